Background: an optimization exercise with open tools, aiming at small area, a short achievable clock period and few clock cycles. Do not read the settings as production practice. Where RTL was checked, it was by simulation tests only, not by an equivalence proof against the original. Runs are listed by start time; runs that overlapped did not see each other's results, and the first one shown may already differ from the original design. The series may have gaps, and a smaller design here may also do less where the tests do not look. The RTL of runs 2 and 3 was laid out without a check of its function. Power and IR drop assume default switching activity.

$ cat config.mk
export PLATFORM = sky130hd
export DESIGN_NAME = rv_core_top
export DESIGN_NICKNAME = rv_core_top
export VERILOG_FILES = /design/flow/design.v
export SDC_FILE = /design/flow/constraint.sdc
export NUM_CORES = 4
export LEC_CHECK = 0
export CAP_MARGIN = 20
export CORE_MARGIN = 2
export CORE_UTILIZATION = 40
export SLEW_MARGIN = 20
$ cat constraint.sdc
create_clock -name core_clock -period 8.0 [get_ports {clk}]
set_input_delay 1.6000 -clock core_clock [delete_from_list [all_inputs] [get_ports {clk}]]
set_output_delay 1.6000 -clock core_clock [all_outputs]
set_load 0.01 [all_outputs]
$ cat design.v
`timescale 1ns/100ps
`default_nettype none
package rv_pkg;
    localparam int XLEN       = 32;
    localparam int REG_ADDR_W = 5;
    localparam logic [XLEN-1:0] NOP_INSTR = 32'h0000_0013;  
    localparam logic [6:0] OPC_OP     = 7'b0110011;  
    localparam logic [6:0] OPC_OP_IMM = 7'b0010011;  
    localparam logic [6:0] OPC_LOAD   = 7'b0000011;  
    localparam logic [6:0] OPC_STORE  = 7'b0100011;  
    localparam logic [6:0] OPC_BRANCH = 7'b1100011;  
    typedef enum logic {
        alu_add = 1'b0,
        alu_sub = 1'b1
    } alu_op_e;
    typedef enum logic [1:0] {
        fwd_none     = 2'b00,
        fwd_from_mem = 2'b01,  
        fwd_from_wb  = 2'b10   
    } fwd_sel_e;
    typedef struct packed {
        logic [6:0]            funct7;
        logic [REG_ADDR_W-1:0] rs2;
        logic [REG_ADDR_W-1:0] rs1;
        logic [2:0]            funct3;
        logic [REG_ADDR_W-1:0] rd;
        logic [6:0]            opcode;
    } r_fmt_t;
    typedef struct packed {
        logic [11:0]           imm_11_0;
        logic [REG_ADDR_W-1:0] rs1;
        logic [2:0]            funct3;
        logic [REG_ADDR_W-1:0] rd;
        logic [6:0]            opcode;
    } i_fmt_t;
    typedef struct packed {
        logic [6:0]            imm_11_5;
        logic [REG_ADDR_W-1:0] rs2;
        logic [REG_ADDR_W-1:0] rs1;
        logic [2:0]            funct3;
        logic [4:0]            imm_4_0;
        logic [6:0]            opcode;
    } s_fmt_t;
    typedef struct packed {
        logic                  imm_12;
        logic [5:0]            imm_10_5;
        logic [REG_ADDR_W-1:0] rs2;
        logic [REG_ADDR_W-1:0] rs1;
        logic [2:0]            funct3;
        logic [3:0]            imm_4_1;
        logic                  imm_11;
        logic [6:0]            opcode;
    } b_fmt_t;
    typedef union packed {
        r_fmt_t r;
        i_fmt_t i;
        s_fmt_t s;
        b_fmt_t b;
    } instr_u;
    typedef struct packed {
        logic    reg_write;
        logic    mem_read;
        logic    mem_write;
        logic    mem_to_reg;
        logic    alu_src;    
        logic    is_branch;
        logic    branch_ne;  
        alu_op_e alu_op;
    } ctrl_t;
    typedef struct packed {
        logic [XLEN-1:0] pc;
        instr_u          instr;
    } if_id_t;
    typedef struct packed {
        logic [XLEN-1:0]       pc;
        logic [XLEN-1:0]       rs1_data;
        logic [XLEN-1:0]       rs2_data;
        logic [XLEN-1:0]       imm;
        logic [REG_ADDR_W-1:0] rs1;
        logic [REG_ADDR_W-1:0] rs2;
        logic [REG_ADDR_W-1:0] rd;
        ctrl_t                 ctrl;
    } id_ex_t;
    typedef struct packed {
        logic [XLEN-1:0]       alu_result;
        logic [XLEN-1:0]       store_data;
        logic [REG_ADDR_W-1:0] rd;
        ctrl_t                 ctrl;
    } ex_mem_t;
    typedef struct packed {
        logic [XLEN-1:0]       alu_result;
        logic [XLEN-1:0]       load_data;
        logic [REG_ADDR_W-1:0] rd;
        ctrl_t                 ctrl;
    } mem_wb_t;
    typedef struct packed {
        logic            taken;
        logic [XLEN-1:0] target;
    } redirect_t;
    typedef struct packed {
        logic                  we;
        logic [REG_ADDR_W-1:0] rd;
        logic [XLEN-1:0]       data;
    } wb_t;
    typedef struct packed {
        logic            valid;
        logic            write;
        logic [XLEN-1:0] addr;
        logic [XLEN-1:0] wdata;
    } dmem_req_t;
endpackage
`default_nettype wire
`timescale 1ns/100ps
`default_nettype none
module reg_file (
    input  logic                          clk,
    input  logic                          rst,
    input  logic [rv_pkg::REG_ADDR_W-1:0] rs1,
    input  logic [rv_pkg::REG_ADDR_W-1:0] rs2,
    input  rv_pkg::wb_t                   wb,
    output logic [rv_pkg::XLEN-1:0]       rs1_data,
    output logic [rv_pkg::XLEN-1:0]       rs2_data
);
    logic [rv_pkg::XLEN-1:0] regs [32];
    logic                    wr_live;
    assign wr_live = wb.we && (wb.rd != '0);  
    always_ff @(posedge clk or posedge rst) begin
        if (rst) begin
            for (int k = 0; k < 32; k++) begin
                regs[k] <= '0;
            end
        end else if (wr_live) begin
            regs[wb.rd] <= wb.data;
        end
    end
    assign rs1_data = (wr_live && (wb.rd == rs1)) ? wb.data : regs[rs1];
    assign rs2_data = (wr_live && (wb.rd == rs2)) ? wb.data : regs[rs2];
endmodule
`default_nettype wire
`timescale 1ns/100ps
`default_nettype none
module fetch_stage #(
    parameter logic [rv_pkg::XLEN-1:0] RESET_PC = '0
) (
    input  logic                    clk,
    input  logic                    rst,
    input  logic                    hold,
    input  logic                    squash,
    input  logic                    mem_stall,
    input  rv_pkg::redirect_t       redirect,
    output logic [rv_pkg::XLEN-1:0] imem_addr,
    input  logic [rv_pkg::XLEN-1:0] imem_data,
    output rv_pkg::if_id_t          if_id
);
    logic [rv_pkg::XLEN-1:0] pc;
    logic [rv_pkg::XLEN-1:0] pc_next;
    assign imem_addr = pc;  
    assign pc_next   = redirect.taken ? redirect.target : pc + rv_pkg::XLEN'(4);
    always_ff @(posedge clk or posedge rst) begin
        if (rst) begin
            pc <= RESET_PC;
        end else if (!mem_stall && (redirect.taken || !hold)) begin
            pc <= pc_next;
        end
    end
    always_ff @(posedge clk or posedge rst) begin
        if (rst) begin
            if_id.pc    <= RESET_PC;
            if_id.instr <= rv_pkg::NOP_INSTR;
        end else if (!mem_stall) begin
            if (squash) begin
                if_id.instr <= rv_pkg::NOP_INSTR;  
            end else if (!hold) begin
                if_id.pc    <= pc;
                if_id.instr <= imem_data;
            end
        end
    end
endmodule
`default_nettype wire
`timescale 1ns/100ps
`default_nettype none
module decode_stage (
    input  logic           clk,
    input  logic           rst,
    input  rv_pkg::if_id_t if_id,
    input  rv_pkg::wb_t    wb,
    input  logic           bubble,
    input  logic           squash,
    input  logic           mem_stall,
    output rv_pkg::id_ex_t id_ex
);
    rv_pkg::instr_u          instr;
    rv_pkg::ctrl_t           ctrl;
    logic [rv_pkg::XLEN-1:0] imm;
    logic [rv_pkg::XLEN-1:0] rs1_data;
    logic [rv_pkg::XLEN-1:0] rs2_data;
    assign instr = if_id.instr;
    reg_file i_reg_file (
        .clk      (clk),
        .rst      (rst),
        .rs1      (instr.r.rs1),
        .rs2      (instr.r.rs2),
        .wb       (wb),
        .rs1_data (rs1_data),
        .rs2_data (rs2_data)
    );
    always_comb begin
        ctrl = '0;  
        case (instr.r.opcode)
            rv_pkg::OPC_OP: begin
                ctrl.reg_write = 1'b1;
                if (instr.r.funct7[5]) begin
                    ctrl.alu_op = rv_pkg::alu_sub;
                end
            end
            rv_pkg::OPC_OP_IMM: begin
                ctrl.reg_write = 1'b1;
                ctrl.alu_src   = 1'b1;
            end
            rv_pkg::OPC_LOAD: begin
                ctrl.reg_write  = 1'b1;
                ctrl.mem_read   = 1'b1;
                ctrl.mem_to_reg = 1'b1;
                ctrl.alu_src    = 1'b1;  
            end
            rv_pkg::OPC_STORE: begin
                ctrl.mem_write = 1'b1;
                ctrl.alu_src   = 1'b1;
            end
            rv_pkg::OPC_BRANCH: begin
                ctrl.is_branch = (instr.b.funct3[2:1] == 2'b00);
                ctrl.branch_ne = instr.b.funct3[0];
            end
            default: ;
        endcase
    end
    always_comb begin
        case (instr.r.opcode)
            rv_pkg::OPC_OP_IMM, rv_pkg::OPC_LOAD:
                imm = {{20{instr.i.imm_11_0[11]}}, instr.i.imm_11_0};
            rv_pkg::OPC_STORE:
                imm = {{20{instr.s.imm_11_5[6]}}, instr.s.imm_11_5, instr.s.imm_4_0};
            rv_pkg::OPC_BRANCH:
                imm = {{19{instr.b.imm_12}}, instr.b.imm_12, instr.b.imm_11,
                       instr.b.imm_10_5, instr.b.imm_4_1, 1'b0};
            default:
                imm = '0;  
        endcase
    end
    always_ff @(posedge clk or posedge rst) begin
        if (rst) begin
            id_ex <= '0;
        end else if (!mem_stall) begin
            id_ex.pc       <= if_id.pc;
            id_ex.rs1_data <= rs1_data;
            id_ex.rs2_data <= rs2_data;
            id_ex.imm      <= imm;
            id_ex.rs1      <= instr.r.rs1;
            id_ex.rs2      <= instr.r.rs2;
            id_ex.rd       <= instr.r.rd;
            if (bubble || squash) begin
                id_ex.ctrl <= '0;
            end else begin
                id_ex.ctrl <= ctrl;
            end
        end
    end
endmodule
`default_nettype wire
`timescale 1ns/100ps
`default_nettype none
module hazard_unit (
    input  rv_pkg::if_id_t    if_id,
    input  rv_pkg::id_ex_t    id_ex,
    input  rv_pkg::ex_mem_t   ex_mem,
    input  rv_pkg::mem_wb_t   mem_wb,
    input  rv_pkg::redirect_t redirect,
    input  logic              dmem_req_valid,
    input  logic              dmem_ready,
    output rv_pkg::fwd_sel_e  fwd_a,
    output rv_pkg::fwd_sel_e  fwd_b,
    output logic              hold,
    output logic              bubble,
    output logic              squash,
    output logic              mem_stall
);
    logic load_use;
    function automatic rv_pkg::fwd_sel_e pick_source(
        input logic [rv_pkg::REG_ADDR_W-1:0] rs
    );
        if (ex_mem.ctrl.reg_write && (ex_mem.rd != '0) && (ex_mem.rd == rs)) begin
            pick_source = rv_pkg::fwd_from_mem;
        end else if (mem_wb.ctrl.reg_write && (mem_wb.rd != '0) && (mem_wb.rd == rs)) begin
            pick_source = rv_pkg::fwd_from_wb;
        end else begin
            pick_source = rv_pkg::fwd_none;
        end
    endfunction
    always_comb begin
        fwd_a = pick_source(id_ex.rs1);
        fwd_b = pick_source(id_ex.rs2);
    end
    assign load_use = id_ex.ctrl.mem_read && (id_ex.rd != '0)
                   && ((id_ex.rd == if_id.instr.r.rs1) || (id_ex.rd == if_id.instr.r.rs2));
    assign hold      = load_use;  
    assign bubble    = load_use;
    assign squash    = redirect.taken;
    assign mem_stall = dmem_req_valid && !dmem_ready;
endmodule
`default_nettype wire
`timescale 1ns/100ps
`default_nettype none
module execute_stage (
    input  logic                    clk,
    input  logic                    rst,
    input  rv_pkg::id_ex_t          id_ex,
    input  rv_pkg::fwd_sel_e        fwd_a,
    input  rv_pkg::fwd_sel_e        fwd_b,
    input  logic [rv_pkg::XLEN-1:0] fwd_mem_data,
    input  logic [rv_pkg::XLEN-1:0] fwd_wb_data,
    input  logic                    mem_stall,
    output rv_pkg::redirect_t       redirect,
    output rv_pkg::ex_mem_t         ex_mem
);
    logic [rv_pkg::XLEN-1:0] op_a;
    logic [rv_pkg::XLEN-1:0] op_b;   
    logic [rv_pkg::XLEN-1:0] alu_b;
    logic [rv_pkg::XLEN-1:0] alu_result;
    function automatic logic [rv_pkg::XLEN-1:0] operand(
        input rv_pkg::fwd_sel_e        sel,
        input logic [rv_pkg::XLEN-1:0] reg_val
    );
        case (sel)
            rv_pkg::fwd_from_mem: operand = fwd_mem_data;
            rv_pkg::fwd_from_wb:  operand = fwd_wb_data;
            default:              operand = reg_val;
        endcase
    endfunction
    always_comb begin
        op_a = operand(fwd_a, id_ex.rs1_data);
        op_b = operand(fwd_b, id_ex.rs2_data);
    end
    assign alu_b = id_ex.ctrl.alu_src ? id_ex.imm : op_b;
    always_comb begin
        case (id_ex.ctrl.alu_op)
            rv_pkg::alu_sub: alu_result = op_a - alu_b;
            default:         alu_result = op_a + alu_b;
        endcase
    end
    always_comb begin
        redirect.taken  = id_ex.ctrl.is_branch && ((op_a == op_b) != id_ex.ctrl.branch_ne);
        redirect.target = id_ex.pc + id_ex.imm;
    end
    always_ff @(posedge clk or posedge rst) begin
        if (rst) begin
            ex_mem <= '0;
        end else if (!mem_stall) begin
            ex_mem.alu_result <= alu_result;
            ex_mem.store_data <= op_b;
            ex_mem.rd         <= id_ex.rd;
            ex_mem.ctrl       <= id_ex.ctrl;
        end
    end
endmodule
`default_nettype wire
`timescale 1ns/100ps
`default_nettype none
module memory_stage (
    input  logic                    clk,
    input  logic                    rst,
    input  rv_pkg::ex_mem_t         ex_mem,
    output rv_pkg::dmem_req_t       dmem_req,
    input  logic                    dmem_ready,
    input  logic [rv_pkg::XLEN-1:0] dmem_rdata,
    output rv_pkg::mem_wb_t         mem_wb_q,
    output rv_pkg::wb_t             wb
);
    logic stall;  
    always_comb begin
        dmem_req.valid = ex_mem.ctrl.mem_read || ex_mem.ctrl.mem_write;
        dmem_req.write = ex_mem.ctrl.mem_write;
        dmem_req.addr  = ex_mem.alu_result;
        dmem_req.wdata = ex_mem.store_data;
    end
    assign stall = dmem_req.valid && !dmem_ready;
    always_ff @(posedge clk or posedge rst) begin
        if (rst) begin
            mem_wb_q <= '0;
        end else if (!stall) begin
            mem_wb_q.alu_result <= ex_mem.alu_result;
            if (ex_mem.ctrl.mem_read) begin
                mem_wb_q.load_data <= dmem_rdata;  
            end
            mem_wb_q.rd   <= ex_mem.rd;
            mem_wb_q.ctrl <= ex_mem.ctrl;
        end
    end
    always_comb begin
        wb.we   = mem_wb_q.ctrl.reg_write && !stall;  
        wb.rd   = mem_wb_q.rd;
        wb.data = mem_wb_q.ctrl.mem_to_reg ? mem_wb_q.load_data : mem_wb_q.alu_result;
    end
endmodule
`default_nettype wire
`timescale 1ns/100ps
`default_nettype none
module rv_core_top #(
    parameter logic [rv_pkg::XLEN-1:0] RESET_PC = '0
) (
    input  logic                    clk,
    input  logic                    rst,
    output logic [rv_pkg::XLEN-1:0] imem_addr,
    input  logic [rv_pkg::XLEN-1:0] imem_data,
    output logic                    dmem_valid,
    output logic                    dmem_write,
    output logic [rv_pkg::XLEN-1:0] dmem_addr,
    output logic [rv_pkg::XLEN-1:0] dmem_wdata,
    input  logic                    dmem_ready,
    input  logic [rv_pkg::XLEN-1:0] dmem_rdata
);
    rv_pkg::if_id_t    if_id;
    rv_pkg::id_ex_t    id_ex;
    rv_pkg::ex_mem_t   ex_mem;
    rv_pkg::mem_wb_t   mem_wb;
    rv_pkg::redirect_t redirect;
    rv_pkg::wb_t       wb;
    rv_pkg::dmem_req_t dmem_req;
    rv_pkg::fwd_sel_e  fwd_a;
    rv_pkg::fwd_sel_e  fwd_b;
    logic              hold;
    logic              bubble;
    logic              squash;
    logic              mem_stall;
    fetch_stage #(
        .RESET_PC (RESET_PC)
    ) i_fetch_stage (
        .clk       (clk),
        .rst       (rst),
        .hold      (hold),
        .squash    (squash),
        .mem_stall (mem_stall),
        .redirect  (redirect),
        .imem_addr (imem_addr),
        .imem_data (imem_data),
        .if_id     (if_id)
    );
    decode_stage i_decode_stage (
        .clk       (clk),
        .rst       (rst),
        .if_id     (if_id),
        .wb        (wb),
        .bubble    (bubble),
        .squash    (squash),
        .mem_stall (mem_stall),
        .id_ex     (id_ex)
    );
    hazard_unit i_hazard_unit (
        .if_id          (if_id),
        .id_ex          (id_ex),
        .ex_mem         (ex_mem),
        .mem_wb         (mem_wb),
        .redirect       (redirect),
        .dmem_req_valid (dmem_req.valid),
        .dmem_ready     (dmem_ready),
        .fwd_a          (fwd_a),
        .fwd_b          (fwd_b),
        .hold           (hold),
        .bubble         (bubble),
        .squash         (squash),
        .mem_stall      (mem_stall)
    );
    execute_stage i_execute_stage (
        .clk          (clk),
        .rst          (rst),
        .id_ex        (id_ex),
        .fwd_a        (fwd_a),
        .fwd_b        (fwd_b),
        .fwd_mem_data (ex_mem.alu_result),
        .fwd_wb_data  (wb.data),
        .mem_stall    (mem_stall),
        .redirect     (redirect),
        .ex_mem       (ex_mem)
    );
    memory_stage i_memory_stage (
        .clk        (clk),
        .rst        (rst),
        .ex_mem     (ex_mem),
        .dmem_req   (dmem_req),
        .dmem_ready (dmem_ready),
        .dmem_rdata (dmem_rdata),
        .mem_wb_q   (mem_wb),
        .wb         (wb)
    );
    assign dmem_valid = dmem_req.valid;
    assign dmem_write = dmem_req.write;
    assign dmem_addr  = dmem_req.addr;
    assign dmem_wdata = dmem_req.wdata;
endmodule
`default_nettype wire
$ cat run.sh
#!/bin/bash
# synth_recipe.tcl (not shown) runs the flow's synth.tcl, then flattens the netlist and writes it again
# the make line also repeats each setting of config.mk as NAME=value (left out here)
make -C /OpenROAD-flow-scripts/flow DESIGN_CONFIG=/design/flow/config.mk WORK_HOME=/design/flow/orfs CLKGATE_MAP_FILE= SYNTH_SCRIPT=/design/flow/synth_recipe.tcl finish
==> results of run 1 <==
worst register-to-register path, cell delays in order, from the launching register on:
cell and delay, ps:
sky130_fd_sc_hd__dfrtp_1 670, sky130_fd_sc_hd__or4_4 260, sky130_fd_sc_hd__o211a_4 440, sky130_fd_sc_hd__and2_2 920, sky130_fd_sc_hd__a211oi_1 290, sky130_fd_sc_hd__o31ai_2 400, sky130_fd_sc_hd__nand4_1 320, sky130_fd_sc_hd__or3_1 520
sky130_fd_sc_hd__nor3_1 560, sky130_fd_sc_hd__nor2_1 110, sky130_fd_sc_hd__xnor2_1 150, sky130_fd_sc_hd__nor2_1 100, sky130_fd_sc_hd__a21oi_1 50, sky130_fd_sc_hd__ha_1 380, sky130_fd_sc_hd__nand2_1 90, sky130_fd_sc_hd__nor3_1 180
sky130_fd_sc_hd__a21boi_0 270, sky130_fd_sc_hd__or4_1 670, sky130_fd_sc_hd__a211oi_1 330, sky130_fd_sc_hd__nor3_1 110, sky130_fd_sc_hd__xnor2_1 130, sky130_fd_sc_hd__mux2_2 260
cells by family (layout without fill, tap and decap cells):
group           count (synthesis)  after routing
other cells                     0             19
fa+ha+maj                      73             73
xor+xnor                      154            154
compound gates               2799           2799
mux                           199            199
simple gates                 2257           2257
buf+inv                       817            705
flops                        1394           1394
final timing paths:
path | from | depth (start not counted) | end
setup reg to reg | i_memory_stage.mem_wb_q[9] | 21 | i_execute_stage.ex_mem[74]
min in group asynchronous | rst | 2 | i_decode_stage.i_reg_file.regs[31][18]
setup / recovery | i_memory_stage.mem_wb_q[9] | 21 | i_execute_stage.ex_mem[74]
hold / removal | i_decode_stage.i_reg_file.regs[0][27] | 0 | i_decode_stage.i_reg_file.regs[0][27]
hold reg to reg | i_decode_stage.i_reg_file.regs[0][27] | 0 | i_decode_stage.i_reg_file.regs[0][27]
max in group asynchronous | rst | 4 | i_decode_stage.id_ex[127]
sequential cells by signal (all words and copies together), names as in the netlist:
name / cells
i_execute_stage.ex_mem: 72
i_fetch_stage.if_id: 64
i_decode_stage.id_ex: 131
i_memory_stage.mem_wb_q: 71
i_decode_stage.i_reg_file.regs: 1024
i_fetch_stage.pc: 32
synth_stat cells, drive strengths merged (6+ instances only):
master / number / area [um^2]
a211oi: 10 / 75.1
nand3b: 6 / 45.0
a22oi: 322 / 2420
o22ai: 11 / 68.8
mux2i: 75 / 751
nor4: 9 / 77.6
nor2: 987 / 3700
inv: 34 / 128
a21oi: 934 / 4670
mux2: 124 / 1410
a221oi: 356 / 3120
nand2: 823 / 3100
and3: 15 / 93.8
a22o: 358 / 3140
o32a: 7 / 70.1
ha: 71 / 888
clkbuf: 622 / 2340
o32ai: 65 / 569
o21a: 14 / 105
nand2b: 32 / 200
xor2: 69 / 604
a31oi: 20 / 125
o221ai: 31 / 272
buf: 161 / 923
o221a: 30 / 338
or3: 22 / 138
or4: 6 / 48.8
nand4: 151 / 945
o21bai: 14 / 105
dfrtp: 1391 / 34800
a21o: 23 / 173
o22a: 24 / 210
o31ai: 8 / 65.1
nand3: 130 / 651
nor3: 35 / 175
xnor2: 85 / 744
a31o: 6 / 52.6
and2: 6 / 37.5
or2: 9 / 56.3
nor2b: 15 / 93.8
o21ai: 532 / 2750
per-layer routing:
layer	share of wire	up-vias	GRT usage
met1	0.37	32900	0.464
met3	0.15	1764	0.157
met4	0.083	38	0.231
li1	-	27600	-
met5	0.0013	-	0.00873
met2	0.40	5442	0.496
power by group:
part | internal [uW] | leakage (uW) | total, uW | switching, uW
clock network | 4160 | 0.00246 | 7300 | 3140
logic | 1260 | 0.0134 | 3640 | 2380
registers | 7560 | 0.0190 | 8270 | 716
area by class of cell:
type                       instances  area [um^2]  share of cell area
antenna                           19         47.5            0.000592
clock buffer                     226         4410              0.0550
clock inverter                    44          628             0.00782
inverter                          34          131             0.00164
multi-input combinational       5482        33500               0.418
sequential                      1394        34900               0.435
tap                             2340         2930              0.0365
timing repair buffer             401         3700              0.0461
placed cells by master (no fill, tap or decap), drive strengths merged, types with 23 or more instances in the layout:
cell,n
nand2b,32
clkdlybuf4s50,164
ha,71
o21ai,532
a22oi,322
clkbuf,228
a221oi,356
nand2,823
dfrtp,1391
nor2,987
mux2i,75
o32ai,65
nor3,35
xor2,69
nand3,130
inv,42
mux2,124
xnor2,85
buf,235
o221a,30
a21o,23
a22o,358
a21oi,934
o221ai,31
nand4,151
o22a,24
through the flow:
step	total power, uW	util	hold slack (ps)
after floorplan	10400	-	438
after global placement	11800	0.426	388
after detailed placement	11900	0.427	393
after CTS	19100	0.455	408
after global routing	19800	0.456	414
final	19200	0.456	407
==> results by group, run 1 <==
Yosys
  – Number of enable-type register cells in the synthesized netlist: 0
  – Number of instances in the synthesized netlist: 7693
  – Simple-gate portion of the synthesized area: 0.134
  – Mapped cell area: 70800 um^2
  – Compound-cell area share of the yosys netlist: 0.263
  – Mean instance size in the synthesized netlist: 9.20 um^2
  – Area share of fa/ha/maj cells after synthesis: 0.0131
  – Predominant post-synthesis flop cell: sky130_fd_sc_hd__dfrtp_1
  – Proportion of synthesized flip-flops having asynchronous set or reset: 1.00
  – Proportion of synthesized chip area in sequential cells: 0.493
  – Nets in the synthesized netlist: 7833
  – Proportion of synthesized area in mux cells: 0.0305
  – Synth unique cells: 79
  – Combinational family with the most area after synthesis: compound AO/OA/AOI/OAI gates
  – Synthesis Warnings: 7
  – #FFs+latches synth: 1394
  – XOR/XNOR share of the synthesized area: 0.0190

Clocking
  – Insertion delay to the later sink of the worst-skew pair: 830 ps
  – Hold-fix buffer count after cts: 0
  – Post-CTS Setup Inserts: 0
  – Root buffer selected by CTS: sky130_fd_sc_hd__clkbuf_16
  – Clock buffers created by TritonCTS: 151
  – Total number of H-tree levels: 4
  – Count of clock tree sinks: 1394
  – Clock-pin slew on the worst setup and hold paths: 60 ps
  – Clock tree from TritonCTS: done
  – Number of gates resized after CTS: 0
  – Longest Clk Path Bufs: 3

Place
  – GP Congestion: 0.968
  – Placed cell count: 9647
  – Worst setup slack after placement: 909 ps
  – Number of input and output port buffers inserted: 164
  – Detailed Place HPWL: 196000 um
  – Placement-stage cell area: 75000 um^2

Critical path
  – Most common cell on crit path: sky130_fd_sc_hd__nor3_1
  – Number of buffers and inverters on the critical path: 0
  – Setup slack on the worst flop-to-flop path: 680 ps
  – Delay of the slowest cell on the worst path: 900 ps
  – Critical path arrival: 8020 ps
  – Worst Path Required: 8700 ps
  – Delay-heaviest family, CP: simple AND/OR/NAND/NOR gates
  – CP max FO: 34
  – Critical path, cell by cell: or4_4 > o211a_4 > and2_2 > a211oi_1 > o31ai_2 > nand4_1 > or3_1 > nor3_1 > nor2_1 > xnor2_1 > nor2_1 > a21oi_1 > ha_1 > nand2_1 > nor3_1 > a21boi_0 > or4_1 > a211oi_1 > nor3_1 > xnor2_1 > mux2_2
  – Kind of start point of the critical path: flop
  – Cell type of the slowest stage on the worst timing path: sky130_fd_sc_hd__and2_2
  – Critical Path Sink Type: flop
  – Category of the critical setup timing path: flop to flop

Die
  – Effective utilization at floorplan: 0.402
  – CORE AREA: 176000 um^2
  – Num ports: 165
  – Chip Height: 425 um
  – Die extent in x: 425 um
  – FP Rows: 154
  – Die area: 180000 um^2

Run
  – Number of max-capacitance violations reported: 0

Final layout
  – Layout overhead on the synthesized area: 13.4%
  – Fin cells: 9940
  – Number of nets in the layout: 7604
  – Final Cell Area: 80300 um^2
  – Fraction of layout instances using a drive strength above 1: 0.108
  – Number of filler cells placed in the layout: 16700

Pwr
  – Power density over the cells: 239 nW/um^2
  – Maximum vdd drop: 0.000142 V
  – Leak pwr: 0.0349 uW

STA
  – RSZ-0062 raised after global routing: no
  – Setup clock skew after layout: 39.1 ps
  – Slew margin rel.: 0.101
  – Number of pins exceeding their max-slew limit in the final report: 0
  – Count of final hold-check violations: 0
  – Clock period minus final worst setup slack: 7320 ps
  – Setup-violating endpoint count in the final report: 0
  – Final WS setup: 682 ps
  – Peak Freq: 137 MHz
  – Total Neg Setup Slack: 0 ps
  – Fin crit share: 0.915
  – Least-Margin Pin Slew: 1340 ps

Run status
  – Result of the run: no timing/DRC/antenna violations

Detailed routing
  – Vias/cell: 6.82
  – Via count: 67800
  – DRC violations left: 0
  – DRT Wirelength: 336000 um
  – Mean routed wirelength per cell: 33.8 um
  – Antenna-violating nets left: 0
  – First-iteration detailed-routing DRC count: 11800
  – TritonRoute pass-1 iters: 10

Global route
  – Global-route wire length before repair: 472000 um
  – Antenna violations before repair: 22
  – Pin count of the biggest net entering global routing: 206
  – GRT overflow: 0
  – Global-route usage over all layers: 0.362
  – Vias in the first global route: 63400

Worst hold path
  – Path type of the worst min-delay path: flop to flop
Testbench counts, summed over its fixed seeds: cycles 39,955.
==> run 2: changes to the inputs <==
==> design.v (replaced) <==
`timescale 1ns/100ps
`default_nettype none
package rv_pkg;
    localparam int XLEN       = 32;
    localparam int REG_ADDR_W = 5;
    localparam logic [6:0] OPC_OP     = 7'b0110011;  
    localparam logic [6:0] OPC_OP_IMM = 7'b0010011;  
    localparam logic [6:0] OPC_LOAD   = 7'b0000011;  
    localparam logic [6:0] OPC_STORE  = 7'b0100011;  
    localparam logic [6:0] OPC_BRANCH = 7'b1100011;  
endpackage
`default_nettype wire
`timescale 1ns/100ps
`default_nettype none
module reg_file (
    input  logic        clk,
    input  logic        we,
    input  logic [4:0]  rd,
    input  logic [31:0] wdata,
    input  logic [4:0]  rs1,
    input  logic [4:0]  rs2,
    output logic [31:0] rs1_data,
    output logic [31:0] rs2_data
);
    logic [31:0] regs [1:31];
    always_ff @(posedge clk) begin
        if (we) begin
            regs[rd] <= wdata;
        end
    end
    assign rs1_data = (rs1 == 5'd0) ? 32'd0 : regs[rs1];
    assign rs2_data = (rs2 == 5'd0) ? 32'd0 : regs[rs2];
endmodule
`default_nettype wire
`timescale 1ns/100ps
`timescale 1ns/100ps
`timescale 1ns/100ps
`timescale 1ns/100ps
`timescale 1ns/100ps
`timescale 1ns/100ps
`default_nettype none
module rv_core_top #(
    parameter logic [31:0] RESET_PC = '0
) (
    input  logic        clk,
    input  logic        rst,
    output logic [31:0] imem_addr,
    input  logic [31:0] imem_data,
    output logic        dmem_valid,
    output logic        dmem_write,
    output logic [31:0] dmem_addr,
    output logic [31:0] dmem_wdata,
    input  logic        dmem_ready,
    input  logic [31:0] dmem_rdata
);
    logic [31:1] pc;             
    logic        d_valid;
    logic [31:0] d_w;
    logic [31:1] d_pc;
    logic        d_pred;
    logic        e_we;           
    logic        e_ld;
    logic        e_st;
    logic        e_br;           
    logic        e_bne;
    logic        e_pred;
    logic        e_sub;
    logic [4:0]  e_rd;
    logic [31:0] e_a;            
    logic [31:0] e_b;            
    logic [31:0] e_s;            
    logic        e_fa;           
    logic        e_fb;
    logic        e_fs;
    logic [31:1] e_alt;          
    logic        m_we;
    logic        m_ld;
    logic [4:0]  m_rd;
    logic [31:0] m_alu;
    logic        p_valid;
    logic        p_write;
    logic [31:0] p_addr;
    logic [31:0] p_wdata;
    logic stall;       
    logic hz;          
    logic redirect;    
    logic [31:0] f_w;
    logic        f_pred;
    logic [31:1] f_immb;
    logic [31:1] pc_next;
    assign f_w       = imem_data;
    assign imem_addr = {pc, 1'b0};
    assign f_pred    = (f_w[6:0] == rv_pkg::OPC_BRANCH) && (f_w[14:13] == 2'b00) && f_w[31];
    assign f_immb    = {{20{f_w[31]}}, f_w[7], f_w[30:25], f_w[11:8]};
    assign pc_next   = f_pred ? (pc + f_immb) : (pc + 31'd2);
    always_ff @(posedge clk or posedge rst) begin
        if (rst) begin
            pc <= RESET_PC[31:1];
        end else if (!stall) begin
            if (redirect) begin
                pc <= e_alt;
            end else if (!hz) begin
                pc <= pc_next;
            end
        end
    end
    always_ff @(posedge clk or posedge rst) begin
        if (rst) begin
            d_valid <= 1'b0;
        end else if (!stall) begin
            if (redirect) begin
                d_valid <= 1'b0;
            end else if (!hz) begin
                d_valid <= 1'b1;
            end
        end
    end
    always_ff @(posedge clk) begin
        if (!stall && !hz) begin
            d_w    <= f_w;
            d_pc   <= pc;
            d_pred <= f_pred;
        end
    end
    logic [6:0]  opc;
    logic [4:0]  rs1, rs2, rd;
    logic        is_op, is_opi, is_ld, is_st, is_br;
    logic        use1, use2, wr;
    logic [31:0] imm;
    logic [31:0] rf1, rf2;
    logic [31:0] wb_data;
    logic [31:0] r1, r2;
    logic [31:1] alt;
    assign opc = d_w[6:0];
    assign rd  = d_w[11:7];
    assign rs1 = d_w[19:15];
    assign rs2 = d_w[24:20];
    assign is_op  = (opc == rv_pkg::OPC_OP);
    assign is_opi = (opc == rv_pkg::OPC_OP_IMM);
    assign is_ld  = (opc == rv_pkg::OPC_LOAD);
    assign is_st  = (opc == rv_pkg::OPC_STORE);
    assign is_br  = (opc == rv_pkg::OPC_BRANCH) && (d_w[14:13] == 2'b00);
    assign use1   = is_op | is_opi | is_ld | is_st | is_br;
    assign use2   = is_op | is_st | is_br;
    assign wr     = (is_op | is_opi | is_ld) && (rd != 5'd0);
    assign imm = is_st ? {{20{d_w[31]}}, d_w[31:25], d_w[11:7]}
                       : {{20{d_w[31]}}, d_w[31:20]};
    reg_file i_reg_file (
        .clk      (clk),
        .we       (m_we),
        .rd       (m_rd),
        .wdata    (wb_data),
        .rs1      (rs1),
        .rs2      (rs2),
        .rs1_data (rf1),
        .rs2_data (rf2)
    );
    assign wb_data = m_ld ? dmem_rdata : m_alu;
    assign r1 = (m_we && (m_rd == rs1)) ? wb_data : rf1;
    assign r2 = (m_we && (m_rd == rs2)) ? wb_data : rf2;
    assign alt = d_pc + (d_pred ? 31'd2
                                : {{20{d_w[31]}}, d_w[7], d_w[30:25], d_w[11:8]});
    assign hz = d_valid && e_ld && e_we
             && (((e_rd == rs1) && use1) || ((e_rd == rs2) && use2));
    always_ff @(posedge clk or posedge rst) begin
        if (rst) begin
            e_we <= 1'b0;
            e_ld <= 1'b0;
            e_st <= 1'b0;
            e_br <= 1'b0;
        end else if (!stall) begin
            if (redirect || hz || !d_valid) begin
                e_we <= 1'b0;
                e_ld <= 1'b0;
                e_st <= 1'b0;
                e_br <= 1'b0;
            end else begin
                e_we <= wr;
                e_ld <= is_ld;
                e_st <= is_st;
                e_br <= is_br;
            end
        end
    end
    always_ff @(posedge clk) begin
        if (!stall) begin
            e_bne  <= d_w[12];
            e_pred <= d_pred;
            e_sub  <= is_op && d_w[30];
            e_rd   <= rd;
            e_a    <= r1;
            e_b    <= is_op ? r2 : imm;
            e_s    <= r2;
            e_fa   <= e_we && !e_ld && (e_rd == rs1);
            e_fb   <= e_we && !e_ld && (e_rd == rs2) && is_op;
            e_fs   <= e_we && !e_ld && (e_rd == rs2);
            e_alt  <= alt;
        end
    end
    logic [31:0] x_a, x_b, x_s, x_sum;
    logic        x_taken;
    assign x_a   = e_fa ? m_alu : e_a;
    assign x_b   = e_fb ? m_alu : e_b;
    assign x_s   = e_fs ? m_alu : e_s;
    assign x_sum = e_sub ? (x_a - x_b) : (x_a + x_b);
    assign x_taken  = (x_a == x_s) != e_bne;
    assign redirect = e_br && (x_taken != e_pred);
    always_ff @(posedge clk or posedge rst) begin
        if (rst) begin
            m_we <= 1'b0;
            m_ld <= 1'b0;
        end else if (!stall) begin
            m_we <= e_we;
            m_ld <= e_ld;
        end
    end
    always_ff @(posedge clk) begin
        if (!stall) begin
            m_rd  <= e_rd;
            m_alu <= x_sum;
        end
    end
    assign stall = p_valid && !dmem_ready && (m_ld || e_ld || e_st);
    always_ff @(posedge clk or posedge rst) begin
        if (rst) begin
            p_valid <= 1'b0;
        end else if (!stall && (e_ld || e_st)) begin
            p_valid <= 1'b1;
        end else if (dmem_ready) begin
            p_valid <= 1'b0;
        end
    end
    always_ff @(posedge clk) begin
        if (!stall && (e_ld || e_st)) begin
            p_write <= e_st;
            p_addr  <= x_sum;
            p_wdata <= x_s;
        end
    end
    assign dmem_valid = p_valid;
    assign dmem_write = p_write;
    assign dmem_addr  = p_addr;
    assign dmem_wdata = p_wdata;
endmodule
`default_nettype wire
==> run 2 against run 1 <==
First-iteration DRC count shrank 63%. Clock-buffer cell count down 50. Still clean. Sequential cell count down 49. Register-to-register slack gained 1500 ps.
==> results by group, run 2 <==
Critical path
  – Worst Path Required: 8530 ps
  – Critical path, cell by cell: buf_4 > a21oi_1 > o41ai_1 > o21a_1 > nor2b_1 > nor2_1 > xor2_1 > ha_1 > a21o_1 > a21oi_1 > nand2b_1 > a311oi_1 > o31ai_1 > a211oi_1 > o21ai_0 > a21oi_1 > xnor2_1
  – Delay of the slowest cell on the worst path: 730 ps
  – Critical path arrival: 6350 ps
  – Most common cell on crit path: sky130_fd_sc_hd__a21oi_1
  – Cell type of the slowest stage on the worst timing path: sky130_fd_sc_hd__edfxtp_1
  – CP max FO: 74
  – Category of the critical setup timing path: flop to flop
  – Kind of start point of the critical path: flop
  – Delay-heaviest family, CP: compound AO/OA/AOI/OAI gates
  – Critical Path Sink Type: flop
  – Setup slack on the worst flop-to-flop path: 2180 ps
  – Number of buffers and inverters on the critical path: 1

Die
  – Effective utilization at floorplan: 0.403
  – CORE AREA: 167000 um^2
  – Die extent in x: 414 um
  – FP Rows: 150
  – Chip Height: 414 um
  – Die area: 172000 um^2
  – Num ports: 165

Yosys
  – Most repeated cell in the gate-level netlist after synthesis: sky130_fd_sc_hd__edfxtp_1
  – Synth unique cells: 86
  – Cell taking the most area after synthesis: sky130_fd_sc_hd__edfxtp_1
  – Mean instance size in the synthesized netlist: 15.9 um^2
  – Nets in the synthesized netlist: 4409
  – Number of instances in the synthesized netlist: 4246
  – Mapped cell area: 67400 um^2
  – Number of enable-type register cells in the synthesized netlist: 1296
  – Proportion of synthesized flip-flops having asynchronous set or reset: 0.0290
  – Synthesis Warnings: 2
  – Top cell types by occurrence after synthesis: 1296 x sky130_fd_sc_hd__edfxtp_1, 554 x sky130_fd_sc_hd__mux4_2, 270 x sky130_fd_sc_hd__nor2_1
  – Predominant post-synthesis flop cell: sky130_fd_sc_hd__edfxtp_1
  – Largest cells by area after synthesis: sky130_fd_sc_hd__edfxtp_1 58%, sky130_fd_sc_hd__mux4_2 19%, sky130_fd_sc_hd__mux2i_1 3.1%, sky130_fd_sc_hd__ha_1 1.7%, sky130_fd_sc_hd__nor2_1 1.5%
  – #FFs+latches synth: 1345
  – Proportion of synthesized chip area in sequential cells: 0.595
  – Share of the synthesized area in the top cell type: 0.577

Detailed routing
  – Antenna-violating nets left: 0
  – DRC violations left: 0
  – Via count: 40900
  – DRT Wirelength: 196000 um
  – TritonRoute pass-1 iters: 6
  – First-iteration detailed-routing DRC count: 4416
  – Vias/cell: 6.13
  – Mean routed wirelength per cell: 29.3 um

Final layout
  – Number of antenna repair diodes: 0
  – Most common cell after layout, fill and taps aside: sky130_fd_sc_hd__edfxtp_1
  – Number of flip-flops under the largest register name: 992
  – Utilization after layout: 0.457
  – Number of nets in the layout: 4517
  – Number of filler cells placed in the layout: 14300
  – Register name with the most flops: i_reg_file.regs
  – Fraction of layout instances using a drive strength above 1: 0.211
  – Layout overhead on the synthesized area: 13.4%
  – Most frequent cells in the layout: 1296 x sky130_fd_sc_hd__edfxtp_1, 554 x sky130_fd_sc_hd__mux4_2, 237 x sky130_fd_sc_hd__nor2_1, 210 x sky130_fd_sc_hd__mux2i_1, 183 x sky130_fd_sc_hd__nand2_1

STA
  – Setup-violating endpoint count in the final report: 0
  – Number of pins exceeding their max-slew limit in the final report: 0
  – Least-Margin Pin Slew: 1060 ps
  – Setup clock skew after layout: 41.4 ps
  – Total Neg Setup Slack: 0 ps
  – Peak Freq: 172 MHz
  – Clock period minus final worst setup slack: 5820 ps
  – Count of final hold-check violations: 0
  – Slew margin rel.: 0.274
  – RSZ-0062 raised after global routing: no
  – Fin crit share: 0.728

Global route
  – Antenna violations before repair: 6
  – Global-route usage over all layers: 0.225
  – Global-route wire length before repair: 283000 um
  – Vias in the first global route: 40300
  – GRT overflow: 0
  – Pin count of the biggest net entering global routing: 122

Clocking
  – Number of gates resized after CTS: 0
  – Root buffer selected by CTS: sky130_fd_sc_hd__clkbuf_16
  – Hold-fix buffer count after cts: 0
  – Insertion delay to the later sink of the worst-skew pair: 810 ps
  – Clock-pin slew on the worst setup and hold paths: 60 ps
  – Post-CTS Setup Inserts: 0
  – Longest Clk Path Bufs: 3
  – Clock buffers created by TritonCTS: 144
  – Count of clock tree sinks: 1345
  – Clock tree from TritonCTS: done
  – Total number of H-tree levels: 4

Place
  – GP Congestion: 0.894
  – Number of input and output port buffers inserted: 163
  – Detailed Place HPWL: 120000 um

Pwr
  – Sequential group share of total power: 0.485
  – Power density over the cells: 249 nW/um^2
  – Maximum vdd drop: 0.000276 V
  – Combinational Power Share: 0.160
  – Cell internal pwr: 13700 uW
  – Share of power burned in the clock network: 0.355
  – Leak pwr: 0.0250 uW
  – Final Total Pwr: 19000 uW
  – Sw Pwr: 5290 uW
  – Net switching share of the total power: 0.278

Run status
  – Result of the run: no timing/DRC/antenna violations

Run
  – Number of max-capacitance violations reported: 0

Worst hold path
  – Path type of the worst min-delay path: flop to flop
-- run 2: power groups by stage --
stage / registers, uW / logic (uW) / clock network [uW]
2_1_floorplan: 9040 / 2110 / 0
6_report: 9210 / 3050 / 6740
5_1_grt: 9250 / 3330 / 7110
3_5_place_dp: 9340 / 3020 / 0
3_3_place_gp: 9340 / 2980 / 0
4_1_cts: 9200 / 3030 / 6850
-- run 2: worst reg2reg max path: cells and delay by family, from the launching register on --
| kind | cells | cell delay (ps) |
|---|---|---|
| flip-flops | 1 | 730 |
| AND/OR/NAND/NOR | 3 | 350 |
| adder cells (fa/ha/maj) | 1 | 400 |
| buffers and inverters | 1 | 730 |
| XOR/XNOR | 2 | 300 |
| AO/OA/AOI/OAI | 10 | 3070 |
-- run 2: final cells by class --
cell class                 instances  area, um^2  share of cell area
tap                             2204        2760              0.0361
clock buffer                     176        3790              0.0496
clock inverter                    87         960              0.0126
multi-input combinational       2489       25900               0.339
inverter                         124         474             0.00621
timing repair buffer             250        2370              0.0311
sequential                      1345       40100               0.525
-- run 2: logic make-up after synthesis --
family,synth area share
multiplexers,0.221
other,0.0000556
adder cells (fa/ha/maj),0.0182
AO/OA/AOI/OAI,0.0715
flip-flops,0.595
AND/OR/NAND/NOR,0.0466
buffers and inverters,0.0245
XOR/XNOR,0.0237
-- run 2: final timing paths --
path | start | to | depth (start not counted)
max | e_fb | m_alu[30] | 17
max in group asynchronous | rst | m_ld | 2
min | d_w[12] | e_bne | 0
min in group asynchronous | rst | pc[29] | 2
max reg2reg | e_fb | m_alu[30] | 17
min reg2reg | d_w[12] | e_bne | 0
-- run 2: per-layer routing --
layer  track usage  vias to the layer above  share of wire  wire [um]
li1              -                    17500              -          -
met1         0.307                    21300           0.41      80500
met2         0.364                     1753           0.48      94000
met3        0.0366                      322          0.072      14100
met4        0.0816                        4          0.036       7080
met5             0                        -        0.00014         27
-- run 2: per-stage QoR --
stage          setup slack [ps]  hold WS, ps  cells  cell area (um^2)
2_1_floorplan              1860          400   4246             67400
3_3_place_gp               2130          428   6412             71600
3_5_place_dp               2200          425   6412             71600
4_1_cts                    2210          438   6675             76400
5_1_grt                    1680          455   6675             76400
6_report                   2180          440   6675             76400
==> run 3: changes to the inputs <==
--- a/design.v
+++ b/design.v
@@ -25,9 +25,20 @@
     logic [31:0] regs [1:31];
-    always_ff @(posedge clk) begin
-        if (we) begin
-            regs[rd] <= wdata;
-        end
-    end
-    assign rs1_data = (rs1 == 5'd0) ? 32'd0 : regs[rs1];
-    assign rs2_data = (rs2 == 5'd0) ? 32'd0 : regs[rs2];
+    logic [31:1] sel1, sel2;
+    for (genvar k = 1; k < 32; k++) begin : g_reg
+        always_ff @(posedge clk) begin
+            if (we && (rd == k)) begin
+                regs[k] <= wdata;
+            end
+        end
+        assign sel1[k] = (rs1 == k);
+        assign sel2[k] = (rs2 == k);
+    end
+    always_comb begin
+        rs1_data = '0;
+        rs2_data = '0;
+        for (int k = 1; k < 32; k++) begin
+            rs1_data = rs1_data | ({32{sel1[k]}} & regs[k]);
+            rs2_data = rs2_data | ({32{sel2[k]}} & regs[k]);
+        end
+    end
 endmodule
@@ -58,3 +69,3 @@
     logic [31:0] d_w;
-    logic [31:1] d_pc;
+    logic [31:1] d_alt;          
     logic        d_pred;
@@ -74,3 +85,4 @@
     logic        e_fs;
-    logic [31:1] e_alt;          
+    logic        e_off4;         
+    logic        e_off8;         
     logic        m_we;
@@ -86,2 +98,3 @@
     logic redirect;    
+    logic kill;        
     logic [31:0] f_w;
@@ -89,2 +102,4 @@
     logic [31:1] f_immb;
+    logic [31:1] f_p4;
+    logic [31:1] f_tgt;
     logic [31:1] pc_next;
@@ -94,3 +109,5 @@
     assign f_immb    = {{20{f_w[31]}}, f_w[7], f_w[30:25], f_w[11:8]};
-    assign pc_next   = f_pred ? (pc + f_immb) : (pc + 31'd2);
+    assign f_p4      = pc + 31'd2;
+    assign f_tgt     = pc + f_immb;
+    assign pc_next   = f_pred ? f_tgt : f_p4;
     always_ff @(posedge clk or posedge rst) begin
@@ -100,3 +117,3 @@
             if (redirect) begin
-                pc <= e_alt;
+                pc <= e_b[31:1];
             end else if (!hz) begin
@@ -120,3 +137,3 @@
             d_w    <= f_w;
-            d_pc   <= pc;
+            d_alt  <= f_pred ? f_p4 : f_tgt;
             d_pred <= f_pred;
@@ -132,3 +149,2 @@
     logic [31:0] r1, r2;
-    logic [31:1] alt;
     assign opc = d_w[6:0];
@@ -160,4 +176,2 @@
     assign r2 = (m_we && (m_rd == rs2)) ? wb_data : rf2;
-    assign alt = d_pc + (d_pred ? 31'd2
-                                : {{20{d_w[31]}}, d_w[7], d_w[30:25], d_w[11:8]});
     assign hz = d_valid && e_ld && e_we
@@ -171,3 +185,3 @@
         end else if (!stall) begin
-            if (redirect || hz || !d_valid) begin
+            if (redirect || kill || hz || !d_valid) begin
                 e_we <= 1'b0;
@@ -191,3 +205,3 @@
             e_a    <= r1;
-            e_b    <= is_op ? r2 : imm;
+            e_b    <= is_br ? {d_alt, 1'b0} : (is_op ? r2 : imm);
             e_s    <= r2;
@@ -196,3 +210,4 @@
             e_fs   <= e_we && !e_ld && (e_rd == rs2);
-            e_alt  <= alt;
+            e_off4 <= (d_w[31] == 1'b0) && (d_w[7] == 1'b0) && (d_w[30:25] == 6'd0) && (d_w[11:8] == 4'd2);
+            e_off8 <= (d_w[31] == 1'b0) && (d_w[7] == 1'b0) && (d_w[30:25] == 6'd0) && (d_w[11:8] == 4'd4);
         end
@@ -206,3 +221,4 @@
     assign x_taken  = (x_a == x_s) != e_bne;
-    assign redirect = e_br && (x_taken != e_pred);
+    assign kill     = e_br && x_taken && e_off8 && d_valid && !d_pred;
+    assign redirect = e_br && (x_taken != e_pred) && !(x_taken && e_off4) && !kill;
     always_ff @(posedge clk or posedge rst) begin
--- a/config.mk
+++ b/config.mk
@@ -7,2 +7,3 @@
 export LEC_CHECK = 0
+export ABC_CLOCK_PERIOD_IN_PS = 2800
 export CAP_MARGIN = 20
@@ -10,2 +11,3 @@
 export CORE_UTILIZATION = 40
+export SETUP_SLACK_MARGIN = 5
 export SLEW_MARGIN = 20
==> run 3 against run 2 <==
Global-route usage increased by 16 points. Setup slack better by 1600 ps. Clock-buffer cell count fell by 11. Sequential power fell by 2.3%. Sequential share of layout area fell by 3.2 points. Hold slack better by 15 ps. Via count rose by 33%. Register-to-register slack improved by 1600 ps. Non-clock buffer count increased by 561. Utilization is 7.1 points higher. Routed wire length increased by 59%. Sequential cell count decreased by 39. Largest cell class unchanged. Largest power group unchanged.
==> results by group, run 3 <==
Critical path
  – Reg2reg path depth: 19
  – Worst Path Required: 8570 ps
  – CP max FO: 8
  – Critical Path Sink Type: flop
  – Category of the critical setup timing path: flop to flop
  – Worst reg2reg path endpoint: p_addr[28]
  – Worst r2r src: e_fb
  – Kind of start point of the critical path: flop
  – Critical path arrival: 4790 ps
  – Setup slack on the worst flop-to-flop path: 3780 ps

Final layout
  – Most frequent cells in the layout: 1267 x sky130_fd_sc_hd__edfxtp_1, 426 x sky130_fd_sc_hd__a22oi_1, 369 x sky130_fd_sc_hd__buf_4, 298 x sky130_fd_sc_hd__nand2_1, 245 x sky130_fd_sc_hd__a221oi_1
  – Fraction of layout instances using a drive strength above 1: 0.300
  – Utilization after layout: 0.528
  – Number of filler cells placed in the layout: 12200
  – Most common cell after layout, fill and taps aside: sky130_fd_sc_hd__edfxtp_1
  – Multi-input gate area: 23800 um^2
  – Layout overhead on the synthesized area: 30.9%
  – Number of nets in the layout: 5366
  – Number of flip-flops under the largest register name: 992
  – Register cell area after layout: 39100 um^2
  – Register name with the most flops: i_reg_file.regs

Die
  – Die extent in x: 393 um
  – Effective utilization at floorplan: 0.403
  – Chip Height: 393 um
  – Num ports: 165
  – FP Rows: 142
  – Die area: 154000 um^2
  – CORE AREA: 150000 um^2

Place
  – Worst setup slack after placement: 2650 ps
  – Number of input and output port buffers inserted: 163
  – GP Congestion: 0.998
  – Detailed Place HPWL: 170000 um

Yosys
  – Number of enable-type register cells in the synthesized netlist: 1267
  – Synth unique cells: 76
  – Most repeated cell in the gate-level netlist after synthesis: sky130_fd_sc_hd__edfxtp_1
  – Proportion of synthesized chip area in sequential cells: 0.645
  – Nets in the synthesized netlist: 4706
  – Synthesis Warnings: 3
  – Mean instance size in the synthesized netlist: 13.2 um^2
  – Share of the synthesized area in the top cell type: 0.629
  – #FFs+latches synth: 1306
  – Largest cells by area after synthesis: sky130_fd_sc_hd__edfxtp_1 63%, sky130_fd_sc_hd__a22oi_1 5.6%, sky130_fd_sc_hd__a221oi_1 3.7%, sky130_fd_sc_hd__a22o_1 3.3%, sky130_fd_sc_hd__nand2_1 1.9%
  – Top cell types by occurrence after synthesis: 1267 x sky130_fd_sc_hd__edfxtp_1, 448 x sky130_fd_sc_hd__a22oi_1, 312 x sky130_fd_sc_hd__nand2_1
  – Proportion of synthesized flip-flops having asynchronous set or reset: 0.0299
  – Cell taking the most area after synthesis: sky130_fd_sc_hd__edfxtp_1
  – Predominant post-synthesis flop cell: sky130_fd_sc_hd__edfxtp_1
  – Mapped cell area: 60500 um^2
  – Number of instances in the synthesized netlist: 4574

Clocking
  – Root buffer selected by CTS: sky130_fd_sc_hd__clkbuf_16
  – Insertion delay to the later sink of the worst-skew pair: 840 ps
  – Longest Clk Path Bufs: 3
  – Count of clock tree sinks: 1306
  – Clock-pin slew on the worst setup and hold paths: 60 ps
  – Total number of H-tree levels: 4
  – Clock tree from TritonCTS: done
  – Hold-fix buffer count after cts: 0
  – Clock buffers created by TritonCTS: 140

Pwr
  – Power density over the cells: 250 nW/um^2
  – Leak pwr: 0.0269 uW
  – Final Total Pwr: 19800 uW
  – Maximum vdd drop: 0.000235 V

STA
  – Slew margin rel.: 0.0665
  – Total Neg Setup Slack: 0 ps
  – RSZ-0062 raised after global routing: yes
  – Fin crit share: 0.528
  – Least-Margin Pin Slew: 1390 ps
  – Number of pins exceeding their max-slew limit in the final report: 0
  – Setup clock skew after layout: 41.8 ps
  – Peak Freq: 237 MHz
  – Setup-violating endpoint count in the final report: 0
  – Count of final hold-check violations: 0
  – Final WS setup: 3780 ps
  – Clock period minus final worst setup slack: 4220 ps

Run status
  – Result of the run: no timing/DRC/antenna violations

Detailed routing
  – TritonRoute pass-1 iters: 14
  – First-iteration detailed-routing DRC count: 11000
  – Via count: 54500
  – Vias/cell: 7.38
  – DRC violations left: 0
  – DRT Wirelength: 311000 um
  – Antenna-violating nets left: 0
  – Mean routed wirelength per cell: 42.1 um

Global route
  – GRT overflow: 0
  – Global-route wire length before repair: 404000 um
  – Vias in the first global route: 49400
  – Global-route usage over all layers: 0.382
  – Pin count of the biggest net entering global routing: 98
  – Antenna violations before repair: 15

Worst hold path
  – Min-Delay Endpoint: e_pred
  – Instance count along the most critical hold path: 0
  – Hold path start: d_pred
  – Path type of the worst min-delay path: flop to flop

Run
  – Number of max-capacitance violations reported: 0
run 3: changes by cell type after synthesis, moves of 87 or more:
| cell | previous run | this run |
|---|---|---|
| sky130_fd_sc_hd__nand4_1 | 15 | 128 |
| sky130_fd_sc_hd__a22oi_1 | 4 | 448 |
| sky130_fd_sc_hd__nand2_1 | 184 | 312 |
| sky130_fd_sc_hd__nor2_1 | 270 | 183 |
| sky130_fd_sc_hd__a22o_1 | 0 | 227 |
| sky130_fd_sc_hd__mux4_2 | 554 | 0 |
| sky130_fd_sc_hd__mux2i_1 | 210 | 81 |
| sky130_fd_sc_hd__a221oi_1 | 23 | 253 |
run 3: through the flow:
step / std cells / instance area [um^2] / hold WS [ps]
after global placement: 6599 / 65900 / 437
after detailed placement: 6602 / 66000 / 437
after CTS: 7196 / 75700 / 451
final: 7385 / 79200 / 455
after global routing: 7365 / 79100 / 463
after floorplan: 4574 / 61200 / 400
run 3: cells by family after synthesis:
family | after synthesis | share of synthesized area
compound gates | 1534 | 0.192
flops | 1306 | 0.645
simple gates | 958 | 0.0760
buf+inv | 425 | 0.0278
xor+xnor | 166 | 0.0242
mux | 119 | 0.0210
fa+ha+maj | 65 | 0.0137
other cells | 1 | 0.0000620
run 3: repair_timing:
action | 4_1_cts | 5_1_grt
resized for setup | 948 | 411
setup buffers | 321 | 150
setup endpoints to repair | 873 | 928
pin swaps | 176 | 241
gates cloned | 21 | 14
run 3: metal layers:
layer | share of wire | GRT usage | up-vias
li1 | - | - | 20100
met1 | 0.31 | 0.443 | 26400
met2 | 0.40 | 0.544 | 6008
met3 | 0.17 | 0.177 | 1919
met4 | 0.11 | 0.298 | 25
met5 | 0.0026 | 0.0233 | -
run 3: final cells by class:
cell class                      instances  share of cell area
Timing Repair inverter                  8            0.000648
Inverter                              118             0.00642
Clock buffer                          165              0.0466
Timing Repair Buffer                  811               0.108
Multi-Input combinational cell       2849               0.300
Antenna cell                           25            0.000790
Clock inverter                         87              0.0121
Tap cell                             2016              0.0319
Sequential cell                      1306               0.493
run 3: power breakdown:
group          leakage (uW)  switching, uW  internal [uW]
registers            0.0122            408           8590
clock network       0.00227           2860           3840
logic                0.0125           2660           1440
run 3: worst max-delay path by stage:
| stage | from | end |
|---|---|---|
| 6_report | e_fb | p_addr[28] |
| 3_5_place_dp | e_fs | pc[7] |
| 4_1_cts | e_fb | m_alu[31] |
| 5_1_grt | e_fb | p_addr[28] |
| 2_1_floorplan | e_fb | m_alu[31] |
| 3_3_place_gp | e_fs | pc[10] |
run 3: critical path: stages (launching register included):
cell and delay (ps):
sky130_fd_sc_hd__edfxtp_1 420, sky130_fd_sc_hd__buf_6 150, sky130_fd_sc_hd__buf_12 130, sky130_fd_sc_hd__o32ai_4 220, sky130_fd_sc_hd__o211ai_1 200, sky130_fd_sc_hd__buf_4 190, sky130_fd_sc_hd__buf_6 110, sky130_fd_sc_hd__nor2_4 90
sky130_fd_sc_hd__nor2_1 50, sky130_fd_sc_hd__xor2_1 160, sky130_fd_sc_hd__ha_1 370, sky130_fd_sc_hd__a21o_1 190, sky130_fd_sc_hd__a21o_1 200, sky130_fd_sc_hd__o31a_1 340, sky130_fd_sc_hd__a221oi_4 300, sky130_fd_sc_hd__buf_12 160
sky130_fd_sc_hd__o311ai_4 110, sky130_fd_sc_hd__a31o_2 270, sky130_fd_sc_hd__a21o_1 160, sky130_fd_sc_hd__xor2_1 150
==> run 4: changes to the inputs <==
--- a/design.v
+++ b/design.v
@@ -49,2 +49,35 @@
 `timescale 1ns/100ps
+`default_nettype none
+module fast_add #(
+    parameter int W = 32
+) (
+    input  logic [W-1:0] a,
+    input  logic [W-1:0] b,
+    input  logic         cin,
+    output logic [W-1:0] sum
+);
+    localparam int L = (W > 32) ? 6 : (W > 16) ? 5 : (W > 8) ? 4 : (W > 4) ? 3 : (W > 2) ? 2 : 1;
+    logic [W-1:0] g [L+1];
+    logic [W-1:0] p [L+1];
+    logic [W:0]   c;
+    assign g[0] = a & b;
+    assign p[0] = a ^ b;
+    for (genvar l = 0; l < L; l++) begin : g_lvl
+        for (genvar i = 0; i < W; i++) begin : g_bit
+            if (i >= (1 << l)) begin : g_op
+                assign g[l+1][i] = g[l][i] | (p[l][i] & g[l][i-(1<<l)]);
+                assign p[l+1][i] = p[l][i] & p[l][i-(1<<l)];
+            end else begin : g_pass
+                assign g[l+1][i] = g[l][i];
+                assign p[l+1][i] = p[l][i];
+            end
+        end
+    end
+    assign c[0] = cin;
+    for (genvar i = 0; i < W; i++) begin : g_c
+        assign c[i+1] = g[L][i] | (p[L][i] & cin);
+    end
+    assign sum = p[0] ^ c[W-1:0];
+endmodule
+`default_nettype wire
 `timescale 1ns/100ps
@@ -85,6 +118,3 @@
     logic        e_fs;
-    logic        e_off4;         
-    logic        e_off8;         
     logic        m_we;
-    logic        m_ld;
     logic [4:0]  m_rd;
@@ -93,2 +123,4 @@
     logic        p_write;
+    logic        p_we;           
+    logic [4:0]  p_rd;
     logic [31:0] p_addr;
@@ -98,3 +130,2 @@
     logic redirect;    
-    logic kill;        
     logic [31:0] f_w;
@@ -107,3 +138,4 @@
     assign imem_addr = {pc, 1'b0};
-    assign f_pred    = (f_w[6:0] == rv_pkg::OPC_BRANCH) && (f_w[14:13] == 2'b00) && f_w[31];
+    assign f_pred    = (f_w[6:0] == rv_pkg::OPC_BRANCH) && (f_w[14:13] == 2'b00)
+                    && (f_w[31] || (f_w[12] != (f_w[19:15] == f_w[24:20])));
     assign f_immb    = {{20{f_w[31]}}, f_w[7], f_w[30:25], f_w[11:8]};
@@ -163,6 +195,17 @@
                        : {{20{d_w[31]}}, d_w[31:20]};
+    logic        lw;       
+    logic        lcw;      
+    logic        w_sel_p;
+    logic        w_en;
+    logic [4:0]  w_rd;
+    assign lw      = p_valid && !p_write && p_we;
+    assign lcw     = lw && dmem_ready;
+    assign w_sel_p = lcw || !m_we;
+    assign w_en    = m_we || lw;
+    assign w_rd    = w_sel_p ? p_rd : m_rd;
+    assign wb_data = w_sel_p ? dmem_rdata : m_alu;
     reg_file i_reg_file (
         .clk      (clk),
-        .we       (m_we),
-        .rd       (m_rd),
+        .we       (w_en),
+        .rd       (w_rd),
         .wdata    (wb_data),
@@ -173,7 +216,9 @@
     );
-    assign wb_data = m_ld ? dmem_rdata : m_alu;
-    assign r1 = (m_we && (m_rd == rs1)) ? wb_data : rf1;
-    assign r2 = (m_we && (m_rd == rs2)) ? wb_data : rf2;
-    assign hz = d_valid && e_ld && e_we
-             && (((e_rd == rs1) && use1) || ((e_rd == rs2) && use2));
+    assign r1 = (lw && (p_rd == rs1)) ? dmem_rdata : (m_we && (m_rd == rs1)) ? m_alu : rf1;
+    assign r2 = (lw && (p_rd == rs2)) ? dmem_rdata : (m_we && (m_rd == rs2)) ? m_alu : rf2;
+    assign hz = d_valid && (
+                   (e_ld && e_we
+                    && (((e_rd == rs1) && use1) || ((e_rd == rs2) && use2) || ((e_rd == rd) && wr)))
+                || (lw && !dmem_ready
+                    && (((p_rd == rs1) && use1) || ((p_rd == rs2) && use2) || ((p_rd == rd) && wr))));
     always_ff @(posedge clk or posedge rst) begin
@@ -185,3 +230,3 @@
         end else if (!stall) begin
-            if (redirect || kill || hz || !d_valid) begin
+            if (redirect || hz || !d_valid) begin
                 e_we <= 1'b0;
@@ -210,4 +255,2 @@
             e_fs   <= e_we && !e_ld && (e_rd == rs2);
-            e_off4 <= (d_w[31] == 1'b0) && (d_w[7] == 1'b0) && (d_w[30:25] == 6'd0) && (d_w[11:8] == 4'd2);
-            e_off8 <= (d_w[31] == 1'b0) && (d_w[7] == 1'b0) && (d_w[30:25] == 6'd0) && (d_w[11:8] == 4'd4);
         end
@@ -219,6 +262,22 @@
     assign x_s   = e_fs ? m_alu : e_s;
-    assign x_sum = e_sub ? (x_a - x_b) : (x_a + x_b);
-    assign x_taken  = (x_a == x_s) != e_bne;
-    assign kill     = e_br && x_taken && e_off8 && d_valid && !d_pred;
-    assign redirect = e_br && (x_taken != e_pred) && !(x_taken && e_off4) && !kill;
+    fast_add #(.W(32)) i_alu_add (
+        .a   (x_a),
+        .b   (x_b ^ {32{e_sub}}),
+        .cin (e_sub),
+        .sum (x_sum)
+    );
+    logic eq_as, eq_ms, eq_am, x_eq;
+    assign eq_as = (e_a == e_s);
+    assign eq_ms = (m_alu == e_s);
+    assign eq_am = (e_a == m_alu);
+    always_comb begin
+        case ({e_fa, e_fs})
+            2'b00:   x_eq = eq_as;
+            2'b10:   x_eq = eq_ms;
+            2'b01:   x_eq = eq_am;
+            default: x_eq = 1'b1;
+        endcase
+    end
+    assign x_taken  = x_eq != e_bne;
+    assign redirect = e_br && (x_taken != e_pred);
     always_ff @(posedge clk or posedge rst) begin
@@ -226,6 +285,4 @@
             m_we <= 1'b0;
-            m_ld <= 1'b0;
         end else if (!stall) begin
-            m_we <= e_we;
-            m_ld <= e_ld;
+            m_we <= e_we && !e_ld;
         end
@@ -238,3 +295,3 @@
     end
-    assign stall = p_valid && !dmem_ready && (m_ld || e_ld || e_st);
+    assign stall = (p_valid && !dmem_ready && (e_ld || e_st)) || (lcw && m_we);
     always_ff @(posedge clk or posedge rst) begin
@@ -251,2 +308,4 @@
             p_write <= e_st;
+            p_we    <= e_we;
+            p_rd    <= e_rd;
             p_addr  <= x_sum;
--- a/config.mk
+++ b/config.mk
@@ -10,3 +10,5 @@
 export CORE_MARGIN = 2
-export CORE_UTILIZATION = 40
+export CORE_UTILIZATION = 65
+export CTS_BUF_LIST = sky130_fd_sc_hd__clkbuf_4 sky130_fd_sc_hd__clkbuf_8
+export CTS_CLUSTER_SIZE = 30
 export SETUP_SLACK_MARGIN = 5
==> run 4 against run 3 <==
The flow now stops in global routing (5_1_grt). Synthesized cell count increased by 4.4%. Synthesized area increased by 1.6%.
==> results by group, run 4 <==
Run status
  – Result of the run: did not finish
  – Stage reached: global routing (5_1_grt)
  – Run-stopping error: [ERROR GRT-0232] Routing congestion too high. Check the congestion heatmap in the GUI.

Place
  – Worst setup slack after placement: 1990 ps
  – Placed cell count: 5993
  – Detailed Place HPWL: 166000 um
  – Number of input and output port buffers inserted: 163
  – GP Congestion: 1.02

STA
  – Worst Endpoint after GRT Repair: m_alu[31]$_DFFE_PN_/D
  – Pin category terminating the worst setup path after the last repair: register data pin

Yosys
  – Number of instances in the synthesized netlist: 4773
  – Cell taking the most area after synthesis: sky130_fd_sc_hd__edfxtp_1
  – Top cell types by occurrence after synthesis: 1271 x sky130_fd_sc_hd__edfxtp_1, 572 x sky130_fd_sc_hd__a22oi_1, 361 x sky130_fd_sc_hd__nand2_1
  – Proportion of synthesized flip-flops having asynchronous set or reset: 0.0290
  – Predominant post-synthesis flop cell: sky130_fd_sc_hd__edfxtp_1
  – Synth unique cells: 86
  – #FFs+latches synth: 1309
  – Nets in the synthesized netlist: 4903
  – Most repeated cell in the gate-level netlist after synthesis: sky130_fd_sc_hd__edfxtp_1
  – Largest cells by area after synthesis: sky130_fd_sc_hd__edfxtp_1 62%, sky130_fd_sc_hd__a22oi_1 7.0%, sky130_fd_sc_hd__nand2_1 2.2%, sky130_fd_sc_hd__a22o_1 1.9%, sky130_fd_sc_hd__a221oi_1 1.9%
  – Share of the synthesized area in the top cell type: 0.621
  – Mapped cell area: 61500 um^2
  – Mean instance size in the synthesized netlist: 12.9 um^2
  – Synthesis Warnings: 6
  – Proportion of synthesized chip area in sequential cells: 0.636
  – Number of enable-type register cells in the synthesized netlist: 1271

Die
  – Chip Height: 312 um
  – FP Rows: 112
  – Num ports: 165
  – Die extent in x: 312 um
  – Effective utilization at floorplan: 0.658

Global route
  – Pin count of the biggest net entering global routing: 72
  – GRT overflow: 3
  – Global-route usage over all layers: 0.776

Clocking
  – Total number of H-tree levels: 4
  – Clock buffers created by TritonCTS: 202
  – Longest Clk Path Bufs: 3
  – Root buffer selected by CTS: sky130_fd_sc_hd__clkbuf_8
  – Hold-fix buffer count after cts: 0
  – Count of clock tree sinks: 1309
==> run 4: cell count changes after synthesis, moves of 60 or more <==
cell	previous run	this run
sky130_fd_sc_hd__a21oi_1	160	76
sky130_fd_sc_hd__a221oi_1	253	132
sky130_fd_sc_hd__clkbuf_1	239	299
sky130_fd_sc_hd__and3_1	50	110
sky130_fd_sc_hd__a22oi_1	448	572
sky130_fd_sc_hd__nand3_1	62	160
sky130_fd_sc_hd__a22o_1	227	134
==> run 4: power by group through the flow <==
stage / sequential [uW] / clock [uW] / combinational [uW]
after detailed placement: 8520 / 0 / 2190
after global placement: 8520 / 0 / 2170
after floorplan: 8160 / 0 / 1400
after CTS: 8280 / 5700 / 2730
==> run 4: cells by family after synthesis <==
| group | Yosys count | share of synthesized area |
|---|---|---|
| XOR/XNOR | 210 | 0.0299 |
| AND/OR/NAND/NOR | 1188 | 0.0942 |
| flip-flops | 1309 | 0.636 |
| other | 1 | 0.0000610 |
| buffers and inverters | 419 | 0.0262 |
| multiplexers | 157 | 0.0271 |
| AO/OA/AOI/OAI | 1426 | 0.173 |
| adder cells (fa/ha/maj) | 63 | 0.0129 |
==> run 4: timing repair <==
item	4_1_cts
pin swaps	192
resized for setup	1116
cloned	34
setup buffers	335
setup endpoints to repair	2292
endpoints found under the hold margin	0
==> run 4: per-stage QoR <==
step,total power [uW],area [um^2]
detailed placement,10700,65800
CTS,16700,75900
floorplan,9560,62500
global placement,10700,65700
==> run 4: how the worst max path moves through the flow <==
stage / start / to / slack [ps] / depth (start not counted)
2_1_floorplan: dmem_ready / pc[11] / 2350 / 9
3_3_place_gp: dmem_ready / pc[26] / 2080 / 9
3_5_place_dp: dmem_ready / pc[2] / 1990 / 9
4_1_cts: e_fb / m_alu[31] / 4430 / 12
==> run 4: metal layers <==
layer,overflow,track usage
met4,2,0.722
met3,0,0.686
met1,0,0.780
met5,0,0.478
met2,1,0.895
Testbench counts for the RTL of run 4, summed over its fixed seeds: cycles 32,981.
==> run 5: changes to the inputs <==
--- a/design.v
+++ b/design.v
@@ -51,3 +51,4 @@
 module fast_add #(
-    parameter int W = 32
+    parameter int W      = 32,
+    parameter int SPARSE = 0
 ) (
@@ -56,3 +57,4 @@
     input  logic         cin,
-    output logic [W-1:0] sum
+    output logic [W-1:0] sum,
+    output logic         cout
 );
@@ -66,5 +68,8 @@
         for (genvar i = 0; i < W; i++) begin : g_bit
-            if (i >= (1 << l)) begin : g_op
+            if (SPARSE == 0 && i >= (1 << l)) begin : g_ks
                 assign g[l+1][i] = g[l][i] | (p[l][i] & g[l][i-(1<<l)]);
                 assign p[l+1][i] = p[l][i] & p[l][i-(1<<l)];
+            end else if (SPARSE != 0 && ((i >> l) & 1) == 1) begin : g_sk
+                assign g[l+1][i] = g[l][i] | (p[l][i] & g[l][((i >> l) << l) - 1]);
+                assign p[l+1][i] = p[l][i] & p[l][((i >> l) << l) - 1];
             end else begin : g_pass
@@ -79,3 +84,4 @@
     end
-    assign sum = p[0] ^ c[W-1:0];
+    assign sum  = p[0] ^ c[W-1:0];
+    assign cout = c[W];
 endmodule
@@ -102,3 +108,3 @@
     logic [31:0] d_w;
-    logic [31:1] d_alt;          
+    logic [31:1] d_pc;
     logic        d_pred;
@@ -121,2 +127,6 @@
     logic [31:0] m_alu;
+    logic        x_inc;
+    logic        x_dec;
+    logic        r_mis;
+    logic [31:1] r_tgt;
     logic        p_valid;
@@ -129,8 +139,9 @@
     logic hz;          
-    logic redirect;    
     logic [31:0] f_w;
     logic        f_pred;
-    logic [31:1] f_immb;
+    logic [12:1] f_lo;           
+    logic        f_c;
+    logic [31:13] pc_hi_inc;
+    logic [31:13] pc_hi_dec;
     logic [31:1] f_p4;
-    logic [31:1] f_tgt;
     logic [31:1] pc_next;
@@ -140,6 +151,31 @@
                     && (f_w[31] || (f_w[12] != (f_w[19:15] == f_w[24:20])));
-    assign f_immb    = {{20{f_w[31]}}, f_w[7], f_w[30:25], f_w[11:8]};
-    assign f_p4      = pc + 31'd2;
-    assign f_tgt     = pc + f_immb;
-    assign pc_next   = f_pred ? f_tgt : f_p4;
+    fast_add #(.W(12), .SPARSE(1)) i_tgt_add (
+        .a    (pc[12:1]),
+        .b    ({f_w[31], f_w[7], f_w[30:25], f_w[11:8]}),
+        .cin  (1'b0),
+        .sum  (f_lo),
+        .cout (f_c)
+    );
+    fast_add #(.W(19), .SPARSE(0)) i_hi_inc (
+        .a    (pc[31:13]),
+        .b    (19'd0),
+        .cin  (1'b1),
+        .sum  (pc_hi_inc),
+        .cout ()
+    );
+    fast_add #(.W(19), .SPARSE(0)) i_hi_dec (
+        .a    (pc[31:13]),
+        .b    ({19{1'b1}}),
+        .cin  (1'b0),
+        .sum  (pc_hi_dec),
+        .cout ()
+    );
+    fast_add #(.W(31), .SPARSE(0)) i_p4 (
+        .a    (pc),
+        .b    (31'd2),
+        .cin  (1'b0),
+        .sum  (f_p4),
+        .cout ()
+    );
+    assign pc_next   = f_pred ? {pc[31:13], f_lo} : f_p4;
     always_ff @(posedge clk or posedge rst) begin
@@ -147,8 +183,17 @@
             pc <= RESET_PC[31:1];
-        end else if (!stall) begin
-            if (redirect) begin
-                pc <= e_b[31:1];
-            end else if (!hz) begin
-                pc <= pc_next;
-            end
+        end else if (r_mis) begin
+            pc <= r_tgt;
+        end else if (x_inc || x_dec) begin
+            pc <= {x_inc ? pc_hi_inc : pc_hi_dec, pc[12:1]};
+        end else if (!stall && !hz) begin
+            pc <= pc_next;
+        end
+    end
+    always_ff @(posedge clk or posedge rst) begin
+        if (rst) begin
+            x_inc <= 1'b0;
+            x_dec <= 1'b0;
+        end else begin
+            x_inc <= !r_mis && !x_inc && !x_dec && !stall && !hz && f_pred && f_c && !f_w[31];
+            x_dec <= !r_mis && !x_inc && !x_dec && !stall && !hz && f_pred && !f_c && f_w[31];
         end
@@ -158,8 +203,6 @@
             d_valid <= 1'b0;
-        end else if (!stall) begin
-            if (redirect) begin
-                d_valid <= 1'b0;
-            end else if (!hz) begin
-                d_valid <= 1'b1;
-            end
+        end else if (r_mis) begin
+            d_valid <= 1'b0;
+        end else if (!stall && !hz) begin
+            d_valid <= !(x_inc || x_dec);  
         end
@@ -169,3 +212,3 @@
             d_w    <= f_w;
-            d_alt  <= f_pred ? f_p4 : f_tgt;
+            d_pc   <= pc;
             d_pred <= f_pred;
@@ -176,3 +219,3 @@
     logic        is_op, is_opi, is_ld, is_st, is_br;
-    logic        use1, use2, wr;
+    logic        use1, use2, wr, sub;
     logic [31:0] imm;
@@ -181,2 +224,4 @@
     logic [31:0] r1, r2;
+    logic        fa_n, fb_n, fs_n;
+    logic [31:1] alt;
     assign opc = d_w[6:0];
@@ -193,2 +238,3 @@
     assign wr     = (is_op | is_opi | is_ld) && (rd != 5'd0);
+    assign sub    = is_op && d_w[30];
     assign imm = is_st ? {{20{d_w[31]}}, d_w[31:25], d_w[11:7]}
@@ -219,6 +265,14 @@
     assign hz = d_valid && (
-                   (e_ld && e_we
-                    && (((e_rd == rs1) && use1) || ((e_rd == rs2) && use2) || ((e_rd == rd) && wr)))
-                || (lw && !dmem_ready
-                    && (((p_rd == rs1) && use1) || ((p_rd == rs2) && use2) || ((p_rd == rd) && wr))));
+                   (e_ld && e_we && (((e_rd == rs1) && use1) || ((e_rd == rs2) && use2)))
+                || (lw && !dmem_ready && (((p_rd == rs1) && use1) || ((p_rd == rs2) && use2))));
+    fast_add #(.W(31), .SPARSE(1)) i_alt_add (
+        .a    (d_pc),
+        .b    (d_pred ? 31'd2 : {{20{d_w[31]}}, d_w[7], d_w[30:25], d_w[11:8]}),
+        .cin  (1'b0),
+        .sum  (alt),
+        .cout ()
+    );
+    assign fa_n = e_we && !e_ld && (e_rd == rs1);
+    assign fb_n = e_we && !e_ld && (e_rd == rs2) && is_op;
+    assign fs_n = e_we && !e_ld && (e_rd == rs2);
     always_ff @(posedge clk or posedge rst) begin
@@ -229,14 +283,12 @@
             e_br <= 1'b0;
+        end else if (r_mis || (!stall && (hz || !d_valid))) begin
+            e_we <= 1'b0;
+            e_ld <= 1'b0;
+            e_st <= 1'b0;
+            e_br <= 1'b0;
         end else if (!stall) begin
-            if (redirect || hz || !d_valid) begin
-                e_we <= 1'b0;
-                e_ld <= 1'b0;
-                e_st <= 1'b0;
-                e_br <= 1'b0;
-            end else begin
-                e_we <= wr;
-                e_ld <= is_ld;
-                e_st <= is_st;
-                e_br <= is_br;
-            end
+            e_we <= wr;
+            e_ld <= is_ld;
+            e_st <= is_st;
+            e_br <= is_br;
         end
@@ -247,10 +299,12 @@
             e_pred <= d_pred;
-            e_sub  <= is_op && d_w[30];
+            e_sub  <= sub;
             e_rd   <= rd;
-            e_a    <= r1;
-            e_b    <= is_br ? {d_alt, 1'b0} : (is_op ? r2 : imm);
+            e_a    <= fa_n ? 32'd0 : r1;
+            e_b    <= is_br ? {alt, 1'b0}
+                    : is_op ? (fb_n ? 32'd0 : (r2 ^ {32{sub}}))
+                    : imm;
             e_s    <= r2;
-            e_fa   <= e_we && !e_ld && (e_rd == rs1);
-            e_fb   <= e_we && !e_ld && (e_rd == rs2) && is_op;
-            e_fs   <= e_we && !e_ld && (e_rd == rs2);
+            e_fa   <= fa_n;
+            e_fb   <= fb_n;
+            e_fs   <= fs_n;
         end
@@ -258,26 +312,27 @@
     logic [31:0] x_a, x_b, x_s, x_sum;
+    logic        x_cout;
     logic        x_taken;
-    assign x_a   = e_fa ? m_alu : e_a;
-    assign x_b   = e_fb ? m_alu : e_b;
-    assign x_s   = e_fs ? m_alu : e_s;
-    fast_add #(.W(32)) i_alu_add (
-        .a   (x_a),
-        .b   (x_b ^ {32{e_sub}}),
-        .cin (e_sub),
-        .sum (x_sum)
+    logic        x_mis;
+    assign x_a = e_a | (m_alu & {32{e_fa}});
+    assign x_b = e_b | ((m_alu ^ {32{e_sub}}) & {32{e_fb}});
+    assign x_s = e_fs ? m_alu : e_s;
+    fast_add #(.W(32), .SPARSE(1)) i_alu_add (
+        .a    (x_a),
+        .b    (x_b),
+        .cin  (e_sub),
+        .sum  (x_sum),
+        .cout (x_cout)
     );
-    logic eq_as, eq_ms, eq_am, x_eq;
-    assign eq_as = (e_a == e_s);
-    assign eq_ms = (m_alu == e_s);
-    assign eq_am = (e_a == m_alu);
-    always_comb begin
-        case ({e_fa, e_fs})
-            2'b00:   x_eq = eq_as;
-            2'b10:   x_eq = eq_ms;
-            2'b01:   x_eq = eq_am;
-            default: x_eq = 1'b1;
-        endcase
+    assign x_taken = (x_a == x_s) != e_bne;
+    assign x_mis   = e_br && (x_taken != e_pred);
+    always_ff @(posedge clk or posedge rst) begin
+        if (rst) begin
+            r_mis <= 1'b0;
+        end else begin
+            r_mis <= x_mis && !stall && !r_mis;
+        end
+    end
+    always_ff @(posedge clk) begin
+        r_tgt <= e_b[31:1];
     end
-    assign x_taken  = x_eq != e_bne;
-    assign redirect = e_br && (x_taken != e_pred);
     always_ff @(posedge clk or posedge rst) begin
@@ -285,2 +340,4 @@
             m_we <= 1'b0;
+        end else if (r_mis) begin
+            m_we <= 1'b0;
         end else if (!stall) begin
@@ -295,3 +352,5 @@
     end
-    assign stall = (p_valid && !dmem_ready && (e_ld || e_st)) || (lcw && m_we);
+    assign stall = (p_valid && !dmem_ready && (e_ld || e_st) && !r_mis) || (lcw && m_we);
+    logic kill;
+    assign kill = !stall && !r_mis && e_we && !e_ld && lw && (p_rd == e_rd);
     always_ff @(posedge clk or posedge rst) begin
@@ -299,3 +358,3 @@
             p_valid <= 1'b0;
-        end else if (!stall && (e_ld || e_st)) begin
+        end else if (!stall && (e_ld || e_st) && !r_mis) begin
             p_valid <= 1'b1;
@@ -306,5 +365,4 @@
     always_ff @(posedge clk) begin
-        if (!stall && (e_ld || e_st)) begin
+        if (!stall && (e_ld || e_st) && !r_mis) begin
             p_write <= e_st;
-            p_we    <= e_we;
             p_rd    <= e_rd;
@@ -313,2 +371,9 @@
         end
+    end
+    always_ff @(posedge clk) begin
+        if (!stall && (e_ld || e_st) && !r_mis) begin
+            p_we <= e_we;
+        end else if (kill) begin
+            p_we <= 1'b0;
+        end
     end
==> config.mk (replaced) <==
export PLATFORM = sky130hd
export DESIGN_NAME = rv_core_top
export DESIGN_NICKNAME = rv_core_top
export VERILOG_FILES = /design/flow/design.v
export SDC_FILE = /design/flow/constraint.sdc
export NUM_CORES = 4
export LEC_CHECK = 0
export CAP_MARGIN = 20
export CORE_MARGIN = 2
export CORE_UTILIZATION = 45
export CTS_BUF_LIST = sky130_fd_sc_hd__clkbuf_16
export CTS_CLUSTER_DIAMETER = 70
export CTS_CLUSTER_SIZE = 20
export SETUP_SLACK_MARGIN = 4.7
export SLEW_MARGIN = 20
export TNS_END_PERCENT = 0
==> run 5 against run 4 <==
Now clean on timing, DRC and antenna. Synthesized area up 2.5%. Synthesized cell count up 5.0%.
==> results by group, run 5 <==
Run status
  – Result of the run: no timing/DRC/antenna violations

Clocking
  – Total number of H-tree levels: 3
  – Insertion delay to the later sink of the worst-skew pair: 750 ps
  – Clock-pin slew on the worst setup and hold paths: 80 ps
  – Root buffer selected by CTS: sky130_fd_sc_hd__clkbuf_16
  – Count of clock tree sinks: 1343
  – Hold-fix buffer count after cts: 0
  – Longest Clk Path Bufs: 3
  – Clock buffers created by TritonCTS: 95
  – Clock tree from TritonCTS: done

Global route
  – Global-route usage over all layers: 0.416
  – Pin count of the biggest net entering global routing: 133
  – Global routing usage on met1: 0.498
  – Met3 GRT Util: 0.192
  – Vias in the first global route: 49300
  – GRT overflow: 0
  – Gr busiest metal: met2
  – Global-route wire length before repair: 408000 um
  – Met2 Track Usage GR: 0.583
  – Antenna violations before repair: 21

Detailed routing
  – Mean routed wirelength per cell: 43.2 um
  – Antenna-violating nets left: 0
  – TritonRoute pass-1 iters: 9
  – First-iteration detailed-routing DRC count: 12100
  – Vias/cell: 7.57
  – DRC violations left: 0
  – Via count: 54400
  – DRT Wirelength: 310000 um

Yosys
  – Proportion of synthesized chip area in sequential cells: 0.632
  – Nets in the synthesized netlist: 5164
  – Most repeated cell in the gate-level netlist after synthesis: sky130_fd_sc_hd__edfxtp_1
  – #FFs+latches synth: 1343
  – Predominant post-synthesis flop cell: sky130_fd_sc_hd__edfxtp_1
  – Compound-cell area share of the yosys netlist: 0.152
  – Proportion of synthesized flip-flops having asynchronous set or reset: 0.0305
  – Proportion of synthesized area in mux cells: 0.0169
  – Mapped cell area: 63000 um^2
  – Area share of fa/ha/maj cells after synthesis: 0.0179
  – Synthesis Warnings: 18
  – Simple-gate portion of the synthesized area: 0.131
  – Number of instances in the synthesized netlist: 5013
  – XOR/XNOR share of the synthesized area: 0.0227
  – Synth unique cells: 93
  – Mean instance size in the synthesized netlist: 12.6 um^2
  – Largest cells by area after synthesis: sky130_fd_sc_hd__edfxtp_1 61%, sky130_fd_sc_hd__a22oi_1 7.0%, sky130_fd_sc_hd__nand3_1 3.8%, sky130_fd_sc_hd__nand4_1 1.7%, sky130_fd_sc_hd__dfrtp_1 1.6%
  – Combinational family with the most area after synthesis: compound AO/OA/AOI/OAI gates
  – Top cell types by occurrence after synthesis: 1271 x sky130_fd_sc_hd__edfxtp_1, 591 x sky130_fd_sc_hd__a22oi_1, 473 x sky130_fd_sc_hd__nand3_1
  – Number of enable-type register cells in the synthesized netlist: 1271
  – Cell taking the most area after synthesis: sky130_fd_sc_hd__edfxtp_1
  – Share of the synthesized area in the top cell type: 0.606

STA
  – Count of final hold-check violations: 0
  – Least-Margin Pin Slew: 1180 ps
  – Number of pins exceeding their max-slew limit in the final report: 0
  – Peak Freq: 276 MHz
  – Clock period minus final worst setup slack: 3620 ps
  – RSZ-0062 raised after global routing: yes
  – Total Neg Setup Slack: 0 ps
  – Final WS setup: 4380 ps
  – Fin crit share: 0.453
  – Slew margin rel.: 0.205
  – Setup-violating endpoint count in the final report: 0
  – Setup clock skew after layout: 39.0 ps

Final layout
  – Register cell area after layout: 39800 um^2
  – Number of filler cells placed in the layout: 11700
  – Multi-input gate area: 23300 um^2
  – Most frequent cells in the layout: 1271 x sky130_fd_sc_hd__edfxtp_1, 589 x sky130_fd_sc_hd__a22oi_1, 468 x sky130_fd_sc_hd__nand3_1, 260 x sky130_fd_sc_hd__nand2_1, 212 x sky130_fd_sc_hd__buf_4
  – Most common cell after layout, fill and taps aside: sky130_fd_sc_hd__edfxtp_1
  – Register name with the most flops: i_reg_file.regs
  – Layout overhead on the synthesized area: 17.0%
  – Number of nets in the layout: 5372
  – Fraction of layout instances using a drive strength above 1: 0.162
  – Number of flip-flops under the largest register name: 992

Critical path
  – Category of the critical setup timing path: flop to flop
  – Critical path, cell by cell: buf_12 > nor3b_4 > buf_12 > and2_4 > buf_8 > a22oi_1 > nand4_1 > nor4_4 > a21oi_4 > mux2i_1 > a21oi_1
  – Worst Path Required: 8500 ps
  – Kind of start point of the critical path: flop
  – Delay of the slowest cell on the worst path: 900 ps
  – CP max FO: 31
  – Cell type of the slowest stage on the worst timing path: sky130_fd_sc_hd__nor4_4
  – Critical Path Sink Type: flop
  – Most common cell on crit path: sky130_fd_sc_hd__buf_12
  – Delay-heaviest family, CP: simple AND/OR/NAND/NOR gates
  – Critical path arrival: 4120 ps
  – Number of buffers and inverters on the critical path: 3

Run
  – Number of max-capacitance violations reported: 0

Place
  – GP Congestion: 0.981
  – Worst setup slack after placement: 2570 ps
  – Detailed Place HPWL: 181000 um
  – Number of input and output port buffers inserted: 163

Pwr
  – Sequential group share of total power: 0.532
  – Cell internal pwr: 11300 uW
  – Maximum vdd drop: 0.000152 V
  – Share of power burned in the clock network: 0.328
  – Combinational Power Share: 0.140
  – Net switching share of the total power: 0.291
  – Power density over the cells: 215 nW/um^2
  – Leak pwr: 0.0255 uW
  – Sw Pwr: 4620 uW

Die
  – Die area: 143000 um^2
  – Num ports: 165
  – CORE AREA: 139000 um^2
  – Effective utilization at floorplan: 0.453
  – Chip Height: 378 um
  – FP Rows: 137
  – Die extent in x: 378 um

Worst hold path
  – Path type of the worst min-delay path: flop to flop
run 5: changes by cell type after synthesis, sizes merged, moves of 47 or more:
cell and delta:
nand3 +313, nor2 -51, a21oi +82, o21ai -97, a21o +47, nand2 -93
nand4 +88, buf +63, a22o -77, a221oi -84, xnor2 -70, mux2i -51
run 5: path summary, 6_finish.rpt:
kind,to,from,slack [ps],cells past startpoint
setup / recovery,e_b[20],d_w[22],4380,11
hold / removal,r_tgt[24],e_b[24],380,0
setup reg to reg,e_b[20],d_w[22],4380,11
hold reg to reg,r_tgt[24],e_b[24],380,0
max in group asynchronous,pc[15],rst,5930,2
min in group asynchronous,pc[29],rst,1390,2
run 5: stage by stage:
step           hold WS, ps  instance area, um^2  cells  total power [uW]  utilization
2_1_floorplan          350                63100   5013              9490            -
3_3_place_gp           371                67400   6840             10500        0.484
3_5_place_dp           369                67400   6840             10500        0.484
4_1_cts                396                72100   7086             15600        0.518
5_1_grt                405                73700   7166             16200        0.530
6_report               382                73800   7178             15900        0.530
run 5: logic make-up after synthesis:
kind of cell,count (synthesis)
XOR/XNOR,163
multiplexers,98
AND/OR/NAND/NOR,1575
AO/OA/AOI/OAI,1313
other,1
adder cells (fa/ha/maj),84
flip-flops,1343
buffers and inverters,436
run 5: power by group through the flow:
stage	clock (uW)	sequential, uW	combinational [uW]
2_1_floorplan	0	8350	1140
3_3_place_gp	0	8580	1900
3_5_place_dp	0	8580	1910
4_1_cts	5180	8420	2010
5_1_grt	5430	8460	2300
6_report	5210	8440	2220
run 5: area by class of cell:
type | instances | share of cell area
Multi-Input combinational cell | 3242 | 0.316
Timing Repair Buffer | 479 | 0.0656
Timing Repair inverter | 1 | 0.0000679
Sequential cell | 1343 | 0.540
Inverter | 59 | 0.00322
Clock buffer | 98 | 0.0333
Tap cell | 1876 | 0.0318
Antenna cell | 14 | 0.000475
Clock inverter | 66 | 0.00950
run 5: routing by layer:
layer	vias to the layer above	part of all wire
met5	-	0.00038
met4	14	0.10
met3	1715	0.17
met2	5911	0.40
met1	26200	0.33
li1	20500	-
run 5: timing repair:
item | CTS | global route
pin swaps | 29 | 65
endpoints found under the setup margin | 2307 | 1289
resized for setup | 202 | 240
setup buffers | 75 | 69
cloned | 7 | 8
run 5: worst reg2reg max path, stage by stage (launching register included):
cell and delay [ps]:
sky130_fd_sc_hd__edfxtp_1 420, sky130_fd_sc_hd__buf_12 190, sky130_fd_sc_hd__nor3b_4 230, sky130_fd_sc_hd__buf_12 180, sky130_fd_sc_hd__and2_4 310, sky130_fd_sc_hd__buf_8 210, sky130_fd_sc_hd__a22oi_1 260, sky130_fd_sc_hd__nand4_1 180
sky130_fd_sc_hd__nor4_4 900, sky130_fd_sc_hd__a21oi_4 190, sky130_fd_sc_hd__mux2i_1 240, sky130_fd_sc_hd__a21oi_1 60
Testbench counts for the RTL of run 5, summed over its fixed seeds: cycles 33,010.
==> run 6: changes to the inputs <==
--- a/config.mk
+++ b/config.mk
@@ -7,2 +7,3 @@
 export LEC_CHECK = 0
+export ABC_AREA = 1
 export CAP_MARGIN = 20
@@ -13,3 +14,4 @@
 export CTS_CLUSTER_SIZE = 20
-export SETUP_SLACK_MARGIN = 4.7
+export PLACE_DENSITY = 0.72
+export SETUP_SLACK_MARGIN = 5
 export SLEW_MARGIN = 20
==> run 6 against run 5 <==
Still clean on timing, DRC and antenna. Via count increased by 21%. Synthesized area is 6.3% higher. Hold slack gained 21 ps. Synthesized cell count rose by 41%. Clock skew is 30 ps higher. Sequential power shrank 3.1%. Clock power is 9.4% higher. Routed wire length is 15% higher. Sequential share of layout area is 5.3 points lower. Power up 4.0%. Non-clock buffer count rose by 219. Critical endpoint is now e_b[8]. Largest power group unchanged.
==> results by group, run 6 <==
Run status
  – Result of the run: no timing/DRC/antenna violations

Critical path
  – Worst r2r src: d_w[20]
  – Cell type of the slowest stage on the worst timing path: sky130_fd_sc_hd__o21ai_0
  – Kind of start point of the critical path: flop
  – Reg2reg path depth: 15
  – Critical path arrival: 3810 ps
  – Category of the critical setup timing path: flop to flop
  – Critical Path Sink Type: flop
  – Crit path to: e_b[8]
  – Delay of the slowest cell on the worst path: 520 ps
  – Setup slack on the worst flop-to-flop path: 4680 ps
  – Worst Path Required: 8500 ps
  – Critical path, cell by cell: buf_4 > inv_4 > nand2_4 > nor2_4 > nand2_2 > o21ai_0 > nor2_1 > nand2_1 > nor2_2 > nand3_4 > nand2_1 > nand2_1 > nand2_1 > nand3_2 > a21oi_2
  – CP max FO: 10
  – Worst reg2reg path endpoint: e_b[8]
  – Most common cell on crit path: sky130_fd_sc_hd__nand2_1
  – Timing startpoint of the critical path: d_w[20]

Global route
  – GRT overflow: 0
  – Antenna violations before repair: 39
  – Pin count of the biggest net entering global routing: 79
  – Vias in the first global route: 57500
  – Global-route wire length before repair: 464000 um
  – Global-route usage over all layers: 0.446

Yosys
  – Largest cells by area after synthesis: sky130_fd_sc_hd__edfxtp_1 57%, sky130_fd_sc_hd__nand2_1 14%, sky130_fd_sc_hd__nor2_1 3.7%, sky130_fd_sc_hd__nand3_1 2.9%, sky130_fd_sc_hd__inv_1 2.4%
  – Proportion of synthesized flip-flops having asynchronous set or reset: 0.0305
  – Mapped cell area: 67000 um^2
  – Mean instance size in the synthesized netlist: 9.47 um^2
  – Top cell types by occurrence after synthesis: 2512 x sky130_fd_sc_hd__nand2_1, 1271 x sky130_fd_sc_hd__edfxtp_1, 662 x sky130_fd_sc_hd__nor2_1
  – Nets in the synthesized netlist: 7223
  – Share of the synthesized area in the top cell type: 0.570
  – #FFs+latches synth: 1343
  – Number of enable-type register cells in the synthesized netlist: 1271
  – Cell taking the most area after synthesis: sky130_fd_sc_hd__edfxtp_1
  – Predominant post-synthesis flop cell: sky130_fd_sc_hd__edfxtp_1
  – Most repeated cell in the gate-level netlist after synthesis: sky130_fd_sc_hd__nand2_1
  – Proportion of synthesized chip area in sequential cells: 0.594
  – Number of instances in the synthesized netlist: 7072
  – Synth unique cells: 68
  – Synthesis Warnings: 18

Pwr
  – Sw Pwr: 4950 uW
  – Net switching share of the total power: 0.299
  – Cell internal pwr: 11600 uW
  – Share of power burned in the clock network: 0.345
  – Maximum vdd drop: 0.000176 V
  – Power density over the cells: 202 nW/um^2
  – Sequential group share of total power: 0.495
  – Combinational Power Share: 0.160
  – Leak pwr: 0.0323 uW

STA
  – Least-Margin Pin Slew: 1100 ps
  – Count of final hold-check violations: 0
  – Total Neg Setup Slack: 0 ps
  – Peak Freq: 302 MHz
  – Clock period minus final worst setup slack: 3320 ps
  – Fin crit share: 0.414
  – Setup clock skew after layout: 69.3 ps
  – Setup-violating endpoint count in the final report: 0
  – Number of pins exceeding their max-slew limit in the final report: 0
  – Slew margin rel.: 0.264
  – Minimum hold slack: 403 ps
  – RSZ-0062 raised after global routing: yes

Final layout
  – Fraction of layout instances using a drive strength above 1: 0.162
  – Number of flip-flops under the largest register name: 992
  – Register name with the most flops: i_reg_file.regs
  – Most frequent cells in the layout: 2463 x sky130_fd_sc_hd__nand2_1, 1271 x sky130_fd_sc_hd__edfxtp_1, 588 x sky130_fd_sc_hd__nor2_1, 405 x sky130_fd_sc_hd__inv_1, 331 x sky130_fd_sc_hd__buf_4
  – Utilization after layout: 0.554
  – Layout overhead on the synthesized area: 22.2%
  – Number of nets in the layout: 7751
  – Most common cell after layout, fill and taps aside: sky130_fd_sc_hd__nand2_1

Clocking
  – Clock-pin slew on the worst setup and hold paths: 90 ps
  – Total number of H-tree levels: 3
  – Longest Clk Path Bufs: 3
  – Insertion delay to the later sink of the worst-skew pair: 800 ps
  – Clock tree from TritonCTS: done
  – Root buffer selected by CTS: sky130_fd_sc_hd__clkbuf_16
  – Clock buffers created by TritonCTS: 102
  – Count of clock tree sinks: 1343

Detailed routing
  – DRC violations left: 0
  – First-iteration detailed-routing DRC count: 13100
  – Via count: 65500
  – DRT Wirelength: 358000 um
  – TritonRoute pass-1 iters: 14
  – Antenna-violating nets left: 0
  – Mean routed wirelength per cell: 37.0 um
  – Vias/cell: 6.78

Place
  – Detailed Place HPWL: 212000 um
  – Number of input and output port buffers inserted: 163
  – GP Congestion: 1.05

Die
  – FP Rows: 141
  – Num ports: 165
  – Die area: 152000 um^2
  – Die extent in x: 390 um
  – Effective utilization at floorplan: 0.453
  – CORE AREA: 148000 um^2
  – Chip Height: 390 um

Run
  – Number of max-capacitance violations reported: 0

Worst hold path
  – Path type of the worst min-delay path: flop to flop
## run 6: cell type report
cell class                 count  area, um^2
timing repair inverter         4        33.8
timing repair buffer         698        7710
tap                         1930        2410
clock inverter                78         945
antenna                       60         150
fill                       12700       66000
inverter                     452        1970
multi-input combinational   4999       26200
sequential                  1343       39900
clock buffer                 105        2630
## run 6: power by group through the flow
| stage | logic [uW] | registers [uW] | clock network (uW) |
|---|---|---|---|
| detailed placement | 2070 | 8400 | 0 |
| finish | 2640 | 8180 | 5700 |
| floorplan | 1210 | 8300 | 0 |
| CTS | 2320 | 8170 | 5630 |
| global placement | 2010 | 8410 | 0 |
| global route | 2750 | 8190 | 5880 |
## run 6: logic make-up after synthesis
group                      count (synthesis)  share of synthesized area
buffers and inverters                    738                     0.0487
AOI/OAI and AO/OA                        829                     0.0771
adders and majority gates                 84                     0.0168
DFF                                     1343                      0.594
xor gates and xnor gates                 124                     0.0162
other                                      1                  0.0000560
and+or+nand+nor                         3953                      0.247
## run 6: timing repair
| action | 4_1_cts | 5_1_grt |
|---|---|---|
| cloned | 16 | 17 |
| gates resized for setup | 514 | 327 |
| setup buffers | 186 | 140 |
| endpoints found under the setup margin | 2506 | 1679 |
| hold buffers | 0 | 0 |
| pin swaps | 65 | 73 |
## run 6: worst min path at each step
stage | startpoint | to | cells past startpoint
2_1_floorplan | e_b[10] | r_tgt[10] | 0
3_3_place_gp | e_b[28] | r_tgt[28] | 0
3_5_place_dp | e_b[6] | r_tgt[6] | 0
4_1_cts | e_b[31] | r_tgt[31] | 0
5_1_grt | e_b[31] | r_tgt[31] | 0
6_report | e_b[31] | r_tgt[31] | 0
## run 6: per-stage QoR
| step | setup slack, ps | cells | area (um^2) | total power [uW] |
|---|---|---|---|---|
| 2_1_floorplan | 3010 | 7072 | 67100 | 9510 |
| 3_3_place_gp | 2430 | 9055 | 71400 | 10400 |
| 3_5_place_dp | 2510 | 9067 | 71800 | 10500 |
| 4_1_cts | 4880 | 9452 | 78800 | 16100 |
| 5_1_grt | 4810 | 9617 | 81700 | 16800 |
| 6_report | 4680 | 9669 | 81900 | 16500 |
## run 6: layer usage
metal  wire (um)  share of wire  global-route usage  vias to the layer above
li1            -              -                   -                    25400
met1      112000           0.31               0.519                    30500
met2      141000           0.39               0.613                     7320
met3       66700           0.19               0.230                     2271
met4       38000           0.11               0.354                       52
met5         908         0.0025             0.00893                        -
## run 6: critical path: cells and delay by family, from the launching register on
| kind | cells | cell delay [ps] |
|---|---|---|
| AOI/OAI and AO/OA | 2 | 590 |
| buffers and inverters | 2 | 280 |
| DFF | 1 | 450 |
| and+or+nand+nor | 11 | 1720 |
==> run 7: changes to the inputs <==
--- a/config.mk
+++ b/config.mk
@@ -7,3 +7,2 @@
 export LEC_CHECK = 0
-export ABC_AREA = 1
 export CAP_MARGIN = 20
@@ -15,3 +14,3 @@
 export PLACE_DENSITY = 0.72
-export SETUP_SLACK_MARGIN = 5
+export SETUP_SLACK_MARGIN = 4.7
 export SLEW_MARGIN = 20
==> run 7 against run 6 <==
Clock skew fell by 24 ps. Setup slack lost 340 ps. Critical path depth shrank 5. Die area is 5.9% lower. Largest cell class unchanged. Sequential share of layout area is 5.6 points higher. Cell area decreased by 10%. Synthesized cell count is 29% lower. Highest routed layer unchanged. Utilization fell by 2.7 points. Final cell count decreased by 26%.
==> results by group, run 7 <==
Yosys
  – Mapped cell area: 63000 um^2
  – Number of enable-type register cells in the synthesized netlist: 1271
  – Largest cells by area after synthesis: sky130_fd_sc_hd__edfxtp_1 61%, sky130_fd_sc_hd__a22oi_1 7.0%, sky130_fd_sc_hd__nand3_1 3.8%, sky130_fd_sc_hd__nand4_1 1.7%, sky130_fd_sc_hd__dfrtp_1 1.6%
  – Top cell types by occurrence after synthesis: 1271 x sky130_fd_sc_hd__edfxtp_1, 591 x sky130_fd_sc_hd__a22oi_1, 473 x sky130_fd_sc_hd__nand3_1
  – Predominant post-synthesis flop cell: sky130_fd_sc_hd__edfxtp_1
  – Most repeated cell in the gate-level netlist after synthesis: sky130_fd_sc_hd__edfxtp_1
  – Proportion of synthesized flip-flops having asynchronous set or reset: 0.0305
  – #FFs+latches synth: 1343
  – Number of instances in the synthesized netlist: 5013
  – Synth unique cells: 93
  – Nets in the synthesized netlist: 5164
  – Share of the synthesized area in the top cell type: 0.606
  – Proportion of synthesized chip area in sequential cells: 0.632
  – Synthesis Warnings: 18
  – Mean instance size in the synthesized netlist: 12.6 um^2
  – Cell taking the most area after synthesis: sky130_fd_sc_hd__edfxtp_1

STA
  – RSZ-0062 raised after global routing: yes
  – Peak Freq: 273 MHz
  – Clock period minus final worst setup slack: 3660 ps
  – Setup-violating endpoint count in the final report: 0
  – Slew margin rel.: 0.156
  – Total Neg Setup Slack: 0 ps
  – Least-Margin Pin Slew: 1270 ps
  – Number of pins exceeding their max-slew limit in the final report: 0
  – Setup clock skew after layout: 45.2 ps
  – Count of final hold-check violations: 0
  – Minimum hold slack: 386 ps
  – Fin crit share: 0.457

Worst hold path
  – Path type of the worst min-delay path: flop to flop

Detailed routing
  – Mean routed wirelength per cell: 40.9 um
  – TritonRoute pass-1 iters: 14
  – DRC violations left: 0
  – Antenna-violating nets left: 0
  – Via count: 55700
  – DRT Wirelength: 293000 um
  – First-iteration detailed-routing DRC count: 12900
  – Vias/cell: 7.79

Final layout
  – Register name with the most flops: i_reg_file.regs
  – Layout overhead on the synthesized area: 16.4%
  – Number of nets in the layout: 5356
  – Register cell area after layout: 39800 um^2
  – Number of filler cells placed in the layout: 11500
  – Most common cell after layout, fill and taps aside: sky130_fd_sc_hd__edfxtp_1
  – Multi-input gate area: 23300 um^2
  – Number of flip-flops under the largest register name: 992
  – Most frequent cells in the layout: 1271 x sky130_fd_sc_hd__edfxtp_1, 590 x sky130_fd_sc_hd__a22oi_1, 467 x sky130_fd_sc_hd__nand3_1, 255 x sky130_fd_sc_hd__nand2_1, 202 x sky130_fd_sc_hd__buf_4
  – Fraction of layout instances using a drive strength above 1: 0.159

Global route
  – Pin count of the biggest net entering global routing: 83
  – Vias in the first global route: 51200
  – Antenna violations before repair: 20
  – Global-route usage over all layers: 0.394
  – GRT overflow: 0
  – Global-route wire length before repair: 394000 um

Critical path
  – Critical path, cell by cell: buf_12 > nand3b_1 > nor3_2 > buf_4 > buf_4 > a22oi_1 > nand3_1 > or3_1 > o221ai_1 > a21oi_1
  – Delay of the slowest cell on the worst path: 650 ps
  – Delay-heaviest family, CP: buffers and inverters
  – CP max FO: 21
  – Number of buffers and inverters on the critical path: 3
  – Cell type of the slowest stage on the worst timing path: sky130_fd_sc_hd__buf_4
  – Most common cell on crit path: sky130_fd_sc_hd__buf_4
  – Critical path arrival: 4150 ps
  – Kind of start point of the critical path: flop
  – Category of the critical setup timing path: flop to flop
  – Critical Path Sink Type: flop
  – Worst Path Required: 8490 ps

Run
  – Number of max-capacitance violations reported: 0

Pwr
  – Sw Pwr: 4430 uW
  – Net switching share of the total power: 0.286
  – Final Total Pwr: 15500 uW
  – Power density over the cells: 211 nW/um^2
  – Sequential group share of total power: 0.546
  – Maximum vdd drop: 0.000207 V
  – Combinational Power Share: 0.147
  – Cell internal pwr: 11000 uW
  – Share of power burned in the clock network: 0.307
  – Leak pwr: 0.0253 uW

Place
  – Detailed Place HPWL: 173000 um
  – GP Congestion: 1.02
  – Number of input and output port buffers inserted: 163

Die
  – Num ports: 165
  – Chip Height: 378 um
  – Die area: 143000 um^2
  – Die extent in x: 378 um
  – CORE AREA: 139000 um^2
  – Effective utilization at floorplan: 0.453
  – FP Rows: 137

Run status
  – Result of the run: no timing/DRC/antenna violations

Clocking
  – Root buffer selected by CTS: sky130_fd_sc_hd__clkbuf_16
  – Clock buffers created by TritonCTS: 87
  – Longest Clk Path Bufs: 3
  – Clock tree from TritonCTS: done
  – Hold-fix buffer count after cts: 0
  – Clock-pin slew on the worst setup and hold paths: 90 ps
  – Count of clock tree sinks: 1343
  – Total number of H-tree levels: 3
  – Insertion delay to the later sink of the worst-skew pair: 770 ps
[run 7: cell count changes in the layout (fill, tap and decap cells not counted), sizes merged, moves of 176 or more]
| cell | delta |
|---|---|
| o21ai | -176 |
| nor2 | -516 |
| nand2 | -2268 |
| buf | -214 |
| a22oi | +577 |
| inv | -395 |
[run 7: power groups by stage]
stage	combinational [uW]	sequential, uW	clock, uW
floorplan	1140	8350	0
finish	2280	8450	4750
CTS	2010	8420	4680
global route	2340	8450	4920
global placement	1830	8580	0
detailed placement	1860	8580	0
[run 7: repair_timing]
| item | 4_1_cts | 5_1_grt |
|---|---|---|
| setup endpoints to repair | 1997 | 1239 |
| pin swaps | 37 | 49 |
| gates cloned | 5 | 7 |
| gates resized for setup | 266 | 235 |
| setup buffers | 91 | 53 |
[run 7: area by class of cell]
class | count | share of cell area
tap | 1876 | 0.0320
sequential | 1343 | 0.543
multi-input combinational | 3240 | 0.318
antenna | 22 | 0.000750
inverter | 59 | 0.00324
timing repair buffer | 474 | 0.0658
clock inverter | 44 | 0.00670
clock buffer | 88 | 0.0300
[run 7: kinds of logic after synthesis]
kind of cell             Yosys count  share of synthesized area
XOR/XNOR                         163                     0.0227
buffers and inverters            436                     0.0278
adder cells (fa/ha/maj)           84                     0.0179
AO/OA/AOI/OAI                   1313                      0.152
flip-flops                      1343                      0.632
other                              1                  0.0000595
AND/OR/NAND/NOR                 1575                      0.131
multiplexers                      98                     0.0169
[run 7: path summary, 6_finish.rpt]
check / startpoint / end / slack (ps) / cells past startpoint
max: d_w[19] / e_a[21] / 4340 / 10
max in group asynchronous: rst / m_we / 5920 / 2
max reg2reg: d_w[19] / e_a[21] / 4340 / 10
min reg2reg: e_b[26] / r_tgt[26] / 390 / 0
min in group asynchronous: rst / pc[27] / 1380 / 2
min: e_b[26] / r_tgt[26] / 390 / 0
[run 7: metrics by stage]
stage | std cells | util | setup slack [ps] | area, um^2
3_3_place_gp | 6834 | 0.483 | 2350 | 67200
3_5_place_dp | 6836 | 0.484 | 2380 | 67300
5_1_grt | 7125 | 0.527 | 4410 | 73300
4_1_cts | 7064 | 0.516 | 4500 | 71800
6_report | 7146 | 0.527 | 4340 | 73400
2_1_floorplan | 5013 | - | 1690 | 63100
[run 7: routing by layer]
| metal | part of all wire | track usage |
|---|---|---|
| met5 | 0.0023 | 0.0244 |
| met1 | 0.30 | 0.450 |
| met2 | 0.39 | 0.543 |
| met4 | 0.11 | 0.323 |
| met3 | 0.19 | 0.208 |
==> run 8: changes to the inputs <==
--- a/design.v
+++ b/design.v
@@ -19,4 +19,4 @@
     input  logic [31:0] wdata,
-    input  logic [4:0]  rs1,
-    input  logic [4:0]  rs2,
+    input  logic [31:1] sel1,
+    input  logic [31:1] sel2,
     output logic [31:0] rs1_data,
@@ -25,3 +25,2 @@
     logic [31:0] regs [1:31];
-    logic [31:1] sel1, sel2;
     for (genvar k = 1; k < 32; k++) begin : g_reg
@@ -32,4 +31,2 @@
         end
-        assign sel1[k] = (rs1 == k);
-        assign sel2[k] = (rs2 == k);
     end
@@ -110,2 +107,4 @@
     logic        d_pred;
+    logic [31:1] d_sel1;         
+    logic [31:1] d_sel2;
     logic        e_we;           
@@ -133,3 +132,3 @@
     logic        p_write;
-    logic        p_we;           
+    logic        p_lw;           
     logic [4:0]  p_rd;
@@ -213,2 +212,6 @@
             d_pc   <= pc;
+            for (int k = 1; k < 32; k++) begin
+                d_sel1[k] <= (f_w[19:15] == 5'(k));
+                d_sel2[k] <= (f_w[24:20] == 5'(k));
+            end
             d_pred <= f_pred;
@@ -246,3 +249,3 @@
     logic [4:0]  w_rd;
-    assign lw      = p_valid && !p_write && p_we;
+    assign lw      = p_valid && p_lw;
     assign lcw     = lw && dmem_ready;
@@ -257,4 +260,4 @@
         .wdata    (wb_data),
-        .rs1      (rs1),
-        .rs2      (rs2),
+        .sel1     (d_sel1),
+        .sel2     (d_sel2),
         .rs1_data (rf1),
@@ -374,5 +377,5 @@
         if (!stall && (e_ld || e_st) && !r_mis) begin
-            p_we <= e_we;
+            p_lw <= e_ld && e_we;
         end else if (kill) begin
-            p_we <= 1'b0;
+            p_lw <= 1'b0;
         end
--- a/config.mk
+++ b/config.mk
@@ -13,3 +13,2 @@
 export CTS_CLUSTER_SIZE = 20
-export PLACE_DENSITY = 0.72
 export SETUP_SLACK_MARGIN = 4.7
==> run 8 against run 7 <==
Synthesized area shrank 0.76%. Still clean. Clock skew shrank 8.0 ps. Critical path depth shrank 1. Sequential share of layout area grew 4.5 points. Clock power grew 8.2%. Hold slack gained 7.6 ps. Largest cell class unchanged. Non-clock buffer count shrank 120. Sequential power grew 3.4%. Cell area shrank 3.4%. Combinational power shrank 13%. Fmax shrank 4.8%.
==> results by group, run 8 <==
Yosys
  – Proportion of synthesized flip-flops having asynchronous set or reset: 0.0292
  – Synth unique cells: 85
  – Share of the synthesized area in the top cell type: 0.640
  – Nets in the synthesized netlist: 4651
  – Number of enable-type register cells in the synthesized netlist: 1333
  – Most repeated cell in the gate-level netlist after synthesis: sky130_fd_sc_hd__edfxtp_1
  – Mean instance size in the synthesized netlist: 13.9 um^2
  – Synthesis Warnings: 18
  – #FFs+latches synth: 1405
  – Number of instances in the synthesized netlist: 4500
  – Largest cells by area after synthesis: sky130_fd_sc_hd__edfxtp_1 64%, sky130_fd_sc_hd__a22oi_1 5.1%, sky130_fd_sc_hd__a221oi_1 3.4%, sky130_fd_sc_hd__a22o_1 3.3%, sky130_fd_sc_hd__nor2_1 1.7%
  – Proportion of synthesized chip area in sequential cells: 0.666
  – Top cell types by occurrence after synthesis: 1333 x sky130_fd_sc_hd__edfxtp_1, 423 x sky130_fd_sc_hd__a22oi_1, 284 x sky130_fd_sc_hd__nor2_1
  – Predominant post-synthesis flop cell: sky130_fd_sc_hd__edfxtp_1
  – Mapped cell area: 62500 um^2
  – Cell taking the most area after synthesis: sky130_fd_sc_hd__edfxtp_1

Die
  – Effective utilization at floorplan: 0.454
  – CORE AREA: 138000 um^2
  – Die extent in x: 377 um
  – Chip Height: 377 um
  – Die area: 142000 um^2
  – Num ports: 165
  – FP Rows: 136

Clocking
  – Insertion delay to the later sink of the worst-skew pair: 740 ps
  – Count of clock tree sinks: 1405
  – Root buffer selected by CTS: sky130_fd_sc_hd__clkbuf_16
  – Total number of H-tree levels: 3
  – Longest Clk Path Bufs: 3
  – Clock tree from TritonCTS: done
  – Clock buffers created by TritonCTS: 95
  – Clock-pin slew on the worst setup and hold paths: 90 ps
  – Hold-fix buffer count after cts: 0

Detailed routing
  – Mean routed wirelength per cell: 41.8 um
  – Via count: 49500
  – First-iteration detailed-routing DRC count: 10500
  – DRT Wirelength: 273000 um
  – TritonRoute pass-1 iters: 12
  – Vias/cell: 7.59
  – Antenna-violating nets left: 0
  – DRC violations left: 0

STA
  – Setup clock skew after layout: 37.2 ps
  – RSZ-0062 raised after global routing: yes
  – Peak Freq: 260 MHz
  – Total Neg Setup Slack: 0 ps
  – Fin crit share: 0.481
  – Count of final hold-check violations: 0
  – Clock period minus final worst setup slack: 3850 ps
  – Setup-violating endpoint count in the final report: 0
  – Least-Margin Pin Slew: 1280 ps
  – Final WS setup: 4150 ps
  – Slew margin rel.: 0.141
  – Number of pins exceeding their max-slew limit in the final report: 0
  – Minimum hold slack: 394 ps

Critical path
  – Kind of start point of the critical path: flop
  – Category of the critical setup timing path: flop to flop
  – Instance count on the critical path: 9
  – Worst Path Required: 8460 ps
  – Critical Path Sink Type: flop
  – Critical path arrival: 4310 ps
  – Critical path, cell by cell: buf_4 > a222oi_1 > nand4_1 > nor3_2 > a211oi_1 > a21o_1 > xor2_1 > a21oi_1 > a21oi_1
  – Most common cell on crit path: sky130_fd_sc_hd__a21oi_1
  – Delay of the slowest cell on the worst path: 750 ps
  – CP max FO: 22
  – Number of buffers and inverters on the critical path: 1
  – Reg2reg path depth: 9
  – Delay-heaviest family, CP: compound AO/OA/AOI/OAI gates
  – Cell type of the slowest stage on the worst timing path: sky130_fd_sc_hd__edfxtp_1

Global route
  – Global-route wire length before repair: 370000 um
  – GRT overflow: 0
  – Vias in the first global route: 45800
  – Global-route usage over all layers: 0.376
  – Pin count of the biggest net entering global routing: 146
  – Antenna violations before repair: 15

Final layout
  – Fraction of layout instances using a drive strength above 1: 0.116
  – Final Cell Area: 70900 um^2
  – Number of nets in the layout: 4807
  – Most frequent cells in the layout: 1333 x sky130_fd_sc_hd__edfxtp_1, 423 x sky130_fd_sc_hd__a22oi_1, 247 x sky130_fd_sc_hd__nor2_1, 246 x sky130_fd_sc_hd__a221oi_1, 238 x sky130_fd_sc_hd__a22o_1
  – Layout overhead on the synthesized area: 13.3%
  – Fin cells: 6524
  – Register name with the most flops: i_reg_file.regs
  – Number of flip-flops under the largest register name: 992
  – Most common cell after layout, fill and taps aside: sky130_fd_sc_hd__edfxtp_1

Pwr
  – Share of power burned in the clock network: 0.324
  – Sequential group share of total power: 0.551
  – Combinational Power Share: 0.125
  – Power density over the cells: 224 nW/um^2
  – Cell internal pwr: 11500 uW
  – Sw Pwr: 4340 uW
  – Maximum vdd drop: 0.000164 V
  – Leak pwr: 0.0237 uW
  – Net switching share of the total power: 0.273

Worst hold path
  – Instance count along the most critical hold path: 0
  – Path type of the worst min-delay path: flop to flop

Run
  – Number of max-capacitance violations reported: 0

Place
  – GP Congestion: 0.982
  – Worst setup slack after placement: 2710 ps
  – Detailed Place HPWL: 159000 um
  – Number of input and output port buffers inserted: 163
  – Placed cell count: 6313
  – Placement-stage cell area: 66800 um^2

Run status
  – Result of the run: no timing/DRC/antenna violations
-- run 8: timing repair --
action,CTS,global route
cloned,2,0
endpoints found under the setup margin,1771,1322
setup buffers,37,0
resized for setup,157,11
pin swaps,30,12
-- run 8: layout make-up --
class | instances | area, um^2
Sequential cell | 1405 | 41700
Tap cell | 1794 | 2240
Clock buffer | 100 | 2500
Antenna cell | 14 | 35.0
Timing Repair inverter | 1 | 7.51
Clock inverter | 57 | 543
Inverter | 48 | 191
Fill cell | 11500 | 66800
Timing Repair Buffer | 354 | 3410
Multi-Input combinational cell | 2751 | 20200
-- run 8: worst paths after layout --
kind / startpoint / to / slack (ps)
max in group asynchronous: rst / pc[4] / 6370
worst min register to register: e_b[24] / r_tgt[24] / 390
worst max register to register: d_sel2[8] / e_b[17] / 4150
worst min-delay path: e_b[24] / r_tgt[24] / 390
worst max-delay path: d_sel2[8] / e_b[17] / 4150
min in group asynchronous: rst / pc[17] / 1130
-- run 8: power groups by stage --
stage | Sequential, uW | Combinational, uW | Clock, uW
after floorplan | 8720 | 1120 | 0
after global routing | 8770 | 2100 | 5400
final | 8740 | 1990 | 5140
after detailed placement | 8890 | 1830 | 0
after CTS | 8730 | 1900 | 5150
after global placement | 8890 | 1820 | 0
-- run 8: logic make-up after synthesis --
logic type / share of synthesized area
AOI/OAI and AO/OA: 0.182
DFF: 0.666
and+or+nand+nor: 0.0735
buffers and inverters: 0.0214
xor gates and xnor gates: 0.0251
adders and majority gates: 0.0180
muxes: 0.0141
other: 0.0000600
-- run 8: through the flow --
stage | power, uW | util
floorplan | 9830 | -
global placement | 10700 | 0.485
detailed placement | 10700 | 0.485
CTS | 15800 | 0.514
global route | 16300 | 0.515
finish | 15900 | 0.515
-- run 8: per-layer routing --
| metal | vias to the layer above | global-route usage | share of wire |
|---|---|---|---|
| li1 | 18800 | - | - |
| met1 | 23900 | 0.451 | 0.33 |
| met2 | 5214 | 0.554 | 0.42 |
| met3 | 1549 | 0.161 | 0.16 |
| met4 | 14 | 0.242 | 0.089 |
| met5 | - | 0.000343 | 0.0010 |
Testbench counts for the RTL of run 8, summed over its fixed seeds: cycles 33,010.
==> run 9: changes to the inputs <==
--- a/config.mk
+++ b/config.mk
@@ -10,6 +10,6 @@
 export CORE_UTILIZATION = 45
-export CTS_BUF_LIST = sky130_fd_sc_hd__clkbuf_16
-export CTS_CLUSTER_DIAMETER = 70
-export CTS_CLUSTER_SIZE = 20
-export SETUP_SLACK_MARGIN = 4.7
+export CTS_BUF_LIST = sky130_fd_sc_hd__clkbuf_8
+export CTS_CLUSTER_DIAMETER = 50
+export CTS_CLUSTER_SIZE = 12
+export SETUP_SLACK_MARGIN = 4.5
 export SLEW_MARGIN = 20
==> run 9 against run 8 <==
Sequential cell count did not move. Utilization fell by 0.11 points. Still clean on timing, DRC and antenna. Non-clock buffer count fell by 6. Clock skew rose by 9.1 ps. Clock power fell by 1%. Power fell by 0.33%.
==> results by group, run 9 <==
Critical path
  – Instance count on the critical path: 10
  – Critical path arrival: 4500 ps
  – Worst Path Required: 8670 ps
  – Delay-heaviest family, CP: compound AO/OA/AOI/OAI gates
  – CP max FO: 26
  – Most common cell on crit path: sky130_fd_sc_hd__a21oi_1
  – Critical Path Sink Type: flop
  – Setup slack on the worst flop-to-flop path: 4160 ps
  – Worst reg2reg path endpoint: e_b[27]
  – Number of buffers and inverters on the critical path: 1
  – Crit path to: e_b[27]
  – Category of the critical setup timing path: flop to flop
  – Kind of start point of the critical path: flop
  – Reg2reg path depth: 10
  – Worst r2r src: d_sel2[27]
  – Delay of the slowest cell on the worst path: 700 ps
  – Timing startpoint of the critical path: d_sel2[27]
  – Cell type of the slowest stage on the worst timing path: sky130_fd_sc_hd__nor3_1
  – Critical path, cell by cell: buf_4 > a22o_1 > a221oi_1 > nand4_1 > nor3_1 > a211oi_1 > a21o_1 > xor2_1 > a21oi_1 > a21oi_1

Die
  – Effective utilization at floorplan: 0.454
  – Die extent in x: 377 um
  – FP Rows: 136
  – CORE AREA: 138000 um^2
  – Chip Height: 377 um
  – Die area: 142000 um^2
  – Num ports: 165

Place
  – Number of input and output port buffers inserted: 163
  – Placed cell count: 6313
  – Detailed Place HPWL: 159000 um
  – GP Congestion: 0.982

Detailed routing
  – DRT Wirelength: 273000 um
  – DRC violations left: 0
  – Mean routed wirelength per cell: 41.3 um
  – TritonRoute pass-1 iters: 10
  – Antenna-violating nets left: 0
  – Via count: 49700
  – Vias/cell: 7.52
  – First-iteration detailed-routing DRC count: 10100

Final layout
  – Fraction of layout instances using a drive strength above 1: 0.131
  – Number of nets in the layout: 4864
  – Register name with the most flops: i_reg_file.regs
  – Layout overhead on the synthesized area: 13.1%
  – Most common cell after layout, fill and taps aside: sky130_fd_sc_hd__edfxtp_1
  – Number of flip-flops under the largest register name: 992
  – Most frequent cells in the layout: 1333 x sky130_fd_sc_hd__edfxtp_1, 423 x sky130_fd_sc_hd__a22oi_1, 247 x sky130_fd_sc_hd__nor2_1, 246 x sky130_fd_sc_hd__a221oi_1, 238 x sky130_fd_sc_hd__a22o_1
  – Utilization after layout: 0.514
  – Fin cells: 6613

Global route
  – Antenna violations before repair: 13
  – Global-route wire length before repair: 370000 um
  – Global-route usage over all layers: 0.376
  – Vias in the first global route: 46100
  – GRT overflow: 0
  – Pin count of the biggest net entering global routing: 146

STA
  – Least-Margin Pin Slew: 1220 ps
  – Number of pins exceeding their max-slew limit in the final report: 0
  – Peak Freq: 261 MHz
  – Clock period minus final worst setup slack: 3840 ps
  – RSZ-0062 raised after global routing: yes
  – Setup-violating endpoint count in the final report: 0
  – Fin crit share: 0.479
  – Total Neg Setup Slack: 0 ps
  – Minimum hold slack: 384 ps
  – Setup clock skew after layout: 46.2 ps
  – Count of final hold-check violations: 0
  – Slew margin rel.: 0.180

Clocking
  – Longest Clk Path Bufs: 3
  – Clock-pin slew on the worst setup and hold paths: 90 ps
  – Clock buffers created by TritonCTS: 158
  – Count of clock tree sinks: 1405
  – Hold-fix buffer count after cts: 0
  – Total number of H-tree levels: 4
  – Root buffer selected by CTS: sky130_fd_sc_hd__clkbuf_8
  – Insertion delay to the later sink of the worst-skew pair: 940 ps
  – Clock tree from TritonCTS: done

Worst hold path
  – Path type of the worst min-delay path: flop to flop
  – Instance count along the most critical hold path: 0

Yosys
  – Share of the synthesized area in the top cell type: 0.640
  – Top cell types by occurrence after synthesis: 1333 x sky130_fd_sc_hd__edfxtp_1, 423 x sky130_fd_sc_hd__a22oi_1, 284 x sky130_fd_sc_hd__nor2_1
  – Number of enable-type register cells in the synthesized netlist: 1333
  – Cell taking the most area after synthesis: sky130_fd_sc_hd__edfxtp_1
  – Largest cells by area after synthesis: sky130_fd_sc_hd__edfxtp_1 64%, sky130_fd_sc_hd__a22oi_1 5.1%, sky130_fd_sc_hd__a221oi_1 3.4%, sky130_fd_sc_hd__a22o_1 3.3%, sky130_fd_sc_hd__nor2_1 1.7%
  – Proportion of synthesized chip area in sequential cells: 0.666
  – Most repeated cell in the gate-level netlist after synthesis: sky130_fd_sc_hd__edfxtp_1
  – Nets in the synthesized netlist: 4651
  – #FFs+latches synth: 1405
  – Predominant post-synthesis flop cell: sky130_fd_sc_hd__edfxtp_1
  – Mapped cell area: 62500 um^2
  – Proportion of synthesized flip-flops having asynchronous set or reset: 0.0292
  – Synth unique cells: 85
  – Number of instances in the synthesized netlist: 4500
  – Mean instance size in the synthesized netlist: 13.9 um^2
  – Synthesis Warnings: 18

Run
  – Number of max-capacitance violations reported: 0

Pwr
  – Leak pwr: 0.0237 uW
  – Power density over the cells: 224 nW/um^2
  – Final Total Pwr: 15800 uW
  – Maximum vdd drop: 0.000173 V

Run status
  – Result of the run: no timing/DRC/antenna violations
run 9: cell types whose count changed in the layout (fill, tap and decap cells not counted), sizes merged:
cell           delta
clkinvlp          +7
buf              -11
clkbuf           +67
inv               +6
clkdlybuf4s50     +4
bufinv            +8
dlymetal6s2s      +3
dlygate4sd2       -5
diode             +1
clkinv            +9
run 9: power breakdown:
part / internal, uW / switching, uW / total [uW]
combinational: 741 / 1260 / 2000
clock: 2300 / 2780 / 5080
sequential: 8370 / 370 / 8740
total: 11400 / 4410 / 15800
run 9: routing by layer:
metal	up-vias	routed length [um]	share of wire	GRT usage
met2	5170	115000	0.42	0.554
met3	1583	44400	0.16	0.166
met4	20	23100	0.085	0.233
met5	-	330	0.0012	0.0103
li1	18900	-	-	-
met1	24000	90000	0.33	0.451
run 9: logic make-up (layout without fill, tap and decap cells):
| group | count (synthesis) | in the layout | synth area share |
|---|---|---|---|
| flops | 1405 | 1405 | 0.666 |
| buf+inv | 345 | 648 | 0.0214 |
| other cells | 1 | 16 | 0.0000600 |
| compound gates | 1480 | 1481 | 0.182 |
| mux | 79 | 79 | 0.0141 |
| xor+xnor | 179 | 179 | 0.0251 |
| simple gates | 927 | 927 | 0.0735 |
| fa+ha+maj | 84 | 84 | 0.0180 |
run 9: what timing repair did:
action,4_1_cts,5_1_grt
gates cloned,2,0
resized for setup,35,93
endpoints found under the setup margin,1206,1265
setup buffers,18,13
pin swaps,12,8
run 9: per-stage QoR:
stage / cell area, um^2 / setup WS [ps]
after floorplan: 62600 / 2520
after global placement: 66700 / 2720
after detailed placement: 66800 / 2710
after CTS: 70100 / 4180
after global routing: 70700 / 4230
final: 70700 / 4160
run 9: worst min-delay path by stage:
| stage | slack [ps] | startpoint | to |
|---|---|---|---|
| after floorplan | 350 | e_b[10] | r_tgt[10] |
| after global placement | 360 | e_b[26] | r_tgt[26] |
| after detailed placement | 370 | e_b[24] | r_tgt[24] |
| after CTS | 390 | e_b[26] | r_tgt[26] |
| after global routing | 390 | e_b[24] | r_tgt[24] |
| final | 380 | e_b[26] | r_tgt[26] |
run 9: area by class of cell:
cell class,count,area [um^2]
diodes,15,37.5
clock buffers,164,2260
clock inverters,87,820
fillers,11500,67000
inverters,48,191
multi-input cells,2751,20200
flip-flops and latches,1405,41700
well taps,1794,2240
repair buffers,348,3240
repair inverters,1,5.00
run 9: worst reg2reg max path: cells and delay by family (launching register included):
family / cells / cell delay (ps)
xor gates and xnor gates: 1 / 160
buffers and inverters: 1 / 510
AOI/OAI and AO/OA: 6 / 1330
and+or+nand+nor: 2 / 910
DFF: 1 / 690
==> run 10: changes to the inputs <==
--- a/config.mk
+++ b/config.mk
@@ -10,6 +10,6 @@
 export CORE_UTILIZATION = 45
-export CTS_BUF_LIST = sky130_fd_sc_hd__clkbuf_8
-export CTS_CLUSTER_DIAMETER = 50
-export CTS_CLUSTER_SIZE = 12
-export SETUP_SLACK_MARGIN = 4.5
+export CTS_BUF_LIST = sky130_fd_sc_hd__clkbuf_16
+export CTS_CLUSTER_DIAMETER = 70
+export CTS_CLUSTER_SIZE = 20
+export SETUP_SLACK_MARGIN = 5
 export SLEW_MARGIN = 20
==> run 10 against run 9 <==
Synthesized area stayed put. Clock-buffer cell count decreased by 64. Global-route usage barely moved. Final cell count decreased by 1.3%. Hold slack better by 9.7 ps. Setup slack got worse by 10 ps. Via count shrank 0.39%. Synthesized cell count did not move. Fmax shrank 0.26%. Utilization up 0.11 points. Sequential power hardly changed. Critical endpoint is now e_b[17]. Largest cell class unchanged. Largest power group unchanged.
==> results by group, run 10 <==
STA
  – Setup clock skew after layout: 37.2 ps
  – Slew margin rel.: 0.141
  – Least-Margin Pin Slew: 1280 ps
  – Peak Freq: 260 MHz
  – Total Neg Setup Slack: 0 ps
  – Fin crit share: 0.481
  – Clock period minus final worst setup slack: 3850 ps
  – RSZ-0062 raised after global routing: yes
  – Setup-violating endpoint count in the final report: 0
  – Number of pins exceeding their max-slew limit in the final report: 0
  – Count of final hold-check violations: 0

Pwr
  – Sequential group share of total power: 0.551
  – Sw Pwr: 4340 uW
  – Leak pwr: 0.0237 uW
  – Cell internal pwr: 11500 uW
  – Power density over the cells: 224 nW/um^2
  – Share of power burned in the clock network: 0.324
  – Net switching share of the total power: 0.273
  – Combinational Power Share: 0.125
  – Maximum vdd drop: 0.000164 V

Yosys
  – Mean instance size in the synthesized netlist: 13.9 um^2
  – XOR/XNOR share of the synthesized area: 0.0251
  – Share of the synthesized area in the top cell type: 0.640
  – Number of enable-type register cells in the synthesized netlist: 1333
  – Top cell types by occurrence after synthesis: 1333 x sky130_fd_sc_hd__edfxtp_1, 423 x sky130_fd_sc_hd__a22oi_1, 284 x sky130_fd_sc_hd__nor2_1
  – Nets in the synthesized netlist: 4651
  – Mapped cell area: 62500 um^2
  – Proportion of synthesized area in mux cells: 0.0141
  – Most repeated cell in the gate-level netlist after synthesis: sky130_fd_sc_hd__edfxtp_1
  – #FFs+latches synth: 1405
  – Largest cells by area after synthesis: sky130_fd_sc_hd__edfxtp_1 64%, sky130_fd_sc_hd__a22oi_1 5.1%, sky130_fd_sc_hd__a221oi_1 3.4%, sky130_fd_sc_hd__a22o_1 3.3%, sky130_fd_sc_hd__nor2_1 1.7%
  – Simple-gate portion of the synthesized area: 0.0735
  – Combinational family with the most area after synthesis: compound AO/OA/AOI/OAI gates
  – Synthesis Warnings: 18
  – Synth unique cells: 85
  – Area share of fa/ha/maj cells after synthesis: 0.0180
  – Proportion of synthesized chip area in sequential cells: 0.666
  – Compound-cell area share of the yosys netlist: 0.182
  – Number of instances in the synthesized netlist: 4500
  – Cell taking the most area after synthesis: sky130_fd_sc_hd__edfxtp_1
  – Predominant post-synthesis flop cell: sky130_fd_sc_hd__edfxtp_1
  – Proportion of synthesized flip-flops having asynchronous set or reset: 0.0292

Final layout
  – Number of flip-flops under the largest register name: 992
  – Most common cell after layout, fill and taps aside: sky130_fd_sc_hd__edfxtp_1
  – Number of nets in the layout: 4807
  – Most frequent cells in the layout: 1333 x sky130_fd_sc_hd__edfxtp_1, 423 x sky130_fd_sc_hd__a22oi_1, 247 x sky130_fd_sc_hd__nor2_1, 246 x sky130_fd_sc_hd__a221oi_1, 238 x sky130_fd_sc_hd__a22o_1
  – Fraction of layout instances using a drive strength above 1: 0.116
  – Utilization after layout: 0.515
  – Register name with the most flops: i_reg_file.regs
  – Layout overhead on the synthesized area: 13.3%

Global route
  – Pin count of the biggest net entering global routing: 146
  – Global-route wire length before repair: 370000 um
  – Vias in the first global route: 45800
  – Antenna violations before repair: 15
  – GRT overflow: 0
  – Global-route usage over all layers: 0.376

Critical path
  – Critical path arrival: 4310 ps
  – Crit path to: e_b[17]
  – Worst reg2reg path endpoint: e_b[17]
  – Worst Path Required: 8460 ps
  – Timing startpoint of the critical path: d_sel2[8]
  – Setup slack on the worst flop-to-flop path: 4150 ps
  – CP max FO: 22
  – Worst r2r src: d_sel2[8]
  – Category of the critical setup timing path: flop to flop
  – Critical Path Sink Type: flop
  – Reg2reg path depth: 9
  – Kind of start point of the critical path: flop

Clocking
  – Hold-fix buffer count after cts: 0
  – Insertion delay to the later sink of the worst-skew pair: 740 ps
  – Root buffer selected by CTS: sky130_fd_sc_hd__clkbuf_16
  – Longest Clk Path Bufs: 3
  – Total number of H-tree levels: 3
  – Clock buffers created by TritonCTS: 95
  – Clock-pin slew on the worst setup and hold paths: 90 ps
  – Clock tree from TritonCTS: done
  – Count of clock tree sinks: 1405

Detailed routing
  – First-iteration detailed-routing DRC count: 10500
  – DRT Wirelength: 273000 um
  – Mean routed wirelength per cell: 41.8 um
  – DRC violations left: 0
  – Vias/cell: 7.59
  – Antenna-violating nets left: 0
  – Via count: 49500
  – TritonRoute pass-1 iters: 12

Die
  – Chip Height: 377 um
  – FP Rows: 136
  – Num ports: 165
  – Die area: 142000 um^2
  – CORE AREA: 138000 um^2
  – Effective utilization at floorplan: 0.454
  – Die extent in x: 377 um

Place
  – GP Congestion: 0.982
  – Number of input and output port buffers inserted: 163
  – Detailed Place HPWL: 159000 um

Run
  – Number of max-capacitance violations reported: 0

Run status
  – Result of the run: no timing/DRC/antenna violations

Worst hold path
  – Path type of the worst min-delay path: flop to flop
## run 10: cell counts after synthesis
Identical to the previous run, type by type.
## run 10: worst min-delay path by stage
stage | endpoint | slack, ps | cells past startpoint | from
after CTS | r_tgt[24] | 390 | 0 | e_b[24]
after global routing | r_tgt[24] | 390 | 0 | e_b[24]
after global placement | r_tgt[26] | 360 | 0 | e_b[26]
after floorplan | r_tgt[10] | 350 | 0 | e_b[10]
final | r_tgt[24] | 390 | 0 | e_b[24]
after detailed placement | r_tgt[24] | 370 | 0 | e_b[24]
## run 10: cells by family (layout without fill, tap and decap cells)
kind of cell    after synthesis  after routing
other cells                   1             15
buf+inv                     345            560
xor+xnor                    179            179
mux                          79             79
compound gates             1480           1481
simple gates                927            927
flops                      1405           1405
fa+ha+maj                    84             84
## run 10: area by class of cell
class / count / area [um^2]
clock inverter: 57 / 543
clock buffer: 100 / 2500
tap: 1794 / 2240
inverter: 48 / 191
timing repair buffer: 354 / 3410
timing repair inverter: 1 / 7.51
antenna: 14 / 35.0
multi-input combinational: 2751 / 20200
sequential: 1405 / 41700
fill: 11500 / 66800
## run 10: per-layer routing
metal	wire, um	up-vias	GRT usage	share of wire
li1	-	18800	-	-
met1	88900	23900	0.451	0.33
met2	115000	5214	0.554	0.42
met3	44000	1549	0.161	0.16
met4	24300	14	0.242	0.089
met5	274	-	0.000343	0.0010
## run 10: stage by stage
| step | hold WS (ps) | power (uW) | instances | worst slack (ps) | instance area (um^2) |
|---|---|---|---|---|---|
| after detailed placement | 367 | 10700 | 6313 | 2710 | 66800 |
| after CTS | 390 | 15800 | 6509 | 4430 | 70700 |
| after global routing | 390 | 16300 | 6512 | 4220 | 70800 |
| after global placement | 357 | 10700 | 6311 | 2720 | 66700 |
| final | 394 | 15900 | 6524 | 4150 | 70900 |
| after floorplan | 350 | 9830 | 4500 | 2520 | 62600 |
## run 10: what timing repair did
action                                  4_1_cts  5_1_grt
hold endpoints to repair                      0        0
gates resized for setup                     157       11
cloned                                        2        0
pin swaps                                    30       12
endpoints found under the setup margin     2546     2587
setup buffers                                37        0
## run 10: critical path: stages, from the launching register on
cell and delay [ps]:
sky130_fd_sc_hd__edfxtp_1 750, sky130_fd_sc_hd__buf_4 510, sky130_fd_sc_hd__a222oi_1 400, sky130_fd_sc_hd__nand4_1 160
sky130_fd_sc_hd__nor3_2 750, sky130_fd_sc_hd__a211oi_1 170, sky130_fd_sc_hd__a21o_1 340, sky130_fd_sc_hd__xor2_1 200
sky130_fd_sc_hd__a21oi_1 170, sky130_fd_sc_hd__a21oi_1 70
## run 10: power by group through the flow
| stage | combinational [uW] | clock (uW) | sequential, uW |
|---|---|---|---|
| 3_3_place_gp | 1820 | 0 | 8890 |
| 5_1_grt | 2100 | 5400 | 8770 |
| 6_report | 1990 | 5140 | 8740 |
| 2_1_floorplan | 1120 | 0 | 8720 |
| 3_5_place_dp | 1830 | 0 | 8890 |
| 4_1_cts | 1900 | 5150 | 8730 |
==> run 11: changes to the inputs <==
--- a/design.v
+++ b/design.v
@@ -19,4 +19,4 @@
     input  logic [31:0] wdata,
-    input  logic [31:1] sel1,
-    input  logic [31:1] sel2,
+    input  logic [4:0]  rs1,
+    input  logic [4:0]  rs2,
     output logic [31:0] rs1_data,
@@ -25,2 +25,3 @@
     logic [31:0] regs [1:31];
+    logic [31:1] sel1, sel2;
     for (genvar k = 1; k < 32; k++) begin : g_reg
@@ -31,2 +32,4 @@
         end
+        assign sel1[k] = (rs1 == k);
+        assign sel2[k] = (rs2 == k);
     end
@@ -107,4 +110,2 @@
     logic        d_pred;
-    logic [31:1] d_sel1;         
-    logic [31:1] d_sel2;
     logic        e_we;           
@@ -132,3 +133,3 @@
     logic        p_write;
-    logic        p_lw;           
+    logic        p_we;           
     logic [4:0]  p_rd;
@@ -212,6 +213,2 @@
             d_pc   <= pc;
-            for (int k = 1; k < 32; k++) begin
-                d_sel1[k] <= (f_w[19:15] == 5'(k));
-                d_sel2[k] <= (f_w[24:20] == 5'(k));
-            end
             d_pred <= f_pred;
@@ -249,3 +246,3 @@
     logic [4:0]  w_rd;
-    assign lw      = p_valid && p_lw;
+    assign lw      = p_valid && !p_write && p_we;
     assign lcw     = lw && dmem_ready;
@@ -260,4 +257,4 @@
         .wdata    (wb_data),
-        .sel1     (d_sel1),
-        .sel2     (d_sel2),
+        .rs1      (rs1),
+        .rs2      (rs2),
         .rs1_data (rf1),
@@ -377,5 +374,5 @@
         if (!stall && (e_ld || e_st) && !r_mis) begin
-            p_lw <= e_ld && e_we;
+            p_we <= e_we;
         end else if (kill) begin
-            p_lw <= 1'b0;
+            p_we <= 1'b0;
         end
--- a/config.mk
+++ b/config.mk
@@ -13,3 +13,3 @@
 export CTS_CLUSTER_SIZE = 20
-export SETUP_SLACK_MARGIN = 5
+export SETUP_SLACK_MARGIN = 4.85
 export SLEW_MARGIN = 20
==> run 11 against run 10 <==
Still clean on timing, DRC and antenna. Utilization increased by 1.8 points. Final cell count increased by 11%. Sequential share of layout area decreased by 5.1 points. Cell area increased by 4.7%. First-iteration DRC count increased by 13%. Critical path type unchanged.
==> results by group, run 11 <==
Run status
  – Result of the run: no timing/DRC/antenna violations

STA
  – Setup-violating endpoint count in the final report: 0
  – RSZ-0062 raised after global routing: yes
  – Slew margin rel.: 0.129
  – Fin crit share: 0.462
  – Minimum hold slack: 373 ps
  – Total Neg Setup Slack: 0 ps
  – Number of pins exceeding their max-slew limit in the final report: 0
  – Least-Margin Pin Slew: 1290 ps
  – Final WS setup: 4300 ps
  – Count of final hold-check violations: 0
  – Peak Freq: 271 MHz
  – Clock period minus final worst setup slack: 3700 ps
  – Setup clock skew after layout: 45.4 ps

Detailed routing
  – Vias/cell: 7.55
  – TritonRoute pass-1 iters: 10
  – Antenna-violating nets left: 0
  – DRT Wirelength: 312000 um
  – Mean routed wirelength per cell: 43.2 um
  – First-iteration detailed-routing DRC count: 11800
  – DRC violations left: 0
  – Via count: 54500

Yosys
  – Proportion of synthesized flip-flops having asynchronous set or reset: 0.0305
  – Synth unique cells: 93
  – Mapped cell area: 63000 um^2
  – Proportion of synthesized chip area in sequential cells: 0.632
  – Number of instances in the synthesized netlist: 5013
  – Synthesis Warnings: 18
  – Most repeated cell in the gate-level netlist after synthesis: sky130_fd_sc_hd__edfxtp_1
  – Nets in the synthesized netlist: 5164
  – Cell taking the most area after synthesis: sky130_fd_sc_hd__edfxtp_1
  – Top cell types by occurrence after synthesis: 1271 x sky130_fd_sc_hd__edfxtp_1, 591 x sky130_fd_sc_hd__a22oi_1, 473 x sky130_fd_sc_hd__nand3_1
  – Number of enable-type register cells in the synthesized netlist: 1271
  – Mean instance size in the synthesized netlist: 12.6 um^2
  – Predominant post-synthesis flop cell: sky130_fd_sc_hd__edfxtp_1
  – Share of the synthesized area in the top cell type: 0.606
  – #FFs+latches synth: 1343
  – Largest cells by area after synthesis: sky130_fd_sc_hd__edfxtp_1 61%, sky130_fd_sc_hd__a22oi_1 7.0%, sky130_fd_sc_hd__nand3_1 3.8%, sky130_fd_sc_hd__nand4_1 1.7%, sky130_fd_sc_hd__dfrtp_1 1.6%

Critical path
  – Critical path arrival: 4270 ps
  – Critical path, cell by cell: buf_8 > nor2b_2 > and2_4 > buf_6 > buf_6 > a22oi_1 > nand2_1 > nor4_1 > nand4_1 > o211ai_1 > a21oi_1
  – Category of the critical setup timing path: flop to flop
  – Critical Path Sink Type: flop
  – Cell type of the slowest stage on the worst timing path: sky130_fd_sc_hd__nor2b_2
  – Most common cell on crit path: sky130_fd_sc_hd__buf_6
  – Kind of start point of the critical path: flop
  – Worst Path Required: 8580 ps
  – CP max FO: 16
  – Setup slack on the worst flop-to-flop path: 4300 ps
  – Delay of the slowest cell on the worst path: 470 ps

Clocking
  – Hold-fix buffer count after cts: 0
  – Longest Clk Path Bufs: 3
  – Root buffer selected by CTS: sky130_fd_sc_hd__clkbuf_16
  – Insertion delay to the later sink of the worst-skew pair: 750 ps
  – Clock-pin slew on the worst setup and hold paths: 80 ps
  – Clock tree from TritonCTS: done
  – Count of clock tree sinks: 1343
  – Clock buffers created by TritonCTS: 95
  – Total number of H-tree levels: 3

Die
  – Effective utilization at floorplan: 0.453
  – Num ports: 165
  – Die extent in x: 378 um
  – CORE AREA: 139000 um^2
  – FP Rows: 137
  – Chip Height: 378 um
  – Die area: 143000 um^2

Final layout
  – Register name with the most flops: i_reg_file.regs
  – Final Cell Area: 74200 um^2
  – Fraction of layout instances using a drive strength above 1: 0.169
  – Number of flip-flops under the largest register name: 992
  – Layout overhead on the synthesized area: 17.7%
  – Most frequent cells in the layout: 1271 x sky130_fd_sc_hd__edfxtp_1, 591 x sky130_fd_sc_hd__a22oi_1, 469 x sky130_fd_sc_hd__nand3_1, 260 x sky130_fd_sc_hd__nand2_1, 238 x sky130_fd_sc_hd__buf_4
  – Number of nets in the layout: 5409
  – Most common cell after layout, fill and taps aside: sky130_fd_sc_hd__edfxtp_1

Pwr
  – Cell internal pwr: 11300 uW
  – Net switching share of the total power: 0.291
  – Share of power burned in the clock network: 0.327
  – Sequential group share of total power: 0.525
  – Power density over the cells: 215 nW/um^2
  – Maximum vdd drop: 0.000151 V
  – Sw Pwr: 4650 uW
  – Leak pwr: 0.0257 uW
  – Combinational Power Share: 0.148

Place
  – Placement-stage cell area: 67400 um^2
  – GP Congestion: 0.981
  – Detailed Place HPWL: 181000 um
  – Number of input and output port buffers inserted: 163
  – Worst setup slack after placement: 2570 ps

Global route
  – Global routing usage on met1: 0.501
  – Antenna violations before repair: 19
  – Pin count of the biggest net entering global routing: 133
  – GRT overflow: 0
  – Global-route wire length before repair: 414000 um
  – Gr busiest metal: met2
  – Met2 Track Usage GR: 0.594
  – Met3 GRT Util: 0.199
  – Vias in the first global route: 50000
  – Global-route usage over all layers: 0.422

Worst hold path
  – Path type of the worst min-delay path: flop to flop

Run
  – Number of max-capacitance violations reported: 0
==> run 11: area by class of cell <==
| type | count | area [um^2] |
|---|---|---|
| multi-input combinational | 3241 | 23300 |
| antenna | 13 | 32.5 |
| timing repair inverter | 1 | 5.00 |
| fill | 11700 | 65000 |
| timing repair buffer | 517 | 5280 |
| sequential | 1343 | 39900 |
| inverter | 59 | 238 |
| clock buffer | 98 | 2450 |
| clock inverter | 66 | 701 |
| tap | 1876 | 2350 |
==> run 11: kinds of logic after synthesis <==
logic type / share of synthesized area
compound gates: 0.152
xor+xnor: 0.0227
fa+ha+maj: 0.0179
buf+inv: 0.0278
flops: 0.632
mux: 0.0169
other cells: 0.0000595
simple gates: 0.131
==> run 11: path summary, 6_finish.rpt <==
| path | startpoint | depth (start not counted) | to |
|---|---|---|---|
| worst max-delay path | d_w[16] | 11 | e_a[2] |
| worst min-delay path | e_b[24] | 0 | r_tgt[24] |
| worst max register to register | d_w[16] | 11 | e_a[2] |
| worst min register to register | e_b[24] | 0 | r_tgt[24] |
| max in group asynchronous | rst | 2 | pc[15] |
| min in group asynchronous | rst | 2 | pc[29] |
==> run 11: power groups by stage <==
stage                     logic [uW]  registers (uW)  clock network (uW)
after CTS                       2220            8370                5180
after detailed placement        1910            8580                   0
after floorplan                 1140            8350                   0
after global placement          1900            8580                   0
final                           2370            8380                5210
after global routing            2440            8390                5420
==> run 11: stage by stage <==
stage,utilization,std cells,total power [uW]
6_report,0.533,7214,16000
5_1_grt,0.533,7202,16300
4_1_cts,0.529,7174,15800
3_5_place_dp,0.484,6840,10500
3_3_place_gp,0.484,6840,10500
2_1_floorplan,-,5013,9490
==> run 11: per-layer routing <==
layer	up-vias	routed length, um	share of wire
met5	-	252	0.00081
met4	18	31100	0.10
met3	1681	54000	0.17
met2	5812	126000	0.40
met1	26400	101000	0.32
li1	20600	-	-
==> run 11: repair_timing <==
item,CTS,global route
endpoints found under the setup margin,2378,1334
gates resized for setup,382,55
pin swaps,68,25
endpoints found under the hold margin,0,0
gates cloned,10,5
setup buffers,160,20
==> run 11: critical path, delay by kind of cell (launching register included) <==
family | cells | cell delay, ps
AO/OA/AOI/OAI | 3 | 650
buffers and inverters | 3 | 890
flip-flops | 1 | 430
AND/OR/NAND/NOR | 5 | 1460
Testbench counts for the RTL of run 11, summed over its fixed seeds: cycles 33,010.
==> run 12: changes to the inputs <==
--- a/config.mk
+++ b/config.mk
@@ -13,3 +13,3 @@
 export CTS_CLUSTER_SIZE = 20
-export SETUP_SLACK_MARGIN = 4.85
+export SETUP_SLACK_MARGIN = 4.6
 export SLEW_MARGIN = 20
==> run 12 against run 11 <==
Still clean. Synthesized area stayed put. Power is 0.72% lower. Final cell count is 0.65% lower. Hold slack better by 0.86 ps. Sequential power is 0.8% higher. Synthesized cell count stayed put. Sequential share of layout area is 0.50 points higher. Combinational power is 7% lower. Non-clock buffer count is 64 lower. Utilization is 0.50 points lower. Critical path type unchanged. Critical endpoint is now e_a[24]. Highest routed layer unchanged.
==> results by group, run 12 <==
STA
  – Number of pins exceeding their max-slew limit in the final report: 0
  – Final WS setup: 4260 ps
  – Slew margin rel.: 0.217
  – Count of final hold-check violations: 0
  – Least-Margin Pin Slew: 1160 ps
  – RSZ-0062 raised after global routing: yes
  – Setup-violating endpoint count in the final report: 0
  – Clock period minus final worst setup slack: 3740 ps
  – Peak Freq: 267 MHz
  – Setup clock skew after layout: 43.3 ps
  – Fin crit share: 0.468
  – Total Neg Setup Slack: 0 ps

Yosys
  – Nets in the synthesized netlist: 5164
  – Share of the synthesized area in the top cell type: 0.606
  – Largest cells by area after synthesis: sky130_fd_sc_hd__edfxtp_1 61%, sky130_fd_sc_hd__a22oi_1 7.0%, sky130_fd_sc_hd__nand3_1 3.8%, sky130_fd_sc_hd__nand4_1 1.7%, sky130_fd_sc_hd__dfrtp_1 1.6%
  – Mean instance size in the synthesized netlist: 12.6 um^2
  – Cell taking the most area after synthesis: sky130_fd_sc_hd__edfxtp_1
  – Proportion of synthesized chip area in sequential cells: 0.632
  – #FFs+latches synth: 1343
  – Most repeated cell in the gate-level netlist after synthesis: sky130_fd_sc_hd__edfxtp_1
  – Top cell types by occurrence after synthesis: 1271 x sky130_fd_sc_hd__edfxtp_1, 591 x sky130_fd_sc_hd__a22oi_1, 473 x sky130_fd_sc_hd__nand3_1
  – Synthesis Warnings: 18
  – Mapped cell area: 63000 um^2
  – Predominant post-synthesis flop cell: sky130_fd_sc_hd__edfxtp_1
  – Number of instances in the synthesized netlist: 5013
  – Synth unique cells: 93
  – Number of enable-type register cells in the synthesized netlist: 1271
  – Proportion of synthesized flip-flops having asynchronous set or reset: 0.0305

Clocking
  – Clock buffers created by TritonCTS: 95
  – Count of clock tree sinks: 1343
  – Root buffer selected by CTS: sky130_fd_sc_hd__clkbuf_16
  – Insertion delay to the later sink of the worst-skew pair: 760 ps
  – Total number of H-tree levels: 3
  – Clock-pin slew on the worst setup and hold paths: 90 ps
  – Longest Clk Path Bufs: 3
  – Clock tree from TritonCTS: done

Critical path
  – CP max FO: 15
  – Reg2reg path depth: 4
  – Delay-heaviest family, CP: simple AND/OR/NAND/NOR gates
  – Worst Path Required: 8480 ps
  – Kind of start point of the critical path: flop
  – Delay of the slowest cell on the worst path: 1100 ps
  – Critical path arrival: 4220 ps
  – Worst r2r src: m_rd[3]
  – Number of buffers and inverters on the critical path: 0
  – Setup slack on the worst flop-to-flop path: 4260 ps
  – Critical Path Sink Type: flop
  – Cell type of the slowest stage on the worst timing path: sky130_fd_sc_hd__nand3_2
  – Worst reg2reg path endpoint: e_a[24]
  – Critical path, cell by cell: xnor2_1 > nand3_2 > o221ai_1 > a21oi_1
  – Category of the critical setup timing path: flop to flop

Die
  – Die area: 143000 um^2
  – Die extent in x: 378 um
  – Num ports: 165
  – FP Rows: 137
  – Effective utilization at floorplan: 0.453
  – Chip Height: 378 um
  – CORE AREA: 139000 um^2

Place
  – Number of input and output port buffers inserted: 163
  – GP Congestion: 0.981
  – Placement-stage cell area: 67400 um^2
  – Detailed Place HPWL: 181000 um
  – Placed cell count: 6840
  – Worst setup slack after placement: 2570 ps

Final layout
  – Register name with the most flops: i_reg_file.regs
  – Number of nets in the layout: 5347
  – Most frequent cells in the layout: 1271 x sky130_fd_sc_hd__edfxtp_1, 591 x sky130_fd_sc_hd__a22oi_1, 468 x sky130_fd_sc_hd__nand3_1, 260 x sky130_fd_sc_hd__nand2_1, 189 x sky130_fd_sc_hd__buf_4
  – Utilization after layout: 0.528
  – Most common cell after layout, fill and taps aside: sky130_fd_sc_hd__edfxtp_1
  – Fin cells: 7167
  – Number of flip-flops under the largest register name: 992
  – Fraction of layout instances using a drive strength above 1: 0.157
  – Final Cell Area: 73500 um^2
  – Layout overhead on the synthesized area: 16.6%

Pwr
  – Power density over the cells: 216 nW/um^2
  – Maximum vdd drop: 0.000151 V
  – Leak pwr: 0.0254 uW

Global route
  – Antenna violations before repair: 15
  – GRT overflow: 0
  – Global-route usage over all layers: 0.414
  – Pin count of the biggest net entering global routing: 133
  – Vias in the first global route: 49300
  – Global-route wire length before repair: 406000 um

Detailed routing
  – Mean routed wirelength per cell: 43.0 um
  – Antenna-violating nets left: 0
  – Vias/cell: 7.59
  – DRC violations left: 0
  – DRT Wirelength: 308000 um
  – Via count: 54400
  – TritonRoute pass-1 iters: 13
  – First-iteration detailed-routing DRC count: 11200

Worst hold path
  – Min-Delay Endpoint: r_tgt[24]
  – Hold path start: e_b[24]
  – Path type of the worst min-delay path: flop to flop
  – Instance count along the most critical hold path: 0

Run status
  – Result of the run: no timing/DRC/antenna violations

Run
  – Number of max-capacitance violations reported: 0
## run 12: cell counts after synthesis
No cell type changed its count.
## run 12: worst register-to-register path, stage by stage (launching register included)
cell and delay, ps:
sky130_fd_sc_hd__edfxtp_1 540, sky130_fd_sc_hd__xnor2_1 810, sky130_fd_sc_hd__nand3_2 1100, sky130_fd_sc_hd__o221ai_1 860, sky130_fd_sc_hd__a21oi_1 170
## run 12: logic make-up after synthesis
group / synth area share
XOR/XNOR: 0.0227
multiplexers: 0.0169
other: 0.0000595
AO/OA/AOI/OAI: 0.152
flip-flops: 0.632
AND/OR/NAND/NOR: 0.131
buffers and inverters: 0.0278
adder cells (fa/ha/maj): 0.0179
## run 12: worst max-delay path by stage
stage | to | start | depth (start not counted)
global placement | i_reg_file.regs[15][20] | dmem_ready | 8
finish | e_a[24] | m_rd[3] | 4
CTS | e_b[13] | d_w[20] | 11
global route | e_b[30] | d_pred | 12
floorplan | p_addr[0] | dmem_ready | 4
detailed placement | i_reg_file.regs[15][24] | dmem_ready | 8
## run 12: metal layers
layer | part of all wire | global-route usage
met5 | 0.0012 | 0.0175
met4 | 0.10 | 0.312
met3 | 0.17 | 0.192
met2 | 0.40 | 0.579
met1 | 0.32 | 0.494
## run 12: through the flow
| stage | hold slack (ps) | power (uW) |
|---|---|---|
| floorplan | 350 | 9490 |
| global placement | 371 | 10500 |
| detailed placement | 369 | 10500 |
| CTS | 396 | 15600 |
| global route | 405 | 16200 |
| finish | 374 | 15800 |
## run 12: where the power goes
part / internal (uW) / total (uW) / switching (uW)
clock network: 2430 / 5200 / 2770
logic: 801 / 2200 / 1400
registers: 8020 / 8450 / 430
## run 12: layout make-up
class / instances / area (um^2)
Fill cell: 11700 / 65700
Multi-Input combinational cell: 3243 / 23300
Timing Repair inverter: 1 / 5.00
Tap cell: 1876 / 2350
Sequential cell: 1343 / 39800
Clock buffer: 98 / 2450
Timing Repair Buffer: 453 / 4580
Antenna cell: 28 / 70.1
Clock inverter: 66 / 701
Inverter: 59 / 234
## run 12: repair_timing
item,4_1_cts,5_1_grt
setup buffers,69,51
hold buffers,0,0
cloned,6,8
resized for setup,177,230
pin swaps,27,54
setup endpoints to repair,2224,1182
==> run 13: changes to the inputs <==
--- a/design.v
+++ b/design.v
@@ -19,4 +19,4 @@
     input  logic [31:0] wdata,
-    input  logic [4:0]  rs1,
-    input  logic [4:0]  rs2,
+    input  logic [31:1] sel1,
+    input  logic [31:1] sel2,
     output logic [31:0] rs1_data,
@@ -25,3 +25,2 @@
     logic [31:0] regs [1:31];
-    logic [31:1] sel1, sel2;
     for (genvar k = 1; k < 32; k++) begin : g_reg
@@ -32,4 +31,2 @@
         end
-        assign sel1[k] = (rs1 == k);
-        assign sel2[k] = (rs2 == k);
     end
@@ -110,2 +107,4 @@
     logic        d_pred;
+    logic [31:1] d_sel1;         
+    logic [31:1] d_sel2;
     logic        e_we;           
@@ -133,3 +132,3 @@
     logic        p_write;
-    logic        p_we;           
+    logic        p_lw;           
     logic [4:0]  p_rd;
@@ -213,2 +212,6 @@
             d_pc   <= pc;
+            for (int k = 1; k < 32; k++) begin
+                d_sel1[k] <= (f_w[19:15] == 5'(k));
+                d_sel2[k] <= (f_w[24:20] == 5'(k));
+            end
             d_pred <= f_pred;
@@ -246,3 +249,3 @@
     logic [4:0]  w_rd;
-    assign lw      = p_valid && !p_write && p_we;
+    assign lw      = p_valid && p_lw;
     assign lcw     = lw && dmem_ready;
@@ -257,4 +260,4 @@
         .wdata    (wb_data),
-        .rs1      (rs1),
-        .rs2      (rs2),
+        .sel1     (d_sel1),
+        .sel2     (d_sel2),
         .rs1_data (rf1),
@@ -374,5 +377,5 @@
         if (!stall && (e_ld || e_st) && !r_mis) begin
-            p_we <= e_we;
+            p_lw <= e_ld && e_we;
         end else if (kill) begin
-            p_we <= 1'b0;
+            p_lw <= 1'b0;
         end
--- a/config.mk
+++ b/config.mk
@@ -7,2 +7,3 @@
 export LEC_CHECK = 0
+export ABC_AREA = 1
 export CAP_MARGIN = 20
@@ -13,3 +14,3 @@
 export CTS_CLUSTER_SIZE = 20
-export SETUP_SLACK_MARGIN = 4.6
+export SETUP_SLACK_MARGIN = 4.8
 export SLEW_MARGIN = 20
==> run 13 against run 12 <==
Setup slack improved by 230 ps. Highest routed layer unchanged. Sequential cell count rose by 62. Clock power rose by 11%. Non-clock buffer count fell by 45. Critical path depth rose by 8.
==> results by group, run 13 <==
Place
  – Placement-stage cell area: 73100 um^2
  – Detailed Place HPWL: 196000 um
  – Placed cell count: 9324
  – GP Congestion: 0.995
  – Number of input and output port buffers inserted: 163

Yosys
  – Nets in the synthesized netlist: 7423
  – Number of instances in the synthesized netlist: 7272
  – Most repeated cell in the gate-level netlist after synthesis: sky130_fd_sc_hd__nand2_1
  – Mean instance size in the synthesized netlist: 9.39 um^2
  – Cell taking the most area after synthesis: sky130_fd_sc_hd__edfxtp_1
  – Mapped cell area: 68300 um^2
  – Largest cells by area after synthesis: sky130_fd_sc_hd__edfxtp_1 59%, sky130_fd_sc_hd__nand2_1 16%, sky130_fd_sc_hd__nor2_1 3.9%, sky130_fd_sc_hd__inv_1 2.3%, sky130_fd_sc_hd__nand3_1 1.9%
  – Synthesis Warnings: 18
  – Top cell types by occurrence after synthesis: 2987 x sky130_fd_sc_hd__nand2_1, 1333 x sky130_fd_sc_hd__edfxtp_1, 717 x sky130_fd_sc_hd__nor2_1
  – #FFs+latches synth: 1405
  – Synth unique cells: 54
  – Number of enable-type register cells in the synthesized netlist: 1333
  – Share of the synthesized area in the top cell type: 0.586
  – Proportion of synthesized chip area in sequential cells: 0.610
  – Proportion of synthesized flip-flops having asynchronous set or reset: 0.0292
  – Predominant post-synthesis flop cell: sky130_fd_sc_hd__edfxtp_1

Clocking
  – Clock buffers created by TritonCTS: 106
  – Clock-pin slew on the worst setup and hold paths: 80 ps
  – Count of clock tree sinks: 1405
  – Insertion delay to the later sink of the worst-skew pair: 790 ps
  – Longest Clk Path Bufs: 3
  – Total number of H-tree levels: 3
  – Root buffer selected by CTS: sky130_fd_sc_hd__clkbuf_16
  – Clock tree from TritonCTS: done

Detailed routing
  – Antenna-violating nets left: 0
  – Mean routed wirelength per cell: 32.5 um
  – Vias/cell: 6.22
  – DRC violations left: 0
  – TritonRoute pass-1 iters: 9
  – First-iteration detailed-routing DRC count: 8841
  – Via count: 59700
  – DRT Wirelength: 312000 um

Final layout
  – Number of filler cells placed in the layout: 13800
  – Layout overhead on the synthesized area: 14.2%
  – Register cell area after layout: 41700 um^2
  – Number of flip-flops under the largest register name: 992
  – Fin cells: 9606
  – Fraction of layout instances using a drive strength above 1: 0.0842
  – Utilization after layout: 0.519
  – Most frequent cells in the layout: 2982 x sky130_fd_sc_hd__nand2_1, 1333 x sky130_fd_sc_hd__edfxtp_1, 676 x sky130_fd_sc_hd__nor2_1, 417 x sky130_fd_sc_hd__inv_1, 259 x sky130_fd_sc_hd__nand3_1
  – Final Cell Area: 78000 um^2
  – Most common cell after layout, fill and taps aside: sky130_fd_sc_hd__nand2_1
  – Number of nets in the layout: 7646
  – Register name with the most flops: i_reg_file.regs
  – Multi-input gate area: 24500 um^2

Global route
  – Global-route usage over all layers: 0.390
  – GRT overflow: 0
  – Pin count of the biggest net entering global routing: 76
  – Vias in the first global route: 54500
  – Antenna violations before repair: 17
  – Global-route wire length before repair: 425000 um

Worst hold path
  – Path type of the worst min-delay path: flop to flop
  – Instance count along the most critical hold path: 0

Pwr
  – Maximum vdd drop: 0.000184 V
  – Final Total Pwr: 16800 uW
  – Leak pwr: 0.0315 uW
  – Power density over the cells: 215 nW/um^2

Critical path
  – Worst r2r src: d_sel2[17]
  – Crit path to: i_reg_file.regs[31][6]
  – Setup slack on the worst flop-to-flop path: 4520 ps
  – Kind of start point of the critical path: input port
  – Worst reg2reg path endpoint: e_b[1]
  – CP max FO: 24
  – Worst Path Required: 8420 ps
  – Timing startpoint of the critical path: dmem_ready
  – Category of the critical setup timing path: input port to flop
  – Critical Path Sink Type: flop
  – Critical path arrival: 3930 ps
  – Reg2reg path depth: 13

STA
  – Slew margin rel.: 0.208
  – Fin crit share: 0.439
  – Clock period minus final worst setup slack: 3510 ps
  – Least-Margin Pin Slew: 1190 ps
  – RSZ-0062 raised after global routing: yes
  – Setup-violating endpoint count in the final report: 0
  – Count of final hold-check violations: 0
  – Peak Freq: 285 MHz
  – Number of pins exceeding their max-slew limit in the final report: 0
  – Setup clock skew after layout: 44.9 ps

Die
  – Die area: 155000 um^2
  – CORE AREA: 150000 um^2
  – Die extent in x: 393 um
  – Chip Height: 393 um
  – Num ports: 165
  – Effective utilization at floorplan: 0.454
  – FP Rows: 142

Run status
  – Result of the run: no timing/DRC/antenna violations

Run
  – Number of max-capacitance violations reported: 0
[run 13: cell count changes in the layout (fill, tap and decap cells not counted), moves of 63 or more]
| cell | change |
|---|---|
| sky130_fd_sc_hd__and3_1 | -122 |
| sky130_fd_sc_hd__a221oi_1 | +75 |
| sky130_fd_sc_hd__inv_1 | +352 |
| sky130_fd_sc_hd__mux2_2 | -67 |
| sky130_fd_sc_hd__a21o_1 | -63 |
| sky130_fd_sc_hd__a22oi_1 | -591 |
| sky130_fd_sc_hd__nand3_1 | -209 |
| sky130_fd_sc_hd__nand2_1 | +2722 |
| sky130_fd_sc_hd__nor2_1 | +540 |
[run 13: worst max-delay path, stage by stage]
cell                              delay, ps
sky130_fd_sc_hd__clkdlybuf4s15_2        290
sky130_fd_sc_hd__inv_12                 140
sky130_fd_sc_hd__o21ai_4                 70
sky130_fd_sc_hd__buf_12                 180
sky130_fd_sc_hd__buf_12                 180
sky130_fd_sc_hd__nand2_1                 80
sky130_fd_sc_hd__o21ai_1                140
sky130_fd_sc_hd__a21oi_2                220
sky130_fd_sc_hd__inv_1                  110
sky130_fd_sc_hd__buf_12                 200
sky130_fd_sc_hd__nor2_4                 220
sky130_fd_sc_hd__clkbuf_8               440
[run 13: cells by family after synthesis]
| family | count (synthesis) | synth area share |
|---|---|---|
| xor gates and xnor gates | 96 | 0.0123 |
| and+or+nand+nor | 4285 | 0.252 |
| buffers and inverters | 725 | 0.0414 |
| adders and majority gates | 84 | 0.0165 |
| other | 1 | 0.0000549 |
| AOI/OAI and AO/OA | 676 | 0.0668 |
| DFF | 1405 | 0.610 |
[run 13: timing repair]
item	4_1_cts	5_1_grt
resized for setup	72	51
hold buffers	0	0
endpoints found under the setup margin	2386	1397
pin swaps	28	6
endpoints found under the hold margin	0	0
cloned	3	2
setup buffers	59	14
[run 13: worst min path at each step]
stage	from	endpoint
after global routing	e_b[27]	r_tgt[27]
after floorplan	e_b[10]	r_tgt[10]
after global placement	e_b[27]	r_tgt[27]
after CTS	e_b[27]	r_tgt[27]
after detailed placement	e_b[22]	r_tgt[22]
final	e_b[27]	r_tgt[27]
[run 13: metal layers]
metal | GRT usage | wire length, um | vias up | part of all wire
met5 | 0.00493 | 100 | - | 0.00032
met2 | 0.578 | 132000 | 4962 | 0.42
met3 | 0.133 | 44800 | 1401 | 0.14
met1 | 0.486 | 109000 | 28300 | 0.35
met4 | 0.253 | 26200 | 16 | 0.084
li1 | - | - | 25000 | -
[run 13: final cells by class]
cell class	instances	share of cell area
antenna	15	0.000481
clock buffer	108	0.0347
clock inverter	80	0.0118
inverter	428	0.0212
multi-input combinational	5146	0.314
sequential	1405	0.535
tap	2016	0.0323
timing repair buffer	408	0.0501
[run 13: report_power, final]
group          switching, uW  internal, uW  total, uW
Sequential               211          8350       8560
Clock                   3010          2780       5790
Combinational           1710           690       2400
[run 13: through the flow]
stage	setup TNS, ps	hold WS, ps	worst slack [ps]
2_1_floorplan	-858060	349	-6540
3_3_place_gp	0	375	2000
3_5_place_dp	0	375	1880
4_1_cts	0	384	4540
5_1_grt	0	386	4480
6_report	0	380	4490
Testbench counts for the RTL of run 13, summed over its fixed seeds: cycles 33,010.

-- re-timing with driven ports --
How much do the figures lean on ideal ports? The routed layouts below were timed once more, with nothing changed but the port constraints.
Step 1 sets driving cells, clkbuf_16 on the clock port and buf_2 on the other inputs (assumed; they add their load-dependent delay and slew).
Step 2 times the ports against the registers' clock, not the clock port: input delays grow and output delays shrink by t, the midpoint of the rising clock arrivals with the driver on.
a / b / c = no drivers / after step 1 / after step 2; a / b = the first two.
run | t, ns | setup WS [ns] | latest minus earliest clock arrival (ns) | cell pins on the clock port's net
run 1 | 0.898 | 0.682 / 0.682 / 0.682 | 0.042 / 0.042 | 1
run 2 | 0.869 | 2.177 / 2.177 / 2.177 | 0.045 / 0.045 | 1
run 3 | 0.897 | 3.778 / 3.778 / 3.649 | 0.045 / 0.045 | 1
run 5 | 0.827 | 4.379 / 4.379 / 3.719 | 0.069 / 0.069 | 1
run 6 | 0.839 | 4.685 / 4.685 / 4.064 | 0.070 / 0.071 | 1
run 7 | 0.826 | 4.341 / 4.341 / 3.811 | 0.053 / 0.054 | 1
run 8 | 0.804 | 4.155 / 4.155 / 3.459 | 0.044 / 0.044 | 1
run 9 | 0.996 | 4.165 / 4.165 / 3.281 | 0.049 / 0.049 | 1
run 10 | 0.804 | 4.155 / 4.155 / 3.459 | 0.044 / 0.044 | 1
run 11 | 0.820 | 4.304 / 4.304 / 3.543 | 0.069 / 0.069 | 1
run 12 | 0.817 | 4.257 / 4.257 / 3.755 | 0.066 / 0.065 | 1
run 13 | 0.859 | 4.491 / 4.482 / 3.692 | 0.050 / 0.050 | 1
After both steps every run listed still meets setup and hold. For run 9, which loses most, drivers alone change the setup slack by 0.000 ns; drivers and shift together by -0.884 ns.
